Source: an optimization exercise on an open RTL-to-GDS flow (aim: small area). Production flows keep margins and buffers that such runs may drop.
Function was checked by simulation only, so behaviour that the tests miss may differ from the original.
The runs stand in the order in which they began. Some may have run side by side, so a run need not build on the results above it, and the first need not be the original design.
The series may have gaps, and a smaller design here may also do less where the tests do not look. The flow treats the clock pin as an ideal source, which a real chip does not have.

==> flow/design.v <==
module trace_frame_rx #(
    parameter int          PT_BYTES       = 16,
    parameter int          KEY_BYTES      = 16,
    parameter int          CT_BYTES       = 16,
    parameter int          SAMPLES        = 1024,
    parameter int          ADDR_W         = 10,
    parameter int          TIMEOUT_CYCLES = 65536,
    parameter logic [7:0]  DVLD_MARK      = 8'd255
) (
    input  logic                   clk,
    input  logic                   rst,
    input  logic                   rx_dv,
    input  logic [7:0]             rx_byte,
    output logic [PT_BYTES*8-1:0]  pt,
    output logic [KEY_BYTES*8-1:0] key,
    output logic [CT_BYTES*8-1:0]  ct,
    output logic                   smp_we,
    output logic [ADDR_W-1:0]      smp_addr,
    output logic [7:0]             smp_data,
    output logic                   mark_found,
    output logic [ADDR_W-1:0]      mark_idx,
    output logic                   frame_valid,
    output logic                   frame_err,
    output logic                   busy,
    output logic [15:0]            frame_count
);
    localparam int PT_W   = PT_BYTES * 8;
    localparam int KEY_W  = KEY_BYTES * 8;
    localparam int CT_W   = CT_BYTES * 8;
    localparam int MAX_A  = (PT_BYTES > KEY_BYTES) ? PT_BYTES : KEY_BYTES;
    localparam int MAX_B  = (CT_BYTES > SAMPLES) ? CT_BYTES : SAMPLES;
    localparam int MAX_N  = (MAX_A > MAX_B) ? MAX_A : MAX_B;
    localparam int CNT_W  = $clog2(MAX_N + 1);
    localparam int TMO_W  = $clog2(TIMEOUT_CYCLES + 1);
    typedef enum logic [2:0] {S_IDLE, S_PT, S_KEY, S_CT, S_SMP} state_t;
    state_t             state_q, state_d;
    logic [CNT_W-1:0]   cnt_q, cnt_d;
    logic [TMO_W-1:0]   tmo_q, tmo_d;
    logic [PT_W-1:0]    pt_s_q, pt_s_d, pt_q, pt_d;
    logic [KEY_W-1:0]   key_s_q, key_s_d, key_q, key_d;
    logic [CT_W-1:0]    ct_s_q, ct_s_d, ct_q, ct_d;
    logic               found_s_q, found_s_d;
    logic [ADDR_W-1:0]  idx_s_q, idx_s_d;
    logic               smp_we_q, smp_we_d;
    logic [ADDR_W-1:0]  smp_addr_q, smp_addr_d;
    logic [7:0]         smp_data_q, smp_data_d;
    logic               mark_found_q, mark_found_d;
    logic [ADDR_W-1:0]  mark_idx_q, mark_idx_d;
    logic               frame_valid_q, frame_valid_d;
    logic               frame_err_q, frame_err_d;
    logic               busy_q, busy_d;
    logic [15:0]        frame_count_q, frame_count_d;
    always_comb begin
        state_d       = state_q;
        cnt_d         = cnt_q;
        pt_s_d        = pt_s_q;
        key_s_d       = key_s_q;
        ct_s_d        = ct_s_q;
        found_s_d     = found_s_q;
        idx_s_d       = idx_s_q;
        pt_d          = pt_q;
        key_d         = key_q;
        ct_d          = ct_q;
        smp_we_d      = 1'b0;
        smp_addr_d    = smp_addr_q;
        smp_data_d    = smp_data_q;
        mark_found_d  = mark_found_q;
        mark_idx_d    = mark_idx_q;
        frame_valid_d = 1'b0;
        frame_err_d   = 1'b0;
        frame_count_d = frame_count_q;
        if (rx_dv || state_q == S_IDLE) tmo_d = '0;
        else                            tmo_d = tmo_q + TMO_W'(1);
        case (state_q)
            S_IDLE: if (rx_dv) begin
                pt_s_d    = PT_W'({pt_s_q, rx_byte});
                found_s_d = 1'b0;
                idx_s_d   = '0;
                if (PT_BYTES == 1) begin
                    cnt_d   = '0;
                    state_d = S_KEY;
                end else begin
                    cnt_d   = CNT_W'(1);
                    state_d = S_PT;
                end
            end
            S_PT: if (rx_dv) begin
                pt_s_d = PT_W'({pt_s_q, rx_byte});
                if (cnt_q == CNT_W'(PT_BYTES - 1)) begin
                    cnt_d   = '0;
                    state_d = S_KEY;
                end else cnt_d = cnt_q + CNT_W'(1);
            end
            S_KEY: if (rx_dv) begin
                key_s_d = KEY_W'({key_s_q, rx_byte});
                if (cnt_q == CNT_W'(KEY_BYTES - 1)) begin
                    cnt_d   = '0;
                    state_d = S_CT;
                end else cnt_d = cnt_q + CNT_W'(1);
            end
            S_CT: if (rx_dv) begin
                ct_s_d = CT_W'({ct_s_q, rx_byte});
                if (cnt_q == CNT_W'(CT_BYTES - 1)) begin
                    cnt_d   = '0;
                    state_d = S_SMP;
                end else cnt_d = cnt_q + CNT_W'(1);
            end
            S_SMP: if (rx_dv) begin
                smp_we_d   = 1'b1;
                smp_addr_d = ADDR_W'(cnt_q);
                smp_data_d = rx_byte;
                if (!found_s_q && rx_byte == DVLD_MARK) begin
                    found_s_d = 1'b1;
                    idx_s_d   = ADDR_W'(cnt_q);
                end
                if (cnt_q == CNT_W'(SAMPLES - 1)) begin
                    frame_valid_d = 1'b1;
                    pt_d          = pt_s_q;
                    key_d         = key_s_q;
                    ct_d          = ct_s_q;
                    mark_found_d  = found_s_d;
                    mark_idx_d    = idx_s_d;
                    frame_count_d = frame_count_q + 16'd1;
                    cnt_d         = '0;
                    state_d       = S_IDLE;
                end else cnt_d = cnt_q + CNT_W'(1);
            end
            default: state_d = S_IDLE;
        endcase
        if (state_q != S_IDLE && !rx_dv && tmo_q == TMO_W'(TIMEOUT_CYCLES - 1)) begin
            frame_err_d = 1'b1;
            state_d     = S_IDLE;
            cnt_d       = '0;
            tmo_d       = '0;
            found_s_d   = 1'b0;
            idx_s_d     = '0;
        end
        busy_d = (state_d != S_IDLE);
    end
    always_ff @(posedge clk or posedge rst) begin
        if (rst) begin
            state_q       <= S_IDLE;
            cnt_q         <= '0;
            tmo_q         <= '0;
            pt_s_q        <= '0;
            key_s_q       <= '0;
            ct_s_q        <= '0;
            found_s_q     <= 1'b0;
            idx_s_q       <= '0;
            pt_q          <= '0;
            key_q         <= '0;
            ct_q          <= '0;
            smp_we_q      <= 1'b0;
            smp_addr_q    <= '0;
            smp_data_q    <= '0;
            mark_found_q  <= 1'b0;
            mark_idx_q    <= '0;
            frame_valid_q <= 1'b0;
            frame_err_q   <= 1'b0;
            busy_q        <= 1'b0;
            frame_count_q <= '0;
        end else begin
            state_q       <= state_d;
            cnt_q         <= cnt_d;
            tmo_q         <= tmo_d;
            pt_s_q        <= pt_s_d;
            key_s_q       <= key_s_d;
            ct_s_q        <= ct_s_d;
            found_s_q     <= found_s_d;
            idx_s_q       <= idx_s_d;
            pt_q          <= pt_d;
            key_q         <= key_d;
            ct_q          <= ct_d;
            smp_we_q      <= smp_we_d;
            smp_addr_q    <= smp_addr_d;
            smp_data_q    <= smp_data_d;
            mark_found_q  <= mark_found_d;
            mark_idx_q    <= mark_idx_d;
            frame_valid_q <= frame_valid_d;
            frame_err_q   <= frame_err_d;
            busy_q        <= busy_d;
            frame_count_q <= frame_count_d;
        end
    end
    assign pt          = pt_q;
    assign key         = key_q;
    assign ct          = ct_q;
    assign smp_we      = smp_we_q;
    assign smp_addr    = smp_addr_q;
    assign smp_data    = smp_data_q;
    assign mark_found  = mark_found_q;
    assign mark_idx    = mark_idx_q;
    assign frame_valid = frame_valid_q;
    assign frame_err   = frame_err_q;
    assign busy        = busy_q;
    assign frame_count = frame_count_q;
endmodule
==> flow/run.sh <==
#!/bin/bash
# synth_recipe.tcl (not shown) runs the flow's synth.tcl, then flattens the netlist and writes it again
# the make line also repeats each setting of config.mk as NAME=value (left out here)
make -C /OpenROAD-flow-scripts/flow DESIGN_CONFIG=/design/flow/config.mk WORK_HOME=/design/flow/orfs CLKGATE_MAP_FILE= SYNTH_SCRIPT=/design/flow/synth_recipe.tcl finish
==> flow/config.mk <==
export PLATFORM = sky130hd
export DESIGN_NAME = trace_frame_rx
export DESIGN_NICKNAME = trace_frame_rx
export VERILOG_FILES = /design/flow/design.v
export SDC_FILE = /design/flow/constraint.sdc
export NUM_CORES = 4
export LEC_CHECK = 0
export CAP_MARGIN = 20
export CORE_MARGIN = 2
export CORE_UTILIZATION = 40
export SLEW_MARGIN = 20
==> flow/constraint.sdc <==
create_clock -name core_clock -period 5.0 [get_ports {clk}]
set_input_delay 1.0000 -clock core_clock [delete_from_list [all_inputs] [get_ports {clk}]]
set_output_delay 1.0000 -clock core_clock [all_outputs]
set_load 0.01 [all_outputs]
==> results of run 1 <==
final cells by class:
type | instances | share of cell area, %
clock buffer | 138 | 6.38
clock inverter | 26 | 0.706
inverter | 14 | 0.136
multi-input combinational | 1804 | 25.3
sequential | 859 | 52.0
tap | 1070 | 3.24
timing repair buffer | 493 | 12.2
worst min-delay path: stages, from the launching register on:
cell and delay [ns]:
sky130_fd_sc_hd__dfrtp_1 0.34, sky130_fd_sc_hd__nand2_1 0.05, sky130_fd_sc_hd__nand2_1 0.05
layer usage:
layer / part of all wire [%] / GRT usage [%] / wire, um
met4: 3.0 / 6.43 / 2380
met1: 44 / 25.2 / 34800
met2: 48 / 30.7 / 38300
met3: 4.9 / 3.70 / 3910
met5: 0 / 0 / 0
path summary, 6_finish.rpt:
kind                       slack [ns]  startpoint  cells past startpoint           to
setup / recovery                 1.79       rx_dv                      5  key_s_q[45]
hold / removal                   0.46    pt_q[71]                      2     pt_q[71]
setup reg to reg                 1.92    tmo_q[0]                     10     cnt_q[8]
hold reg to reg                  0.46    pt_q[71]                      2     pt_q[71]
max in group asynchronous        2.88         rst                      4    key_q[18]
min in group asynchronous        0.82         rst                      2    key_q[24]
registers in the layout, summed over array words and instances, names as in the netlist, 11 cells and up:
| name | cells |
|---|---|
| frame_count_q | 16 |
| cnt_q | 11 |
| pt_s_q | 128 |
| tmo_q | 17 |
| key_s_q | 128 |
| ct_q | 128 |
| pt_q | 128 |
| ct_s_q | 128 |
| key_q | 128 |
synth_stat cells, drive strengths merged (3+ instances only):
library cell and n:
mux2i 10, and3 13, clkbuf 17, mux2 402, buf 129, o21ai 17, a21oi 8, xnor2 16
and4 4, nand2 1191, and2 3, a22o 12, nand4 12, inv 14, nand2b 3, ha 4
dfrtp 859, nand3 17, o22ai 5, nor2 34, nor4 5, nor3 7, xor2 15, a31oi 7
stage by stage:
stage               worst slack [ns]  cells
finish                          1.79   4404
global route                    1.64   4404
CTS                             1.81   4404
detailed placement              1.16   4240
global placement                1.25   4240
floorplan                      -7.81   2823
cells by family after synthesis:
| group | synth area share (%) |
|---|---|
| AND/OR/NAND/NOR | 15.4 |
| multiplexers | 14.1 |
| buffers and inverters | 3.01 |
| flip-flops | 65.3 |
| XOR/XNOR | 0.825 |
| AO/OA/AOI/OAI | 1.28 |
| adder cells (fa/ha/maj) | 0.152 |
==> metrics.md, run 1 <==
| Metric | Value |
|---|---|
| Status | `complete, no violations` |
| DRC violation count after routing | `0` |
| Setup repair after global routing missed its margin | `false` |
| Buffer type at the clock tree root | `sky130_fd_sc_hd__clkbuf_16` |
| Yosys warnings | `1` |
| Cell area after layout | `41,300 um^2` |
| Count of nets left with antenna violations after detail routing | `0` |
| Worst hold slack | `between 0.4 and 0.5 ns` |
| Post-cts sizing count | `0` |
| TritonCTS Buffers | `89` |
| Area of the multi-input gates | `10,500 um^2` |
| Finish-stage setup viols | `0` |
| Area leader, netlist | `sky130_fd_sc_hd__dfrtp_1` |
| Element type at the critical path start | `input port` |
| Crit Path Max Fanout | `35` |
| Largest net degree at the start of global routing | `140` |
| Async S/R FF share, synth | `between 90% and 100%` |
| Global-route wire length before repair | `roughly 130 mm` |
| Full die area | `84,600 um^2` |
| Shortest clock period the worst path allows after layout | `3.21 ns` |
| Maximum frequency from static timing analysis | `311 MHz` |
| Cells along the critical path | `clkdlybuf4s50_1 -> nor2b_1 -> and3_4 -> buf_4 -> mux2_2` |
| Vias in the first global route | `about 22,000` |
| Syn avg cell area | `around 12 um^2` |
| Die Y-Extent | `291 um` |
| Max_cap viols | `0` |
| Slew at the pin with the worst max-slew slack | `around 0.85 ns` |
| Synthesized instance count | `approximately 2,800` |
| Endpoint kind of the worst setup timing path | `register` |
| Global Route Usage Sum | `a little under a fifth` |
| Number of buffer and inverter stages on the critical path | `2` |
| Top flip-flop cell by instance count after synthesis | `sky130_fd_sc_hd__dfrtp_1` |
| Final WL | `79.3 mm` |
| Final net count | `3,276` |
| Top-level port count | `444` |
| Count of vias placed by the detailed router | `21,500` |
| Maximum level of the CTS H-tree | `3` |
| Cell variety after synth | `52` |
| DP Wirelength | `54.0 mm` |
| Arrival time at the worst endpoint | `3.70 ns` |
| Worst setup skew after layout | `0.0336 ns` |
| Cell Area, Synth | `around 33,000 um^2` |
| Highest cell delay on the worst timing path | `between 0.7 and 0.8 ns` |
| Fraction of the yosys area taken by sequential cells | `65.3%` |
| Number of synthesized flops with an enable pin | `0` |
| Count of buffers inserted at the top-level ports | `443` |
| Post-CTS Setup Bufs | `0` |
| Pre-antenna DRT Iters | `5` |
| Min-delay worst type | `reg -> reg` |
| Buffer depth of the longest clock path | `3` |
| Final count of pins violating max slew | `0` |
| Die Span X | `291 um` |
| Final Hold Viols | `0` |
| Utilization of the core after routing | `between 50% and 60%` |
| Clock sink total | `859` |
| Core region area | `81,800 um^2` |
| Type of the setup path with the least slack | `in -> reg` |
| Register cell area after layout | `21,500 um^2` |
| Total inserted antenna cells | `0` |
| Source-to-sink clock delay at the later pin of the worst-skew pair | `0.63 ns` |
| Number of vias per cell after detailed routing | `4.88` |
| Max stage delay cell, worst path | `sky130_fd_sc_hd__clkdlybuf4s50_1` |
| Final worst path period share | `64.2%` |
| Fraction of final layout cells with drive strength greater than 1 | `about 18%` |
| Top cells by area, synth | `sky130_fd_sc_hd__dfrtp_1, sky130_fd_sc_hd__mux2_2, sky130_fd_sc_hd__nand2_1, sky130_fd_sc_hd__buf_2, sky130_fd_sc_hd__buf_6` |
| Layout overhead on the synthesized area | `25.5%` |
| Number of antenna violations at the first check in global routing | `2` |
| Share of the synthesized area in the top cell type | `65.3%` |
| Wire length per cell | `18.0 um` |
| Starting utilization of the core area | `around 40%` |
| Sum of overflow across all layers after global routing | `0` |
| Flip-flop and latch count after synthesis | `between 800 and 900` |
| Standard cell area after detailed placement | `between 30,000 and 40,000 um^2` |
| Max transition margin | `43.1%` |
| Rows | `roughly 110` |
| Highest-count cells in the layout ignoring fill and taps | `sky130_fd_sc_hd__nand2_1, sky130_fd_sc_hd__dfrtp_1, sky130_fd_sc_hd__clkdlybuf4s50_1` |
| Clock tree from TritonCTS | `done` |
| Last weighted congestion value of the routability-driven placer | `a little over 0.8` |
| Post-CTS Hold Fix Bufs | `0` |
| Clock-pin slew reported for the worst setup and hold paths after clock tree synthesis | `0.06 ns` |
| Most frequent standard cell in the layout excluding fill and tap cells | `sky130_fd_sc_hd__nand2_1` |
| Setup TNS Final | `0 ns` |
| Synthesized Nets | `2,838` |
| Filler cells | `7,267` |
| Data required time of the critical path | `5.48 ns` |
| Initial detailed-routing violation count | `roughly 1,400` |
| Cell family with the largest share of critical-path delay | `buffers and inverters` |
Power of run 1 is not shown: the default activity estimate is doubtful for this run.
==> run 2, diff against run 1 <==
==> flow/design.v (replaced) <==
module trace_frame_rx (
    input  logic         clk,
    input  logic         rst,
    input  logic         rx_dv,
    input  logic [7:0]   rx_byte,
    output logic [127:0] pt,
    output logic [127:0] key,
    output logic [127:0] ct,
    output logic         smp_we,
    output logic [9:0]   smp_addr,
    output logic [7:0]   smp_data,
    output logic         mark_found,
    output logic [9:0]   mark_idx,
    output logic         frame_valid,
    output logic         frame_err,
    output logic         busy,
    output logic [15:0]  frame_count
);
    localparam logic [10:0] POS_FIRST = 11'd976;    
    localparam logic [10:0] POS_LAST  = 11'd2046;   
    logic [10:0]  pos_q;
    logic         busy_q;
    logic [15:0]  tmo_q;
    logic [383:0] stg_n_q;        
    logic [383:0] txt_n_q;        
    logic         found_q;
    logic [9:0]   idx_q;
    logic         mfound_n_q;
    logic [9:0]   midx_n_q;
    logic         pub_n_q;        
    logic         smp_we_q;
    logic [7:0]   smp_data_q;
    logic         frame_valid_q;
    logic         frame_err_q;
    logic [15:0]  frame_count_q;
    logic [10:0]  pos_inc;
    logic         in_smp, smp_take, hdr_take, last, tmo_hit, is_mark;
    logic         found_d;
    logic [9:0]   idx_d;
    always_comb begin
        pos_inc  = pos_q + 11'd1;
        in_smp   = pos_q[10] | (&pos_q[9:0]);
        smp_take = rx_dv & busy_q & in_smp;
        hdr_take = rx_dv & ~(busy_q & in_smp);
        last     = smp_take & (pos_q == POS_LAST);
        tmo_hit  = busy_q & ~rx_dv & (&tmo_q);
        is_mark  = (rx_byte == 8'hFF);
        found_d  = in_smp & (found_q | (rx_dv & is_mark));
        idx_d    = found_q ? idx_q : pos_inc[9:0];
    end
    always_ff @(posedge clk or posedge rst) begin
        if (rst) begin
            busy_q        <= 1'b0;
            smp_we_q      <= 1'b0;
            frame_valid_q <= 1'b0;
            frame_err_q   <= 1'b0;
            frame_count_q <= '0;
            pub_n_q       <= 1'b1;
        end else begin
            busy_q        <= busy_q ? ~(last | tmo_hit) : rx_dv;
            smp_we_q      <= smp_take;
            frame_valid_q <= last;
            frame_err_q   <= tmo_hit;
            if (last) begin
                frame_count_q <= frame_count_q + 16'd1;
                pub_n_q       <= 1'b0;
            end
        end
    end
    always_ff @(posedge clk) begin
        pos_q      <= busy_q ? (rx_dv ? pos_inc : pos_q) : POS_FIRST;
        tmo_q      <= rx_dv ? 16'd0 : tmo_q + 16'd1;
        smp_data_q <= rx_byte;
        found_q    <= found_d;
        idx_q      <= idx_d;
        if (hdr_take) stg_n_q <= {stg_n_q[375:0], ~rx_byte};
        if (last) begin
            txt_n_q    <= stg_n_q;
            mfound_n_q <= ~found_d;
            midx_n_q   <= ~(idx_d & {10{found_d}});
        end
    end
    assign pt          = ~(txt_n_q[383:256] | {128{pub_n_q}});
    assign key         = ~(txt_n_q[255:128] | {128{pub_n_q}});
    assign ct          = ~(txt_n_q[127:0]   | {128{pub_n_q}});
    assign mark_found  = ~(mfound_n_q | pub_n_q);
    assign mark_idx    = ~(midx_n_q | {10{pub_n_q}});
    assign smp_we      = smp_we_q;
    assign smp_addr    = pos_q[9:0];
    assign smp_data    = smp_data_q;
    assign frame_valid = frame_valid_q;
    assign frame_err   = frame_err_q;
    assign busy        = busy_q;
    assign frame_count = frame_count_q;
endmodule
==> run 2 against run 1 <==
  * Synthesized area shrank 15%
  * Worst hold slack worse by 0.044 ns
  * Fmax fell by 16%
  * Core utilization rose by 2.0 points
  * Global-route usage shrank 3.3 points
  * Die area down 15%
  * First-iteration DRC count shrank 11%
  * Critical path depth down 2
  * Largest cell class unchanged
==> metrics.md, run 2 <==
| Metric | Value |
|---|---|
| Status | `complete, no violations (unchanged)` |
| Number of vias per cell after detailed routing | `4.65 (was 4.88)` |
| Commonest cells in the synthesized netlist | `sky130_fd_sc_hd__edfxtp_1, sky130_fd_sc_hd__nor2_1, sky130_fd_sc_hd__clkbuf_1 (was sky130_fd_sc_hd__nand2_1, sky130_fd_sc_hd__dfrtp_1, sky130_fd_sc_hd__mux2_2)` |
| Share of the synthesized area in the top cell type | `83.6% (was 65.3%)` |
| Cell with the most instances after synthesis | `sky130_fd_sc_hd__edfxtp_1 (was sky130_fd_sc_hd__nand2_1)` |
| Finish-stage setup viols | `0 (unchanged)` |
| Wire length per cell | `18.9 um (was 18.0 um)` |
| Most frequent standard cell in the layout excluding fill and tap cells | `sky130_fd_sc_hd__edfxtp_1 (was sky130_fd_sc_hd__nand2_1)` |
| Final worst path period share | `76.5% (was 64.2%)` |
| Starting utilization of the core area | `40.2% (about the same)` |
| Highest cell delay on the worst timing path | `1.03 ns (was 0.77 ns)` |
| Number of synthesized flops with an enable pin | `779 (was 0)` |
| Core region area | `69,700 um^2 (was 81,800 um^2)` |
| Setup repair after global routing missed its margin | `false (unchanged)` |
| Last weighted congestion value of the routability-driven placer | `0.815 (was 0.823)` |
| Worst setup skew after layout | `0.0184 ns (was 0.0336 ns)` |
| Path depth of the worst reg2reg path | `6 (was 10)` |
| Arrival time at the worst endpoint | `2.83 ns (was 3.70 ns)` |
| Top cells by area, synth | `sky130_fd_sc_hd__edfxtp_1, sky130_fd_sc_hd__nor2_1, sky130_fd_sc_hd__dfxtp_1, sky130_fd_sc_hd__dfrtp_1, sky130_fd_sc_hd__xnor2_1 (was sky130_fd_sc_hd__dfrtp_1, sky130_fd_sc_hd__mux2_2, sky130_fd_sc_hd__nand2_1, sky130_fd_sc_hd__buf_2, sky130_fd_sc_hd__buf_6)` |
| Cell variety after synth | `39 (was 52)` |
| Number of antenna violations at the first check in global routing | `1 (was 2)` |
| Die Y-Extent | `269 um (was 291 um)` |
| Cell Area, Synth | `28,000 um^2 (was 32,900 um^2)` |
| Initial detailed-routing violation count | `1,223 (was 1,374)` |
| Buffer type at the clock tree root | `sky130_fd_sc_hd__clkbuf_16 (unchanged)` |
| Synthesized instance count | `1,525 (was 2,823)` |
| Biggest registers after layout | `stg_n_q: 384 flops, txt_n_q: 384 flops` |
| TritonCTS Buffers | `84 (was 89)` |
| Cells along the critical path | `buf_12 -> nor2_1 -> clkdlybuf4s50_1 (was clkdlybuf4s50_1 -> nor2b_1 -> and3_4 -> buf_4 -> mux2_2)` |
| Clock tree from TritonCTS | `done (unchanged)` |
| Clock sink total | `846 (was 859)` |
| Filler cells | `5,664 (was 7,267)` |
| Slew at the pin with the worst max-slew slack | `0.869 ns (was 0.853 ns)` |
| Highest-count cells in the layout ignoring fill and taps | `sky130_fd_sc_hd__edfxtp_1, sky130_fd_sc_hd__clkdlybuf4s50_1, sky130_fd_sc_hd__nor2_1 (was sky130_fd_sc_hd__nand2_1, sky130_fd_sc_hd__dfrtp_1, sky130_fd_sc_hd__clkdlybuf4s50_1)` |
| Count of buffers inserted at the top-level ports | `443 (unchanged)` |
| Pre-antenna DRT Iters | `7 (was 5)` |
| Data required time of the critical path | `4.00 ns (was 5.48 ns)` |
| Top-level port count | `444 (unchanged)` |
| Post-CTS Hold Fix Bufs | `0 (unchanged)` |
| Cell family with the largest share of critical-path delay | `flip-flops (was buffers and inverters)` |
| Yosys warnings | `1 (unchanged)` |
| Max_cap viols | `0 (unchanged)` |
| DP Wirelength | `37.4 mm (was 54.0 mm)` |
| End point of the most critical hold path | `txt_n_q[378] (was pt_q[71])` |
| Layout Cells excl Fill | `3,027 (was 4,404)` |
| Synthesized Nets | `1,540 (was 2,838)` |
| Global Route Usage Sum | `15.5% (was 18.8%)` |
| Max transition margin | `42.0% (was 43.1%)` |
| Sum of overflow across all layers after global routing | `0 (unchanged)` |
| Final count of pins violating max slew | `0 (unchanged)` |
| Endpoint kind of the worst setup timing path | `primary output (was register)` |
| Largest net degree at the start of global routing | `126 (was 140)` |
| FF-to-FF setup slack | `2.01 ns (was 1.92 ns)` |
| Number of buffer and inverter stages on the critical path | `2 (unchanged)` |
| Worst Hold Depth | `0 (was 2)` |
| Vias in the first global route | `13,900 (was 22,300)` |
| Worst hold path startpoint | `stg_n_q[378] (was pt_q[71])` |
| Top flip-flop cell by instance count after synthesis | `sky130_fd_sc_hd__edfxtp_1 (was sky130_fd_sc_hd__dfrtp_1)` |
| Cell Count Post-Placement | `2,870 (was 4,240)` |
| Rows | `97 (was 105)` |
| Post-CTS Setup Bufs | `0 (unchanged)` |
| Final Hold Viols | `0 (unchanged)` |
| Source-to-sink clock delay at the later pin of the worst-skew pair | `0.63 ns (about the same)` |
| Max stage delay cell, worst path | `sky130_fd_sc_hd__dfstp_4 (was sky130_fd_sc_hd__clkdlybuf4s50_1)` |
| Crit Path Max Fanout | `72 (was 35)` |
| Full die area | `72,100 um^2 (was 84,600 um^2)` |
| Layout overhead on the synthesized area | `30.4% (was 25.5%)` |
| Async S/R FF share, synth | `2.48% (was 100%)` |
| Clock-pin slew reported for the worst setup and hold paths after clock tree synthesis | `0.06 ns (about the same)` |
| Type of the setup path with the least slack | `reg -> out (was in -> reg)` |
| Total inserted antenna cells | `0 (unchanged)` |
| Syn avg cell area | `18.4 um^2 (was 11.7 um^2)` |
| Fraction of final layout cells with drive strength greater than 1 | `8.19% (was 18.1%)` |
| Worst R2R Start | `pos_q[0] (was tmo_q[0])` |
| Element type at the critical path start | `register (was input port)` |
| Fraction of the yosys area taken by sequential cells | `88.7% (was 65.3%)` |
| Min-delay worst type | `reg -> reg (unchanged)` |
| Count of vias placed by the detailed router | `14,100 (was 21,500)` |
| Buffer depth of the longest clock path | `3 (unchanged)` |
| Area leader, netlist | `sky130_fd_sc_hd__edfxtp_1 (was sky130_fd_sc_hd__dfrtp_1)` |
| Maximum frequency from static timing analysis | `261 MHz (was 311 MHz)` |
| Final net count | `2,031 (was 3,276)` |
| Global-route wire length before repair | `83.9 mm (was 127 mm)` |
| Flip-flop and latch count after synthesis | `846 (was 859)` |
| Maximum level of the CTS H-tree | `3 (unchanged)` |
| Destination of the worst register-to-register timing path | `stg_n_q[378] (was cnt_q[8])` |
| DRC violation count after routing | `0 (unchanged)` |
| Post-cts sizing count | `0 (unchanged)` |
| Count of nets left with antenna violations after detail routing | `0 (unchanged)` |
| Final WL | `57.2 mm (was 79.3 mm)` |
| Die Span X | `269 um (was 291 um)` |
| Shortest clock period the worst path allows after layout | `3.83 ns (was 3.21 ns)` |
run 2: final cells by class:
type,instances,area (um^2),area share [%]
flip-flops and latches,846,24800,68.0
clock buffers,102,2240,6.14
clock inverters,55,606,1.66
well taps,940,1180,3.22
repair buffers,473,4800,13.1
inverters,14,57.6,0.158
multi-input cells,597,2800,7.67
run 2: how the worst max path moves through the flow:
stage          startpoint           end  slack (ns)  cells past startpoint
2_1_floorplan       rx_dv    stg_n_q[0]       -2.83                      3
3_3_place_gp        rx_dv  txt_n_q[353]        1.32                      5
3_5_place_dp        rx_dv  txt_n_q[345]        1.26                      5
4_1_cts           pub_n_q        pt[85]        1.10                      3
5_1_grt           pub_n_q        pt[85]        0.99                      3
6_report          pub_n_q        ct[78]        1.17                      3
run 2: metrics by stage:
stage | util (%) | setup slack (ns) | setup TNS, ns | hold WS (ns) | area, um^2
floorplan | - | -2.83 | -1085.23 | 0.400 | 28000
CTS | 52.4 | 1.10 | 0 | 0.421 | 36500
global placement | 48.3 | 1.32 | 0 | 0.401 | 33700
detailed placement | 48.3 | 1.26 | 0 | 0.407 | 33700
finish | 52.4 | 1.17 | 0 | 0.419 | 36500
global route | 52.4 | 0.992 | 0 | 0.426 | 36500
run 2: cells by family (layout without fill, tap and decap cells):
kind of cell	Yosys count	in the layout	share of synthesized area (%)
compound gates	30	30	0.657
xor+xnor	40	40	1.25
fa+ha+maj	4	4	0.179
buf+inv	82	644	1.32
flops	846	846	88.7
mux	1	1	0.0402
simple gates	522	522	7.83
run 2: worst register-to-register path, stage by stage, from the launching register on:
cell and delay (ns):
sky130_fd_sc_hd__dfxtp_1 0.55, sky130_fd_sc_hd__ha_1 0.30, sky130_fd_sc_hd__nand3_1 0.22, sky130_fd_sc_hd__o31ai_1 0.75
sky130_fd_sc_hd__a21oi_4 0.25, sky130_fd_sc_hd__buf_12 0.25, sky130_fd_sc_hd__buf_4 0.36
run 2: layer usage:
metal	vias up	GRT usage [%]	share of wire [%]
met3	58	4.41	8.2
met2	483	24.1	47
met4	0	4.35	1.6
met1	6998	21.5	43
li1	6530	-	-
met5	-	0	0
Power of run 2 is not shown: the default activity estimate is doubtful for this run.
==> run 3, diff against run 2 <==
--- a/flow/design.v
+++ b/flow/design.v
@@ -19,7 +19,8 @@
     localparam logic [10:0] POS_FIRST = 11'd976;    
     localparam logic [10:0] POS_LAST  = 11'd2046;   
+    localparam logic [16:0] TMO_LAST  = 17'h1FF01;
     logic [10:0]  pos_q;
     logic         busy_q;
-    logic [15:0]  tmo_q;
+    logic [16:0]  tmo_q;          
     logic [383:0] stg_n_q;        
     logic [383:0] txt_n_q;        
@@ -44,5 +45,5 @@
         hdr_take = rx_dv & ~(busy_q & in_smp);
         last     = smp_take & (pos_q == POS_LAST);
-        tmo_hit  = busy_q & ~rx_dv & (&tmo_q);
+        tmo_hit  = busy_q & ~rx_dv & (tmo_q == TMO_LAST);
         is_mark  = (rx_byte == 8'hFF);
         found_d  = in_smp & (found_q | (rx_dv & is_mark));
@@ -70,5 +71,5 @@
     always_ff @(posedge clk) begin
         pos_q      <= busy_q ? (rx_dv ? pos_inc : pos_q) : POS_FIRST;
-        tmo_q      <= rx_dv ? 16'd0 : tmo_q + 16'd1;
+        tmo_q      <= rx_dv ? 17'd0 : {tmo_q[15:0], ~(tmo_q[16] ^ tmo_q[13])};
         smp_data_q <= rx_byte;
         found_q    <= found_d;
--- a/flow/config.mk
+++ b/flow/config.mk
@@ -9,3 +9,5 @@
 export CORE_MARGIN = 2
 export CORE_UTILIZATION = 40
+export CTS_BUF_LIST = sky130_fd_sc_hd__clkbuf_4
+export CTS_CLUSTER_SIZE = 30
 export SLEW_MARGIN = 20
==> run 3 against run 2 <==
  * Cell area down 1.3%
  * Worst hold slack worse by 0.029 ns
  * Non-clock buffer count down 2
  * Core utilization about the same
  * Clock-buffer cell count up 193
  * Global-route usage up 0.43 points
  * Largest cell class unchanged
==> metrics.md, run 3 <==
| Metric | Value |
|---|---|
| Synthesized instance count | `1,494 (was 1,525)` |
| Die Y-Extent | `268 um (was 269 um)` |
| Highest-utilization routing layer at the global route stage | `met2 (unchanged)` |
| Shortest clock period the worst path allows after layout | `4.21 ns (was 3.83 ns)` |
| Final net count | `2,117 (was 2,031)` |
| Worst setup skew after layout | `0.0758 ns (was 0.0184 ns)` |
| Top-level port count | `444 (unchanged)` |
| Met1 Resource Use GR | `20.0% (was 21.5%)` |
| Fraction of final layout cells with drive strength greater than 1 | `15.6% (was 8.19%)` |
| Arrival time at the worst endpoint | `3.21 ns (was 2.83 ns)` |
| Sum of overflow across all layers after global routing | `0 (unchanged)` |
| Die Span X | `268 um (was 269 um)` |
| Cells along the critical path | `buf_4 -> nor2_1 -> clkdlybuf4s50_1 (was buf_12 -> nor2_1 -> clkdlybuf4s50_1)` |
| Number of vias per cell after detailed routing | `4.55 (was 4.65)` |
| Largest net degree at the start of global routing | `139 (was 126)` |
| Post-CTS Hold Fix Bufs | `0 (unchanged)` |
| Initial detailed-routing violation count | `1,171 (was 1,223)` |
| Synthesized Nets | `1,508 (was 1,540)` |
| Final worst path period share | `84.2% (was 76.5%)` |
| Type of the setup path with the least slack | `reg -> out (unchanged)` |
| Core region area | `68,700 um^2 (was 69,700 um^2)` |
| Setup TNS Final | `0 ns (unchanged)` |
| Max_cap viols | `0 (unchanged)` |
| Clock-pin slew reported for the worst setup and hold paths after clock tree synthesis | `0.07 ns (was 0.06 ns)` |
| GR Util met2 | `24.6% (was 24.1%)` |
| DRC violation count after routing | `0 (unchanged)` |
| Post-CTS Setup Bufs | `0 (unchanged)` |
| Highest-count cells in the layout ignoring fill and taps | `sky130_fd_sc_hd__edfxtp_1, sky130_fd_sc_hd__clkdlybuf4s50_1, sky130_fd_sc_hd__nor2_1 (unchanged)` |
| Global-route wire length before repair | `85.4 mm (was 83.9 mm)` |
| Global Route Usage Sum | `15.9% (was 15.5%)` |
| Finish-stage setup viols | `0 (unchanged)` |
| Flip-flop and latch count after synthesis | `847 (was 846)` |
| Yosys warnings | `1 (unchanged)` |
| Maximum frequency from static timing analysis | `238 MHz (was 261 MHz)` |
| Maximum level of the CTS H-tree | `4 (was 3)` |
| Area leader, netlist | `sky130_fd_sc_hd__edfxtp_1 (unchanged)` |
| Top cells by area, synth | `sky130_fd_sc_hd__edfxtp_1, sky130_fd_sc_hd__nor2_1, sky130_fd_sc_hd__dfxtp_1, sky130_fd_sc_hd__dfrtp_1, sky130_fd_sc_hd__clkbuf_1 (was sky130_fd_sc_hd__edfxtp_1, sky130_fd_sc_hd__nor2_1, sky130_fd_sc_hd__dfxtp_1, sky130_fd_sc_hd__dfrtp_1, sky130_fd_sc_hd__xnor2_1)` |
| Source-to-sink clock delay at the later pin of the worst-skew pair | `0.97 ns (was 0.63 ns)` |
| Worst setup slack after layout | `0.791 ns (was 1.17 ns)` |
| Fraction of the yosys area taken by sequential cells | `89.3% (was 88.7%)` |
| Buffer depth of the longest clock path | `3 (unchanged)` |
| Count of nets left with antenna violations after detail routing | `0 (unchanged)` |
| Commonest cells in the synthesized netlist | `sky130_fd_sc_hd__edfxtp_1, sky130_fd_sc_hd__nor2_1, sky130_fd_sc_hd__clkbuf_1, sky130_fd_sc_hd__dfxtp_1, sky130_fd_sc_hd__nand2_1 (was sky130_fd_sc_hd__edfxtp_1, sky130_fd_sc_hd__nor2_1, sky130_fd_sc_hd__clkbuf_1)` |
| Starting utilization of the core area | `40.5% (was 40.2%)` |
| Cell variety after synth | `38 (was 39)` |
| Async S/R FF share, synth | `2.48% (about the same)` |
| Biggest registers after layout | `stg_n_q: 384 flops, txt_n_q: 384 flops, tmo_q: 17 flops (was stg_n_q: 384 flops, txt_n_q: 384 flops)` |
| Count of buffers inserted at the top-level ports | `443 (unchanged)` |
| Setup repair after global routing missed its margin | `false (unchanged)` |
| Slew at the pin with the worst max-slew slack | `0.848 ns (was 0.869 ns)` |
| Status | `complete, no violations (unchanged)` |
| Number of synthesized flops with an enable pin | `779 (unchanged)` |
| Clock sink total | `847 (was 846)` |
| Clock tree from TritonCTS | `done (unchanged)` |
| Last weighted congestion value of the routability-driven placer | `0.803 (was 0.815)` |
| Rows | `96 (was 97)` |
| Most frequent standard cell in the layout excluding fill and tap cells | `sky130_fd_sc_hd__edfxtp_1 (unchanged)` |
| Layout Cells excl Fill | `3,185 (was 3,027)` |
| Endpoint kind of the worst setup timing path | `primary output (unchanged)` |
| Syn avg cell area | `18.6 um^2 (was 18.4 um^2)` |
| Pre-antenna DRT Iters | `5 (was 7)` |
| Final count of pins violating max slew | `0 (unchanged)` |
| Max transition margin | `43.4% (was 42.0%)` |
| Count of vias placed by the detailed router | `14,500 (was 14,100)` |
| Worst setup slack after placement | `1.33 ns (was 1.26 ns)` |
| Data required time of the critical path | `4.00 ns (about the same)` |
| Cell with the most instances after synthesis | `sky130_fd_sc_hd__edfxtp_1 (unchanged)` |
| Element type at the critical path start | `register (unchanged)` |
| Wire length per cell | `18.1 um (was 18.9 um)` |
| Min-delay worst type | `reg -> reg (unchanged)` |
| Buffer type at the clock tree root | `sky130_fd_sc_hd__clkbuf_4 (was sky130_fd_sc_hd__clkbuf_16)` |
| TritonCTS Buffers | `202 (was 84)` |
| DP Wirelength | `36.6 mm (was 37.4 mm)` |
| Cell Area, Synth | `27,800 um^2 (was 28,000 um^2)` |
| Top flip-flop cell by instance count after synthesis | `sky130_fd_sc_hd__edfxtp_1 (unchanged)` |
| Number of antenna violations at the first check in global routing | `2 (was 1)` |
| Crit Path Max Fanout | `66 (was 72)` |
| Max stage delay cell, worst path | `sky130_fd_sc_hd__dfstp_4 (unchanged)` |
| Post-cts sizing count | `0 (unchanged)` |
| Share of the synthesized area in the top cell type | `84.0% (was 83.6%)` |
| Layout overhead on the synthesized area | `29.5% (was 30.4%)` |
| Highest cell delay on the worst timing path | `1.15 ns (was 1.03 ns)` |
| Final WL | `57.6 mm (was 57.2 mm)` |
| Vias in the first global route | `14,900 (was 13,900)` |
| Cell Count Post-Placement | `2,830 (was 2,870)` |
| Final Hold Viols | `0 (unchanged)` |
| Met3 capacity usage during global routing | `6.83% (was 4.41%)` |
| Full die area | `71,700 um^2 (was 72,100 um^2)` |
[run 3: worst paths after layout]
kind	from	end	slack (ns)	cells past startpoint
max	pub_n_q	key[90]	0.79	3
min	stg_n_q[248]	txt_n_q[248]	0.39	0
max reg2reg	pos_q[0]	stg_n_q[185]	2.27	5
min reg2reg	stg_n_q[248]	txt_n_q[248]	0.39	0
max in group asynchronous	rst	frame_count_q[1]	3.98	2
min in group asynchronous	rst	frame_count_q[9]	0.50	2
[run 3: worst max-delay path: cells and delay by family, from the launching register on]
family / cells / cell delay [ns]
buf+inv: 2 / 0.97
flops: 1 / 1.15
simple gates: 1 / 0.11
[run 3: area by class of cell]
type                       instances  area [um^2]
inverter                          14         57.6
antenna                            4         10.0
timing repair buffer             471         4790
fill                            5723        32700
clock inverter                    56          300
multi-input combinational        567         2630
clock buffer                     295         2210
tap                              931         1160
sequential                       847        24900
[run 3: cells by family after synthesis]
kind of cell               share of synthesized area (%)
adders and majority gates                          0.135
AOI/OAI and AO/OA                                  0.530
xor gates and xnor gates                           0.944
buffers and inverters                               1.29
muxes                                             0.0404
DFF                                                 89.3
and+or+nand+nor                                     7.77
[run 3: layer usage]
layer / routed length (um) / vias up
met3: 5150 / 70
met2: 27700 / 524
li1: - / 6770
met1: 24000 / 7123
met4: 842 / 0
met5: 0 / -
[run 3: per-stage QoR]
stage	instance area (um^2)	utilization (%)	hold slack, ns
5_1_grt	36000	52.4	0.387
4_1_cts	36000	52.4	0.308
6_report	36000	52.5	0.390
2_1_floorplan	27900	-	0.400
3_3_place_gp	33500	48.8	0.402
3_5_place_dp	33500	48.8	0.406
Power of run 3 is not shown: the default activity estimate is doubtful for this run.
==> run 4, diff against run 3 <==
==> flow/flow/run.sh (new file) <==
#!/bin/bash
# Standard ORFS layout (standard.sh), with the port buffers and the clock tree
# built from smaller cells. The make output goes to flow_make.log; each ORFS
# step writes its own log under orfs/logs/.
set -euo pipefail
export BUFFER_PORTS_ARGS="-buffer_cell sky130_fd_sc_hd__buf_1"
export CTS_ARGS="-sink_clustering_enable -repair_clock_nets -dont_use_dummy_load"
bash standard.sh > flow_make.log 2>&1
==> flow/standard.sh (new file) <==
#!/bin/bash
# synth_recipe.tcl (not shown) runs the flow's synth.tcl, then flattens the netlist and writes it again
# the make line also repeats each setting of config.mk as NAME=value (left out here)
make -C /OpenROAD-flow-scripts/flow DESIGN_CONFIG=/design/flow/config.mk WORK_HOME=/design/flow/orfs CLKGATE_MAP_FILE= SYNTH_SCRIPT=/design/flow/synth_recipe.tcl "${@:-finish}"
--- a/flow/config.mk
+++ b/flow/config.mk
@@ -9,5 +9,3 @@
 export CORE_MARGIN = 2
 export CORE_UTILIZATION = 40
-export CTS_BUF_LIST = sky130_fd_sc_hd__clkbuf_4
-export CTS_CLUSTER_SIZE = 30
 export SLEW_MARGIN = 20
removed: flow/run.sh
==> run 4 against run 3 <==
  * Still clean
  * Register-to-register slack lost 0.08 ns
  * First-iteration DRC count shrank 5.6%
  * Final cell count shrank 8.7%
  * Global-route usage shrank 1.3 points
  * Core utilization shrank 4.7 points
  * Non-clock buffer count shrank 7
  * Sequential share of layout area grew 6.8 points
  * Synthesized area is the same
  * Critical path type unchanged
  * Highest routed layer unchanged
==> metrics.md, run 4 <==
| Metric | Value |
|---|---|
| Path depth of the worst reg2reg path | `5 (unchanged)` |
| Element type at the critical path start | `register (unchanged)` |
| Biggest registers after layout | `stg_n_q: 384 flops, txt_n_q: 384 flops, tmo_q: 17 flops (unchanged)` |
| Critical Path Sink | `ct[126] (was key[90])` |
| Worst setup path start | `pub_n_q (unchanged)` |
| Destination of the worst register-to-register timing path | `txt_n_q[61] (was stg_n_q[185])` |
| Clock-pin slew reported for the worst setup and hold paths after clock tree synthesis | `0.06 ns (was 0.07 ns)` |
| Final Hold Viols | `0 (unchanged)` |
| Slew at the pin with the worst max-slew slack | `0.860 ns (was 0.848 ns)` |
| Endpoint kind of the worst setup timing path | `primary output (unchanged)` |
| FF-to-FF setup slack | `2.19 ns (was 2.27 ns)` |
| Count of buffers inserted at the top-level ports | `443 (unchanged)` |
| Syn avg cell area | `18.6 um^2 (unchanged)` |
| Sum of overflow across all layers after global routing | `0 (unchanged)` |
| Most frequent standard cell in the layout excluding fill and tap cells | `sky130_fd_sc_hd__edfxtp_1 (unchanged)` |
| DP Wirelength | `34.9 mm (was 36.6 mm)` |
| Buffer depth of the longest clock path | `3 (unchanged)` |
| Area leader, netlist | `sky130_fd_sc_hd__edfxtp_1 (unchanged)` |
| Largest net degree at the start of global routing | `128 (was 139)` |
| DRC violation count after routing | `0 (unchanged)` |
| Yosys warnings | `1 (unchanged)` |
| Share of the synthesized area in the top cell type | `84.0% (unchanged)` |
| Cells along the critical path | `buf_12 -> nor2_1 -> buf_1 (was buf_4 -> nor2_1 -> clkdlybuf4s50_1)` |
| Count of vias placed by the detailed router | `13,600 (was 14,500)` |
| Synthesized Nets | `1,508 (unchanged)` |
| Data required time of the critical path | `4.00 ns (about the same)` |
| Clock sink total | `847 (unchanged)` |
| Highest-count cells in the layout ignoring fill and taps | `sky130_fd_sc_hd__edfxtp_1, sky130_fd_sc_hd__buf_1, sky130_fd_sc_hd__nor2_1 (was sky130_fd_sc_hd__edfxtp_1, sky130_fd_sc_hd__clkdlybuf4s50_1, sky130_fd_sc_hd__nor2_1)` |
| Crit Path Max Fanout | `116 (was 66)` |
| Die Span X | `268 um (unchanged)` |
| Fraction of final layout cells with drive strength greater than 1 | `5.87% (was 15.6%)` |
| Setup repair after global routing missed its margin | `false (unchanged)` |
| Cell with the most instances after synthesis | `sky130_fd_sc_hd__edfxtp_1 (unchanged)` |
| Cell variety after synth | `38 (unchanged)` |
| Full die area | `71,700 um^2 (unchanged)` |
| Post-CTS Setup Bufs | `0 (unchanged)` |
| Count of nets left with antenna violations after detail routing | `0 (unchanged)` |
| Final WL | `54.6 mm (was 57.6 mm)` |
| Wire length per cell | `18.8 um (was 18.1 um)` |
| Source-to-sink clock delay at the later pin of the worst-skew pair | `0.62 ns (was 0.97 ns)` |
| Synthesized instance count | `1,494 (unchanged)` |
| Cell Area, Synth | `27,800 um^2 (unchanged)` |
| TritonCTS Buffers | `85 (was 202)` |
| Commonest cells in the synthesized netlist | `sky130_fd_sc_hd__edfxtp_1, sky130_fd_sc_hd__nor2_1, sky130_fd_sc_hd__clkbuf_1, sky130_fd_sc_hd__dfxtp_1, sky130_fd_sc_hd__nand2_1 (unchanged)` |
| Maximum frequency from static timing analysis | `276 MHz (was 238 MHz)` |
| Flip-flop and latch count after synthesis | `847 (unchanged)` |
| Shortest clock period the worst path allows after layout | `3.62 ns (was 4.21 ns)` |
| Worst setup skew after layout | `0.0735 ns (was 0.0758 ns)` |
| Type of the setup path with the least slack | `reg -> out (unchanged)` |
| Rows | `96 (unchanged)` |
| Highest cell delay on the worst timing path | `1.07 ns (was 1.15 ns)` |
| Status | `complete, no violations (unchanged)` |
| Layout overhead on the synthesized area | `17.8% (was 29.5%)` |
| Vias in the first global route | `13,500 (was 14,900)` |
| Number of antenna violations at the first check in global routing | `2 (unchanged)` |
| Worst R2R Start | `pos_q[1] (was pos_q[0])` |
| Number of synthesized flops with an enable pin | `779 (unchanged)` |
| Post-CTS Hold Fix Bufs | `0 (unchanged)` |
| Filler cells | `5,924 (was 5,723)` |
| Cell area after layout | `32,800 um^2 (was 36,000 um^2)` |
| Buffer type at the clock tree root | `sky130_fd_sc_hd__clkbuf_16 (was sky130_fd_sc_hd__clkbuf_4)` |
| Worst hold slack | `0.392 ns (was 0.390 ns)` |
| Final worst path period share | `72.5% (was 84.2%)` |
| Global Route Usage Sum | `14.7% (was 15.9%)` |
| Starting utilization of the core area | `40.5% (unchanged)` |
| Top cells by area, synth | `sky130_fd_sc_hd__edfxtp_1, sky130_fd_sc_hd__nor2_1, sky130_fd_sc_hd__dfxtp_1, sky130_fd_sc_hd__dfrtp_1, sky130_fd_sc_hd__clkbuf_1 (unchanged)` |
| Async S/R FF share, synth | `2.48% (unchanged)` |
| Top flip-flop cell by instance count after synthesis | `sky130_fd_sc_hd__edfxtp_1 (unchanged)` |
| Core region area | `68,700 um^2 (unchanged)` |
| Number of vias per cell after detailed routing | `4.69 (was 4.55)` |
| Max stage delay cell, worst path | `sky130_fd_sc_hd__dfstp_4 (unchanged)` |
| Final net count | `1,993 (was 2,117)` |
| Arrival time at the worst endpoint | `2.62 ns (was 3.21 ns)` |
| Finish-stage setup viols | `0 (unchanged)` |
| Post-cts sizing count | `0 (unchanged)` |
| Fraction of the yosys area taken by sequential cells | `89.3% (unchanged)` |
| Standard cell area after detailed placement | `30,700 um^2 (was 33,500 um^2)` |
| Max_cap viols | `0 (unchanged)` |
| Die Y-Extent | `268 um (unchanged)` |
| Pre-antenna DRT Iters | `5 (unchanged)` |
| Maximum level of the CTS H-tree | `3 (was 4)` |
| Final count of pins violating max slew | `0 (unchanged)` |
| Global-route wire length before repair | `79.5 mm (was 85.4 mm)` |
| Total inserted antenna cells | `0 (was 4)` |
| Last weighted congestion value of the routability-driven placer | `0.816 (was 0.803)` |
| Initial detailed-routing violation count | `1,106 (was 1,171)` |
| Clock tree from TritonCTS | `done (unchanged)` |
| Max transition margin | `42.6% (was 43.4%)` |
| Top-level port count | `444 (unchanged)` |
| Min-delay worst type | `reg -> reg (unchanged)` |
==> run 4: cell counts after synthesis <==
No cell type changed its count.
==> run 4: worst min-delay path by stage <==
stage            startpoint            to  slack, ns  cells after the start
2_1_floorplan  stg_n_q[376]  txt_n_q[376]       0.40                      0
3_3_place_gp   stg_n_q[382]  txt_n_q[382]       0.40                      0
3_5_place_dp   stg_n_q[382]  txt_n_q[382]       0.41                      0
4_1_cts        stg_n_q[294]  stg_n_q[302]       0.38                      0
5_1_grt         stg_n_q[88]   txt_n_q[88]       0.40                      0
6_report       stg_n_q[294]  stg_n_q[302]       0.39                      0
==> run 4: final cells by class <==
class | count | area, um^2 | area share (%)
flip-flops and latches | 847 | 24900 | 75.8
multi-input cells | 567 | 2630 | 8.02
clock buffers | 85 | 2130 | 6.48
repair buffers | 464 | 1960 | 5.97
well taps | 931 | 1160 | 3.55
inverters | 14 | 57.6 | 0.175
==> run 4: through the flow <==
stage	std cells	setup TNS [ns]	util [%]	worst slack, ns
2_1_floorplan	1494	-1085.33	-	-2.83
3_3_place_gp	2823	0	44.6	1.57
3_5_place_dp	2823	0	44.6	1.50
4_1_cts	2908	0	47.7	1.29
5_1_grt	2908	0	47.7	1.22
6_report	2908	0	47.7	1.38
==> run 4: cells by family (layout without fill, tap and decap cells) <==
group | Yosys count | after routing | synth area share, %
flops | 847 | 847 | 89.3
mux | 1 | 1 | 0.0404
simple gates | 511 | 511 | 7.77
buf+inv | 80 | 563 | 1.29
fa+ha+maj | 3 | 3 | 0.135
xor+xnor | 30 | 30 | 0.944
compound gates | 22 | 22 | 0.530
==> run 4: per-layer routing <==
metal | global-route usage [%] | up-vias | share of wire (%)
li1 | - | 6312 | -
met1 | 19.5 | 6794 | 42
met2 | 23.4 | 446 | 48
met3 | 4.32 | 79 | 7.8
met4 | 4.68 | 0 | 2.0
met5 | 0 | - | 0
==> run 4: worst max-delay path, delay by kind of cell (launching register included) <==
family | cells | cell delay (ns)
flops | 1 | 1.07
buf+inv | 2 | 0.65
simple gates | 1 | 0.20
Power of run 4 is not shown: the default activity estimate is doubtful for this run.
==> run 5, diff against run 4 <==
--- a/flow/flow/run.sh
+++ b/flow/flow/run.sh
@@ -5,4 +5,4 @@
 set -euo pipefail
 export BUFFER_PORTS_ARGS="-buffer_cell sky130_fd_sc_hd__buf_1"
-export CTS_ARGS="-sink_clustering_enable -repair_clock_nets -dont_use_dummy_load"
+export CTS_ARGS="-sink_clustering_enable -repair_clock_nets -dont_use_dummy_load -sink_clustering_size 20 -sink_clustering_max_diameter 100 -buf_list sky130_fd_sc_hd__clkbuf_8"
 bash standard.sh > flow_make.log 2>&1
--- a/flow/config.mk
+++ b/flow/config.mk
@@ -8,4 +8,4 @@
 export CAP_MARGIN = 20
 export CORE_MARGIN = 2
-export CORE_UTILIZATION = 40
+export CORE_UTILIZATION = 60
 export SLEW_MARGIN = 20
==> run 5 against run 4 <==
  * Global-route usage up 6.5 points
  * Critical path depth stayed put
  * Core utilization up 20 points
  * First-iteration DRC count increased by 9.2%
  * Synthesized area unchanged
==> metrics.md, run 5 <==
| Metric | Value |
|---|---|
| Status | `complete, no violations (unchanged)` |
| Rows | `78 (was 96)` |
| Path depth of the worst reg2reg path | `5 (unchanged)` |
| Cells along the critical path | `buf_12 -> nor2_1 -> buf_1 (unchanged)` |
| Crit Path Max Fanout | `107 (was 116)` |
| Global-route wire length before repair | `74.4 mm (was 79.5 mm)` |
| Clock tree from TritonCTS | `done (unchanged)` |
| Global Route Usage Sum | `21.2% (was 14.7%)` |
| Wire length per cell | `20.7 um (was 18.8 um)` |
| Commonest cells in the synthesized netlist | `sky130_fd_sc_hd__edfxtp_1, sky130_fd_sc_hd__nor2_1, sky130_fd_sc_hd__clkbuf_1, sky130_fd_sc_hd__dfxtp_1, sky130_fd_sc_hd__nand2_1 (unchanged)` |
| Syn avg cell area | `18.6 um^2 (unchanged)` |
| Min-delay worst type | `reg -> reg (unchanged)` |
| Worst setup slack after placement | `1.61 ns (was 1.50 ns)` |
| Total inserted antenna cells | `0 (unchanged)` |
| Maximum frequency from static timing analysis | `271 MHz (was 276 MHz)` |
| Cell family with the largest share of critical-path delay | `flip-flops (unchanged)` |
| Highest cell delay on the worst timing path | `1.17 ns (was 1.07 ns)` |
| Final count of pins violating max slew | `0 (unchanged)` |
| Compound-cell area share of the yosys netlist | `0.530% (unchanged)` |
| Met3 capacity usage during global routing | `5.43% (was 4.32%)` |
| DP Wirelength | `34.9 mm (about the same)` |
| TritonCTS Buffers | `48 (was 85)` |
| Largest net degree at the start of global routing | `136 (was 128)` |
| Top-level port count | `444 (unchanged)` |
| Shortest clock period the worst path allows after layout | `3.69 ns (was 3.62 ns)` |
| Adder and majority gate portion of the synthesized area | `0.135% (unchanged)` |
| Worst Hold Depth | `0 (unchanged)` |
| Endpoint kind of the worst setup timing path | `primary output (unchanged)` |
| Async S/R FF share, synth | `2.48% (unchanged)` |
| Final WL | `52.6 mm (was 54.6 mm)` |
| Die Span X | `219 um (was 268 um)` |
| Area leader, netlist | `sky130_fd_sc_hd__edfxtp_1 (unchanged)` |
| Buffer type at the clock tree root | `sky130_fd_sc_hd__clkbuf_8 (was sky130_fd_sc_hd__clkbuf_16)` |
| Buffer depth of the longest clock path | `3 (unchanged)` |
| Worst setup skew after layout | `0.0558 ns (was 0.0735 ns)` |
| Biggest registers after layout | `stg_n_q: 384 flops, txt_n_q: 384 flops, tmo_q: 17 flops (unchanged)` |
| Slew at the pin with the worst max-slew slack | `1.03 ns (was 0.860 ns)` |
| Area of the multi-input gates | `2630 um^2 (unchanged)` |
| Post-CTS Setup Bufs | `0 (unchanged)` |
| Layout overhead on the synthesized area | `11.0% (was 17.8%)` |
| Worst setup slack after layout | `1.31 ns (was 1.38 ns)` |
| Highest-count cells in the layout ignoring fill and taps | `sky130_fd_sc_hd__edfxtp_1, sky130_fd_sc_hd__buf_1, sky130_fd_sc_hd__nor2_1 (unchanged)` |
| Destination of the worst register-to-register timing path | `stg_n_q[369] (was txt_n_q[61])` |
| Sum of overflow across all layers after global routing | `0 (unchanged)` |
| Synthesized Nets | `1,508 (unchanged)` |
| Arrival time at the worst endpoint | `2.69 ns (was 2.62 ns)` |
| Pre-antenna DRT Iters | `5 (unchanged)` |
| Worst R2R Start | `pos_q[1] (unchanged)` |
| Final worst path period share | `73.8% (was 72.5%)` |
| Cell with the most instances after synthesis | `sky130_fd_sc_hd__edfxtp_1 (unchanged)` |
| Starting utilization of the core area | `61.1% (was 40.5%)` |
| Register cell area after layout | `24,900 um^2 (unchanged)` |
| Number of synthesized flops with an enable pin | `779 (unchanged)` |
| Finish-stage setup viols | `0 (unchanged)` |
| Simple-gate share of the synthesized area | `7.77% (unchanged)` |
| Maximum level of the CTS H-tree | `2 (was 3)` |
| Post-CTS Hold Fix Bufs | `0 (unchanged)` |
| Final net count | `1,958 (was 1,993)` |
| Met1 Resource Use GR | `29.7% (was 19.5%)` |
| Most frequent standard cell in the layout excluding fill and tap cells | `sky130_fd_sc_hd__edfxtp_1 (unchanged)` |
| Number of vias per cell after detailed routing | `5.29 (was 4.69)` |
| Vias in the first global route | `12,600 (was 13,500)` |
| GR Util met2 | `33.8% (was 23.4%)` |
| End point of the most critical hold path | `txt_n_q[380] (was stg_n_q[302])` |
| Clock sink total | `847 (unchanged)` |
| Yosys warnings | `1 (unchanged)` |
| Count of nets left with antenna violations after detail routing | `0 (unchanged)` |
| Highest-utilization routing layer at the global route stage | `met2 (unchanged)` |
| Share of the synthesized area in the top cell type | `84.0% (unchanged)` |
| Element type at the critical path start | `register (unchanged)` |
| FF-to-FF setup slack | `2.23 ns (was 2.19 ns)` |
| Clock-pin slew reported for the worst setup and hold paths after clock tree synthesis | `0.11 ns (was 0.06 ns)` |
| Max stage delay cell, worst path | `sky130_fd_sc_hd__dfstp_4 (unchanged)` |
| Cell Area, Synth | `27,800 um^2 (unchanged)` |
| Cell variety after synth | `38 (unchanged)` |
| Filler cells | `3,169 (was 5,924)` |
| Fraction of final layout cells with drive strength greater than 1 | `4.17% (was 5.87%)` |
| Fraction of the yosys area taken by sequential cells | `89.3% (unchanged)` |
| Die Y-Extent | `219 um (was 268 um)` |
| Worst hold path startpoint | `stg_n_q[380] (was stg_n_q[294])` |
| Synthesized instance count | `1,494 (unchanged)` |
| Top cells by area, synth | `sky130_fd_sc_hd__edfxtp_1, sky130_fd_sc_hd__nor2_1, sky130_fd_sc_hd__dfxtp_1, sky130_fd_sc_hd__dfrtp_1, sky130_fd_sc_hd__clkbuf_1 (unchanged)` |
| Core region area | `45,600 um^2 (was 68,700 um^2)` |
| Number of antenna violations at the first check in global routing | `2 (unchanged)` |
| Flip-flop and latch count after synthesis | `847 (unchanged)` |
| Xor/xnor share of the synthesized area | `0.944% (unchanged)` |
| Multiplexer fraction of the synthesized cell area | `0.0404% (unchanged)` |
| Last weighted congestion value of the routability-driven placer | `0.814 (was 0.816)` |
| Top flip-flop cell by instance count after synthesis | `sky130_fd_sc_hd__edfxtp_1 (unchanged)` |
| Dominant combinational cell family by area after synthesis | `simple AND/OR/NAND/NOR gates (unchanged)` |
| DRC violation count after routing | `0 (unchanged)` |
| Max_cap viols | `0 (unchanged)` |
| Final Hold Viols | `0 (unchanged)` |
| Initial detailed-routing violation count | `1,208 (was 1,106)` |
| Count of vias placed by the detailed router | `13,400 (was 13,600)` |
| Max transition margin | `31.1% (was 42.6%)` |
| Data required time of the critical path | `4.00 ns (about the same)` |
| Count of buffers inserted at the top-level ports | `443 (unchanged)` |
| Full die area | `48,100 um^2 (was 71,700 um^2)` |
| Source-to-sink clock delay at the later pin of the worst-skew pair | `0.66 ns (was 0.62 ns)` |
| Number of buffer and inverter stages on the critical path | `2 (unchanged)` |
| Type of the setup path with the least slack | `reg -> out (unchanged)` |
| Post-cts sizing count | `0 (unchanged)` |
| Setup repair after global routing missed its margin | `false (unchanged)` |
run 5: area by class of cell:
cell class / count / share of cell area, %
tap: 600 / 2.43
timing repair buffer: 466 / 6.30
clock buffer: 48 / 2.14
multi-input combinational: 567 / 8.52
sequential: 847 / 80.4
inverter: 14 / 0.186
run 5: cell families (layout without fill, tap and decap cells):
logic type | count (synthesis) | in the layout
buffers and inverters | 80 | 528
xor gates and xnor gates | 30 | 30
DFF | 847 | 847
adders and majority gates | 3 | 3
and+or+nand+nor | 511 | 511
muxes | 1 | 1
AOI/OAI and AO/OA | 22 | 22
run 5: worst max path at each step:
stage,from,end,depth (start not counted)
floorplan,rx_dv,stg_n_q[0],3
global placement,rx_dv,txt_n_q[56],5
detailed placement,rx_dv,txt_n_q[59],5
CTS,pub_n_q,ct[101],3
global route,pub_n_q,ct[42],3
finish,pub_n_q,ct[42],3
run 5: metal layers:
metal,share of wire [%],up-vias,wire length [um]
li1,-,6217,-
met1,42,6752,21900
met2,49,413,25600
met3,7.9,57,4150
met4,1.7,0,911
met5,0,-,0
run 5: stage by stage:
stage	area, um^2	util [%]	TNS [ns]	std cells	hold slack, ns
2_1_floorplan	27900	-	-1085.33	1494	0.400
3_3_place_gp	30300	66.4	0	2494	0.403
3_5_place_dp	30300	66.4	0	2494	0.408
4_1_cts	30900	67.8	0	2542	0.411
5_1_grt	30900	67.8	0	2542	0.437
6_report	30900	67.8	0	2542	0.435
run 5: worst register-to-register path, cell delays in order, from the launching register on:
cell and delay [ns]:
sky130_fd_sc_hd__dfxtp_1 0.40, sky130_fd_sc_hd__ha_1 0.27, sky130_fd_sc_hd__nand3_1 0.21, sky130_fd_sc_hd__o31ai_2 0.14
sky130_fd_sc_hd__a21oi_4 0.83, sky130_fd_sc_hd__buf_4 0.56
Power of run 5 is not shown: the default activity estimate is doubtful for this run.
==> run 6, diff against run 5 <==
==> flow/flow/run.sh (replaced) <==
#!/bin/bash
# Standard ORFS layout (standard.sh), with the port buffers and the clock tree
# built from smaller cells. The make output goes to flow_make.log; each ORFS
# step writes its own log under orfs/logs/.
set -euo pipefail
export BUFFER_PORTS_ARGS="-buffer_cell sky130_fd_sc_hd__buf_1"
export CTS_ARGS="-sink_clustering_enable -repair_clock_nets -dont_use_dummy_load -sink_clustering_size 36 -sink_clustering_max_diameter 150 -buf_list sky130_fd_sc_hd__clkbuf_16"
bash standard.sh > flow_make.log 2>&1
==> run 6 against run 5 <==
  * Cell area is essentially flat
  * Fmax grew 2.1%
  * Wire length shrank 1.3%
  * Sequential cell count is the same
  * Synthesized cell count is the same
  * Global-route usage shrank 0.48 points
==> metrics.md, run 6 <==
| Metric | Value |
|---|---|
| Maximum level of the CTS H-tree | `1 (was 2)` |
| Post-cts sizing count | `0 (unchanged)` |
| Worst setup slack after layout | `1.39 ns (was 1.31 ns)` |
| Clock tree from TritonCTS | `done (unchanged)` |
| Finish-stage setup viols | `0 (unchanged)` |
| Fraction of the yosys area taken by sequential cells | `89.3% (unchanged)` |
| Post-CTS Setup Bufs | `0 (unchanged)` |
| Worst setup skew after layout | `0.0426 ns (was 0.0558 ns)` |
| Core region area | `45,600 um^2 (unchanged)` |
| Count of nets left with antenna violations after detail routing | `0 (unchanged)` |
| Starting utilization of the core area | `61.1% (unchanged)` |
| Final worst path period share | `72.2% (was 73.8%)` |
| Count of vias placed by the detailed router | `13,300 (was 13,400)` |
| Area leader, netlist | `sky130_fd_sc_hd__edfxtp_1 (unchanged)` |
| Multiplexer fraction of the synthesized cell area | `0.0404% (unchanged)` |
| Endpoint kind of the worst setup timing path | `primary output (unchanged)` |
| Compound-cell area share of the yosys netlist | `0.530% (unchanged)` |
| Last weighted congestion value of the routability-driven placer | `0.814 (unchanged)` |
| Max_cap viols | `0 (unchanged)` |
| Total inserted antenna cells | `0 (unchanged)` |
| Cell variety after synth | `38 (unchanged)` |
| Number of vias per cell after detailed routing | `5.29 (about the same)` |
| Synthesized instance count | `1,494 (unchanged)` |
| Count of buffers inserted at the top-level ports | `443 (unchanged)` |
| Initial detailed-routing violation count | `1,275 (was 1,208)` |
| Max transition margin | `31.7% (was 31.1%)` |
| Post-CTS Hold Fix Bufs | `0 (unchanged)` |
| Commonest cells in the synthesized netlist | `sky130_fd_sc_hd__edfxtp_1, sky130_fd_sc_hd__nor2_1, sky130_fd_sc_hd__clkbuf_1, sky130_fd_sc_hd__dfxtp_1, sky130_fd_sc_hd__nand2_1 (unchanged)` |
| Crit Path Max Fanout | `107 (unchanged)` |
| Min-delay worst type | `reg -> reg (unchanged)` |
| Source-to-sink clock delay at the later pin of the worst-skew pair | `0.59 ns (was 0.66 ns)` |
| Largest net degree at the start of global routing | `136 (unchanged)` |
| Utilization of the core after routing | `67.9% (was 67.8%)` |
| Clock-pin slew reported for the worst setup and hold paths after clock tree synthesis | `0.12 ns (was 0.11 ns)` |
| Filler cells | `3,155 (was 3,169)` |
| Worst setup slack after placement | `1.61 ns (unchanged)` |
| Setup repair after global routing missed its margin | `false (unchanged)` |
| Element type at the critical path start | `register (unchanged)` |
| FF-to-FF setup slack | `2.17 ns (was 2.23 ns)` |
| Layout overhead on the synthesized area | `11.1% (was 11.0%)` |
| Top flip-flop cell by instance count after synthesis | `sky130_fd_sc_hd__edfxtp_1 (unchanged)` |
| Vias in the first global route | `12,400 (was 12,600)` |
| Slew at the pin with the worst max-slew slack | `1.02 ns (was 1.03 ns)` |
| Top-level port count | `444 (unchanged)` |
| Cell area after layout | `30,900 um^2 (about the same)` |
| Rows | `78 (unchanged)` |
| Top cells by area, synth | `sky130_fd_sc_hd__edfxtp_1, sky130_fd_sc_hd__nor2_1, sky130_fd_sc_hd__dfxtp_1, sky130_fd_sc_hd__dfrtp_1, sky130_fd_sc_hd__clkbuf_1 (unchanged)` |
| Pre-antenna DRT Iters | `5 (unchanged)` |
| Shortest clock period the worst path allows after layout | `3.61 ns (was 3.69 ns)` |
| Register cell area after layout | `24,900 um^2 (unchanged)` |
| Maximum frequency from static timing analysis | `277 MHz (was 271 MHz)` |
| Fraction of final layout cells with drive strength greater than 1 | `3.12% (was 4.17%)` |
| Wire length per cell | `20.6 um (was 20.7 um)` |
| Buffer type at the clock tree root | `sky130_fd_sc_hd__clkbuf_16 (was sky130_fd_sc_hd__clkbuf_8)` |
| Standard cell area after detailed placement | `30,300 um^2 (unchanged)` |
| Arrival time at the worst endpoint | `2.61 ns (was 2.69 ns)` |
| Synthesized Nets | `1,508 (unchanged)` |
| Global Route Usage Sum | `20.7% (was 21.2%)` |
| Die Y-Extent | `219 um (unchanged)` |
| Clock sink total | `847 (unchanged)` |
| Sum of overflow across all layers after global routing | `0 (unchanged)` |
| Final net count | `1,937 (was 1,958)` |
| Share of the synthesized area in the top cell type | `84.0% (unchanged)` |
| Xor/xnor share of the synthesized area | `0.944% (unchanged)` |
| Cell Count Post-Placement | `2,494 (unchanged)` |
| Final Hold Viols | `0 (unchanged)` |
| Adder and majority gate portion of the synthesized area | `0.135% (unchanged)` |
| DP Wirelength | `34.9 mm (unchanged)` |
| Most frequent standard cell in the layout excluding fill and tap cells | `sky130_fd_sc_hd__edfxtp_1 (unchanged)` |
| Flip-flop and latch count after synthesis | `847 (unchanged)` |
| Type of the setup path with the least slack | `reg -> out (unchanged)` |
| DRC violation count after routing | `0 (unchanged)` |
| Cell Area, Synth | `27,800 um^2 (unchanged)` |
| Dominant combinational cell family by area after synthesis | `simple AND/OR/NAND/NOR gates (unchanged)` |
| Cell with the most instances after synthesis | `sky130_fd_sc_hd__edfxtp_1 (unchanged)` |
| Layout Cells excl Fill | `2,521 (was 2,542)` |
| TritonCTS Buffers | `27 (was 48)` |
| Die Span X | `219 um (unchanged)` |
| Async S/R FF share, synth | `2.48% (unchanged)` |
| Yosys warnings | `1 (unchanged)` |
| Highest-count cells in the layout ignoring fill and taps | `sky130_fd_sc_hd__edfxtp_1, sky130_fd_sc_hd__buf_1, sky130_fd_sc_hd__nor2_1 (unchanged)` |
| Simple-gate share of the synthesized area | `7.77% (unchanged)` |
| Data required time of the critical path | `4.00 ns (about the same)` |
| Biggest registers after layout | `stg_n_q: 384 flops, txt_n_q: 384 flops, tmo_q: 17 flops (unchanged)` |
| Final WL | `51.9 mm (was 52.6 mm)` |
| Full die area | `48,100 um^2 (unchanged)` |
| Syn avg cell area | `18.6 um^2 (unchanged)` |
| Number of synthesized flops with an enable pin | `779 (unchanged)` |
| Buffer depth of the longest clock path | `3 (unchanged)` |
| Global-route wire length before repair | `73.5 mm (was 74.4 mm)` |
| Number of antenna violations at the first check in global routing | `2 (unchanged)` |
| Area of the multi-input gates | `2630 um^2 (unchanged)` |
| Status | `complete, no violations (unchanged)` |
| Final count of pins violating max slew | `0 (unchanged)` |
[run 6: critical path, cell delays in order, from the launching register on]
cell and delay [ns]:
sky130_fd_sc_hd__dfstp_4 1.16, sky130_fd_sc_hd__buf_12 0.41, sky130_fd_sc_hd__nor2_1 0.15, sky130_fd_sc_hd__buf_1 0.16
[run 6: area by class of cell]
| type | count | area share [%] |
|---|---|---|
| clock buffers | 27 | 2.18 |
| inverters | 14 | 0.186 |
| multi-input cells | 567 | 8.51 |
| flip-flops and latches | 847 | 80.4 |
| well taps | 600 | 2.43 |
| repair buffers | 466 | 6.30 |
[run 6: kinds of logic after synthesis]
| logic type | Yosys count |
|---|---|
| flip-flops | 847 |
| AND/OR/NAND/NOR | 511 |
| buffers and inverters | 80 |
| XOR/XNOR | 30 |
| AO/OA/AOI/OAI | 22 |
| adder cells (fa/ha/maj) | 3 |
| multiplexers | 1 |
[run 6: final timing paths]
check / startpoint / to / cells past startpoint
max in group asynchronous: rst / frame_err_q / 2
min in group asynchronous: rst / frame_count_q[9] / 2
hold reg to reg: tmo_q[7] / tmo_q[8] / 1
setup reg to reg: pos_q[0] / stg_n_q[322] / 5
setup / recovery: pub_n_q / ct[42] / 3
hold / removal: tmo_q[7] / tmo_q[8] / 1
[run 6: per-stage QoR]
| step | hold slack, ns | TNS (ns) |
|---|---|---|
| 5_1_grt | 0.433 | 0 |
| 4_1_cts | 0.421 | 0 |
| 6_report | 0.432 | 0 |
| 3_3_place_gp | 0.403 | 0 |
| 2_1_floorplan | 0.400 | -1085.33 |
| 3_5_place_dp | 0.408 | 0 |
[run 6: layer usage]
metal / vias to the layer above / part of all wire, % / global-route usage (%)
met3: 45 / 7.2 / 4.64
met4: 0 / 1.6 / 4.55
met2: 399 / 49 / 33.4
met5: - / 0 / 0
met1: 6710 / 42 / 29.6
li1: 6190 / - / -
Power of run 6 is not shown: the default activity estimate is doubtful for this run.
==> run 7, diff against run 6 <==
==> flow/flow/run.sh (replaced) <==
#!/bin/bash
# Standard ORFS layout (standard.sh), with the port buffers and the clock tree
# built from smaller cells. The make output goes to flow_make.log; each ORFS
# step writes its own log under orfs/logs/.
set -euo pipefail
export BUFFER_PORTS_ARGS="-buffer_cell sky130_fd_sc_hd__buf_1"
export CTS_ARGS="-sink_clustering_enable -repair_clock_nets -dont_use_dummy_load -sink_clustering_size 28 -sink_clustering_max_diameter 80 -buf_list sky130_fd_sc_hd__clkbuf_16"
bash standard.sh > flow_make.log 2>&1
==> run 7 against run 6 <==
  * Sequential share of layout area down 0.65 points
  * Wire length increased by 0.82%
  * Non-clock buffer count stayed put
  * Synthesized cell count did not move
  * Core utilization is 0.55 points higher
  * Fmax increased by 1.1%
  * First-iteration DRC count fell by 0.63%
  * Highest routed layer unchanged
  * Cell area grew 0.81%
==> metrics.md, run 7 <==
| Metric | Value |
|---|---|
| Type of the setup path with the least slack | `reg -> out (unchanged)` |
| Synthesized instance count | `1,494 (unchanged)` |
| Worst setup path start | `pub_n_q (unchanged)` |
| Global-route wire length before repair | `74.0 mm (was 73.5 mm)` |
| Source-to-sink clock delay at the later pin of the worst-skew pair | `0.58 ns (was 0.59 ns)` |
| Status | `complete, no violations (unchanged)` |
| Worst setup skew after layout | `0.0646 ns (was 0.0426 ns)` |
| Buffer type at the clock tree root | `sky130_fd_sc_hd__clkbuf_16 (unchanged)` |
| Data required time of the critical path | `4.00 ns (about the same)` |
| Vias in the first global route | `12,400 (about the same)` |
| Global Route Usage Sum | `21.1% (was 20.7%)` |
| Count of nets left with antenna violations after detail routing | `0 (unchanged)` |
| Count of buffers inserted at the top-level ports | `443 (unchanged)` |
| Die Span X | `219 um (unchanged)` |
| Full die area | `48,100 um^2 (unchanged)` |
| Count of vias placed by the detailed router | `13,500 (was 13,300)` |
| Yosys warnings | `1 (unchanged)` |
| Number of synthesized flops with an enable pin | `779 (unchanged)` |
| DRC violation count after routing | `0 (unchanged)` |
| Initial detailed-routing violation count | `1,267 (was 1,275)` |
| Filler cells | `3,143 (was 3,155)` |
| Max transition margin | `29.4% (was 31.7%)` |
| Last weighted congestion value of the routability-driven placer | `0.814 (unchanged)` |
| Cells along the critical path | `buf_12 -> nor2_1 -> buf_1 (unchanged)` |
| Layout overhead on the synthesized area | `12.0% (was 11.1%)` |
| Share of the synthesized area in the top cell type | `84.0% (unchanged)` |
| Final Hold Viols | `0 (unchanged)` |
| Final net count | `1,947 (was 1,937)` |
| Destination of the worst register-to-register timing path | `stg_n_q[299] (was stg_n_q[322])` |
| Area leader, netlist | `sky130_fd_sc_hd__edfxtp_1 (unchanged)` |
| Final count of pins violating max slew | `0 (unchanged)` |
| Min-delay worst type | `reg -> reg (unchanged)` |
| Fraction of final layout cells with drive strength greater than 1 | `3.63% (was 3.12%)` |
| Clock-pin slew reported for the worst setup and hold paths after clock tree synthesis | `0.10 ns (was 0.12 ns)` |
| DP Wirelength | `34.9 mm (unchanged)` |
| Top-level port count | `444 (unchanged)` |
| Maximum level of the CTS H-tree | `2 (was 1)` |
| Register cell area after layout | `24,900 um^2 (unchanged)` |
| Biggest registers after layout | `stg_n_q: 384 flops, txt_n_q: 384 flops, tmo_q: 17 flops (unchanged)` |
| Cell Area, Synth | `27,800 um^2 (unchanged)` |
| Highest-count cells in the layout ignoring fill and taps | `sky130_fd_sc_hd__edfxtp_1, sky130_fd_sc_hd__buf_1, sky130_fd_sc_hd__nor2_1 (unchanged)` |
| Element type at the critical path start | `register (unchanged)` |
| Wire length per cell | `20.7 um (was 20.6 um)` |
| Largest net degree at the start of global routing | `136 (unchanged)` |
| Max stage delay cell, worst path | `sky130_fd_sc_hd__dfstp_4 (unchanged)` |
| Critical Path Sink | `ct[53] (was ct[42])` |
| Die Y-Extent | `219 um (unchanged)` |
| Highest cell delay on the worst timing path | `1.15 ns (was 1.16 ns)` |
| Number of antenna violations at the first check in global routing | `2 (unchanged)` |
| Post-cts sizing count | `0 (unchanged)` |
| Pre-antenna DRT Iters | `7 (was 5)` |
| Area of the multi-input gates | `2630 um^2 (unchanged)` |
| Max_cap viols | `0 (unchanged)` |
| Synthesized Nets | `1,508 (unchanged)` |
| Top flip-flop cell by instance count after synthesis | `sky130_fd_sc_hd__edfxtp_1 (unchanged)` |
| Sum of overflow across all layers after global routing | `0 (unchanged)` |
| Endpoint kind of the worst setup timing path | `primary output (unchanged)` |
| Rows | `78 (unchanged)` |
| Cell with the most instances after synthesis | `sky130_fd_sc_hd__edfxtp_1 (unchanged)` |
| FF-to-FF setup slack | `2.17 ns (about the same)` |
| Total inserted antenna cells | `0 (unchanged)` |
| Crit Path Max Fanout | `107 (unchanged)` |
| Arrival time at the worst endpoint | `2.57 ns (was 2.61 ns)` |
| TritonCTS Buffers | `37 (was 27)` |
| Post-CTS Hold Fix Bufs | `0 (unchanged)` |
| Clock sink total | `847 (unchanged)` |
| Number of vias per cell after detailed routing | `5.33 (was 5.29)` |
| Commonest cells in the synthesized netlist | `sky130_fd_sc_hd__edfxtp_1, sky130_fd_sc_hd__nor2_1, sky130_fd_sc_hd__clkbuf_1, sky130_fd_sc_hd__dfxtp_1, sky130_fd_sc_hd__nand2_1 (unchanged)` |
| Maximum frequency from static timing analysis | `280 MHz (was 277 MHz)` |
| Syn avg cell area | `18.6 um^2 (unchanged)` |
| Most frequent standard cell in the layout excluding fill and tap cells | `sky130_fd_sc_hd__edfxtp_1 (unchanged)` |
| Worst hold slack | `0.428 ns (was 0.432 ns)` |
| Buffer depth of the longest clock path | `3 (unchanged)` |
| Cell variety after synth | `38 (unchanged)` |
| Post-CTS Setup Bufs | `0 (unchanged)` |
| Path depth of the worst reg2reg path | `5 (unchanged)` |
| Core region area | `45,600 um^2 (unchanged)` |
| Finish-stage setup viols | `0 (unchanged)` |
| Clock tree from TritonCTS | `done (unchanged)` |
| Slew at the pin with the worst max-slew slack | `1.06 ns (was 1.02 ns)` |
| Starting utilization of the core area | `61.1% (unchanged)` |
| Final worst path period share | `71.4% (was 72.2%)` |
| Async S/R FF share, synth | `2.48% (unchanged)` |
| Worst R2R Start | `pos_q[0] (unchanged)` |
| Top cells by area, synth | `sky130_fd_sc_hd__edfxtp_1, sky130_fd_sc_hd__nor2_1, sky130_fd_sc_hd__dfxtp_1, sky130_fd_sc_hd__dfrtp_1, sky130_fd_sc_hd__clkbuf_1 (unchanged)` |
| Shortest clock period the worst path allows after layout | `3.57 ns (was 3.61 ns)` |
| Final WL | `52.3 mm (was 51.9 mm)` |
| Fraction of the yosys area taken by sequential cells | `89.3% (unchanged)` |
| Setup repair after global routing missed its margin | `false (unchanged)` |
| Flip-flop and latch count after synthesis | `847 (unchanged)` |
run 7: critical path: cells and delay by family, from the launching register on:
family	cells	cell delay, ns
AND/OR/NAND/NOR	1	0.14
buffers and inverters	2	0.55
flip-flops	1	1.15
run 7: cell families after synthesis:
family | synth area share, %
AOI/OAI and AO/OA | 0.530
adders and majority gates | 0.135
muxes | 0.0404
xor gates and xnor gates | 0.944
buffers and inverters | 1.29
DFF | 89.3
and+or+nand+nor | 7.77
run 7: layout make-up:
cell class,count,share of cell area (%)
tap,600,2.41
inverter,14,0.185
sequential,847,79.7
multi-input combinational,567,8.44
timing repair buffer,466,6.25
clock buffer,37,2.97
run 7: through the flow:
step	setup WS, ns	setup TNS [ns]	std cells	util [%]	cell area [um^2]
2_1_floorplan	-2.83	-1085.33	1494	-	27900
3_3_place_gp	1.66	0	2494	66.4	30300
3_5_place_dp	1.61	0	2494	66.4	30300
4_1_cts	1.41	0	2531	68.4	31200
5_1_grt	1.30	0	2531	68.4	31200
6_report	1.43	0	2531	68.4	31200
run 7: how the worst min path moves through the flow:
| stage | startpoint | cells past startpoint | slack (ns) | endpoint |
|---|---|---|---|---|
| 6_report | stg_n_q[379] | 0 | 0.43 | txt_n_q[379] |
| 5_1_grt | stg_n_q[379] | 0 | 0.43 | txt_n_q[379] |
| 4_1_cts | stg_n_q[379] | 0 | 0.43 | txt_n_q[379] |
| 3_5_place_dp | stg_n_q[381] | 0 | 0.41 | txt_n_q[381] |
| 3_3_place_gp | stg_n_q[379] | 0 | 0.40 | txt_n_q[379] |
| 2_1_floorplan | stg_n_q[376] | 0 | 0.40 | txt_n_q[376] |
run 7: layer usage:
metal | vias to the layer above | wire [um] | global-route usage, %
met3 | 41 | 3930 | 5.28
met1 | 6797 | 21900 | 29.7
met5 | - | 0 | 0
li1 | 6222 | - | -
met4 | 0 | 799 | 5.07
met2 | 419 | 25700 | 33.7
Power of run 7 is not shown: the default activity estimate is doubtful for this run.
==> run 8, diff against run 7 <==
==> flow/flow/run.sh (replaced) <==
#!/bin/bash
# Standard ORFS layout (standard.sh), with the port buffers and the clock tree
# built from smaller cells. The make output goes to flow_make.log; each ORFS
# step writes its own log under orfs/logs/.
set -euo pipefail
export BUFFER_PORTS_ARGS="-buffer_cell sky130_fd_sc_hd__buf_1"
export CTS_ARGS="-sink_clustering_enable -repair_clock_nets -dont_use_dummy_load -sink_clustering_size 16 -sink_clustering_max_diameter 60 -buf_list sky130_fd_sc_hd__clkbuf_8"
bash standard.sh > flow_make.log 2>&1
==> run 8 against run 7 <==
  * Register-to-register slack about the same
  * Synthesized area unchanged
  * Clock-buffer cell count increased by 22
  * First-iteration DRC count decreased by 13%
  * Setup slack got worse by 0.066 ns
  * Critical path depth unchanged
  * Die area unchanged
  * Cell area decreased by 0.37%
  * Clock skew decreased by 0.042 ns
  * Synthesized cell count unchanged
  * Final cell count increased by 0.87%
  * Worst hold slack about the same
  * Largest cell class unchanged
==> metrics.md, run 8 <==
| Metric | Value |
|---|---|
| Status | `complete, no violations (unchanged)` |
| Fraction of final layout cells with drive strength greater than 1 | `4.71% (was 3.63%)` |
| Max transition margin | `30.9% (was 29.4%)` |
| Worst setup skew after layout | `0.0227 ns (was 0.0646 ns)` |
| Final count of pins violating max slew | `0 (unchanged)` |
| Adder and majority gate portion of the synthesized area | `0.135% (unchanged)` |
| Post-CTS Setup Bufs | `0 (unchanged)` |
| Buffer type at the clock tree root | `sky130_fd_sc_hd__clkbuf_8 (was sky130_fd_sc_hd__clkbuf_16)` |
| Path depth of the worst reg2reg path | `5 (unchanged)` |
| Number of antenna violations at the first check in global routing | `2 (unchanged)` |
| Cell with the most instances after synthesis | `sky130_fd_sc_hd__edfxtp_1 (unchanged)` |
| Count of cell instances traversed by the critical path | `3 (unchanged)` |
| Core region area | `45,600 um^2 (unchanged)` |
| Global Route Usage Sum | `21.4% (was 21.1%)` |
| Total inserted antenna cells | `0 (unchanged)` |
| Wire length per cell | `20.7 um (about the same)` |
| Cell Area, Synth | `27,800 um^2 (unchanged)` |
| Worst hold slack | `0.428 ns (about the same)` |
| Crit Path Max Fanout | `107 (unchanged)` |
| Maximum frequency from static timing analysis | `275 MHz (was 280 MHz)` |
| Initial detailed-routing violation count | `1,098 (was 1,267)` |
| Min-delay worst type | `reg -> reg (unchanged)` |
| Count of buffers inserted at the top-level ports | `443 (unchanged)` |
| Flip-flop and latch count after synthesis | `847 (unchanged)` |
| TritonCTS Buffers | `59 (was 37)` |
| Highest-count cells in the layout ignoring fill and taps | `sky130_fd_sc_hd__edfxtp_1, sky130_fd_sc_hd__buf_1, sky130_fd_sc_hd__nor2_1 (unchanged)` |
| Clock sink total | `847 (unchanged)` |
| Clock-pin slew reported for the worst setup and hold paths after clock tree synthesis | `0.09 ns (was 0.10 ns)` |
| Full die area | `48,100 um^2 (unchanged)` |
| Top cells by area, synth | `sky130_fd_sc_hd__edfxtp_1, sky130_fd_sc_hd__nor2_1, sky130_fd_sc_hd__dfxtp_1, sky130_fd_sc_hd__dfrtp_1, sky130_fd_sc_hd__clkbuf_1 (unchanged)` |
| Die Y-Extent | `219 um (unchanged)` |
| Final net count | `1,969 (was 1,947)` |
| Post-CTS Hold Fix Bufs | `0 (unchanged)` |
| Maximum level of the CTS H-tree | `2 (unchanged)` |
| Arrival time at the worst endpoint | `2.64 ns (was 2.57 ns)` |
| Xor/xnor share of the synthesized area | `0.944% (unchanged)` |
| Worst hold path startpoint | `stg_n_q[377] (was stg_n_q[379])` |
| Yosys warnings | `1 (unchanged)` |
| Endpoint kind of the worst setup timing path | `primary output (unchanged)` |
| Final Hold Viols | `0 (unchanged)` |
| Compound-cell area share of the yosys netlist | `0.530% (unchanged)` |
| Count of nets left with antenna violations after detail routing | `0 (unchanged)` |
| Slew at the pin with the worst max-slew slack | `1.03 ns (was 1.06 ns)` |
| Most frequent standard cell in the layout excluding fill and tap cells | `sky130_fd_sc_hd__edfxtp_1 (unchanged)` |
| Global-route wire length before repair | `74.8 mm (was 74.0 mm)` |
| Share of the synthesized area in the top cell type | `84.0% (unchanged)` |
| Worst R2R Start | `pos_q[0] (unchanged)` |
| Area leader, netlist | `sky130_fd_sc_hd__edfxtp_1 (unchanged)` |
| Commonest cells in the synthesized netlist | `sky130_fd_sc_hd__edfxtp_1, sky130_fd_sc_hd__nor2_1, sky130_fd_sc_hd__clkbuf_1, sky130_fd_sc_hd__dfxtp_1, sky130_fd_sc_hd__nand2_1 (unchanged)` |
| Source-to-sink clock delay at the later pin of the worst-skew pair | `0.66 ns (was 0.58 ns)` |
| Vias in the first global route | `12,700 (was 12,400)` |
| DP Wirelength | `34.9 mm (unchanged)` |
| Dominant combinational cell family by area after synthesis | `simple AND/OR/NAND/NOR gates (unchanged)` |
| FF-to-FF setup slack | `2.17 ns (about the same)` |
| Finish-stage setup viols | `0 (unchanged)` |
| Multiplexer fraction of the synthesized cell area | `0.0404% (unchanged)` |
| Top flip-flop cell by instance count after synthesis | `sky130_fd_sc_hd__edfxtp_1 (unchanged)` |
| Synthesized instance count | `1,494 (unchanged)` |
| Syn avg cell area | `18.6 um^2 (unchanged)` |
| Biggest registers after layout | `stg_n_q: 384 flops, txt_n_q: 384 flops, tmo_q: 17 flops (unchanged)` |
| Clock tree from TritonCTS | `done (unchanged)` |
| Worst Hold Depth | `0 (unchanged)` |
| Rows | `78 (unchanged)` |
| Simple-gate share of the synthesized area | `7.77% (unchanged)` |
| Element type at the critical path start | `register (unchanged)` |
| Starting utilization of the core area | `61.1% (unchanged)` |
| Die Span X | `219 um (unchanged)` |
| Top-level port count | `444 (unchanged)` |
| Fraction of the yosys area taken by sequential cells | `89.3% (unchanged)` |
| Async S/R FF share, synth | `2.48% (unchanged)` |
| Synthesized Nets | `1,508 (unchanged)` |
| Count of vias placed by the detailed router | `13,500 (about the same)` |
| Cell family with the largest share of critical-path delay | `flip-flops (unchanged)` |
| DRC violation count after routing | `0 (unchanged)` |
| Number of buffer and inverter stages on the critical path | `2 (unchanged)` |
| Type of the setup path with the least slack | `reg -> out (unchanged)` |
| Final worst path period share | `72.8% (was 71.4%)` |
| Cell variety after synth | `38 (unchanged)` |
| Max_cap viols | `0 (unchanged)` |
| Layout overhead on the synthesized area | `11.6% (was 12.0%)` |
| Pre-antenna DRT Iters | `5 (was 7)` |
| Highest cell delay on the worst timing path | `1.15 ns (about the same)` |
| Destination of the worst register-to-register timing path | `stg_n_q[339] (was stg_n_q[299])` |
| Largest net degree at the start of global routing | `136 (unchanged)` |
| Sum of overflow across all layers after global routing | `0 (unchanged)` |
| End point of the most critical hold path | `txt_n_q[377] (was txt_n_q[379])` |
| Max stage delay cell, worst path | `sky130_fd_sc_hd__dfstp_4 (unchanged)` |
| Final WL | `52.9 mm (was 52.3 mm)` |
| Shortest clock period the worst path allows after layout | `3.64 ns (was 3.57 ns)` |
| Post-cts sizing count | `0 (unchanged)` |
| Setup repair after global routing missed its margin | `false (unchanged)` |
| Number of vias per cell after detailed routing | `5.30 (was 5.33)` |
| Number of synthesized flops with an enable pin | `779 (unchanged)` |
| Cells along the critical path | `buf_12 -> nor2_1 -> buf_1 (unchanged)` |
| Last weighted congestion value of the routability-driven placer | `0.814 (unchanged)` |
| Buffer depth of the longest clock path | `3 (unchanged)` |
| Data required time of the critical path | `4.00 ns (about the same)` |
[run 8: cell counts after synthesis]
Identical to the previous run, type by type.
[run 8: layout make-up]
cell class,instances,area [um^2]
Sequential cell,847,24900
Fill cell,3148,14500
Multi-Input combinational cell,567,2630
Timing Repair Buffer,466,1950
Clock buffer,59,812
Tap cell,600,751
Inverter,14,57.6
[run 8: per-stage QoR]
stage / instance area (um^2) / util (%) / cells / setup slack, ns / setup TNS [ns]
finish: 31100 / 68.2 / 2553 / 1.36 / 0
global route: 31100 / 68.2 / 2553 / 1.19 / 0
CTS: 31100 / 68.2 / 2553 / 1.29 / 0
detailed placement: 30300 / 66.4 / 2494 / 1.61 / 0
global placement: 30300 / 66.4 / 2494 / 1.66 / 0
floorplan: 27900 / - / 1494 / -2.83 / -1085.33
[run 8: cell families (layout without fill, tap and decap cells)]
kind of cell             count (synthesis)  after routing
flip-flops                             847            847
AND/OR/NAND/NOR                        511            511
buffers and inverters                   80            539
XOR/XNOR                                30             30
AO/OA/AOI/OAI                           22             22
adder cells (fa/ha/maj)                  3              3
multiplexers                             1              1
[run 8: worst reg2reg max path, delay by kind of cell (launching register included)]
kind,cells,cell delay [ns]
buf+inv,1,0.56
compound gates,2,0.97
simple gates,1,0.20
flops,1,0.43
fa+ha+maj,1,0.31
[run 8: routing by layer]
metal / wire length [um] / track usage [%] / vias up
met3: 4430 / 6.26 / 68
li1: - / - / 6247
met4: 927 / 5.23 / 0
met5: 0 / 0 / -
met1: 21800 / 30.0 / 6752
met2: 25700 / 33.6 / 453
[run 8: worst max path at each step]
stage	from	to	slack [ns]
6_report	pub_n_q	ct[53]	1.36
3_3_place_gp	rx_dv	txt_n_q[56]	1.66
4_1_cts	pub_n_q	ct[101]	1.29
2_1_floorplan	rx_dv	stg_n_q[0]	-2.83
5_1_grt	pub_n_q	ct[42]	1.19
3_5_place_dp	rx_dv	txt_n_q[59]	1.61
Power of run 8 is not shown: the default activity estimate is doubtful for this run.
==> run 9, diff against run 8 <==
--- a/flow/config.mk
+++ b/flow/config.mk
@@ -6,6 +6,7 @@
 export NUM_CORES = 4
 export LEC_CHECK = 0
+export ABC_AREA = 1
 export CAP_MARGIN = 20
 export CORE_MARGIN = 2
-export CORE_UTILIZATION = 60
+export CORE_UTILIZATION = 75
 export SLEW_MARGIN = 20
==> run 9 against run 8 <==
  * Still clean on timing, DRC and antenna
  * Fmax grew 2.5%
  * Sequential share of layout area shrank 0.20 points
  * Die area shrank 19%
==> metrics.md, run 9 <==
| Metric | Value |
|---|---|
| Commonest cells in the synthesized netlist | `sky130_fd_sc_hd__edfxtp_1, sky130_fd_sc_hd__nor2_1, sky130_fd_sc_hd__nand2_1 (was sky130_fd_sc_hd__edfxtp_1, sky130_fd_sc_hd__nor2_1, sky130_fd_sc_hd__clkbuf_1, sky130_fd_sc_hd__dfxtp_1, sky130_fd_sc_hd__nand2_1)` |
| Crit Path Max Fanout | `73 (was 107)` |
| Initial detailed-routing violation count | `1,316 (was 1,098)` |
| Post-cts sizing count | `0 (unchanged)` |
| Max transition margin | `39.1% (was 30.9%)` |
| Shortest clock period the worst path allows after layout | `3.55 ns (was 3.64 ns)` |
| Maximum level of the CTS H-tree | `2 (unchanged)` |
| Global Route Usage Sum | `27.2% (was 21.4%)` |
| Buffer depth of the longest clock path | `3 (unchanged)` |
| Max_cap viols | `0 (unchanged)` |
| Synthesized Nets | `1,638 (was 1,508)` |
| DP Wirelength | `35.9 mm (was 34.9 mm)` |
| Worst setup skew after layout | `0.0413 ns (was 0.0227 ns)` |
| Endpoint kind of the worst setup timing path | `primary output (unchanged)` |
| Number of antenna violations at the first check in global routing | `0 (was 2)` |
| Cell family with the largest share of critical-path delay | `flip-flops (unchanged)` |
| TritonCTS Buffers | `59 (unchanged)` |
| Clock-pin slew reported for the worst setup and hold paths after clock tree synthesis | `0.09 ns (about the same)` |
| Number of synthesized flops with an enable pin | `779 (unchanged)` |
| Starting utilization of the core area | `76.4% (was 61.1%)` |
| Utilization of the core after routing | `84.7% (was 68.2%)` |
| Post-CTS Setup Bufs | `0 (unchanged)` |
| Type of the setup path with the least slack | `reg -> out (unchanged)` |
| Area of the multi-input gates | `2720 um^2 (was 2630 um^2)` |
| Final Hold Viols | `0 (unchanged)` |
| Final net count | `2,096 (was 1,969)` |
| Pre-antenna DRT Iters | `6 (was 5)` |
| Max stage delay cell, worst path | `sky130_fd_sc_hd__dfstp_4 (unchanged)` |
| Top cells by area, synth | `sky130_fd_sc_hd__edfxtp_1, sky130_fd_sc_hd__nor2_1, sky130_fd_sc_hd__dfxtp_1, sky130_fd_sc_hd__nand2_1, sky130_fd_sc_hd__dfrtp_1 (was sky130_fd_sc_hd__edfxtp_1, sky130_fd_sc_hd__nor2_1, sky130_fd_sc_hd__dfxtp_1, sky130_fd_sc_hd__dfrtp_1, sky130_fd_sc_hd__clkbuf_1)` |
| Sum of overflow across all layers after global routing | `0 (unchanged)` |
| Highest cell delay on the worst timing path | `0.90 ns (was 1.15 ns)` |
| Min-delay worst type | `reg -> reg (unchanged)` |
| Count of vias placed by the detailed router | `14,400 (was 13,500)` |
| Register cell area after layout | `24,900 um^2 (unchanged)` |
| Die Span X | `198 um (was 219 um)` |
| Buffer type at the clock tree root | `sky130_fd_sc_hd__clkbuf_8 (unchanged)` |
| DRC violation count after routing | `0 (unchanged)` |
| Total inserted antenna cells | `0 (unchanged)` |
| Filler cells | `1,644 (was 3,148)` |
| Final count of pins violating max slew | `0 (unchanged)` |
| Die Y-Extent | `198 um (was 219 um)` |
| Last weighted congestion value of the routability-driven placer | `0.844 (was 0.814)` |
| Count of buffers inserted at the top-level ports | `443 (unchanged)` |
| Global-route wire length before repair | `77.3 mm (was 74.8 mm)` |
| Largest net degree at the start of global routing | `171 (was 136)` |
| Final worst path period share | `71.0% (was 72.8%)` |
| Wire length per cell | `20.9 um (was 20.7 um)` |
| Slew at the pin with the worst max-slew slack | `0.913 ns (was 1.03 ns)` |
| Post-CTS Hold Fix Bufs | `0 (unchanged)` |
| Biggest registers after layout | `stg_n_q: 384 flops, txt_n_q: 384 flops, tmo_q: 17 flops (unchanged)` |
| Fraction of final layout cells with drive strength greater than 1 | `4.52% (was 4.71%)` |
| Share of the synthesized area in the top cell type | `83.3% (was 84.0%)` |
| Cell variety after synth | `34 (was 38)` |
| Syn avg cell area | `17.3 um^2 (was 18.6 um^2)` |
| Highest-count cells in the layout ignoring fill and taps | `sky130_fd_sc_hd__edfxtp_1, sky130_fd_sc_hd__nor2_1, sky130_fd_sc_hd__buf_1 (was sky130_fd_sc_hd__edfxtp_1, sky130_fd_sc_hd__buf_1, sky130_fd_sc_hd__nor2_1)` |
| Clock tree from TritonCTS | `done (unchanged)` |
| Top flip-flop cell by instance count after synthesis | `sky130_fd_sc_hd__edfxtp_1 (unchanged)` |
| Count of nets left with antenna violations after detail routing | `0 (unchanged)` |
| Cell with the most instances after synthesis | `sky130_fd_sc_hd__edfxtp_1 (unchanged)` |
| Setup repair after global routing missed its margin | `false (unchanged)` |
| Async S/R FF share, synth | `2.48% (unchanged)` |
| Clock sink total | `847 (unchanged)` |
| Layout overhead on the synthesized area | `10.9% (was 11.6%)` |
| Rows | `70 (was 78)` |
| Status | `complete, no violations (unchanged)` |
| Flip-flop and latch count after synthesis | `847 (unchanged)` |
| Cells along the critical path | `buf_16 -> buf_12 -> nor2_1 -> buf_1 (was buf_12 -> nor2_1 -> buf_1)` |
| Full die area | `39,000 um^2 (was 48,100 um^2)` |
| Source-to-sink clock delay at the later pin of the worst-skew pair | `0.68 ns (was 0.66 ns)` |
| Top-level port count | `444 (unchanged)` |
| Cell Area, Synth | `28,100 um^2 (was 27,800 um^2)` |
| Number of buffer and inverter stages on the critical path | `3 (was 2)` |
| Finish-stage setup viols | `0 (unchanged)` |
| Number of vias per cell after detailed routing | `5.63 (was 5.30)` |
| Most frequent standard cell in the layout excluding fill and tap cells | `sky130_fd_sc_hd__edfxtp_1 (unchanged)` |
| Core region area | `36,800 um^2 (was 45,600 um^2)` |
| Data required time of the critical path | `4.00 ns (about the same)` |
| Final WL | `53.4 mm (was 52.9 mm)` |
| Area leader, netlist | `sky130_fd_sc_hd__edfxtp_1 (unchanged)` |
| Yosys warnings | `1 (unchanged)` |
| Vias in the first global route | `13,600 (was 12,700)` |
| Maximum frequency from static timing analysis | `282 MHz (was 275 MHz)` |
| Element type at the critical path start | `register (unchanged)` |
| Arrival time at the worst endpoint | `2.55 ns (was 2.64 ns)` |
| Fraction of the yosys area taken by sequential cells | `88.5% (was 89.3%)` |
| Synthesized instance count | `1,624 (was 1,494)` |
-- run 9: area by class of cell --
type,count,area share [%]
inverter,63,0.796
tap,468,1.88
multi-input combinational,653,8.75
sequential,847,79.8
clock buffer,59,2.61
timing repair buffer,458,6.13
-- run 9: worst register-to-register path, cell delays in order (launching register included) --
cell and delay, ns:
sky130_fd_sc_hd__dfxtp_1 0.45, sky130_fd_sc_hd__ha_1 0.23, sky130_fd_sc_hd__inv_1 0.08, sky130_fd_sc_hd__nor2_4 0.21, sky130_fd_sc_hd__nand3_4 0.12, sky130_fd_sc_hd__nand2_4 0.14, sky130_fd_sc_hd__nand3_4 0.09, sky130_fd_sc_hd__clkinvlp_4 0.21
sky130_fd_sc_hd__buf_4 0.72
-- run 9: stage by stage --
stage / std cells / hold WS [ns] / cell area, um^2 / worst slack, ns / TNS [ns]
6_report: 2548 / 0.420 / 31100 / 1.45 / 0
5_1_grt: 2548 / 0.425 / 31100 / 1.30 / 0
4_1_cts: 2547 / 0.421 / 31100 / 1.15 / 0
3_5_place_dp: 2488 / 0.405 / 30300 / 1.40 / 0
3_3_place_gp: 2488 / 0.402 / 30300 / 1.47 / 0
2_1_floorplan: 1624 / 0.400 / 28100 / -2.77 / -2060.82
-- run 9: logic make-up after synthesis --
logic type / after synthesis / share of synthesized area, %
AO/OA/AOI/OAI: 27 / 0.526
XOR/XNOR: 11 / 0.343
adder cells (fa/ha/maj): 3 / 0.134
buffers and inverters: 124 / 1.93
flip-flops: 847 / 88.5
AND/OR/NAND/NOR: 612 / 8.55
-- run 9: path summary, 6_finish.rpt --
path,end,from,depth (start not counted),slack [ns]
min in group asynchronous,frame_valid_q,rst,2,0.46
max in group asynchronous,smp_we_q,rst,2,4.03
max,key[71],pub_n_q,4,1.45
min reg2reg,txt_n_q[382],stg_n_q[382],0,0.42
min,txt_n_q[382],stg_n_q[382],0,0.42
max reg2reg,txt_n_q[339],pos_q[0],8,2.35
-- run 9: per-layer routing --
| metal | up-vias | wire (um) | global-route usage (%) | share of wire [%] |
|---|---|---|---|---|
| li1 | 6537 | - | - | - |
| met1 | 6997 | 19600 | 35.3 | 37 |
| met2 | 715 | 26900 | 45.7 | 50 |
| met3 | 102 | 5070 | 7.27 | 9.5 |
| met4 | 0 | 1750 | 9.11 | 3.3 |
| met5 | - | 0 | 0 | 0 |
Power of run 9 is not shown: the default activity estimate is doubtful for this run.
==> run 10, diff against run 9 <==
==> flow/flow/run.sh (replaced) <==
#!/bin/bash
# Standard ORFS layout (standard.sh), with the port buffers and the clock tree
# built from smaller cells. The make output goes to flow_make.log; each ORFS
# step writes its own log under orfs/logs/.
set -euo pipefail
export BUFFER_PORTS_ARGS="-buffer_cell sky130_fd_sc_hd__buf_1"
export CTS_ARGS="-sink_clustering_enable -repair_clock_nets -dont_use_dummy_load -sink_clustering_size 8 -sink_clustering_max_diameter 30 -buf_list sky130_fd_sc_hd__clkbuf_4"
bash standard.sh > flow_make.log 2>&1
--- a/flow/config.mk
+++ b/flow/config.mk
@@ -6,7 +6,6 @@
 export NUM_CORES = 4
 export LEC_CHECK = 0
-export ABC_AREA = 1
 export CAP_MARGIN = 20
 export CORE_MARGIN = 2
-export CORE_UTILIZATION = 75
+export CORE_UTILIZATION = 60
 export SLEW_MARGIN = 20
==> run 10 against run 9 <==
  * Still clean
  * Fmax down 8.6%
  * Via count down 2.1%
  * Critical path depth down 1
  * Register-to-register slack worse by 0.22 ns
  * Core utilization down 16 points
  * Cell area up 0.74%
==> metrics.md, run 10 <==
| Metric | Value |
|---|---|
| Slew at the pin with the worst max-slew slack | `1.04 ns (was 0.913 ns)` |
| Buffer type at the clock tree root | `sky130_fd_sc_hd__clkbuf_4 (was sky130_fd_sc_hd__clkbuf_8)` |
| Final worst path period share | `77.6% (was 71.0%)` |
| Most frequent standard cell in the layout excluding fill and tap cells | `sky130_fd_sc_hd__edfxtp_1 (unchanged)` |
| Post-cts sizing count | `0 (unchanged)` |
| Highest-count cells in the layout ignoring fill and taps | `sky130_fd_sc_hd__edfxtp_1, sky130_fd_sc_hd__buf_1, sky130_fd_sc_hd__nor2_1 (was sky130_fd_sc_hd__edfxtp_1, sky130_fd_sc_hd__nor2_1, sky130_fd_sc_hd__buf_1)` |
| Share of the synthesized area in the top cell type | `84.0% (was 83.3%)` |
| Final count of pins violating max slew | `0 (unchanged)` |
| Cells along the critical path | `buf_12 -> nor2_1 -> buf_1 (was buf_16 -> buf_12 -> nor2_1 -> buf_1)` |
| Cell with the most instances after synthesis | `sky130_fd_sc_hd__edfxtp_1 (unchanged)` |
| Last weighted congestion value of the routability-driven placer | `0.814 (was 0.844)` |
| Layout Cells excl Fill | `2,645 (was 2,548)` |
| Area of the multi-input gates | `2630 um^2 (was 2720 um^2)` |
| Synthesized Nets | `1,508 (was 1,638)` |
| Yosys warnings | `1 (unchanged)` |
| Full die area | `48,100 um^2 (was 39,000 um^2)` |
| Syn avg cell area | `18.6 um^2 (was 17.3 um^2)` |
| Fraction of final layout cells with drive strength greater than 1 | `8.86% (was 4.52%)` |
| Synthesized instance count | `1,494 (was 1,624)` |
| Worst R2R Start | `pos_q[0] (unchanged)` |
| Biggest registers after layout | `stg_n_q: 384 flops, txt_n_q: 384 flops, tmo_q: 17 flops (unchanged)` |
| Flip-flop and latch count after synthesis | `847 (unchanged)` |
| Filler cells | `3,167 (was 1,644)` |
| Final Hold Viols | `0 (unchanged)` |
| Cell Count Post-Placement | `2,494 (was 2,488)` |
| Cell area after layout | `31,400 um^2 (was 31,100 um^2)` |
| Setup repair after global routing missed its margin | `false (unchanged)` |
| Count of vias placed by the detailed router | `14,000 (was 14,400)` |
| Top flip-flop cell by instance count after synthesis | `sky130_fd_sc_hd__edfxtp_1 (unchanged)` |
| Element type at the critical path start | `register (unchanged)` |
| Number of antenna violations at the first check in global routing | `3 (was 0)` |
| Shortest clock period the worst path allows after layout | `3.88 ns (was 3.55 ns)` |
| Path depth of the worst reg2reg path | `5 (was 8)` |
| Pre-antenna DRT Iters | `5 (was 6)` |
| Max transition margin | `30.3% (was 39.1%)` |
| Data required time of the critical path | `4.00 ns (about the same)` |
| Starting utilization of the core area | `61.1% (was 76.4%)` |
| Max_cap viols | `0 (unchanged)` |
| Number of buffer and inverter stages on the critical path | `2 (was 3)` |
| Buffer depth of the longest clock path | `3 (unchanged)` |
| Fraction of the yosys area taken by sequential cells | `89.3% (was 88.5%)` |
| Wire length per cell | `20.3 um (was 20.9 um)` |
| Count of buffers inserted at the top-level ports | `443 (unchanged)` |
| Status | `complete, no violations (unchanged)` |
| Type of the setup path with the least slack | `reg -> out (unchanged)` |
| DRC violation count after routing | `0 (unchanged)` |
| Final WL | `53.8 mm (was 53.4 mm)` |
| Arrival time at the worst endpoint | `2.88 ns (was 2.55 ns)` |
| TritonCTS Buffers | `148 (was 59)` |
| Initial detailed-routing violation count | `1,209 (was 1,316)` |
| Final net count | `2,058 (was 2,096)` |
| Finish-stage setup viols | `0 (unchanged)` |
| Layout overhead on the synthesized area | `12.7% (was 10.9%)` |
| Source-to-sink clock delay at the later pin of the worst-skew pair | `0.93 ns (was 0.68 ns)` |
| Top-level port count | `444 (unchanged)` |
| Async S/R FF share, synth | `2.48% (unchanged)` |
| Count of nets left with antenna violations after detail routing | `0 (unchanged)` |
| Min-delay worst type | `in -> async (was reg -> reg)` |
| Clock sink total | `847 (unchanged)` |
| Worst setup skew after layout | `0.0586 ns (was 0.0413 ns)` |
| Area leader, netlist | `sky130_fd_sc_hd__edfxtp_1 (unchanged)` |
| Rows | `78 (was 70)` |
| FF-to-FF setup slack | `2.13 ns (was 2.35 ns)` |
| Cell family with the largest share of critical-path delay | `flip-flops (unchanged)` |
| Number of vias per cell after detailed routing | `5.31 (was 5.63)` |
| Max stage delay cell, worst path | `sky130_fd_sc_hd__dfstp_4 (unchanged)` |
| Utilization of the core after routing | `68.8% (was 84.7%)` |
| Setup TNS Final | `0 ns (unchanged)` |
| Clock-pin slew reported for the worst setup and hold paths after clock tree synthesis | `0.08 ns (was 0.09 ns)` |
| Maximum level of the CTS H-tree | `4 (was 2)` |
| Cell variety after synth | `38 (was 34)` |
| Global-route wire length before repair | `77.0 mm (was 77.3 mm)` |
| Cell Area, Synth | `27,800 um^2 (was 28,100 um^2)` |
| Destination of the worst register-to-register timing path | `stg_n_q[299] (was txt_n_q[339])` |
| Top cells by area, synth | `sky130_fd_sc_hd__edfxtp_1, sky130_fd_sc_hd__nor2_1, sky130_fd_sc_hd__dfxtp_1, sky130_fd_sc_hd__dfrtp_1, sky130_fd_sc_hd__clkbuf_1 (was sky130_fd_sc_hd__edfxtp_1, sky130_fd_sc_hd__nor2_1, sky130_fd_sc_hd__dfxtp_1, sky130_fd_sc_hd__nand2_1, sky130_fd_sc_hd__dfrtp_1)` |
| Endpoint kind of the worst setup timing path | `primary output (unchanged)` |
| Maximum frequency from static timing analysis | `258 MHz (was 282 MHz)` |
| Vias in the first global route | `13,400 (was 13,600)` |
| Standard cell area after detailed placement | `30,300 um^2 (about the same)` |
| Highest cell delay on the worst timing path | `1.14 ns (was 0.90 ns)` |
| Commonest cells in the synthesized netlist | `sky130_fd_sc_hd__edfxtp_1, sky130_fd_sc_hd__nor2_1, sky130_fd_sc_hd__clkbuf_1, sky130_fd_sc_hd__dfxtp_1, sky130_fd_sc_hd__nand2_1 (was sky130_fd_sc_hd__edfxtp_1, sky130_fd_sc_hd__nor2_1, sky130_fd_sc_hd__nand2_1)` |
| Register cell area after layout | `24,900 um^2 (unchanged)` |
| Sum of overflow across all layers after global routing | `0 (unchanged)` |
| Post-CTS Setup Bufs | `0 (unchanged)` |
| Post-CTS Hold Fix Bufs | `0 (unchanged)` |
| Crit Path Max Fanout | `107 (was 73)` |
| Core region area | `45,600 um^2 (was 36,800 um^2)` |
| Die Y-Extent | `219 um (was 198 um)` |
| Number of synthesized flops with an enable pin | `779 (unchanged)` |
| Global Route Usage Sum | `22.3% (was 27.2%)` |
| Clock tree from TritonCTS | `done (unchanged)` |
| DP Wirelength | `34.9 mm (was 35.9 mm)` |
| Largest net degree at the start of global routing | `136 (was 171)` |
| Die Span X | `219 um (was 198 um)` |
run 10: worst max path at each step:
| stage | from | end | cells after the start |
|---|---|---|---|
| floorplan | rx_dv | stg_n_q[0] | 3 |
| global placement | rx_dv | txt_n_q[56] | 5 |
| detailed placement | rx_dv | txt_n_q[59] | 5 |
| CTS | pub_n_q | ct[101] | 3 |
| global route | pub_n_q | ct[42] | 3 |
| finish | pub_n_q | ct[109] | 3 |
run 10: worst reg2reg max path, delay by kind of cell, from the launching register on:
kind | cells | cell delay (ns)
buffers and inverters | 1 | 0.56
flip-flops | 1 | 0.41
AND/OR/NAND/NOR | 1 | 0.20
adder cells (fa/ha/maj) | 1 | 0.30
AO/OA/AOI/OAI | 2 | 0.97
run 10: routing by layer:
layer | GRT usage, % | vias to the layer above | part of all wire (%)
li1 | - | 6499 | -
met4 | 8.58 | 0 | 1.9
met5 | 0 | - | 0
met3 | 8.45 | 72 | 8.7
met1 | 29.5 | 6950 | 41
met2 | 34.0 | 522 | 49
run 10: cells by family after synthesis:
group | Yosys count | share of synthesized area [%]
compound gates | 22 | 0.530
flops | 847 | 89.3
mux | 1 | 0.0404
fa+ha+maj | 3 | 0.135
simple gates | 511 | 7.77
xor+xnor | 30 | 0.944
buf+inv | 80 | 1.29
run 10: cell type report:
cell class                 count  share of cell area [%]
inverter                      14                   0.183
tap                          600                    2.39
antenna                        3                  0.0239
clock buffer                 148                    3.54
timing repair buffer         466                    6.21
multi-input combinational    567                    8.39
sequential                   847                    79.3
run 10: through the flow:
stage	hold WS, ns	setup WS (ns)
after floorplan	0.400	-2.83
after global placement	0.403	1.66
final	0.197	1.12
after detailed placement	0.408	1.61
after CTS	0.0627	0.949
after global routing	0.102	0.850
Power of run 10 is not shown: the default activity estimate is doubtful for this run.
==> run 11, diff against run 10 <==
==> flow/flow/run.sh (replaced) <==
#!/bin/bash
# Standard ORFS layout (standard.sh), with the port buffers and the clock tree
# built from smaller cells. The make output goes to flow_make.log; each ORFS
# step writes its own log under orfs/logs/.
set -euo pipefail
export BUFFER_PORTS_ARGS="-buffer_cell sky130_fd_sc_hd__buf_1"
export CTS_ARGS="-sink_clustering_enable -repair_clock_nets -dont_use_dummy_load -sink_clustering_size 18 -sink_clustering_max_diameter 50 -buf_list sky130_fd_sc_hd__clkbuf_8"
bash standard.sh > flow_make.log 2>&1
==> run 11 against run 10 <==
  * Still clean
  * Sequential cell count unchanged
  * Clock-buffer cell count decreased by 91
  * Worst hold slack better by 0.22 ns
  * Die area did not move
  * Sequential share of layout area increased by 0.85 points
  * First-iteration DRC count up 7.1%
  * Clock skew shrank 0.012 ns
  * Critical endpoint is now ct[42]
==> metrics.md, run 11 <==
| Metric | Value |
|---|---|
| Status | `complete, no violations (unchanged)` |
| Cell family with the largest share of critical-path delay | `flip-flops (unchanged)` |
| Vias in the first global route | `12,700 (was 13,400)` |
| Synthesized Nets | `1,508 (unchanged)` |
| Cell with the most instances after synthesis | `sky130_fd_sc_hd__edfxtp_1 (unchanged)` |
| Cell Area, Synth | `27,800 um^2 (unchanged)` |
| Die Span X | `219 um (unchanged)` |
| Most frequent standard cell in the layout excluding fill and tap cells | `sky130_fd_sc_hd__edfxtp_1 (unchanged)` |
| Pre-antenna DRT Iters | `5 (unchanged)` |
| Buffer type at the clock tree root | `sky130_fd_sc_hd__clkbuf_8 (was sky130_fd_sc_hd__clkbuf_4)` |
| Area leader, netlist | `sky130_fd_sc_hd__edfxtp_1 (unchanged)` |
| Syn avg cell area | `18.6 um^2 (unchanged)` |
| Setup TNS Final | `0 ns (unchanged)` |
| Arrival time at the worst endpoint | `2.69 ns (was 2.88 ns)` |
| Element type at the critical path start | `register (unchanged)` |
| Clock sink total | `847 (unchanged)` |
| Type of the setup path with the least slack | `reg -> out (unchanged)` |
| Finish-stage setup viols | `0 (unchanged)` |
| Count of vias placed by the detailed router | `13,500 (was 14,000)` |
| Final Hold Viols | `0 (unchanged)` |
| Met3 capacity usage during global routing | `5.50% (was 8.45%)` |
| Source-to-sink clock delay at the later pin of the worst-skew pair | `0.68 ns (was 0.93 ns)` |
| Path depth of the worst reg2reg path | `5 (unchanged)` |
| Initial detailed-routing violation count | `1,295 (was 1,209)` |
| Share of the synthesized area in the top cell type | `84.0% (unchanged)` |
| Global Route Usage Sum | `21.4% (was 22.3%)` |
| Setup repair after global routing missed its margin | `false (unchanged)` |
| Highest cell delay on the worst timing path | `1.16 ns (was 1.14 ns)` |
| Wire length per cell | `20.7 um (was 20.3 um)` |
| Core region area | `45,600 um^2 (unchanged)` |
| Layout overhead on the synthesized area | `11.5% (was 12.7%)` |
| Flip-flop and latch count after synthesis | `847 (unchanged)` |
| Starting utilization of the core area | `61.1% (unchanged)` |
| GR Util met2 | `33.7% (was 34.0%)` |
| Maximum frequency from static timing analysis | `271 MHz (was 258 MHz)` |
| Worst R2R Start | `pos_q[0] (unchanged)` |
| Data required time of the critical path | `4.00 ns (about the same)` |
| Met1 Resource Use GR | `30.1% (was 29.5%)` |
| Slew at the pin with the worst max-slew slack | `1.04 ns (about the same)` |
| Maximum level of the CTS H-tree | `2 (was 4)` |
| Number of antenna violations at the first check in global routing | `2 (was 3)` |
| Top flip-flop cell by instance count after synthesis | `sky130_fd_sc_hd__edfxtp_1 (unchanged)` |
| Max stage delay cell, worst path | `sky130_fd_sc_hd__dfstp_4 (unchanged)` |
| Last weighted congestion value of the routability-driven placer | `0.814 (unchanged)` |
| Clock tree from TritonCTS | `done (unchanged)` |
| Total inserted antenna cells | `0 (was 3)` |
| Sum of overflow across all layers after global routing | `0 (unchanged)` |
| Buffer depth of the longest clock path | `3 (unchanged)` |
| Yosys warnings | `1 (unchanged)` |
| Shortest clock period the worst path allows after layout | `3.69 ns (was 3.88 ns)` |
| Top-level port count | `444 (unchanged)` |
| Fraction of the yosys area taken by sequential cells | `89.3% (unchanged)` |
| Count of nets left with antenna violations after detail routing | `0 (unchanged)` |
| Synthesized instance count | `1,494 (unchanged)` |
| Worst hold path startpoint | `stg_n_q[283]` |
| Number of buffer and inverter stages on the critical path | `2 (unchanged)` |
| Async S/R FF share, synth | `2.48% (unchanged)` |
| Fraction of final layout cells with drive strength greater than 1 | `4.61% (was 8.86%)` |
| Post-CTS Setup Bufs | `0 (unchanged)` |
| Number of synthesized flops with an enable pin | `779 (unchanged)` |
| Crit Path Max Fanout | `107 (unchanged)` |
| DRC violation count after routing | `0 (unchanged)` |
| Full die area | `48,100 um^2 (unchanged)` |
| TritonCTS Buffers | `57 (was 148)` |
| Max transition margin | `30.6% (was 30.3%)` |
| Worst setup path start | `pub_n_q (unchanged)` |
| Highest-utilization routing layer at the global route stage | `met2 (unchanged)` |
| Cells along the critical path | `buf_12 -> nor2_1 -> buf_1 (unchanged)` |
| Final WL | `52.9 mm (was 53.8 mm)` |
| Worst Hold Depth | `0` |
| Destination of the worst register-to-register timing path | `stg_n_q[299] (unchanged)` |
| Largest net degree at the start of global routing | `136 (unchanged)` |
| Highest-count cells in the layout ignoring fill and taps | `sky130_fd_sc_hd__edfxtp_1, sky130_fd_sc_hd__buf_1, sky130_fd_sc_hd__nor2_1 (unchanged)` |
| FF-to-FF setup slack | `2.15 ns (was 2.13 ns)` |
| Final worst path period share | `73.8% (was 77.6%)` |
| Post-CTS Hold Fix Bufs | `0 (unchanged)` |
| Top cells by area, synth | `sky130_fd_sc_hd__edfxtp_1, sky130_fd_sc_hd__nor2_1, sky130_fd_sc_hd__dfxtp_1, sky130_fd_sc_hd__dfrtp_1, sky130_fd_sc_hd__clkbuf_1 (unchanged)` |
| Number of vias per cell after detailed routing | `5.29 (was 5.31)` |
| Endpoint kind of the worst setup timing path | `primary output (unchanged)` |
| Worst setup skew after layout | `0.0463 ns (was 0.0586 ns)` |
| Max_cap viols | `0 (unchanged)` |
| Min-delay worst type | `reg -> reg (was in -> async)` |
| Commonest cells in the synthesized netlist | `sky130_fd_sc_hd__edfxtp_1, sky130_fd_sc_hd__nor2_1, sky130_fd_sc_hd__clkbuf_1, sky130_fd_sc_hd__dfxtp_1, sky130_fd_sc_hd__nand2_1 (unchanged)` |
| Biggest registers after layout | `stg_n_q: 384 flops, txt_n_q: 384 flops, tmo_q: 17 flops (unchanged)` |
| Post-cts sizing count | `0 (unchanged)` |
| Final net count | `1,967 (was 2,058)` |
| End point of the most critical hold path | `txt_n_q[283]` |
| Cell variety after synth | `38 (unchanged)` |
| DP Wirelength | `34.9 mm (unchanged)` |
| Count of buffers inserted at the top-level ports | `443 (unchanged)` |
| Utilization of the core after routing | `68.1% (was 68.8%)` |
| Die Y-Extent | `219 um (unchanged)` |
| Global-route wire length before repair | `74.9 mm (was 77.0 mm)` |
| Rows | `78 (unchanged)` |
| Final count of pins violating max slew | `0 (unchanged)` |
| Clock-pin slew reported for the worst setup and hold paths after clock tree synthesis | `0.10 ns (was 0.08 ns)` |
==> run 11: worst max path at each step <==
stage                        endpoint  slack (ns)  cells past startpoint
after global placement    txt_n_q[56]        1.66                      5
after CTS                     ct[101]        1.27                      3
final                          ct[42]        1.31                      3
after global routing           ct[42]        1.18                      3
after floorplan            stg_n_q[0]       -2.83                      3
after detailed placement  txt_n_q[59]        1.61                      5
==> run 11: kinds of logic (layout without fill, tap and decap cells) <==
logic type / count (synthesis) / in the layout / synth area share (%)
flops: 847 / 847 / 89.3
simple gates: 511 / 511 / 7.77
buf+inv: 80 / 537 / 1.29
xor+xnor: 30 / 30 / 0.944
compound gates: 22 / 22 / 0.530
fa+ha+maj: 3 / 3 / 0.135
mux: 1 / 1 / 0.0404
==> run 11: stage by stage <==
step                worst slack, ns  cells  hold WS (ns)  instance area (um^2)
floorplan                     -2.83   1494         0.400                 27900
global placement               1.66   2494         0.403                 30300
detailed placement             1.61   2494         0.408                 30300
CTS                            1.27   2551         0.398                 31000
global route                   1.18   2551         0.424                 31000
finish                         1.31   2551         0.421                 31000
==> run 11: per-layer routing <==
layer,vias up,routed length (um)
li1,6244,-
met1,6736,22100
met4,0,945
met2,453,25800
met3,68,3990
met5,-,0
==> run 11: final cells by class <==
| type | instances | area (um^2) |
|---|---|---|
| well taps | 600 | 751 |
| fillers | 3154 | 14500 |
| inverters | 14 | 57.6 |
| repair buffers | 466 | 1950 |
| clock buffers | 57 | 785 |
| flip-flops and latches | 847 | 24900 |
| multi-input cells | 567 | 2630 |
==> run 11: worst register-to-register path: cells and delay by family (launching register included) <==
kind,cells,cell delay [ns]
DFF,1,0.43
buffers and inverters,1,0.56
adders and majority gates,1,0.30
AOI/OAI and AO/OA,2,0.97
and+or+nand+nor,1,0.20
Power of run 11 is not shown: the default activity estimate is doubtful for this run.
==> run 12, diff against run 11 <==
--- a/flow/design.v
+++ b/flow/design.v
@@ -19,5 +19,5 @@
     localparam logic [10:0] POS_FIRST = 11'd976;    
     localparam logic [10:0] POS_LAST  = 11'd2046;   
-    localparam logic [16:0] TMO_LAST  = 17'h1FF01;
+    localparam logic [16:0] TMO_LAST  = 17'h0AA01;
     logic [10:0]  pos_q;
     logic         busy_q;
@@ -71,5 +71,5 @@
     always_ff @(posedge clk) begin
         pos_q      <= busy_q ? (rx_dv ? pos_inc : pos_q) : POS_FIRST;
-        tmo_q      <= rx_dv ? 17'd0 : {tmo_q[15:0], ~(tmo_q[16] ^ tmo_q[13])};
+        tmo_q      <= rx_dv ? 17'd0 : {~tmo_q[15:0], tmo_q[16] ^ tmo_q[13]};
         smp_data_q <= rx_byte;
         found_q    <= found_d;
@@ -79,5 +79,5 @@
             txt_n_q    <= stg_n_q;
             mfound_n_q <= ~found_d;
-            midx_n_q   <= ~(idx_d & {10{found_d}});
+            midx_n_q   <= ~idx_d;
         end
     end
@@ -86,5 +86,5 @@
     assign ct          = ~(txt_n_q[127:0]   | {128{pub_n_q}});
     assign mark_found  = ~(mfound_n_q | pub_n_q);
-    assign mark_idx    = ~(midx_n_q | {10{pub_n_q}});
+    assign mark_idx    = ~(midx_n_q | {10{mfound_n_q | pub_n_q}});
     assign smp_we      = smp_we_q;
     assign smp_addr    = pos_q[9:0];
==> flow/flow/run.sh (replaced) <==
#!/bin/bash
# Standard ORFS layout (standard.sh), with the port buffers and the clock tree
# built from smaller cells. The make output goes to flow_make.log; each ORFS
# step writes its own log under orfs/logs/.
set -euo pipefail
export BUFFER_PORTS_ARGS="-buffer_cell sky130_fd_sc_hd__buf_1"
export CTS_ARGS="-sink_clustering_enable -repair_clock_nets -dont_use_dummy_load -sink_clustering_size 16 -sink_clustering_max_diameter 60 -buf_list sky130_fd_sc_hd__clkbuf_8"
bash standard.sh > flow_make.log 2>&1
--- a/flow/config.mk
+++ b/flow/config.mk
@@ -8,4 +8,4 @@
 export CAP_MARGIN = 20
 export CORE_MARGIN = 2
-export CORE_UTILIZATION = 60
+export CORE_UTILIZATION = 45
 export SLEW_MARGIN = 20
==> run 12 against run 11 <==
  * Synthesized area down 0.21%
  * Cell area up 0.85%
  * Setup slack better by 0.071 ns
  * Non-clock buffer count unchanged
  * Wire length up 0.78%
  * Fmax up 2.0%
  * Die area up 32%
  * Global-route usage down 5.4 points
  * Worst hold slack worse by 0.031 ns
  * Critical path depth unchanged
  * Critical path type unchanged
  * Critical endpoint is now key[88]
  * Highest routed layer unchanged
==> metrics.md, run 12 <==
| Metric | Value |
|---|---|
| Number of antenna violations at the first check in global routing | `2 (unchanged)` |
| Sum of overflow across all layers after global routing | `0 (unchanged)` |
| Element type at the critical path start | `register (unchanged)` |
| Core region area | `61,400 um^2 (was 45,600 um^2)` |
| Shortest clock period the worst path allows after layout | `3.62 ns (was 3.69 ns)` |
| Die Y-Extent | `252 um (was 219 um)` |
| Max stage delay cell, worst path | `sky130_fd_sc_hd__dfstp_4 (unchanged)` |
| Max_cap viols | `0 (unchanged)` |
| Source-to-sink clock delay at the later pin of the worst-skew pair | `0.68 ns (about the same)` |
| Clock-pin slew reported for the worst setup and hold paths after clock tree synthesis | `0.10 ns (about the same)` |
| Fraction of final layout cells with drive strength greater than 1 | `4.97% (was 4.61%)` |
| Share of the synthesized area in the top cell type | `84.2% (was 84.0%)` |
| Area leader, netlist | `sky130_fd_sc_hd__edfxtp_1 (unchanged)` |
| DP Wirelength | `34.8 mm (was 34.9 mm)` |
| Biggest registers after layout | `stg_n_q: 384 flops, txt_n_q: 384 flops, tmo_q: 17 flops (unchanged)` |
| Buffer depth of the longest clock path | `3 (unchanged)` |
| Final count of pins violating max slew | `0 (unchanged)` |
| Yosys warnings | `1 (unchanged)` |
| Data required time of the critical path | `4.00 ns (about the same)` |
| Final Hold Viols | `0 (unchanged)` |
| Largest net degree at the start of global routing | `180 (was 136)` |
| Count of nets left with antenna violations after detail routing | `0 (unchanged)` |
| Last weighted congestion value of the routability-driven placer | `0.771 (was 0.814)` |
| Clock sink total | `847 (unchanged)` |
| Buffer type at the clock tree root | `sky130_fd_sc_hd__clkbuf_8 (unchanged)` |
| Endpoint kind of the worst setup timing path | `primary output (unchanged)` |
| Post-cts sizing count | `0 (unchanged)` |
| Post-CTS Hold Fix Bufs | `0 (unchanged)` |
| Async S/R FF share, synth | `2.48% (unchanged)` |
| Layout overhead on the synthesized area | `12.7% (was 11.5%)` |
| Final WL | `53.3 mm (was 52.9 mm)` |
| TritonCTS Buffers | `61 (was 57)` |
| Count of vias placed by the detailed router | `13,300 (was 13,500)` |
| Maximum frequency from static timing analysis | `276 MHz (was 271 MHz)` |
| Full die area | `63,700 um^2 (was 48,100 um^2)` |
| Worst setup skew after layout | `0.0708 ns (was 0.0463 ns)` |
| Number of synthesized flops with an enable pin | `779 (unchanged)` |
| Slew at the pin with the worst max-slew slack | `1.31 ns (was 1.04 ns)` |
| Top-level port count | `444 (unchanged)` |
| Number of vias per cell after detailed routing | `4.84 (was 5.29)` |
| Clock tree from TritonCTS | `done (unchanged)` |
| Post-CTS Setup Bufs | `0 (unchanged)` |
| Adder and majority gate portion of the synthesized area | `0.135% (about the same)` |
| Synthesized instance count | `1,491 (was 1,494)` |
| Flip-flop and latch count after synthesis | `847 (unchanged)` |
| Max transition margin | `13.0% (was 30.6%)` |
| Cell variety after synth | `41 (was 38)` |
| Type of the setup path with the least slack | `reg -> out (unchanged)` |
| Starting utilization of the core area | `45.3% (was 61.1%)` |
| Dominant combinational cell family by area after synthesis | `simple AND/OR/NAND/NOR gates (unchanged)` |
| Commonest cells in the synthesized netlist | `sky130_fd_sc_hd__edfxtp_1, sky130_fd_sc_hd__nor2_1, sky130_fd_sc_hd__clkbuf_1 (was sky130_fd_sc_hd__edfxtp_1, sky130_fd_sc_hd__nor2_1, sky130_fd_sc_hd__clkbuf_1, sky130_fd_sc_hd__dfxtp_1, sky130_fd_sc_hd__nand2_1)` |
| Min-delay worst type | `reg -> reg (unchanged)` |
| Setup TNS Final | `0 ns (unchanged)` |
| Crit Path Max Fanout | `77 (was 107)` |
| Count of buffers inserted at the top-level ports | `443 (unchanged)` |
| Initial detailed-routing violation count | `1,135 (was 1,295)` |
| Cell Area, Synth | `27,800 um^2 (about the same)` |
| Maximum level of the CTS H-tree | `2 (unchanged)` |
| Cells along the critical path | `buf_12 -> nor2_1 -> buf_1 (unchanged)` |
| Die Span X | `252 um (was 219 um)` |
| Highest cell delay on the worst timing path | `1.23 ns (was 1.16 ns)` |
| Simple-gate share of the synthesized area | `7.46% (was 7.77%)` |
| Finish-stage setup viols | `0 (unchanged)` |
| Top flip-flop cell by instance count after synthesis | `sky130_fd_sc_hd__edfxtp_1 (unchanged)` |
| Number of buffer and inverter stages on the critical path | `2 (unchanged)` |
| Setup repair after global routing missed its margin | `false (unchanged)` |
| Xor/xnor share of the synthesized area | `1.04% (was 0.944%)` |
| Status | `complete, no violations (unchanged)` |
| Cell with the most instances after synthesis | `sky130_fd_sc_hd__edfxtp_1 (unchanged)` |
| Top cells by area, synth | `sky130_fd_sc_hd__edfxtp_1, sky130_fd_sc_hd__nor2_1, sky130_fd_sc_hd__dfxtp_1, sky130_fd_sc_hd__dfrtp_1, sky130_fd_sc_hd__xnor2_1 (was sky130_fd_sc_hd__edfxtp_1, sky130_fd_sc_hd__nor2_1, sky130_fd_sc_hd__dfxtp_1, sky130_fd_sc_hd__dfrtp_1, sky130_fd_sc_hd__clkbuf_1)` |
| Wire length per cell | `19.4 um (was 20.7 um)` |
| Multiplexer fraction of the synthesized cell area | `0.0540% (was 0.0404%)` |
| Global-route wire length before repair | `77.0 mm (was 74.9 mm)` |
| Rows | `91 (was 78)` |
| Global Route Usage Sum | `16.0% (was 21.4%)` |
| Pre-antenna DRT Iters | `6 (was 5)` |
| Total inserted antenna cells | `0 (unchanged)` |
| Fraction of the yosys area taken by sequential cells | `89.5% (was 89.3%)` |
| Vias in the first global route | `12,900 (was 12,700)` |
| Arrival time at the worst endpoint | `2.62 ns (was 2.69 ns)` |
| Syn avg cell area | `18.6 um^2 (about the same)` |
| Cell family with the largest share of critical-path delay | `flip-flops (unchanged)` |
| DRC violation count after routing | `0 (unchanged)` |
| Synthesized Nets | `1,505 (was 1,508)` |
| Most frequent standard cell in the layout excluding fill and tap cells | `sky130_fd_sc_hd__edfxtp_1 (unchanged)` |
| Final net count | `1,967 (unchanged)` |
| Highest-count cells in the layout ignoring fill and taps | `sky130_fd_sc_hd__edfxtp_1, sky130_fd_sc_hd__buf_1, sky130_fd_sc_hd__nor2_1 (unchanged)` |
| Compound-cell area share of the yosys netlist | `0.518% (was 0.530%)` |
| Final worst path period share | `72.4% (was 73.8%)` |
run 12: routing by layer:
metal | part of all wire (%) | routed length [um] | track usage, %
met1 | 44 | 23500 | 22.4
met2 | 46 | 24600 | 24.7
met3 | 8.0 | 4260 | 4.83
met4 | 1.7 | 888 | 3.85
met5 | 0 | 0 | 0
run 12: cell families (layout without fill, tap and decap cells):
kind of cell | after synthesis | count (layout)
AO/OA/AOI/OAI | 23 | 23
XOR/XNOR | 33 | 33
adder cells (fa/ha/maj) | 3 | 3
buffers and inverters | 86 | 546
flip-flops | 847 | 847
multiplexers | 1 | 1
AND/OR/NAND/NOR | 498 | 498
run 12: area by class of cell:
class,instances,area (um^2)
Clock buffer,61,840
Sequential cell,847,24900
Fill cell,5090,30100
Multi-Input combinational cell,558,2580
Tap cell,790,988
Timing Repair Buffer,466,1960
Inverter,19,73.8
run 12: per-stage QoR:
| step | area, um^2 | setup WS [ns] | std cells | util [%] | hold WS (ns) |
|---|---|---|---|---|---|
| 5_1_grt | 31300 | 1.21 | 2741 | 51.0 | 0.376 |
| 3_3_place_gp | 30500 | 1.49 | 2680 | 49.6 | 0.388 |
| 2_1_floorplan | 27800 | -9.79 | 1491 | - | 0.374 |
| 4_1_cts | 31300 | 1.31 | 2741 | 51.0 | 0.345 |
| 6_report | 31300 | 1.38 | 2741 | 51.0 | 0.390 |
| 3_5_place_dp | 30500 | 1.51 | 2680 | 49.6 | 0.399 |
run 12: path summary, 6_finish.rpt:
path                                  start                end  slack, ns  cells past startpoint
worst max register to register     pos_q[0]       stg_n_q[352]       2.03                      6
min in group asynchronous               rst             busy_q       0.53                      2
worst min-delay path            stg_n_q[98]        txt_n_q[98]       0.39                      0
worst min register to register  stg_n_q[98]        txt_n_q[98]       0.39                      0
worst max-delay path                pub_n_q            key[88]       1.38                      3
max in group asynchronous               rst  frame_count_q[10]       3.94                      2
Power of run 12 is not shown: the default activity estimate is doubtful for this run.
==> run 13, diff against run 12 <==
--- a/flow/config.mk
+++ b/flow/config.mk
@@ -8,4 +8,4 @@
 export CAP_MARGIN = 20
 export CORE_MARGIN = 2
-export CORE_UTILIZATION = 45
+export CORE_UTILIZATION = 60
 export SLEW_MARGIN = 20
==> run 13 against run 12 <==
  * Still clean
  * Die area decreased by 25%
  * Register-to-register slack better by 0.14 ns
  * First-iteration DRC count rose by 11%
  * Critical endpoint is now ct[63]
  * Largest cell class unchanged
==> metrics.md, run 13 <==
| Metric | Value |
|---|---|
| Synthesized Nets | `1,505 (unchanged)` |
| Worst setup slack after layout | `1.44 ns (was 1.38 ns)` |
| Top-level port count | `444 (unchanged)` |
| Standard cell area after detailed placement | `30,200 um^2 (was 30,500 um^2)` |
| Layout Cells excl Fill | `2,542 (was 2,741)` |
| Cell area after layout | `31,000 um^2 (was 31,300 um^2)` |
| Highest-utilization routing layer at the global route stage | `met2 (unchanged)` |
| Maximum frequency from static timing analysis | `281 MHz (was 276 MHz)` |
| Largest net degree at the start of global routing | `151 (was 180)` |
| Yosys warnings | `1 (unchanged)` |
| Commonest cells in the synthesized netlist | `sky130_fd_sc_hd__edfxtp_1, sky130_fd_sc_hd__nor2_1, sky130_fd_sc_hd__clkbuf_1 (unchanged)` |
| Area leader, netlist | `sky130_fd_sc_hd__edfxtp_1 (unchanged)` |
| Biggest registers after layout | `stg_n_q: 384 flops, txt_n_q: 384 flops, tmo_q: 17 flops (unchanged)` |
| Max stage delay cell, worst path | `sky130_fd_sc_hd__dfstp_4 (unchanged)` |
| Path depth of the worst reg2reg path | `4 (was 6)` |
| TritonCTS Buffers | `59 (was 61)` |
| Shortest clock period the worst path allows after layout | `3.56 ns (was 3.62 ns)` |
| Layout overhead on the synthesized area | `11.6% (was 12.7%)` |
| Element type at the critical path start | `register (unchanged)` |
| Slew at the pin with the worst max-slew slack | `0.892 ns (was 1.31 ns)` |
| Endpoint kind of the worst setup timing path | `primary output (unchanged)` |
| End point of the most critical hold path | `tmo_q[6] (was txt_n_q[98])` |
| Cell Count Post-Placement | `2,483 (was 2,680)` |
| Fraction of final layout cells with drive strength greater than 1 | `4.53% (was 4.97%)` |
| Register cell area after layout | `24,900 um^2 (unchanged)` |
| Buffer depth of the longest clock path | `3 (unchanged)` |
| Pre-antenna DRT Iters | `5 (was 6)` |
| Destination of the worst register-to-register timing path | `txt_n_q[313] (was stg_n_q[352])` |
| Min-delay worst type | `reg -> reg (unchanged)` |
| Full die area | `48,000 um^2 (was 63,700 um^2)` |
| Maximum level of the CTS H-tree | `2 (unchanged)` |
| FF-to-FF setup slack | `2.17 ns (was 2.03 ns)` |
| Count of buffers inserted at the top-level ports | `443 (unchanged)` |
| Buffer type at the clock tree root | `sky130_fd_sc_hd__clkbuf_8 (unchanged)` |
| Top flip-flop cell by instance count after synthesis | `sky130_fd_sc_hd__edfxtp_1 (unchanged)` |
| Rows | `78 (was 91)` |
| Global Route Usage Sum | `20.8% (was 16.0%)` |
| Initial detailed-routing violation count | `1,260 (was 1,135)` |
| Fraction of the yosys area taken by sequential cells | `89.5% (unchanged)` |
| Area of the multi-input gates | `2580 um^2 (unchanged)` |
| Synthesized instance count | `1,491 (unchanged)` |
| Total inserted antenna cells | `0 (unchanged)` |
| Cells along the critical path | `buf_12 -> nor2_1 -> buf_1 (unchanged)` |
| Clock tree from TritonCTS | `done (unchanged)` |
| Cell Area, Synth | `27,800 um^2 (unchanged)` |
| Flip-flop and latch count after synthesis | `847 (unchanged)` |
| Worst setup skew after layout | `0.0371 ns (was 0.0708 ns)` |
| Syn avg cell area | `18.6 um^2 (unchanged)` |
| Top cells by area, synth | `sky130_fd_sc_hd__edfxtp_1, sky130_fd_sc_hd__nor2_1, sky130_fd_sc_hd__dfxtp_1, sky130_fd_sc_hd__dfrtp_1, sky130_fd_sc_hd__xnor2_1 (unchanged)` |
| Sum of overflow across all layers after global routing | `0 (unchanged)` |
| Crit Path Max Fanout | `131 (was 77)` |
| Final net count | `1,958 (was 1,967)` |
| Arrival time at the worst endpoint | `2.56 ns (was 2.62 ns)` |
| Count of vias placed by the detailed router | `13,300 (about the same)` |
| Max transition margin | `40.5% (was 13.0%)` |
| Final Hold Viols | `0 (unchanged)` |
| Final count of pins violating max slew | `0 (unchanged)` |
| Starting utilization of the core area | `61.0% (was 45.3%)` |
| Cell variety after synth | `41 (unchanged)` |
| Share of the synthesized area in the top cell type | `84.2% (unchanged)` |
| Data required time of the critical path | `4.00 ns (about the same)` |
| Filler cells | `3,124 (was 5,090)` |
| Wire length per cell | `20.3 um (was 19.4 um)` |
| Final worst path period share | `71.3% (was 72.4%)` |
| Number of antenna violations at the first check in global routing | `0 (was 2)` |
| Clock-pin slew reported for the worst setup and hold paths after clock tree synthesis | `0.09 ns (was 0.10 ns)` |
| Worst hold slack | `0.389 ns (was 0.390 ns)` |
| Count of nets left with antenna violations after detail routing | `0 (unchanged)` |
| Setup repair after global routing missed its margin | `false (unchanged)` |
| Global-route wire length before repair | `73.0 mm (was 77.0 mm)` |
| Final WL | `51.6 mm (was 53.3 mm)` |
| Post-cts sizing count | `0 (unchanged)` |
| Status | `complete, no violations (unchanged)` |
| Last weighted congestion value of the routability-driven placer | `0.814 (was 0.771)` |
| GR Util met2 | `32.0% (was 24.7%)` |
| Met3 capacity usage during global routing | `7.29% (was 4.83%)` |
| Async S/R FF share, synth | `2.48% (unchanged)` |
| Number of synthesized flops with an enable pin | `779 (unchanged)` |
| Die Y-Extent | `219 um (was 252 um)` |
| DP Wirelength | `33.6 mm (was 34.8 mm)` |
| Core region area | `45,600 um^2 (was 61,400 um^2)` |
| Highest cell delay on the worst timing path | `1.01 ns (was 1.23 ns)` |
| Cell with the most instances after synthesis | `sky130_fd_sc_hd__edfxtp_1 (unchanged)` |
| DRC violation count after routing | `0 (unchanged)` |
| Post-CTS Setup Bufs | `0 (unchanged)` |
| Clock sink total | `847 (unchanged)` |
| Die Span X | `219 um (was 252 um)` |
| Worst R2R Start | `busy_q (was pos_q[0])` |
| Worst hold path startpoint | `tmo_q[5] (was stg_n_q[98])` |
| Highest-count cells in the layout ignoring fill and taps | `sky130_fd_sc_hd__edfxtp_1, sky130_fd_sc_hd__buf_1, sky130_fd_sc_hd__nor2_1 (unchanged)` |
| Source-to-sink clock delay at the later pin of the worst-skew pair | `0.68 ns (about the same)` |
| Most frequent standard cell in the layout excluding fill and tap cells | `sky130_fd_sc_hd__edfxtp_1 (unchanged)` |
| Worst Hold Depth | `1 (was 0)` |
| Max_cap viols | `0 (unchanged)` |
| Vias in the first global route | `12,400 (was 12,900)` |
| Number of vias per cell after detailed routing | `5.24 (was 4.84)` |
| Post-CTS Hold Fix Bufs | `0 (unchanged)` |
| Met1 Resource Use GR | `28.0% (was 22.4%)` |
| Finish-stage setup viols | `0 (unchanged)` |
| Worst setup slack after placement | `1.61 ns (was 1.51 ns)` |
| Type of the setup path with the least slack | `reg -> out (unchanged)` |
-- run 13: changes by cell type in the layout (fill, tap and decap cells not counted), sizes merged --
cell,previous run,this run
buf,466,459
clkbuf,61,59
-- run 13: metal layers --
metal  wire (um)  vias up
li1            -     6187
met1       21300     6628
met2       24200      426
met3        4550       88
met4        1640        0
met5           0        -
-- run 13: logic make-up after synthesis --
logic type / Yosys count / synth area share (%)
mux: 1 / 0.0540
compound gates: 23 / 0.518
simple gates: 498 / 7.46
fa+ha+maj: 3 / 0.135
xor+xnor: 33 / 1.04
buf+inv: 86 / 1.31
flops: 847 / 89.5
-- run 13: metrics by stage --
step | util (%) | setup TNS, ns
global route | 68.0 | 0
finish | 68.0 | 0
detailed placement | 66.2 | 0
floorplan | - | -4839.05
global placement | 66.2 | 0
CTS | 68.0 | 0
-- run 13: worst max-delay path by stage --
stage | startpoint | end | slack, ns | cells after the start
finish | pub_n_q | ct[63] | 1.44 | 3
global route | pub_n_q | key[104] | 1.25 | 3
CTS | pub_n_q | key[104] | 1.34 | 3
detailed placement | rx_dv | txt_n_q[313] | 1.61 | 6
global placement | rx_dv | txt_n_q[321] | 1.67 | 6
floorplan | rx_dv | frame_count_q[1] | -9.79 | 3
-- run 13: layout make-up --
type                    count  area share [%]
flip-flops and latches    847            80.2
multi-input cells         558            8.31
repair buffers            459            6.20
clock buffers              59            2.62
well taps                 600            2.42
inverters                  19           0.238
-- run 13: worst max-delay path, delay by kind of cell (launching register included) --
family | cells | cell delay, ns
AND/OR/NAND/NOR | 1 | 0.15
buffers and inverters | 2 | 0.64
flip-flops | 1 | 1.01
Power of run 13 is not shown: the default activity estimate is doubtful for this run.
==> run 14, diff against run 13 <==
--- a/flow/config.mk
+++ b/flow/config.mk
@@ -6,6 +6,6 @@
 export NUM_CORES = 4
 export LEC_CHECK = 0
-export CAP_MARGIN = 20
+export CAP_MARGIN = 5
 export CORE_MARGIN = 2
 export CORE_UTILIZATION = 60
-export SLEW_MARGIN = 20
+export SLEW_MARGIN = 5
==> run 14 against run 13 <==
  * Still clean
  * Clock-buffer cell count stayed put
  * Cell area stayed put
  * Die area stayed put
  * Clock skew stayed put
  * Setup slack stayed put
  * First-iteration DRC count stayed put
  * Critical path depth stayed put
  * Synthesized area stayed put
  * Non-clock buffer count stayed put
  * Global-route usage stayed put
  * Register-to-register slack hardly changed
  * Core utilization stayed put
  * Critical path type unchanged
  * Critical endpoint unchanged
==> metrics.md, run 14 <==
| Metric | Value |
|---|---|
| Final net count | `1,958 (unchanged)` |
| Standard cell area after detailed placement | `30,200 um^2 (unchanged)` |
| Element type at the critical path start | `register (unchanged)` |
| Most frequent standard cell in the layout excluding fill and tap cells | `sky130_fd_sc_hd__edfxtp_1 (unchanged)` |
| Yosys warnings | `1 (unchanged)` |
| Largest net degree at the start of global routing | `151 (unchanged)` |
| Min-delay worst type | `reg -> reg (unchanged)` |
| Setup repair after global routing missed its margin | `false (unchanged)` |
| Sum of overflow across all layers after global routing | `0 (unchanged)` |
| Number of buffer and inverter stages on the critical path | `2 (unchanged)` |
| DRC violation count after routing | `0 (unchanged)` |
| Number of antenna violations at the first check in global routing | `0 (unchanged)` |
| Maximum frequency from static timing analysis | `281 MHz (unchanged)` |
| DP Wirelength | `33.6 mm (unchanged)` |
| Synthesized instance count | `1,491 (unchanged)` |
| Worst setup skew after layout | `0.0371 ns (unchanged)` |
| Slew at the pin with the worst max-slew slack | `0.892 ns (unchanged)` |
| Highest cell delay on the worst timing path | `1.01 ns (about the same)` |
| Endpoint kind of the worst setup timing path | `primary output (unchanged)` |
| Data required time of the critical path | `4.00 ns (about the same)` |
| Global-route wire length before repair | `73.0 mm (unchanged)` |
| Count of vias placed by the detailed router | `13,300 (unchanged)` |
| Arrival time at the worst endpoint | `2.56 ns (about the same)` |
| Number of vias per cell after detailed routing | `5.24 (unchanged)` |
| Max transition margin | `40.5% (unchanged)` |
| Fraction of the yosys area taken by sequential cells | `89.5% (unchanged)` |
| Worst setup path start | `pub_n_q (unchanged)` |
| Die Y-Extent | `219 um (unchanged)` |
| Crit Path Max Fanout | `131 (unchanged)` |
| Count of buffers inserted at the top-level ports | `443 (unchanged)` |
| Clock sink total | `847 (unchanged)` |
| Clock tree from TritonCTS | `done (unchanged)` |
| Total inserted antenna cells | `0 (unchanged)` |
| Cell family with the largest share of critical-path delay | `flip-flops (unchanged)` |
| Count of nets left with antenna violations after detail routing | `0 (unchanged)` |
| Final Hold Viols | `0 (unchanged)` |
| Vias in the first global route | `12,400 (unchanged)` |
| Cell Area, Synth | `27,800 um^2 (unchanged)` |
| Finish-stage setup viols | `0 (unchanged)` |
| Fraction of final layout cells with drive strength greater than 1 | `4.53% (unchanged)` |
| Max stage delay cell, worst path | `sky130_fd_sc_hd__dfstp_4 (unchanged)` |
| Clock-pin slew reported for the worst setup and hold paths after clock tree synthesis | `0.09 ns (about the same)` |
| Die Span X | `219 um (unchanged)` |
| Type of the setup path with the least slack | `reg -> out (unchanged)` |
| Path depth of the worst reg2reg path | `4 (unchanged)` |
| Cell variety after synth | `41 (unchanged)` |
| Cell area after layout | `31,000 um^2 (unchanged)` |
| Buffer type at the clock tree root | `sky130_fd_sc_hd__clkbuf_8 (unchanged)` |
| Cell with the most instances after synthesis | `sky130_fd_sc_hd__edfxtp_1 (unchanged)` |
| Initial detailed-routing violation count | `1,260 (unchanged)` |
| Source-to-sink clock delay at the later pin of the worst-skew pair | `0.68 ns (about the same)` |
| Syn avg cell area | `18.6 um^2 (unchanged)` |
| Post-CTS Hold Fix Bufs | `0 (unchanged)` |
| Post-cts sizing count | `0 (unchanged)` |
| Highest-utilization routing layer at the global route stage | `met2 (unchanged)` |
| Max_cap viols | `0 (unchanged)` |
| Final count of pins violating max slew | `0 (unchanged)` |
| TritonCTS Buffers | `59 (unchanged)` |
| Top-level port count | `444 (unchanged)` |
| FF-to-FF setup slack | `2.17 ns (about the same)` |
| Maximum level of the CTS H-tree | `2 (unchanged)` |
| Highest-count cells in the layout ignoring fill and taps | `sky130_fd_sc_hd__edfxtp_1, sky130_fd_sc_hd__buf_1, sky130_fd_sc_hd__nor2_1 (unchanged)` |
| Pre-antenna DRT Iters | `5 (unchanged)` |
| Count of cell instances traversed by the critical path | `3 (unchanged)` |
| Biggest registers after layout | `stg_n_q: 384 flops, txt_n_q: 384 flops, tmo_q: 17 flops (unchanged)` |
| Number of synthesized flops with an enable pin | `779 (unchanged)` |
| Post-CTS Setup Bufs | `0 (unchanged)` |
| Core region area | `45,600 um^2 (unchanged)` |
| Met1 Resource Use GR | `28.0% (unchanged)` |
| GR Util met2 | `32.0% (unchanged)` |
| Final worst path period share | `71.3% (unchanged)` |
| Wire length per cell | `20.3 um (unchanged)` |
| Cells along the critical path | `buf_12 -> nor2_1 -> buf_1 (unchanged)` |
| Setup TNS Final | `0 ns (unchanged)` |
| Flip-flop and latch count after synthesis | `847 (unchanged)` |
| Async S/R FF share, synth | `2.48% (unchanged)` |
| Final WL | `51.6 mm (unchanged)` |
| Status | `complete, no violations (unchanged)` |
| Worst R2R Start | `busy_q (unchanged)` |
| Global Route Usage Sum | `20.8% (unchanged)` |
| Shortest clock period the worst path allows after layout | `3.56 ns (unchanged)` |
| Share of the synthesized area in the top cell type | `84.2% (unchanged)` |
| Top cells by area, synth | `sky130_fd_sc_hd__edfxtp_1, sky130_fd_sc_hd__nor2_1, sky130_fd_sc_hd__dfxtp_1, sky130_fd_sc_hd__dfrtp_1, sky130_fd_sc_hd__xnor2_1 (unchanged)` |
| Full die area | `48,000 um^2 (unchanged)` |
| Met3 capacity usage during global routing | `7.29% (unchanged)` |
| Synthesized Nets | `1,505 (unchanged)` |
| Top flip-flop cell by instance count after synthesis | `sky130_fd_sc_hd__edfxtp_1 (unchanged)` |
| Area leader, netlist | `sky130_fd_sc_hd__edfxtp_1 (unchanged)` |
| Critical Path Sink | `ct[63] (unchanged)` |
| Commonest cells in the synthesized netlist | `sky130_fd_sc_hd__edfxtp_1, sky130_fd_sc_hd__nor2_1, sky130_fd_sc_hd__clkbuf_1 (unchanged)` |
| Buffer depth of the longest clock path | `3 (unchanged)` |
| Layout overhead on the synthesized area | `11.6% (unchanged)` |
| Destination of the worst register-to-register timing path | `txt_n_q[313] (unchanged)` |
| Starting utilization of the core area | `61.0% (unchanged)` |
| Rows | `78 (unchanged)` |
| Last weighted congestion value of the routability-driven placer | `0.814 (unchanged)` |
[run 14: area by class of cell]
| cell class | count | area (um^2) |
|---|---|---|
| clock buffers | 59 | 812 |
| fillers | 3124 | 14600 |
| inverters | 19 | 73.8 |
| multi-input cells | 558 | 2580 |
| flip-flops and latches | 847 | 24900 |
| well taps | 600 | 751 |
| repair buffers | 459 | 1920 |
[run 14: per-layer routing]
metal | up-vias | share of wire [%]
met5 | - | 0
met4 | 0 | 3.2
met3 | 88 | 8.8
met2 | 426 | 47
met1 | 6628 | 41
li1 | 6187 | -
[run 14: stage by stage]
stage               cells  util, %  setup slack, ns  hold WS (ns)
global route         2542     68.0             1.25         0.396
CTS                  2542     68.0             1.34         0.368
floorplan            1491        -            -9.79         0.374
finish               2542     68.0             1.44         0.389
global placement     2483     66.2             1.67         0.387
detailed placement   2483     66.2             1.61         0.390
[run 14: worst min-delay path by stage]
stage / start / end / slack (ns) / cells past startpoint
finish: tmo_q[5] / tmo_q[6] / 0.39 / 1
global route: rx_byte[7] / smp_data_q[7] / 0.40 / 1
CTS: rx_byte[0] / smp_data_q[0] / 0.37 / 1
detailed placement: tmo_q[8] / tmo_q[9] / 0.39 / 1
global placement: tmo_q[11] / tmo_q[12] / 0.39 / 1
floorplan: tmo_q[8] / tmo_q[9] / 0.37 / 1
[run 14: cells by family after synthesis]
logic type / Yosys count / synth area share [%]
AOI/OAI and AO/OA: 23 / 0.518
xor gates and xnor gates: 33 / 1.04
adders and majority gates: 3 / 0.135
buffers and inverters: 86 / 1.31
DFF: 847 / 89.5
muxes: 1 / 0.0540
and+or+nand+nor: 498 / 7.46
Power of run 14 is not shown: the default activity estimate is doubtful for this run.
==> run 15, diff against run 14 <==
==> flow/run.sh (new file) <==
#!/bin/bash
# synth_recipe.tcl (not shown) runs the flow's synth.tcl, then flattens the netlist and writes it again
# the make line also repeats each setting of config.mk as NAME=value (left out here)
make -C /OpenROAD-flow-scripts/flow DESIGN_CONFIG=/design/flow/config.mk WORK_HOME=/design/flow/orfs CLKGATE_MAP_FILE= SYNTH_SCRIPT=/design/flow/synth_recipe.tcl finish
--- a/flow/config.mk
+++ b/flow/config.mk
@@ -6,6 +6,9 @@
 export NUM_CORES = 4
 export LEC_CHECK = 0
-export CAP_MARGIN = 5
+export CAP_MARGIN = 20
 export CORE_MARGIN = 2
 export CORE_UTILIZATION = 60
-export SLEW_MARGIN = 5
+export CTS_BUF_LIST = sky130_fd_sc_hd__clkbuf_8
+export CTS_CLUSTER_DIAMETER = 60
+export CTS_CLUSTER_SIZE = 16
+export SLEW_MARGIN = 20
removed: flow/flow/run.sh
removed: flow/standard.sh
==> run 15 against run 14 <==
  * Still clean on timing, DRC and antenna
  * Clock-buffer cell count is 3 higher
  * Cell area grew 9.8%
  * Critical path depth unchanged
  * Via count rose by 0.77%
  * Final cell count increased by 1.5%
  * Worst hold slack better by 0.0074 ns
  * Clock skew decreased by 0.011 ns
  * Wire length up 2.9%
  * Synthesized area did not move
  * Critical path type unchanged
==> metrics.md, run 15 <==
| Metric | Value |
|---|---|
| Biggest registers after layout | `stg_n_q: 384 flops, txt_n_q: 384 flops, tmo_q: 17 flops (unchanged)` |
| Arrival time at the worst endpoint | `2.95 ns (was 2.56 ns)` |
| Last weighted congestion value of the routability-driven placer | `0.816 (was 0.814)` |
| Standard cell area after detailed placement | `33,100 um^2 (was 30,200 um^2)` |
| Crit Path Max Fanout | `116 (was 131)` |
| Worst setup skew after layout | `0.0258 ns (was 0.0371 ns)` |
| Highest-count cells in the layout ignoring fill and taps | `sky130_fd_sc_hd__edfxtp_1, sky130_fd_sc_hd__clkdlybuf4s50_1, sky130_fd_sc_hd__nor2_1 (was sky130_fd_sc_hd__edfxtp_1, sky130_fd_sc_hd__buf_1, sky130_fd_sc_hd__nor2_1)` |
| Wire length per cell | `20.6 um (was 20.3 um)` |
| Global-route wire length before repair | `76.3 mm (was 73.0 mm)` |
| Top flip-flop cell by instance count after synthesis | `sky130_fd_sc_hd__edfxtp_1 (unchanged)` |
| Die Y-Extent | `219 um (unchanged)` |
| Fraction of final layout cells with drive strength greater than 1 | `5.10% (was 4.53%)` |
| Max_cap viols | `0 (unchanged)` |
| Filler cells | `2,713 (was 3,124)` |
| DRC violation count after routing | `0 (unchanged)` |
| Max transition margin | `41.3% (was 40.5%)` |
| Synthesized instance count | `1,491 (unchanged)` |
| Vias in the first global route | `12,900 (was 12,400)` |
| Largest net degree at the start of global routing | `117 (was 151)` |
| Cell area after layout | `34,000 um^2 (was 31,000 um^2)` |
| Utilization of the core after routing | `74.7% (was 68.0%)` |
| Full die area | `48,000 um^2 (unchanged)` |
| Sum of overflow across all layers after global routing | `0 (unchanged)` |
| Post-CTS Hold Fix Bufs | `0 (unchanged)` |
| Shortest clock period the worst path allows after layout | `3.95 ns (was 3.56 ns)` |
| Maximum level of the CTS H-tree | `2 (unchanged)` |
| Global Route Usage Sum | `21.8% (was 20.8%)` |
| Buffer depth of the longest clock path | `3 (unchanged)` |
| Setup repair after global routing missed its margin | `false (unchanged)` |
| Post-cts sizing count | `0 (unchanged)` |
| Most frequent standard cell in the layout excluding fill and tap cells | `sky130_fd_sc_hd__edfxtp_1 (unchanged)` |
| Count of vias placed by the detailed router | `13,400 (was 13,300)` |
| Slew at the pin with the worst max-slew slack | `0.879 ns (was 0.892 ns)` |
| Rows | `78 (unchanged)` |
| Number of synthesized flops with an enable pin | `779 (unchanged)` |
| Finish-stage setup viols | `0 (unchanged)` |
| Syn avg cell area | `18.6 um^2 (unchanged)` |
| Clock tree from TritonCTS | `done (unchanged)` |
| Share of the synthesized area in the top cell type | `84.2% (unchanged)` |
| Source-to-sink clock delay at the later pin of the worst-skew pair | `0.68 ns (about the same)` |
| Die Span X | `219 um (unchanged)` |
| Starting utilization of the core area | `61.0% (unchanged)` |
| Top cells by area, synth | `sky130_fd_sc_hd__edfxtp_1, sky130_fd_sc_hd__nor2_1, sky130_fd_sc_hd__dfxtp_1, sky130_fd_sc_hd__dfrtp_1, sky130_fd_sc_hd__xnor2_1 (unchanged)` |
| Uppermost layer routed | `met4 (unchanged)` |
| Async S/R FF share, synth | `2.48% (unchanged)` |
| DP Wirelength | `36.0 mm (was 33.6 mm)` |
| WL met2 | `25.7 mm (was 24.2 mm)` |
| Initial detailed-routing violation count | `1,154 (was 1,260)` |
| Cell variety after synth | `41 (unchanged)` |
| Flip-flop and latch count after synthesis | `847 (unchanged)` |
| Maximum frequency from static timing analysis | `253 MHz (was 281 MHz)` |
| Commonest cells in the synthesized netlist | `sky130_fd_sc_hd__edfxtp_1, sky130_fd_sc_hd__nor2_1, sky130_fd_sc_hd__clkbuf_1 (unchanged)` |
| Post-CTS Setup Bufs | `0 (unchanged)` |
| Endpoint kind of the worst setup timing path | `primary output (unchanged)` |
| Top-level port count | `444 (unchanged)` |
| FF-to-FF setup slack | `2.07 ns (was 2.17 ns)` |
| Yosys warnings | `1 (unchanged)` |
| TritonCTS Buffers | `59 (unchanged)` |
| Total inserted antenna cells | `0 (unchanged)` |
| Pre-antenna DRT Iters | `4 (was 5)` |
| Status | `complete, no violations (unchanged)` |
| Cell with the most instances after synthesis | `sky130_fd_sc_hd__edfxtp_1 (unchanged)` |
| Final worst path period share | `79.1% (was 71.3%)` |
| Type of the setup path with the least slack | `reg -> out (unchanged)` |
| Synthesized Nets | `1,505 (unchanged)` |
| Final net count | `1,966 (was 1,958)` |
| Layout overhead on the synthesized area | `22.5% (was 11.6%)` |
| Element type at the critical path start | `register (unchanged)` |
| Clock-pin slew reported for the worst setup and hold paths after clock tree synthesis | `0.10 ns (was 0.09 ns)` |
| Routed length on met3 | `4.72 mm (was 4.55 mm)` |
| Count of buffers inserted at the top-level ports | `443 (unchanged)` |
| Count of nets left with antenna violations after detail routing | `0 (unchanged)` |
| Fraction of the yosys area taken by sequential cells | `89.5% (unchanged)` |
| Final Hold Viols | `0 (unchanged)` |
| Clock sink total | `847 (unchanged)` |
| Number of antenna violations at the first check in global routing | `0 (unchanged)` |
| Min-delay worst type | `reg -> reg (unchanged)` |
| Area leader, netlist | `sky130_fd_sc_hd__edfxtp_1 (unchanged)` |
| Core region area | `45,600 um^2 (unchanged)` |
| Cell Area, Synth | `27,800 um^2 (unchanged)` |
| Final count of pins violating max slew | `0 (unchanged)` |
| Final WL | `53.1 mm (was 51.6 mm)` |
| Data required time of the critical path | `4.00 ns (about the same)` |
| Number of vias per cell after detailed routing | `5.21 (was 5.24)` |
| Met1 wire length | `21.6 mm (was 21.3 mm)` |
| Buffer type at the clock tree root | `sky130_fd_sc_hd__clkbuf_8 (unchanged)` |
run 15: cell counts after synthesis:
Identical to the previous run, type by type.
run 15: area by class of cell:
type / instances / area, um^2 / area share (%)
flip-flops and latches: 847 / 24900 / 73.0
repair buffers: 467 / 4790 / 14.1
multi-input cells: 558 / 2580 / 7.57
clock buffers: 62 / 853 / 2.51
well taps: 600 / 751 / 2.21
clock inverters: 27 / 131 / 0.386
inverters: 19 / 73.8 / 0.217
run 15: worst max-delay path: stages, from the launching register on:
cell and delay (ns):
sky130_fd_sc_hd__dfstp_4 1.05, sky130_fd_sc_hd__buf_12 0.42, sky130_fd_sc_hd__nor2_1 0.15, sky130_fd_sc_hd__clkdlybuf4s50_1 0.53
run 15: metal layers:
metal  vias to the layer above  global-route usage (%)
li1                       6238                       -
met1                      6676                    29.1
met2                       448                    34.9
met3                        69                    7.65
met4                         0                    5.50
met5                         -                       0
run 15: worst paths after layout:
kind | from | endpoint | cells past startpoint
max reg2reg | pos_q[0] | stg_n_q[191] | 6
min | tmo_q[8] | tmo_q[9] | 1
min reg2reg | tmo_q[8] | tmo_q[9] | 1
max in group asynchronous | rst | frame_count_q[12] | 2
min in group asynchronous | rst | frame_count_q[1] | 2
max | pub_n_q | ct[33] | 3
run 15: stage by stage:
step	setup TNS (ns)	std cells	worst slack [ns]	hold WS, ns
after floorplan	-4839.05	1491	-9.79	0.374
after global placement	0	2491	1.52	0.380
after detailed placement	0	2491	1.46	0.387
after CTS	0	2580	0.984	0.401
after global routing	0	2580	0.876	0.431
final	0	2580	1.05	0.397
run 15: kinds of logic (layout without fill, tap and decap cells):
group,count (synthesis),count (layout),synth area share (%)
xor gates and xnor gates,33,33,1.04
adders and majority gates,3,3,0.135
AOI/OAI and AO/OA,23,23,0.518
DFF,847,847,89.5
buffers and inverters,86,575,1.31
and+or+nand+nor,498,498,7.46
muxes,1,1,0.0540
Power of run 15 is not shown: the default activity estimate is doubtful for this run.
==> run 16, diff against run 15 <==
==> flow/flow/run.sh (new file) <==
#!/bin/bash
# Standard ORFS layout (standard.sh), with the port buffers and the clock tree
# built from smaller cells. The make output goes to flow_make.log; each ORFS
# step writes its own log under orfs/logs/.
set -euo pipefail
export BUFFER_PORTS_ARGS="-buffer_cell sky130_fd_sc_hd__buf_1"
export CTS_ARGS="-sink_clustering_enable -repair_clock_nets -dont_use_dummy_load -sink_clustering_size 16 -sink_clustering_max_diameter 60 -buf_list sky130_fd_sc_hd__clkbuf_8"
bash standard.sh > flow_make.log 2>&1
==> flow/standard.sh (new file) <==
#!/bin/bash
# synth_recipe.tcl (not shown) runs the flow's synth.tcl, then flattens the netlist and writes it again
# the make line also repeats each setting of config.mk as NAME=value (left out here)
make -C /OpenROAD-flow-scripts/flow DESIGN_CONFIG=/design/flow/config.mk WORK_HOME=/design/flow/orfs CLKGATE_MAP_FILE= SYNTH_SCRIPT=/design/flow/synth_recipe.tcl "${@:-finish}"
--- a/flow/config.mk
+++ b/flow/config.mk
@@ -9,6 +9,4 @@
 export CORE_MARGIN = 2
 export CORE_UTILIZATION = 60
-export CTS_BUF_LIST = sky130_fd_sc_hd__clkbuf_8
-export CTS_CLUSTER_DIAMETER = 60
-export CTS_CLUSTER_SIZE = 16
+export PLACE_DENSITY = 0.8
 export SLEW_MARGIN = 20
removed: flow/run.sh
==> run 16 against run 15 <==
  * Still clean on timing, DRC and antenna
  * Synthesized area is the same
  * Register-to-register slack better by 0.06 ns
  * Clock skew rose by 0.013 ns
  * Sequential cell count is the same
  * Critical path depth unchanged
  * Clock-buffer cell count decreased by 3
  * Die area stayed put
  * Final cell count shrank 1.4%
  * Non-clock buffer count fell by 6
  * Setup slack improved by 0.31 ns
  * Critical path type unchanged
==> metrics.md, run 16 <==
| Metric | Value |
|---|---|
| Filler cells | `2,875 (was 2,713)` |
| Synthesized instance count | `1,491 (unchanged)` |
| Commonest cells in the synthesized netlist | `sky130_fd_sc_hd__edfxtp_1, sky130_fd_sc_hd__nor2_1, sky130_fd_sc_hd__clkbuf_1 (unchanged)` |
| Most frequent standard cell in the layout excluding fill and tap cells | `sky130_fd_sc_hd__edfxtp_1 (unchanged)` |
| Sum of overflow across all layers after global routing | `0 (unchanged)` |
| Arrival time at the worst endpoint | `2.64 ns (was 2.95 ns)` |
| Status | `complete, no violations (unchanged)` |
| Post-CTS Setup Bufs | `0 (unchanged)` |
| Full die area | `48,000 um^2 (unchanged)` |
| Top cells by area, synth | `sky130_fd_sc_hd__edfxtp_1, sky130_fd_sc_hd__nor2_1, sky130_fd_sc_hd__dfxtp_1, sky130_fd_sc_hd__dfrtp_1, sky130_fd_sc_hd__xnor2_1 (unchanged)` |
| DP Wirelength | `33.5 mm (was 36.0 mm)` |
| Syn avg cell area | `18.6 um^2 (unchanged)` |
| Starting utilization of the core area | `61.0% (unchanged)` |
| Wire length per cell | `20.0 um (was 20.6 um)` |
| Standard cell area after detailed placement | `30,200 um^2 (was 33,100 um^2)` |
| Die Span X | `219 um (unchanged)` |
| Global-route wire length before repair | `73.5 mm (was 76.3 mm)` |
| Worst setup slack after placement | `1.87 ns (was 1.46 ns)` |
| Maximum level of the CTS H-tree | `2 (unchanged)` |
| Post-cts sizing count | `0 (unchanged)` |
| Final Hold Viols | `0 (unchanged)` |
| Clock sink total | `847 (unchanged)` |
| Last weighted congestion value of the routability-driven placer | `0.823 (was 0.816)` |
| Clock tree from TritonCTS | `done (unchanged)` |
| Die Y-Extent | `219 um (unchanged)` |
| Clock-pin slew reported for the worst setup and hold paths after clock tree synthesis | `0.10 ns (about the same)` |
| Async S/R FF share, synth | `2.48% (unchanged)` |
| Count of buffers inserted at the top-level ports | `443 (unchanged)` |
| Number of antenna violations at the first check in global routing | `1 (was 0)` |
| Initial detailed-routing violation count | `1,390 (was 1,154)` |
| Fraction of final layout cells with drive strength greater than 1 | `4.63% (was 5.10%)` |
| Worst setup slack after layout | `1.36 ns (was 1.05 ns)` |
| Min-delay worst type | `reg -> reg (unchanged)` |
| Yosys warnings | `1 (unchanged)` |
| Post-CTS Hold Fix Bufs | `0 (unchanged)` |
| Top flip-flop cell by instance count after synthesis | `sky130_fd_sc_hd__edfxtp_1 (unchanged)` |
| Count of vias placed by the detailed router | `13,600 (was 13,400)` |
| Largest net degree at the start of global routing | `178 (was 117)` |
| Core region area | `45,600 um^2 (unchanged)` |
| Final worst path period share | `72.8% (was 79.1%)` |
| Finish-stage setup viols | `0 (unchanged)` |
| Cell Area, Synth | `27,800 um^2 (unchanged)` |
| Flip-flop and latch count after synthesis | `847 (unchanged)` |
| Worst hold slack | `0.404 ns (was 0.397 ns)` |
| Rows | `78 (unchanged)` |
| Synthesized Nets | `1,505 (unchanged)` |
| Final count of pins violating max slew | `0 (unchanged)` |
| Data required time of the critical path | `4.00 ns (about the same)` |
| Count of nets left with antenna violations after detail routing | `0 (unchanged)` |
| Cell variety after synth | `41 (unchanged)` |
| Fraction of the yosys area taken by sequential cells | `89.5% (unchanged)` |
| Buffer type at the clock tree root | `sky130_fd_sc_hd__clkbuf_8 (unchanged)` |
| Type of the setup path with the least slack | `reg -> out (unchanged)` |
| Worst R2R Start | `pos_q[0] (unchanged)` |
| Cell Count Post-Placement | `2,485 (was 2,491)` |
| Max_cap viols | `0 (unchanged)` |
| Worst setup skew after layout | `0.0391 ns (was 0.0258 ns)` |
| FF-to-FF setup slack | `2.13 ns (was 2.07 ns)` |
| Cell with the most instances after synthesis | `sky130_fd_sc_hd__edfxtp_1 (unchanged)` |
| Worst setup path start | `pub_n_q (unchanged)` |
| Element type at the critical path start | `register (unchanged)` |
| Pre-antenna DRT Iters | `5 (was 4)` |
| Highest-count cells in the layout ignoring fill and taps | `sky130_fd_sc_hd__edfxtp_1, sky130_fd_sc_hd__buf_1, sky130_fd_sc_hd__nor2_1 (was sky130_fd_sc_hd__edfxtp_1, sky130_fd_sc_hd__clkdlybuf4s50_1, sky130_fd_sc_hd__nor2_1)` |
| Worst hold path startpoint | `tmo_q[8] (unchanged)` |
| Endpoint kind of the worst setup timing path | `primary output (unchanged)` |
| Total inserted antenna cells | `0 (unchanged)` |
| Layout Cells excl Fill | `2,544 (was 2,580)` |
| Cell area after layout | `31,000 um^2 (was 34,000 um^2)` |
| Global Route Usage Sum | `20.7% (was 21.8%)` |
| Layout overhead on the synthesized area | `11.6% (was 22.5%)` |
| TritonCTS Buffers | `59 (unchanged)` |
| Top-level port count | `444 (unchanged)` |
| Source-to-sink clock delay at the later pin of the worst-skew pair | `0.66 ns (was 0.68 ns)` |
| Number of vias per cell after detailed routing | `5.35 (was 5.21)` |
| Number of synthesized flops with an enable pin | `779 (unchanged)` |
| Share of the synthesized area in the top cell type | `84.2% (unchanged)` |
| Final net count | `1,960 (was 1,966)` |
| Vias in the first global route | `12,700 (was 12,900)` |
| Maximum frequency from static timing analysis | `275 MHz (was 253 MHz)` |
| Final WL | `50.8 mm (was 53.1 mm)` |
| Biggest registers after layout | `stg_n_q: 384 flops, txt_n_q: 384 flops, tmo_q: 17 flops (unchanged)` |
| Slew at the pin with the worst max-slew slack | `1.05 ns (was 0.879 ns)` |
| Setup repair after global routing missed its margin | `false (unchanged)` |
| Shortest clock period the worst path allows after layout | `3.64 ns (was 3.95 ns)` |
| Area leader, netlist | `sky130_fd_sc_hd__edfxtp_1 (unchanged)` |
| Max transition margin | `29.9% (was 41.3%)` |
| DRC violation count after routing | `0 (unchanged)` |
| Crit Path Max Fanout | `87 (was 116)` |
| Buffer depth of the longest clock path | `3 (unchanged)` |
run 16: cell counts after synthesis:
Identical to the previous run, type by type.
run 16: area by class of cell:
cell class	instances	area [um^2]	share of cell area, %
multi-input combinational	558	2580	8.31
sequential	847	24900	80.2
inverter	19	73.8	0.238
clock buffer	59	812	2.62
timing repair buffer	461	1920	6.20
tap	600	751	2.42
run 16: final timing paths:
kind	end	cells after the start
max in group asynchronous	frame_count_q[0]	2
min	tmo_q[9]	1
max reg2reg	stg_n_q[381]	7
min in group asynchronous	frame_count_q[12]	2
max	ct[17]	3
min reg2reg	tmo_q[9]	1
run 16: cells by family (layout without fill, tap and decap cells):
logic type / Yosys count / count (layout) / share of synthesized area [%]
AO/OA/AOI/OAI: 23 / 23 / 0.518
XOR/XNOR: 33 / 33 / 1.04
adder cells (fa/ha/maj): 3 / 3 / 0.135
buffers and inverters: 86 / 539 / 1.31
flip-flops: 847 / 847 / 89.5
multiplexers: 1 / 1 / 0.0540
AND/OR/NAND/NOR: 498 / 498 / 7.46
run 16: critical path, stage by stage (launching register included):
cell                      delay, ns
sky130_fd_sc_hd__dfstp_4       1.23
sky130_fd_sc_hd__buf_4         0.43
sky130_fd_sc_hd__nor2_1        0.13
sky130_fd_sc_hd__buf_1         0.16
run 16: stage by stage:
step	TNS [ns]	util [%]
2_1_floorplan	-4839.05	-
3_3_place_gp	0	66.2
3_5_place_dp	0	66.2
4_1_cts	0	68.0
5_1_grt	0	68.0
6_report	0	68.0
run 16: per-layer routing:
metal / part of all wire, % / vias up / global-route usage, %
met1: 41 / 6709 / 29.0
met3: 8.9 / 77 / 5.46
met4: 2.1 / 0 / 5.47
met2: 48 / 625 / 32.8
met5: 0 / - / 0
li1: - / 6204 / -
Power of run 16 is not shown: the default activity estimate is doubtful for this run.
==> run 17, diff against run 16 <==
--- a/flow/config.mk
+++ b/flow/config.mk
@@ -8,5 +8,4 @@
 export CAP_MARGIN = 20
 export CORE_MARGIN = 2
-export CORE_UTILIZATION = 60
-export PLACE_DENSITY = 0.8
+export CORE_UTILIZATION = 70
 export SLEW_MARGIN = 20
==> run 17 against run 16 <==
  * Worst hold slack lost 0.0053 ns
  * Clock-buffer cell count shrank 1
  * Largest cell class unchanged
  * Sequential share of layout area up 0.26 points
  * Fmax fell by 0.91%
  * Sequential cell count unchanged
  * Via count decreased by 2.1%
  * Critical path depth unchanged
  * Register-to-register slack barely moved
  * Setup slack got worse by 0.033 ns
  * Non-clock buffer count grew 2
  * Cell area shrank 0.33%
==> metrics.md, run 17 <==
| Metric | Value |
|---|---|
| Source-to-sink clock delay at the later pin of the worst-skew pair | `0.66 ns (about the same)` |
| Highest-count cells in the layout ignoring fill and taps | `sky130_fd_sc_hd__edfxtp_1, sky130_fd_sc_hd__buf_1, sky130_fd_sc_hd__nor2_1 (unchanged)` |
| Clock tree from TritonCTS | `done (unchanged)` |
| Shortest clock period the worst path allows after layout | `3.68 ns (was 3.64 ns)` |
| Total inserted antenna cells | `0 (unchanged)` |
| Commonest cells in the synthesized netlist | `sky130_fd_sc_hd__edfxtp_1, sky130_fd_sc_hd__nor2_1, sky130_fd_sc_hd__clkbuf_1 (unchanged)` |
| Final net count | `1,961 (was 1,960)` |
| Yosys warnings | `1 (unchanged)` |
| Worst Hold Depth | `1 (unchanged)` |
| Max transition margin | `37.4% (was 29.9%)` |
| DP Wirelength | `32.6 mm (was 33.5 mm)` |
| Fraction of final layout cells with drive strength greater than 1 | `4.68% (was 4.63%)` |
| WL met2 | `24.2 mm (was 24.4 mm)` |
| Cell Area, Synth | `27,800 um^2 (unchanged)` |
| Cell with the most instances after synthesis | `sky130_fd_sc_hd__edfxtp_1 (unchanged)` |
| Post-CTS Setup Bufs | `0 (unchanged)` |
| Max stage delay cell, worst path | `sky130_fd_sc_hd__dfstp_4 (unchanged)` |
| Worst hold path startpoint | `tmo_q[8] (unchanged)` |
| Maximum frequency from static timing analysis | `272 MHz (was 275 MHz)` |
| Highest cell delay on the worst timing path | `1.22 ns (was 1.23 ns)` |
| Last weighted congestion value of the routability-driven placer | `0.825 (was 0.823)` |
| Die Y-Extent | `203 um (was 219 um)` |
| Met1 wire length | `19.6 mm (was 20.8 mm)` |
| Endpoint kind of the worst setup timing path | `primary output (unchanged)` |
| Standard cell area after detailed placement | `30,100 um^2 (was 30,200 um^2)` |
| Min-delay worst type | `reg -> reg (unchanged)` |
| Routed length on met3 | `4.16 mm (was 4.50 mm)` |
| DRC violation count after routing | `0 (unchanged)` |
| Top cells by area, synth | `sky130_fd_sc_hd__edfxtp_1, sky130_fd_sc_hd__nor2_1, sky130_fd_sc_hd__dfxtp_1, sky130_fd_sc_hd__dfrtp_1, sky130_fd_sc_hd__xnor2_1 (unchanged)` |
| Utilization of the core after routing | `79.4% (was 68.0%)` |
| Number of vias per cell after detailed routing | `5.41 (was 5.35)` |
| TritonCTS Buffers | `58 (was 59)` |
| Final WL | `49.5 mm (was 50.8 mm)` |
| Setup repair after global routing missed its margin | `false (unchanged)` |
| Area leader, netlist | `sky130_fd_sc_hd__edfxtp_1 (unchanged)` |
| Count of nets left with antenna violations after detail routing | `0 (unchanged)` |
| Final Hold Viols | `0 (unchanged)` |
| FF-to-FF setup slack | `2.14 ns (was 2.13 ns)` |
| Post-cts sizing count | `0 (unchanged)` |
| Syn avg cell area | `18.6 um^2 (unchanged)` |
| Synthesized instance count | `1,491 (unchanged)` |
| Destination of the worst register-to-register timing path | `stg_n_q[134] (was stg_n_q[381])` |
| Finish-stage setup viols | `0 (unchanged)` |
| Type of the setup path with the least slack | `reg -> out (unchanged)` |
| End point of the most critical hold path | `tmo_q[9] (unchanged)` |
| Max_cap viols | `0 (unchanged)` |
| Buffer depth of the longest clock path | `3 (unchanged)` |
| Biggest registers after layout | `stg_n_q: 384 flops, txt_n_q: 384 flops, tmo_q: 17 flops (unchanged)` |
| Count of vias placed by the detailed router | `13,300 (was 13,600)` |
| Clock sink total | `847 (unchanged)` |
| Cell variety after synth | `41 (unchanged)` |
| Fraction of the yosys area taken by sequential cells | `89.5% (unchanged)` |
| Synthesized Nets | `1,505 (unchanged)` |
| Post-CTS Hold Fix Bufs | `0 (unchanged)` |
| Final worst path period share | `73.5% (was 72.8%)` |
| Cells along the critical path | `buf_12 -> nor2_1 -> buf_1 (was buf_4 -> nor2_1 -> buf_1)` |
| Layout overhead on the synthesized area | `11.2% (was 11.6%)` |
| Number of antenna violations at the first check in global routing | `0 (was 1)` |
| Count of buffers inserted at the top-level ports | `443 (unchanged)` |
| Flip-flop and latch count after synthesis | `847 (unchanged)` |
| Largest net degree at the start of global routing | `172 (was 178)` |
| Full die area | `41,300 um^2 (was 48,000 um^2)` |
| Pre-antenna DRT Iters | `5 (unchanged)` |
| Top-level port count | `444 (unchanged)` |
| Top flip-flop cell by instance count after synthesis | `sky130_fd_sc_hd__edfxtp_1 (unchanged)` |
| Buffer type at the clock tree root | `sky130_fd_sc_hd__clkbuf_8 (unchanged)` |
| Share of the synthesized area in the top cell type | `84.2% (unchanged)` |
| Maximum level of the CTS H-tree | `2 (unchanged)` |
| Global Route Usage Sum | `23.8% (was 20.7%)` |
| Starting utilization of the core area | `71.4% (was 61.0%)` |
| Data required time of the critical path | `4.00 ns (about the same)` |
| Clock-pin slew reported for the worst setup and hold paths after clock tree synthesis | `0.10 ns (about the same)` |
| Most frequent standard cell in the layout excluding fill and tap cells | `sky130_fd_sc_hd__edfxtp_1 (unchanged)` |
| Worst setup skew after layout | `0.0188 ns (was 0.0391 ns)` |
| Final count of pins violating max slew | `0 (unchanged)` |
| Path depth of the worst reg2reg path | `6 (was 7)` |
| Sum of overflow across all layers after global routing | `0 (unchanged)` |
| Async S/R FF share, synth | `2.48% (unchanged)` |
| Global-route wire length before repair | `72.4 mm (was 73.5 mm)` |
| Element type at the critical path start | `register (unchanged)` |
| Die Span X | `203 um (was 219 um)` |
| Filler cells | `2,078 (was 2,875)` |
| Arrival time at the worst endpoint | `2.68 ns (was 2.64 ns)` |
| Slew at the pin with the worst max-slew slack | `0.939 ns (was 1.05 ns)` |
| Initial detailed-routing violation count | `1,133 (was 1,390)` |
| Cell area after layout | `30,900 um^2 (was 31,000 um^2)` |
| Wire length per cell | `20.1 um (was 20.0 um)` |
| Number of synthesized flops with an enable pin | `779 (unchanged)` |
| Vias in the first global route | `12,800 (was 12,700)` |
| Status | `complete, no violations (unchanged)` |
| Rows | `72 (was 78)` |
| Uppermost layer routed | `met4 (unchanged)` |
| Worst R2R Start | `pos_q[0] (unchanged)` |
| Core region area | `38,900 um^2 (was 45,600 um^2)` |
| Crit Path Max Fanout | `114 (was 87)` |
==> run 17: cell counts after synthesis <==
Identical to the previous run, type by type.
==> run 17: cell type report <==
cell class	count	area, um^2	share of cell area [%]
Sequential cell	847	24900	80.5
Multi-Input combinational cell	558	2580	8.34
Timing Repair Buffer	463	1940	6.27
Clock buffer	58	798	2.58
Tap cell	518	648	2.10
Inverter	19	73.8	0.239
==> run 17: metrics by stage <==
stage,setup WS (ns),hold WS [ns],cells,setup TNS (ns)
2_1_floorplan,-9.79,0.374,1491,-4839.05
3_3_place_gp,1.81,0.383,2405,0
3_5_place_dp,1.80,0.387,2405,0
4_1_cts,1.26,0.403,2463,0
5_1_grt,1.15,0.414,2463,0
6_report,1.32,0.398,2463,0
==> run 17: layer usage <==
layer	vias up	track usage (%)
met4	0	7.90
met5	-	0
li1	6198	-
met1	6525	32.2
met2	510	38.2
met3	91	6.62
==> run 17: worst max path at each step <==
stage | start | to | slack [ns] | cells past startpoint
after detailed placement | rx_dv | txt_n_q[165] | 1.80 | 5
after global routing | pub_n_q | key[66] | 1.15 | 3
final | pub_n_q | key[66] | 1.32 | 3
after CTS | pub_n_q | key[66] | 1.26 | 3
after floorplan | rx_dv | frame_count_q[1] | -9.79 | 3
after global placement | rx_dv | txt_n_q[157] | 1.81 | 5
==> run 17: cell families after synthesis <==
family                   share of synthesized area, %
adder cells (fa/ha/maj)                         0.135
XOR/XNOR                                         1.04
multiplexers                                   0.0540
AO/OA/AOI/OAI                                   0.518
flip-flops                                       89.5
AND/OR/NAND/NOR                                  7.46
buffers and inverters                            1.31
==> run 17: critical path: cells and delay by family, from the launching register on <==
kind | cells | cell delay (ns)
flops | 1 | 1.22
buf+inv | 2 | 0.59
simple gates | 1 | 0.14
Power of run 17 is not shown: the default activity estimate is doubtful for this run.

-- what the ideal ports hide --
How much do the figures lean on ideal ports? The routed layouts below were timed once more, with nothing changed but the port constraints. Step 1 sets driving cells, clkbuf_16 on the clock port and buf_2 on the other inputs (assumed; they add their load-dependent delay and slew). Step 2, shift: input delay + t, output delay - t, t = (earliest + latest rising clock arrival at the registers) / 2. This alone moves slack from input paths to output paths. Three values: ideal, step 1, step 2; two values: the first two.
run | t (ns) | setup WS [ns] | worst hold slack (ns)
run 1 | 0.673 | 1.788 / 1.796 / 1.123 | 0.463 / 0.463 / 0.463
run 2 | 0.677 | 1.174 / 1.116 / 1.296 | 0.419 / 0.419 / 0.419
run 3 | 0.990 | 0.791 / 0.735 / 1.265 | 0.390 / 0.390 / 0.390
run 4 | 0.642 | 1.375 / 1.319 / 1.511 | 0.392 / 0.392 / 0.392
run 5 | 0.683 | 1.311 / 1.258 / 1.661 | 0.435 / 0.430 / 0.435
run 6 | 0.641 | 1.388 / 1.331 / 1.665 | 0.432 / 0.432 / 0.432
run 7 | 0.605 | 1.428 / 1.369 / 1.670 | 0.428 / 0.428 / 0.428
run 8 | 0.710 | 1.362 / 1.307 / 1.658 | 0.428 / 0.428 / 0.428
run 9 | 0.705 | 1.451 / 1.401 / 1.841 | 0.420 / 0.420 / 0.420
run 10 | 0.967 | 1.119 / 1.063 / 1.646 | 0.197 / 0.165 / 0.418
run 11 | 0.709 | 1.309 / 1.255 / 1.641 | 0.421 / 0.421 / 0.421
run 12 | 0.696 | 1.380 / 1.328 / 1.495 | 0.390 / 0.390 / 0.390
run 13 | 0.718 | 1.436 / 1.379 / 1.616 | 0.389 / 0.389 / 0.389
run 14 | 0.718 | 1.436 / 1.379 / 1.616 | 0.389 / 0.389 / 0.389
run 15 | 0.720 | 1.045 / 0.991 / 1.456 | 0.397 / 0.397 / 0.397
run 16 | 0.692 | 1.358 / 1.309 / 1.918 | 0.404 / 0.404 / 0.404
run 17 | 0.704 | 1.324 / 1.268 / 1.780 | 0.398 / 0.398 / 0.398
After both steps every run listed still meets setup and hold. For run 1, which loses most, drivers alone change the setup slack by +0.008 ns; drivers and shift together by -0.665 ns.
